From an optimization exercise on the open Yosys and OpenROAD flow, aimed at a short achievable clock period and few clock cycles per item; shortcuts taken in it are not production practice. In this exercise RTL edits were held to simulation tests only and were not proved equivalent to the original. The runs stand in the order in which they began. Some may have run side by side, so a run need not build on the results above it, and the first need not be the original design. The series may have gaps, and a smaller design here may also do less where the tests do not look. Power figures rest on the tool's default switching activity, not on a simulated workload.

**run.sh**
```bash
#!/bin/bash
# synth_recipe.tcl (not shown) runs the flow's synth.tcl, then flattens the netlist and writes it again
# the make line also repeats each setting of config.mk as NAME=value (left out here)
make -C /OpenROAD-flow-scripts/flow DESIGN_CONFIG=/design/flow/config.mk WORK_HOME=/design/flow/orfs CLKGATE_MAP_FILE= SYNTH_SCRIPT=/design/flow/synth_recipe.tcl finish
```
**config.mk**
```make
export PLATFORM = sky130hd
export DESIGN_NAME = lc4_top
export DESIGN_NICKNAME = lc4_top
export VERILOG_FILES = /design/flow/design.v
export SDC_FILE = /design/flow/constraint.sdc
export NUM_CORES = 4
export LEC_CHECK = 0
export CAP_MARGIN = 20
export CORE_MARGIN = 2
export CORE_UTILIZATION = 40
export SLEW_MARGIN = 20
```
**constraint.sdc**
```tcl
create_clock -name core_clock -period 4.3 [get_ports {clk}]
set_input_delay 0.8600 -clock core_clock [delete_from_list [all_inputs] [get_ports {clk}]]
set_output_delay 0.8600 -clock core_clock [all_outputs]
set_load 0.01 [all_outputs]
```
**design.v**
```verilog
`timescale 1ns/100ps
package lc4_isa_pkg;
   localparam int NUM_REGS = 8;
   typedef logic [15:0] word_t;
   typedef logic [2:0]  reg_sel_t;
   typedef enum logic [3:0] {
      OP_BR    = 4'b0000,
      OP_ADD   = 4'b0001,
      OP_AND   = 4'b0101,
      OP_LDR   = 4'b0110,
      OP_STR   = 4'b0111,
      OP_CONST = 4'b1001
   } opcode_e;
   typedef struct packed {
      logic n;
      logic z;
      logic p;
   } nzp_t;
   typedef struct packed {
      opcode_e  opcode;
      reg_sel_t rd;
      reg_sel_t rs;
      logic [2:0] subop;
      reg_sel_t rt;
   } rr_fmt_t;
   typedef struct packed {
      opcode_e  opcode;
      reg_sel_t rd;
      reg_sel_t rs;
      logic     imm_form;
      logic [4:0] imm5;
   } ri_fmt_t;
   typedef struct packed {
      opcode_e  opcode;
      reg_sel_t rd;
      reg_sel_t rs;
      logic [5:0] imm6;
   } mem_fmt_t;
   typedef struct packed {
      opcode_e  opcode;
      nzp_t     nzp;
      logic [8:0] imm9;
   } br_fmt_t;
   typedef struct packed {
      opcode_e  opcode;
      reg_sel_t rd;
      logic [8:0] imm9;
   } const_fmt_t;
   typedef union packed {
      rr_fmt_t    rr;
      ri_fmt_t    ri;
      mem_fmt_t   mem;
      br_fmt_t    br;
      const_fmt_t cnst;
   } insn_u;
   function automatic nzp_t nzp_of(word_t value);
      nzp_t flags;
      flags.n = value[15];
      flags.z = (value == '0);
      flags.p = !value[15] && (value != '0);
      nzp_of = flags;
   endfunction
   typedef enum logic [1:0] {
      ALU_ADD,
      ALU_AND,
      ALU_CONST,
      ALU_BRANCH
   } alu_op_e;
   typedef struct packed {
      logic    valid;
      logic    rs_re;
      logic    rt_re;
      logic    rf_we;
      logic    nzp_we;
      logic    is_load;
      logic    is_store;
      logic    is_branch;
      logic    use_imm;
      alu_op_e alu_op;
   } ctrl_t;
   typedef struct packed {
      word_t pc;
      insn_u insn;
      logic  valid;
   } fd_t;
   typedef struct packed {
      word_t    pc;
      insn_u    insn;
      ctrl_t    ctrl;
      reg_sel_t rs_sel;
      reg_sel_t rt_sel;
      reg_sel_t wsel;
      word_t    rs_data;
      word_t    rt_data;
   } dx_t;
   typedef struct packed {
      word_t    pc;
      word_t    insn;
      ctrl_t    ctrl;
      reg_sel_t wsel;
      reg_sel_t rt_sel;
      word_t    result;
      word_t    store_data;
   } xm_t;
   typedef struct packed {
      logic     rf_we;
      reg_sel_t wsel;
      word_t    data;
   } wb_t;
   typedef struct packed {
      logic     valid;
      word_t    pc;
      word_t    insn;
      logic     rf_we;
      reg_sel_t wsel;
      word_t    wdata;
   } retire_t;
endpackage
`timescale 1ns/100ps
module lc4_decoder
(
   input  lc4_isa_pkg::insn_u    i_insn,
   output lc4_isa_pkg::ctrl_t    o_ctrl,
   output lc4_isa_pkg::reg_sel_t o_rs_sel,
   output lc4_isa_pkg::reg_sel_t o_rt_sel,
   output lc4_isa_pkg::reg_sel_t o_wsel
);
   always_comb begin
      o_ctrl   = '0;
      o_rs_sel = i_insn.rr.rs;
      o_rt_sel = i_insn.rr.rt;
      o_wsel   = i_insn.rr.rd;
      case (i_insn.rr.opcode)
         lc4_isa_pkg::OP_ADD, lc4_isa_pkg::OP_AND: begin
            if (i_insn.ri.imm_form || i_insn.rr.subop == 3'b000) begin
               o_ctrl.valid   = 1'b1;
               o_ctrl.rs_re   = 1'b1;
               o_ctrl.rt_re   = !i_insn.ri.imm_form;
               o_ctrl.rf_we   = 1'b1;
               o_ctrl.nzp_we  = 1'b1;
               o_ctrl.use_imm = i_insn.ri.imm_form;
               o_ctrl.alu_op  = (i_insn.rr.opcode == lc4_isa_pkg::OP_AND) ? lc4_isa_pkg::ALU_AND : lc4_isa_pkg::ALU_ADD;
            end
         end
         lc4_isa_pkg::OP_CONST: begin
            o_ctrl.valid  = 1'b1;
            o_ctrl.rf_we  = 1'b1;
            o_ctrl.nzp_we = 1'b1;
            o_ctrl.alu_op = lc4_isa_pkg::ALU_CONST;
         end
         lc4_isa_pkg::OP_LDR: begin
            o_ctrl.valid   = 1'b1;
            o_ctrl.rs_re   = 1'b1;
            o_ctrl.rf_we   = 1'b1;
            o_ctrl.nzp_we  = 1'b1;
            o_ctrl.is_load = 1'b1;
            o_ctrl.use_imm = 1'b1;
         end
         lc4_isa_pkg::OP_STR: begin
            o_ctrl.valid    = 1'b1;
            o_ctrl.rs_re    = 1'b1;
            o_ctrl.rt_re    = 1'b1;
            o_ctrl.is_store = 1'b1;
            o_ctrl.use_imm  = 1'b1;
            o_rt_sel        = i_insn.mem.rd;
         end
         lc4_isa_pkg::OP_BR: begin
            o_ctrl.valid     = 1'b1;
            o_ctrl.is_branch = 1'b1;
            o_ctrl.alu_op    = lc4_isa_pkg::ALU_BRANCH;
         end
         default: ;
      endcase
   end
endmodule
`timescale 1ns/100ps
module lc4_regfile
(
   input  logic     gwe,
   input  logic     i_reset,
   input  lc4_isa_pkg::reg_sel_t i_rs_sel,
   input  lc4_isa_pkg::reg_sel_t i_rt_sel,
   output lc4_isa_pkg::word_t    o_rs_data,
   output lc4_isa_pkg::word_t    o_rt_data,
   input  lc4_isa_pkg::wb_t      i_wb
);
   lc4_isa_pkg::word_t regs [lc4_isa_pkg::NUM_REGS];
   always_ff @(posedge gwe) begin
      if (i_reset) begin
         for (int i = 0; i < lc4_isa_pkg::NUM_REGS; i++) begin
            regs[i] <= '0;
         end
      end else if (i_wb.rf_we) begin
         regs[i_wb.wsel] <= i_wb.data;
      end
   end
   assign o_rs_data = (i_wb.rf_we && i_wb.wsel == i_rs_sel) ? i_wb.data : regs[i_rs_sel];
   assign o_rt_data = (i_wb.rf_we && i_wb.wsel == i_rt_sel) ? i_wb.data : regs[i_rt_sel];
endmodule
`timescale 1ns/100ps
module lc4_fetch
#(
   parameter logic [15:0] RESET_PC = 16'h8200
) (
   input  logic  gwe,
   input  logic  i_reset,
   input  logic  i_stall,
   input  logic  i_redirect,
   input  lc4_isa_pkg::word_t i_target,
   output lc4_isa_pkg::word_t o_imem_addr,
   input  lc4_isa_pkg::word_t i_imem_data,
   output lc4_isa_pkg::fd_t   o_fd
);
   lc4_isa_pkg::word_t pc_q;
   assign o_imem_addr = pc_q;
   always_ff @(posedge gwe) begin
      if (i_reset) begin
         pc_q       <= RESET_PC;
         o_fd.valid <= 1'b0;
      end else if (i_redirect) begin
         pc_q       <= i_target;
         o_fd.valid <= 1'b0;
      end else if (!i_stall) begin
         pc_q       <= pc_q + 16'd1;
         o_fd.pc    <= pc_q;
         o_fd.insn  <= i_imem_data;
         o_fd.valid <= 1'b1;
      end
   end
endmodule
`timescale 1ns/100ps
module lc4_decode_stage
(
   input  logic gwe,
   input  logic i_reset,
   input  lc4_isa_pkg::fd_t  i_fd,
   input  logic i_redirect,
   input  lc4_isa_pkg::wb_t  i_wb,
   output logic o_stall,
   output lc4_isa_pkg::dx_t  o_dx
);
   lc4_isa_pkg::ctrl_t    dec_ctrl;
   lc4_isa_pkg::reg_sel_t rs_sel;
   lc4_isa_pkg::reg_sel_t rt_sel;
   lc4_isa_pkg::reg_sel_t wsel;
   lc4_isa_pkg::word_t    rs_data;
   lc4_isa_pkg::word_t    rt_data;
   logic     dec_valid;
   logic     rs_hazard;
   logic     rt_hazard;
   lc4_decoder lc4_decoder_i (
      .i_insn   (i_fd.insn),
      .o_ctrl   (dec_ctrl),
      .o_rs_sel (rs_sel),
      .o_rt_sel (rt_sel),
      .o_wsel   (wsel)
   );
   lc4_regfile lc4_regfile_i (
      .gwe       (gwe),
      .i_reset   (i_reset),
      .i_rs_sel  (rs_sel),
      .i_rt_sel  (rt_sel),
      .o_rs_data (rs_data),
      .o_rt_data (rt_data),
      .i_wb      (i_wb)
   );
   assign dec_valid = i_fd.valid && dec_ctrl.valid;
   assign rs_hazard = dec_ctrl.rs_re && rs_sel == o_dx.wsel;
   assign rt_hazard = dec_ctrl.rt_re && !dec_ctrl.is_store && rt_sel == o_dx.wsel;
   assign o_stall   = dec_valid && o_dx.ctrl.valid && o_dx.ctrl.is_load &&
                      (rs_hazard || rt_hazard);
   always_ff @(posedge gwe) begin
      if (i_reset) begin
         o_dx.ctrl <= '0;
      end else begin
         o_dx.pc      <= i_fd.pc;
         o_dx.insn    <= i_fd.insn;
         o_dx.rs_sel  <= rs_sel;
         o_dx.rt_sel  <= rt_sel;
         o_dx.wsel    <= wsel;
         o_dx.rs_data <= rs_data;
         o_dx.rt_data <= rt_data;
         if (o_stall || i_redirect || !dec_valid) begin
            o_dx.ctrl <= '0;
         end else begin
            o_dx.ctrl <= dec_ctrl;
         end
      end
   end
endmodule
`timescale 1ns/100ps
module lc4_execute
(
   input  logic  gwe,
   input  logic  i_reset,
   input  lc4_isa_pkg::dx_t   i_dx,
   input  lc4_isa_pkg::wb_t   i_wb,
   input  lc4_isa_pkg::nzp_t  i_cond,
   output logic  o_redirect,
   output lc4_isa_pkg::word_t o_target,
   output lc4_isa_pkg::xm_t   o_xm
);
   lc4_isa_pkg::word_t rs_val;
   lc4_isa_pkg::word_t rt_val;
   lc4_isa_pkg::word_t imm_val;
   lc4_isa_pkg::word_t op_b;
   lc4_isa_pkg::word_t alu_res;
   function automatic lc4_isa_pkg::word_t bypass(lc4_isa_pkg::reg_sel_t sel, lc4_isa_pkg::word_t rf_val, lc4_isa_pkg::xm_t xm, lc4_isa_pkg::wb_t wb);
      if (xm.ctrl.rf_we && !xm.ctrl.is_load && xm.wsel == sel) begin
         bypass = xm.result;
      end else if (wb.rf_we && wb.wsel == sel) begin
         bypass = wb.data;
      end else begin
         bypass = rf_val;
      end
   endfunction
   always_comb begin
      rs_val = bypass(i_dx.rs_sel, i_dx.rs_data, o_xm, i_wb);
      rt_val = bypass(i_dx.rt_sel, i_dx.rt_data, o_xm, i_wb);
   end
   assign imm_val = (i_dx.ctrl.is_load || i_dx.ctrl.is_store) ?
                    {{10{i_dx.insn.mem.imm6[5]}}, i_dx.insn.mem.imm6} :
                    {{11{i_dx.insn.ri.imm5[4]}}, i_dx.insn.ri.imm5};
   assign op_b = i_dx.ctrl.use_imm ? imm_val : rt_val;
   always_comb begin
      case (i_dx.ctrl.alu_op)
         lc4_isa_pkg::ALU_ADD:    alu_res = rs_val + op_b;
         lc4_isa_pkg::ALU_AND:    alu_res = rs_val & op_b;
         lc4_isa_pkg::ALU_CONST:  alu_res = {{7{i_dx.insn.cnst.imm9[8]}}, i_dx.insn.cnst.imm9};
         lc4_isa_pkg::ALU_BRANCH: alu_res = i_dx.pc + 16'd1 + {{7{i_dx.insn.br.imm9[8]}}, i_dx.insn.br.imm9};
         default:    alu_res = '0;
      endcase
   end
   assign o_redirect = i_dx.ctrl.valid && i_dx.ctrl.is_branch &&
                       ((i_dx.insn.br.nzp & i_cond) != '0);
   assign o_target   = alu_res;
   always_ff @(posedge gwe) begin
      if (i_reset) begin
         o_xm.ctrl <= '0;
      end else begin
         o_xm.ctrl       <= i_dx.ctrl;
         o_xm.pc         <= i_dx.pc;
         o_xm.insn       <= i_dx.insn;
         o_xm.wsel       <= i_dx.wsel;
         o_xm.rt_sel     <= i_dx.rt_sel;
         o_xm.result     <= alu_res;
         o_xm.store_data <= rt_val;
      end
   end
endmodule
`timescale 1ns/100ps
module lc4_memory_stage
(
   input  logic    gwe,
   input  logic    i_reset,
   input  lc4_isa_pkg::xm_t     i_xm,
   output lc4_isa_pkg::word_t   o_dmem_addr,
   output logic    o_dmem_we,
   output lc4_isa_pkg::word_t   o_dmem_wdata,
   input  lc4_isa_pkg::word_t   i_dmem_data,
   output lc4_isa_pkg::nzp_t    o_cond,
   output lc4_isa_pkg::wb_t     o_wb,
   output lc4_isa_pkg::retire_t o_retire
);
   lc4_isa_pkg::nzp_t  nzp_q;
   lc4_isa_pkg::nzp_t  m_nzp;
   lc4_isa_pkg::word_t m_result;
   logic  wm_hit;
   assign o_dmem_addr = (i_xm.ctrl.is_load || i_xm.ctrl.is_store) ? i_xm.result : '0;
   assign o_dmem_we   = i_xm.ctrl.valid && i_xm.ctrl.is_store;
   assign wm_hit       = i_xm.ctrl.is_store && o_wb.rf_we && o_wb.wsel == i_xm.rt_sel;
   assign o_dmem_wdata = wm_hit ? o_wb.data : i_xm.store_data;
   assign m_result = i_xm.ctrl.is_load ? i_dmem_data : i_xm.result;
   assign m_nzp    = lc4_isa_pkg::nzp_of(m_result);
   assign o_cond = i_xm.ctrl.nzp_we ? m_nzp : nzp_q;
   always_ff @(posedge gwe) begin
      if (i_reset) begin
         nzp_q <= '0;
      end else if (i_xm.ctrl.valid && i_xm.ctrl.nzp_we) begin
         nzp_q <= m_nzp;
      end
   end
   always_ff @(posedge gwe) begin
      if (i_reset) begin
         o_retire.valid <= 1'b0;
         o_retire.rf_we <= 1'b0;
      end else begin
         o_retire.valid <= i_xm.ctrl.valid;
         o_retire.rf_we <= i_xm.ctrl.rf_we;
         o_retire.pc    <= i_xm.pc;
         o_retire.insn  <= i_xm.insn;
         o_retire.wsel  <= i_xm.wsel;
         o_retire.wdata <= m_result;
      end
   end
   assign o_wb.rf_we = o_retire.rf_we;
   assign o_wb.wsel  = o_retire.wsel;
   assign o_wb.data  = o_retire.wdata;
endmodule
`timescale 1ns/100ps
module lc4_pipeline
#(
   parameter logic [15:0] RESET_PC = 16'h8200
) (
   input  logic    gwe,
   input  logic    i_reset,
   output lc4_isa_pkg::word_t   o_imem_addr,
   input  lc4_isa_pkg::word_t   i_imem_data,
   output lc4_isa_pkg::word_t   o_dmem_addr,
   output logic    o_dmem_we,
   output lc4_isa_pkg::word_t   o_dmem_wdata,
   input  lc4_isa_pkg::word_t   i_dmem_data,
   output lc4_isa_pkg::retire_t o_retire
);
   lc4_isa_pkg::fd_t   fd;
   lc4_isa_pkg::dx_t   dx;
   lc4_isa_pkg::xm_t   xm;
   lc4_isa_pkg::wb_t   wb;
   lc4_isa_pkg::nzp_t  cond;
   logic  stall;
   logic  redirect;
   lc4_isa_pkg::word_t target;
   lc4_fetch #(
      .RESET_PC (RESET_PC)
   ) lc4_fetch_i (
      .gwe         (gwe),
      .i_reset     (i_reset),
      .i_stall     (stall),
      .i_redirect  (redirect),
      .i_target    (target),
      .o_imem_addr (o_imem_addr),
      .i_imem_data (i_imem_data),
      .o_fd        (fd)
   );
   lc4_decode_stage lc4_decode_stage_i (
      .gwe        (gwe),
      .i_reset    (i_reset),
      .i_fd       (fd),
      .i_redirect (redirect),
      .i_wb       (wb),
      .o_stall    (stall),
      .o_dx       (dx)
   );
   lc4_execute lc4_execute_i (
      .gwe        (gwe),
      .i_reset    (i_reset),
      .i_dx       (dx),
      .i_wb       (wb),
      .i_cond     (cond),
      .o_redirect (redirect),
      .o_target   (target),
      .o_xm       (xm)
   );
   lc4_memory_stage lc4_memory_stage_i (
      .gwe          (gwe),
      .i_reset      (i_reset),
      .i_xm         (xm),
      .o_dmem_addr  (o_dmem_addr),
      .o_dmem_we    (o_dmem_we),
      .o_dmem_wdata (o_dmem_wdata),
      .i_dmem_data  (i_dmem_data),
      .o_cond       (cond),
      .o_wb         (wb),
      .o_retire     (o_retire)
   );
endmodule
`timescale 1ns/100ps
module lc4_top (
   input  logic        clk,
   input  logic        i_reset,
   output logic [15:0] o_imem_addr,
   input  logic [15:0] i_imem_data,
   output logic [15:0] o_dmem_addr,
   output logic        o_dmem_we,
   output logic [15:0] o_dmem_wdata,
   input  logic [15:0] i_dmem_data,
   output logic        o_retire_valid,
   output logic [15:0] o_retire_pc,
   output logic [15:0] o_retire_insn,
   output logic        o_retire_rf_we,
   output logic [2:0]  o_retire_wsel,
   output logic [15:0] o_retire_wdata
);
   lc4_isa_pkg::retire_t retire;
   lc4_pipeline #(
      .RESET_PC (16'h8200)
   ) lc4_pipeline_i (
      .gwe          (clk),
      .i_reset      (i_reset),
      .o_imem_addr  (o_imem_addr),
      .i_imem_data  (i_imem_data),
      .o_dmem_addr  (o_dmem_addr),
      .o_dmem_we    (o_dmem_we),
      .o_dmem_wdata (o_dmem_wdata),
      .i_dmem_data  (i_dmem_data),
      .o_retire     (retire)
   );
   assign o_retire_valid = retire.valid;
   assign o_retire_pc    = retire.pc;
   assign o_retire_insn  = retire.insn;
   assign o_retire_rf_we = retire.rf_we;
   assign o_retire_wsel  = retire.wsel;
   assign o_retire_wdata = retire.wdata;
endmodule
```
==> Flow_metrics.wiki, run 1 <==
{| class="wikitable"
! Metric !! Value
|-
| Unique cell type count in the Yosys netlist || 90
|-
| Worst EP required || 4.61 ns
|-
| Count of endpoints failing setup in the final report || 0
|-
| Placement row count || 80
|-
| Unrepaired setup endpoints after global routing || false
|-
| Post-CTS Hold Buffers || 0
|-
| Vias per cell || 5.51
|-
| Die ar. || 49700 um2
|-
| Total power consumption of the routed design || 9.42 mW
|-
| Critical path buffer and inverter count || 2
|-
| Number of detailed-routing iterations run before antenna repair || 7
|-
| Worst Max-Slew Pin Slew || 1.09 ns
|-
| Nets in the synthesized netlist || 1651
|-
| Most repeated cell in the gate-level netlist after synthesis || edfxtp_1
|-
| Delay contributed by the slowest stage of the critical path || 0.46 ns
|-
| Crit. path cell count || 16
|-
| Die Span X || 223 um
|-
| Post-Route WL || 54000 um
|-
| Type of element launching the critical path || register
|-
| Clock tree root driver cell || clkbuf_16
|-
| Worst setup path category || reg -> reg
|-
| Predominant post-synthesis flop cell || edfxtp_1
|-
| Global router's overall resource usage || 21.7%
|-
| Sw Pwr || 2.42 mW
|-
| Remaining Overflow, GRT || 0
|-
| First-pass GRT wire length || 81400 um
|-
| Worst slew margin relative to its limit || 27.5%
|-
| Post-route DRC violation count || 0
|-
| Type of destination of the critical path || register
|-
| Min cycle time layout || 4.11 ns
|-
| Portion of total power attributed to combinational logic || 13.0%
|-
| Logic depth of the worst register-to-register path || 16
|-
| Longest Clk Path Bufs || 3
|-
| Setup total negative slack || 0 ns
|-
| Internal power || 7.00 mW
|-
| Max cap viols || 0
|-
| Leakage power total || 8.34 nW
|-
| Top cell type by total area after synthesis || edfxtp_1
|-
| Tcrit/Tclk final || 95.6%
|-
| Number of global-route vias before repair || 13118
|-
| Largest net degree at the start of global routing || 196
|-
| Fraction of synthesized cell area taken by the top area cell type || 53.5%
|-
| Number of sinks on the clock net || 376
|-
| Cell Chain, Critical Path || xor2_1 > nor4_2 > buf_4 > nand2_1 > o21ai_0 > mux2_2 > ha_1 > inv_1 > fa_1 > nor2b_1 > o2111a_1 > o31a_1 > o41ai_2 > or3_1 > and4_1 > or3_1
|-
| Io pins || 136
|-
| Syn. warnings || 6
|-
| Worst slack on hold paths || 0.415 ns
|-
| Pre-CTS setup slack || 0.161 ns
|-
| Count of flip-flops with a built-in enable after synthesis || 342
|-
| Worst-path fanout max || 3
|-
| Final HPWL DP || 37000 um
|-
| Switching share of power || 25.7%
|-
| Share of synthesized area occupied by flip-flops and latches || 57.1%
|-
| Worst Hold Path Cells || 0
|-
| Maximum resistive drop on vdd || 0.000239 V
|-
| CP delay by family, top || simple AND/OR/NAND/NOR gates
|-
| Class of the tightest hold or removal check || reg -> reg
|-
| Number of instances in the synthesized netlist || 1583
|-
| Achievable Freq || 243 MHz
|-
| Count of final max-slew check failures || 0
|-
| Final Hold Fails || 0
|-
| Floorplan Core Area || 47500 um2
|-
| Share of synthesized registers carrying an async set or reset || 0%
|-
| Count of input and output buffers || 135
|-
| Initial antenna violation count || 0
|-
| Initial Utilization || 40.3%
|-
| Die H || 223 um
|-
| Syn-to-layout area delta || 19.1%
|-
| Mean Syn Cell Area || 12.1 um2
|-
| Part of the power in registers || 47.4%
|-
| Routed Antenna Nets || 0
|-
| Proportion of power drawn by the clock network || 39.6%
|-
| 1st-iter DRT viols || 1197
|-
| Share of layout cells above drive strength 1 || 14.4%
|-
| Top cell types by occurrence after synthesis || 342 x edfxtp_1, 235 x nand2_1, 135 x and2_1
|-
| Weighted congestion reported at the end of routability-driven placement || 0.899
|-
| Via count || 13079
|-
| Number of synthesized register bits || 376
|-
| CP dominant cell by count || or3_1
|-
| CTS clock-pin slew for the worst setup and hold paths || 0.06 ns
|-
| Area contributors post-synth || edfxtp_1 54%, nand2_1 4.6%, mux4_2 4.6%
|-
| Nets || 1792
|-
| Data arrival time of the critical path || 4.42 ns
|-
| Clock tree from TritonCTS || built
|-
| Outcome || finished clean
|-
| Syn Std Cell Area || 19200 um2
|-
| ANT cells || 0
|-
| Number of buffers created by CTS || 42
|-
| Areal power density over the cells || 412 nW/um2
|-
| H-tree depth || 2
|-
| PnR worst setup slack || 0.190 ns
|-
| Later-pin clock latency in the skew report || 0.57 ns
|-
| Final worst clock skew || 0.0162 ns
|-
| Slowest library cell on the worst path || fa_1
|-
| DR WL/cell || 22.7 um
|}
## layout make-up
type                       instances  area, um2
clock buffer                      57       1210
clock inverter                    21        235
fill                            4197      24700
inverter                          23       93.8
multi-input combinational       1081       7720
sequential                       376      11000
tap                              615        769
timing repair buffer             200       1870
## path summary, 6_finish.rpt
check / start / end / slack [ns]
max: lc4_pipeline_i.lc4_execute_i.o_xm[60] / lc4_pipeline_i.lc4_execute_i.o_xm[30] / 0.19
min: lc4_pipeline_i.lc4_execute_i.o_xm[50] / lc4_pipeline_i.lc4_memory_stage_i.o_retire[21] / 0.41
max reg2reg: lc4_pipeline_i.lc4_execute_i.o_xm[60] / lc4_pipeline_i.lc4_execute_i.o_xm[30] / 0.19
min reg2reg: lc4_pipeline_i.lc4_execute_i.o_xm[50] / lc4_pipeline_i.lc4_memory_stage_i.o_retire[21] / 0.41
## registers in the layout, summed over array words and instances, names as in the netlist
name and count:
lc4_pipeline_i.lc4_decode_stage_i.o_dx 75, lc4_pipeline_i.lc4_fetch_i.pc_q 16, lc4_pipeline_i.lc4_fetch_i.o_fd 33, lc4_pipeline_i.lc4_memory_stage_i.nzp_q 3, lc4_pipeline_i.lc4_memory_stage_i.o_retire 50, lc4_pipeline_i.lc4_decode_stage_i.lc4_regfile_i.regs 128
lc4_pipeline_i.lc4_execute_i.o_xm 71
## metal layers
metal | wire [um] | global-route usage (%)
met3 | 2960 | 3.71
met2 | 27400 | 38.6
met4 | 1920 | 8.10
met5 | 0 | 0
met1 | 21700 | 26.5
## cells by family after synthesis
| family | Yosys count | share of synthesized area, % |
|---|---|---|
| buf+inv | 126 | 2.96 |
| simple gates | 599 | 15.8 |
| fa+ha+maj | 34 | 2.30 |
| flops | 376 | 57.1 |
| mux | 136 | 10.0 |
| xor+xnor | 59 | 2.69 |
| compound gates | 253 | 9.17 |
## per-stage QoR
| stage | std cells | area (um2) | utilization [%] |
|---|---|---|---|
| after CTS | 2372 | 22800 | 48.0 |
| after floorplan | 1583 | 19200 | - |
| final | 2373 | 22800 | 48.1 |
| after global placement | 2294 | 21400 | 45.0 |
| after global routing | 2373 | 22800 | 48.1 |
| after detailed placement | 2294 | 21400 | 45.0 |
## power groups by stage
stage          Combinational, mW  Sequential [mW]  Clock [mW]
4_1_cts                     1.22             4.47        3.80
5_1_grt                     1.31             4.49        3.94
2_1_floorplan              0.769             4.43           0
6_report                    1.22             4.47        3.73
3_5_place_dp                1.21             4.54           0
3_3_place_gp                1.21             4.54           0
## worst reg2reg max path: cells and delay by family (launching register included)
family / cells / cell delay (ns)
simple gates: 6 / 1.45
compound gates: 4 / 0.66
xor+xnor: 1 / 0.20
mux: 1 / 0.20
buf+inv: 2 / 0.24
fa+ha+maj: 2 / 0.65
flops: 1 / 0.45
## placed cells by master, fill, tap and decap left out, types with 6 or more instances in the layout
cell type / instances
and2_1: 135
nor3_2: 6
o21ai_1: 25
inv_1: 21
nand3_1: 45
mux4_2: 39
clkdlybuf4s50_1: 135
o21ai_0: 61
clkbuf_1: 6
nor2_1: 52
mux2i_1: 54
clkbuf_16: 43
a311oi_1: 17
a21oi_1: 29
nand2_1: 235
buf_4: 62
or2_2: 6
clkinv_2: 6
and3_1: 21
mux2_2: 39
clkbuf_8: 8
edfxtp_1: 342
dfxtp_1: 34
o21a_1: 19
a21o_1: 10
nand2b_1: 7
or3_1: 7
a31oi_1: 19
nor2b_1: 33
xnor2_1: 32
clkinv_1: 6
xor2_1: 27
ha_1: 32
nor3_1: 21
## what timing repair did
item | CTS | global route
setup buffers | 0 | 1
setup endpoints to repair | 0 | 3
resized for setup | 0 | 2
Testbench counts, summed over its fixed seeds: cycles 57,676, items 42,737.
==> run 2: changes to the inputs <==
==> design.v (replaced) <==
`timescale 1ns/100ps
package lc4_isa_pkg;
   localparam int NUM_REGS = 8;
   localparam logic [3:0] OP_BR    = 4'b0000;
   localparam logic [3:0] OP_ADD   = 4'b0001;
   localparam logic [3:0] OP_AND   = 4'b0101;
   localparam logic [3:0] OP_LDR   = 4'b0110;
   localparam logic [3:0] OP_STR   = 4'b0111;
   localparam logic [3:0] OP_CONST = 4'b1001;
endpackage
`timescale 1ns/100ps
module lc4_decoder
(
   input  logic [15:0] i_insn,
   output logic        o_valid,
   output logic        o_rs_re,
   output logic        o_rt_re,
   output logic        o_rf_we,
   output logic        o_is_load,
   output logic        o_is_store,
   output logic        o_is_branch,
   output logic        o_is_const,
   output logic        o_is_and,
   output logic        o_use_imm,
   output logic [2:0]  o_rs_sel,
   output logic [2:0]  o_rt_sel,
   output logic [2:0]  o_wsel
);
   logic [3:0] op;
   logic       alu_ok;
   assign op     = i_insn[15:12];
   assign alu_ok = (op == lc4_isa_pkg::OP_ADD || op == lc4_isa_pkg::OP_AND) &&
                   (i_insn[5] || i_insn[4:3] == 2'b00);
   assign o_is_load   = op == lc4_isa_pkg::OP_LDR;
   assign o_is_store  = op == lc4_isa_pkg::OP_STR;
   assign o_is_branch = op == lc4_isa_pkg::OP_BR;
   assign o_is_const  = op == lc4_isa_pkg::OP_CONST;
   assign o_is_and    = op == lc4_isa_pkg::OP_AND;
   assign o_rf_we     = alu_ok || o_is_const || o_is_load;
   assign o_valid     = o_rf_we || o_is_store || o_is_branch;
   assign o_rs_re     = alu_ok || o_is_load || o_is_store;
   assign o_rt_re     = (alu_ok && !i_insn[5]) || o_is_store;
   assign o_use_imm   = !(alu_ok && !i_insn[5]);
   assign o_rs_sel    = i_insn[8:6];
   assign o_rt_sel    = o_is_store ? i_insn[11:9] : i_insn[2:0];
   assign o_wsel      = i_insn[11:9];
endmodule
`timescale 1ns/100ps
module lc4_regfile
(
   input  logic        clk,
   input  logic        i_reset,
   input  logic [2:0]  i_rs_sel,
   input  logic [2:0]  i_rt_sel,
   output logic [15:0] o_rs_data,
   output logic [15:0] o_rt_data,
   input  logic        i_we,
   input  logic [2:0]  i_wsel,
   input  logic [15:0] i_wdata
);
   logic [15:0] regs [8];
   always_ff @(posedge clk) begin
      if (i_reset) begin
         for (int i = 0; i < 8; i++) begin
            regs[i] <= '0;
         end
      end else if (i_we) begin
         regs[i_wsel] <= i_wdata;
      end
   end
   assign o_rs_data = regs[i_rs_sel];
   assign o_rt_data = regs[i_rt_sel];
endmodule
`timescale 1ns/100ps
`timescale 1ns/100ps
`timescale 1ns/100ps
`timescale 1ns/100ps
`timescale 1ns/100ps
module lc4_pipeline
#(
   parameter logic [15:0] RESET_PC = 16'h8200
) (
   input  logic        clk,
   input  logic        i_reset,
   output logic [15:0] o_imem_addr,
   input  logic [15:0] i_imem_data,
   output logic [15:0] o_dmem_addr,
   output logic        o_dmem_we,
   output logic [15:0] o_dmem_wdata,
   input  logic [15:0] i_dmem_data,
   output logic        o_retire_valid,
   output logic [15:0] o_retire_pc,
   output logic [15:0] o_retire_insn,
   output logic        o_retire_rf_we,
   output logic [2:0]  o_retire_wsel,
   output logic [15:0] o_retire_wdata
);
   logic [15:0] pc_q;
   logic        fd_valid;
   logic [15:0] fd_pc;
   logic [15:0] fd_insn;
   logic        fd_pred;
   logic [15:0] fd_alt;
   logic        dx_valid;
   logic [15:0] dx_pc;
   logic [15:0] dx_insn;
   logic        dx_rf_we;
   logic [2:0]  dx_wsel;
   logic        dx_is_load;
   logic        dx_is_store;
   logic        dx_is_br;
   logic        dx_is_and;
   logic [15:0] dx_a;
   logic [15:0] dx_b;
   logic [15:0] dx_sd;
   logic        dx_fwd_a;
   logic        dx_fwd_b;
   logic        dx_fwd_sd;
   logic        dx_pred;
   logic [15:0] dx_alt;
   logic        xm_valid;
   logic [15:0] xm_pc;
   logic [15:0] xm_insn;
   logic        xm_rf_we;
   logic [2:0]  xm_wsel;
   logic        xm_is_load;
   logic        xm_we;
   logic [15:0] xm_res;
   logic [15:0] xm_sd;
   logic [2:0]  xm_nzp;
   logic [2:0]  nzp_q;
   logic        mw_valid;
   logic [15:0] mw_pc;
   logic [15:0] mw_insn;
   logic        mw_rf_we;
   logic [2:0]  mw_wsel;
   logic [15:0] mw_data;
   logic        stall;
   logic        redirect;
   logic [15:0] f_insn;
   logic [15:0] f_pcp1;
   logic [9:0]  f_lo;
   logic [6:0]  f_hi;
   logic [15:0] f_target;
   logic        f_pred;
   assign o_imem_addr = pc_q;
   assign f_insn      = i_imem_data;
   assign f_pcp1      = pc_q + 16'd1;
   assign f_lo     = {1'b0, f_pcp1[8:0]} + {1'b0, f_insn[8:0]};
   always_comb begin
      case ({f_insn[8], f_lo[9]})
         2'b01:   f_hi = f_pcp1[15:9] + 7'd1;
         2'b10:   f_hi = f_pcp1[15:9] - 7'd1;
         default: f_hi = f_pcp1[15:9];
      endcase
   end
   assign f_target = {f_hi, f_lo[8:0]};
   assign f_pred = f_insn[15:12] == lc4_isa_pkg::OP_BR && f_insn[11:9] != 3'b000 &&
                   (f_insn[8] || f_insn[11:9] == 3'b111);
   always_ff @(posedge clk) begin
      if (i_reset) begin
         pc_q     <= RESET_PC;
         fd_valid <= 1'b0;
      end else if (redirect) begin
         pc_q     <= dx_alt;
         fd_valid <= 1'b0;
      end else if (!stall) begin
         pc_q     <= f_pred ? f_target : f_pcp1;
         fd_valid <= 1'b1;
         fd_pc    <= pc_q;
         fd_insn  <= f_insn;
         fd_pred  <= f_pred;
         fd_alt   <= f_pred ? f_pcp1 : f_target;
      end
   end
   logic        d_valid;
   logic        d_rs_re;
   logic        d_rt_re;
   logic        d_rf_we;
   logic        d_is_load;
   logic        d_is_store;
   logic        d_is_br;
   logic        d_is_const;
   logic        d_is_and;
   logic        d_use_imm;
   logic [2:0]  d_rs_sel;
   logic [2:0]  d_rt_sel;
   logic [2:0]  d_wsel;
   logic [15:0] rf_rs;
   logic [15:0] rf_rt;
   logic [15:0] d_rs_val;
   logic [15:0] d_rt_val;
   logic [15:0] d_imm;
   logic [15:0] m_result;
   logic        x_wr_rs;
   logic        x_wr_rt;
   lc4_decoder lc4_decoder_i (
      .i_insn      (fd_insn),
      .o_valid     (d_valid),
      .o_rs_re     (d_rs_re),
      .o_rt_re     (d_rt_re),
      .o_rf_we     (d_rf_we),
      .o_is_load   (d_is_load),
      .o_is_store  (d_is_store),
      .o_is_branch (d_is_br),
      .o_is_const  (d_is_const),
      .o_is_and    (d_is_and),
      .o_use_imm   (d_use_imm),
      .o_rs_sel    (d_rs_sel),
      .o_rt_sel    (d_rt_sel),
      .o_wsel      (d_wsel)
   );
   lc4_regfile lc4_regfile_i (
      .clk       (clk),
      .i_reset   (i_reset),
      .i_rs_sel  (d_rs_sel),
      .i_rt_sel  (d_rt_sel),
      .o_rs_data (rf_rs),
      .o_rt_data (rf_rt),
      .i_we      (mw_valid && mw_rf_we),
      .i_wsel    (mw_wsel),
      .i_wdata   (mw_data)
   );
   always_comb begin
      if (xm_valid && xm_rf_we && xm_wsel == d_rs_sel)      d_rs_val = m_result;
      else if (mw_valid && mw_rf_we && mw_wsel == d_rs_sel) d_rs_val = mw_data;
      else                                                  d_rs_val = rf_rs;
      if (xm_valid && xm_rf_we && xm_wsel == d_rt_sel)      d_rt_val = m_result;
      else if (mw_valid && mw_rf_we && mw_wsel == d_rt_sel) d_rt_val = mw_data;
      else                                                  d_rt_val = rf_rt;
   end
   always_comb begin
      if (d_is_load || d_is_store) d_imm = {{10{fd_insn[5]}}, fd_insn[5:0]};
      else if (d_is_const)         d_imm = {{7{fd_insn[8]}}, fd_insn[8:0]};
      else                         d_imm = {{11{fd_insn[4]}}, fd_insn[4:0]};
   end
   assign x_wr_rs = dx_valid && dx_rf_we && dx_wsel == d_rs_sel;
   assign x_wr_rt = dx_valid && dx_rf_we && dx_wsel == d_rt_sel;
   assign stall = fd_valid && d_valid && dx_is_load &&
                  ((d_rs_re && x_wr_rs) || (d_rt_re && !d_is_store && x_wr_rt));
   always_ff @(posedge clk) begin
      if (i_reset) begin
         dx_valid <= 1'b0;
      end else begin
         dx_valid    <= fd_valid && d_valid && !stall && !redirect;
         dx_pc       <= fd_pc;
         dx_insn     <= fd_insn;
         dx_rf_we    <= d_rf_we;
         dx_wsel     <= d_wsel;
         dx_is_load  <= d_is_load;
         dx_is_store <= d_is_store;
         dx_is_br    <= d_is_br;
         dx_is_and   <= d_is_and;
         dx_a        <= d_is_const ? 16'd0 : d_rs_val;
         dx_b        <= d_use_imm ? d_imm : d_rt_val;
         dx_sd       <= d_rt_val;
         dx_fwd_a    <= !d_is_const && x_wr_rs;
         dx_fwd_b    <= !d_use_imm && x_wr_rt;
         dx_fwd_sd   <= x_wr_rt;
         dx_pred     <= fd_pred;
         dx_alt      <= fd_alt;
      end
   end
   logic [15:0] x_a;
   logic [15:0] x_b;
   logic [15:0] x_sum;
   logic [15:0] x_res;
   logic        x_z;
   logic [2:0]  cond;
   logic        taken;
   assign x_a   = dx_fwd_a ? xm_res : dx_a;
   assign x_b   = dx_fwd_b ? xm_res : dx_b;
   assign x_sum = x_a + x_b;
   assign x_res = dx_is_and ? (x_a & x_b) : x_sum;
   assign x_z = dx_is_and ? ((x_a & x_b) == 16'd0)
                          : ((x_a ^ x_b) == {x_a[14:0] | x_b[14:0], 1'b0});
   always_comb begin
      if (xm_valid && xm_rf_we) begin
         if (xm_is_load) cond = {i_dmem_data[15], i_dmem_data == 16'd0,
                                 !i_dmem_data[15] && i_dmem_data != 16'd0};
         else            cond = xm_nzp;
      end else begin
         cond = nzp_q;
      end
   end
   assign taken    = (dx_insn[11:9] & cond) != 3'b000;
   assign redirect = dx_valid && dx_is_br && (taken != dx_pred);
   always_ff @(posedge clk) begin
      if (i_reset) begin
         xm_valid <= 1'b0;
         xm_we    <= 1'b0;
      end else begin
         xm_valid   <= dx_valid;
         xm_we      <= dx_valid && dx_is_store;
         xm_pc      <= dx_pc;
         xm_insn    <= dx_insn;
         xm_rf_we   <= dx_rf_we;
         xm_wsel    <= dx_wsel;
         xm_is_load <= dx_is_load;
         xm_res     <= x_res;
         xm_sd      <= dx_fwd_sd ? m_result : dx_sd;
         xm_nzp     <= {x_res[15], x_z, !x_res[15] && !x_z};
      end
   end
   assign o_dmem_addr  = xm_res;
   assign o_dmem_we    = xm_we;
   assign o_dmem_wdata = xm_sd;
   assign m_result = xm_is_load ? i_dmem_data : xm_res;
   always_ff @(posedge clk) begin
      if (i_reset) begin
         nzp_q <= 3'b000;
      end else if (xm_valid && xm_rf_we) begin
         nzp_q <= cond;
      end
   end
   always_ff @(posedge clk) begin
      if (i_reset) begin
         mw_valid <= 1'b0;
         mw_rf_we <= 1'b0;
      end else begin
         mw_valid <= xm_valid;
         mw_rf_we <= xm_rf_we;
         mw_pc    <= xm_pc;
         mw_insn  <= xm_insn;
         mw_wsel  <= xm_wsel;
         mw_data  <= m_result;
      end
   end
   assign o_retire_valid = mw_valid;
   assign o_retire_pc    = mw_pc;
   assign o_retire_insn  = mw_insn;
   assign o_retire_rf_we = mw_rf_we;
   assign o_retire_wsel  = mw_wsel;
   assign o_retire_wdata = mw_data;
endmodule
`timescale 1ns/100ps
module lc4_top (
   input  logic        clk,
   input  logic        i_reset,
   output logic [15:0] o_imem_addr,
   input  logic [15:0] i_imem_data,
   output logic [15:0] o_dmem_addr,
   output logic        o_dmem_we,
   output logic [15:0] o_dmem_wdata,
   input  logic [15:0] i_dmem_data,
   output logic        o_retire_valid,
   output logic [15:0] o_retire_pc,
   output logic [15:0] o_retire_insn,
   output logic        o_retire_rf_we,
   output logic [2:0]  o_retire_wsel,
   output logic [15:0] o_retire_wdata
);
   lc4_pipeline #(
      .RESET_PC (16'h8200)
   ) lc4_pipeline_i (
      .clk            (clk),
      .i_reset        (i_reset),
      .o_imem_addr    (o_imem_addr),
      .i_imem_data    (i_imem_data),
      .o_dmem_addr    (o_dmem_addr),
      .o_dmem_we      (o_dmem_we),
      .o_dmem_wdata   (o_dmem_wdata),
      .i_dmem_data    (i_dmem_data),
      .o_retire_valid (o_retire_valid),
      .o_retire_pc    (o_retire_pc),
      .o_retire_insn  (o_retire_insn),
      .o_retire_rf_we (o_retire_rf_we),
      .o_retire_wsel  (o_retire_wsel),
      .o_retire_wdata (o_retire_wdata)
   );
endmodule
==> run 2 against run 1 <==
Sequential share of layout area is 1.3 points higher; flip-flop and latch count rose by 50; via count shrank 0.58%; design area increased by 11%; largest cell class unchanged.
==> Flow_metrics.wiki, run 2 <==
{| class="wikitable"
! Metric !! Value
|-
| H-tree depth || 2
|-
| Delay contributed by the slowest stage of the critical path || 0.53 ns
|-
| Number of detailed-routing iterations run before antenna repair || 5
|-
| Number of buffers created by CTS || 46
|-
| Area contributors post-synth || edfxtp_1 57%, mux4_2 6.9%, and2_1 4.0%
|-
| Capture point of the worst reg-to-reg path || lc4_pipeline_i.pc_q[15]
|-
| Top cell type by total area after synthesis || edfxtp_1
|-
| Number of sinks on the clock net || 426
|-
| Number of synthesized register bits || 426
|-
| Worst setup path category || in -> reg
|-
| Routed length on met1 || 23700 um
|-
| Data arrival time of the critical path || 4.68 ns
|-
| Register containing the most flip-flops in the final layout || lc4_pipeline_i.lc4_regfile_i.regs
|-
| Mean Syn Cell Area || 13.4 um2
|-
| Unique cell type count in the Yosys netlist || 74
|-
| Longest Clk Path Bufs || 3
|-
| Predominant post-synthesis flop cell || edfxtp_1
|-
| Type of element launching the critical path || input port
|-
| Io pins || 136
|-
| Class of the tightest hold or removal check || reg -> reg
|-
| Pre-CTS setup slack || -0.691 ns
|-
| Worst slack on hold paths || 0.412 ns
|-
| Worst setup startpoint || i_imem_data[2]
|-
| Global router's overall resource usage || 18.8%
|-
| Die H || 232 um
|-
| Count of input and output buffers || 135
|-
| Final worst clock skew || 0.0190 ns
|-
| Share of synthesized registers carrying an async set or reset || 0%
|-
| Post-route DRC violation count || 0
|-
| Type of destination of the critical path || register
|-
| Met3 WL || 2710 um
|-
| DR WL/cell || 20.6 um
|-
| Vias per cell || 5.24
|-
| Initial Utilization || 40.5%
|-
| Via count || 13003
|-
| Unrepaired setup endpoints after global routing || true
|-
| Number of global-route vias before repair || 12849
|-
| Fill cell total of the finished layout || 4469
|-
| Nets in the synthesized netlist || 1640
|-
| Later-pin clock latency in the skew report || 0.58 ns
|-
| Worst-path fanout max || 3
|-
| Number of instances in the synthesized netlist || 1557
|-
| Die Span X || 232 um
|-
| Top cell types by occurrence after synthesis || 398 x edfxtp_1, 133 x and2_1, 130 x nor2_1
|-
| Clock tree root driver cell || clkbuf_16
|-
| Most common cell after layout, fill and taps aside || edfxtp_1
|-
| Slowest library cell on the worst path || clkdlybuf4s50_1
|-
| ANT cells || 0
|-
| Maximum resistive drop on vdd || 0.000237 V
|-
| Startpoint of the worst-slack reg-to-reg timing path || lc4_pipeline_i.pc_q[0]
|-
| Uppermost layer routed || met4
|-
| Count of flip-flops with a built-in enable after synthesis || 398
|-
| Final Hold Fails || 0
|-
| Logic depth of the worst register-to-register path || 20
|-
| Areal power density over the cells || 426 nW/um2
|-
| Remaining Overflow, GRT || 0
|-
| Reg-to-reg setup timing slack || 0.11 ns
|-
| First-pass GRT wire length || 77400 um
|-
| Syn-to-layout area delta || 22.1%
|-
| Placement row count || 83
|-
| Syn. warnings || 2
|-
| Floorplan Core Area || 51400 um2
|-
| CP dominant cell by count || a21oi_2
|-
| Tcrit/Tclk final || 98.3%
|-
| Die ar. || 53900 um2
|-
| Worst Setup EP || lc4_pipeline_i.pc_q[15]
|-
| CTS clock-pin slew for the worst setup and hold paths || 0.06 ns
|-
| Number of flip-flops in the largest register || 128
|-
| Worst Hold Path Cells || 0
|-
| Clock tree from TritonCTS || built
|-
| Worst Max-Slew Pin Slew || 1.08 ns
|-
| Achievable Freq || 237 MHz
|-
| 1st-iter DRT viols || 1217
|-
| Share of layout cells above drive strength 1 || 18.6%
|-
| Final Core Density || 49.5%
|-
| Min cycle time layout || 4.23 ns
|-
| Fraction of synthesized cell area taken by the top area cell type || 57.4%
|-
| Final HPWL DP || 34600 um
|-
| Commonest cells after routing, fill and taps aside || 398 x edfxtp_1, 133 x and2_1, 133 x clkdlybuf4s50_1, 127 x nor2_1, 110 x nand2_1
|-
| Total met2 wirelength after detailed routing || 23700 um
|-
| Total power consumption of the routed design || 10.8 mW
|-
| Worst EP required || 4.76 ns
|-
| Post-Route WL || 51100 um
|-
| Syn Std Cell Area || 20800 um2
|-
| Weighted congestion reported at the end of routability-driven placement || 0.865
|-
| Initial antenna violation count || 0
|-
| Max cap viols || 0
|-
| Post-CTS Hold Buffers || 0
|-
| Largest net degree at the start of global routing || 142
|-
| Nets || 1847
|-
| Worst slew margin relative to its limit || 27.7%
|-
| Leakage power total || 9.62 nW
|-
| Most repeated cell in the gate-level netlist after synthesis || edfxtp_1
|-
| Count of endpoints failing setup in the final report || 0
|-
| Cell Chain, Critical Path || clkdlybuf4s50_1 > ha_4 > a21oi_2 > o21bai_1 > a21oi_2 > o21ai_2 > a21o_1 > a21oi_2 > ha_2 > xnor3_1 > ha_4 > a31oi_4 > o311ai_4 > a211oi_2 > o31ai_1 > a21o_1 > a211o_1 > nand4b_1 > a31o_1
|-
| PnR worst setup slack || 0.0741 ns
|-
| Share of synthesized area occupied by flip-flops and latches || 60.1%
|-
| Count of final max-slew check failures || 0
|-
| Outcome || finished clean
|-
| Routed Antenna Nets || 0
|}
-- run 2: kinds of logic after synthesis --
| logic type | after synthesis | share of synthesized area, % |
|---|---|---|
| compound gates | 216 | 6.48 |
| xor+xnor | 78 | 3.35 |
| mux | 180 | 12.9 |
| buf+inv | 145 | 2.80 |
| flops | 426 | 60.1 |
| fa+ha+maj | 49 | 3.02 |
| simple gates | 463 | 11.4 |
-- run 2: worst max-delay path, delay by kind of cell --
family,cells,cell delay (ns)
AO/OA/AOI/OAI,13,2.21
XOR/XNOR,1,0.27
adder cells (fa/ha/maj),3,0.64
buffers and inverters,1,0.53
AND/OR/NAND/NOR,1,0.18
-- run 2: metrics by stage --
step	TNS [ns]	std cells	instance area, um2
2_1_floorplan	-0.0155	1557	20900
3_3_place_gp	-3.88	2388	23600
3_5_place_dp	-4.34	2388	23600
4_1_cts	0	2478	25300
5_1_grt	-0.264	2480	25400
6_report	0	2480	25400
-- run 2: what timing repair did --
action | in CTS | in global routing
cloned | 0 | 0
gates resized for setup | 12 | 18
setup endpoints to repair | 3 | 7
setup buffers | 6 | 3
pin swaps | 12 | 18
-- run 2: power breakdown --
group | internal (mW) | switching (mW)
combinational | 0.763 | 0.843
sequential | 4.87 | 0.249
clock | 2.45 | 1.67
-- run 2: area by class of cell --
cell class	instances	area, um2	share of cell area (%)
Timing Repair Buffer	240	2220	8.73
Tap cell	680	851	3.35
Inverter	64	248	0.974
Multi-Input combinational cell	986	8010	31.5
Clock inverter	31	365	1.44
Sequential cell	426	12500	49.2
Clock buffer	53	1210	4.75
-- run 2: per-layer routing --
layer	up-vias	track usage, %
li1	6168	-
met1	6423	27.3
met2	348	29.8
met3	64	2.87
met4	0	4.53
met5	-	0
-- run 2: worst min path at each step --
| stage | start | slack (ns) | end |
|---|---|---|---|
| 4_1_cts | lc4_pipeline_i.fd_alt[9] | 0.41 | lc4_pipeline_i.dx_alt[9] |
| 3_5_place_dp | lc4_pipeline_i.fd_alt[9] | 0.40 | lc4_pipeline_i.dx_alt[9] |
| 5_1_grt | lc4_pipeline_i.xm_pc[7] | 0.42 | lc4_pipeline_i.mw_pc[7] |
| 6_report | lc4_pipeline_i.fd_alt[9] | 0.41 | lc4_pipeline_i.dx_alt[9] |
| 3_3_place_gp | lc4_pipeline_i.dx_insn[14] | 0.40 | lc4_pipeline_i.xm_insn[14] |
| 2_1_floorplan | lc4_pipeline_i.fd_alt[0] | 0.40 | lc4_pipeline_i.dx_alt[0] |
Testbench counts for the RTL of run 2, summed over its fixed seeds: cycles 48,598, items 42,737.
==> run 3: changes to the inputs <==
--- a/design.v
+++ b/design.v
@@ -74,6 +74,29 @@
 `timescale 1ns/100ps
 `timescale 1ns/100ps
 `timescale 1ns/100ps
+module lc4_add16
+(
+   input  logic [15:0] i_a,
+   input  logic [15:0] i_b,
+   output logic [15:0] o_sum
+);
+   logic [15:0] g [5];
+   logic [15:0] p [5];
+   assign g[0] = i_a & i_b;
+   assign p[0] = i_a ^ i_b;
+   for (genvar k = 0; k < 4; k++) begin : g_lvl
+      for (genvar i = 0; i < 16; i++) begin : g_bit
+         if (i >= (1 << k)) begin : g_comb
+            assign g[k+1][i] = g[k][i] | (p[k][i] & g[k][i - (1 << k)]);
+            assign p[k+1][i] = p[k][i] & p[k][i - (1 << k)];
+         end else begin : g_pass
+            assign g[k+1][i] = g[k][i];
+            assign p[k+1][i] = p[k][i];
+         end
+      end
+   end
+   assign o_sum = p[0] ^ {g[4][14:0], 1'b0};
+endmodule
 `timescale 1ns/100ps
 `timescale 1ns/100ps
 module lc4_pipeline
@@ -95,18 +118,25 @@
    output logic [2:0]  o_retire_wsel,
    output logic [15:0] o_retire_wdata
 );
+   localparam int NBTB = 4;
    logic [15:0] pc_q;
+   logic [NBTB-1:0] btb_v;
+   logic [15:0]     btb_pc  [NBTB];
+   logic [15:0]     btb_tgt [NBTB];
+   logic [1:0]      btb_ptr;
    logic        fd_valid;
    logic [15:0] fd_pc;
    logic [15:0] fd_insn;
    logic        fd_pred;
-   logic [15:0] fd_alt;
+   logic        fd_use_rs;
+   logic        fd_use_rt;
    logic        dx_valid;
    logic [15:0] dx_pc;
    logic [15:0] dx_insn;
    logic        dx_rf_we;
    logic [2:0]  dx_wsel;
    logic        dx_is_load;
+   logic        dx_ld;
    logic        dx_is_store;
    logic        dx_is_br;
    logic        dx_is_and;
@@ -117,6 +147,8 @@
    logic        dx_fwd_b;
    logic        dx_fwd_sd;
    logic        dx_pred;
+   logic        dx_learn;
+   logic [15:0] dx_tgt;
    logic [15:0] dx_alt;
    logic        xm_valid;
    logic [15:0] xm_pc;
@@ -137,40 +169,77 @@
    logic [15:0] mw_data;
    logic        stall;
    logic        redirect;
-   logic [15:0] f_insn;
-   logic [15:0] f_pcp1;
-   logic [9:0]  f_lo;
-   logic [6:0]  f_hi;
-   logic [15:0] f_target;
-   logic        f_pred;
+   logic [15:0] m_result;
+   logic [2:0]  m_nzp;
+   logic [NBTB-1:0] f_hit_v;
+   logic            f_hit;
+   logic [15:0]     f_tgt;
+   logic [15:0]     f_pcp1;
+   logic [15:0]     f_next;
+   logic            f_use_rs;
+   logic            f_use_rt;
    assign o_imem_addr = pc_q;
-   assign f_insn      = i_imem_data;
-   assign f_pcp1      = pc_q + 16'd1;
-   assign f_lo     = {1'b0, f_pcp1[8:0]} + {1'b0, f_insn[8:0]};
    always_comb begin
-      case ({f_insn[8], f_lo[9]})
-         2'b01:   f_hi = f_pcp1[15:9] + 7'd1;
-         2'b10:   f_hi = f_pcp1[15:9] - 7'd1;
-         default: f_hi = f_pcp1[15:9];
+      case (i_imem_data[15:12])
+         lc4_isa_pkg::OP_ADD, lc4_isa_pkg::OP_AND: begin
+            f_use_rs = 1'b1;
+            f_use_rt = !i_imem_data[5];
+         end
+         lc4_isa_pkg::OP_LDR, lc4_isa_pkg::OP_STR: begin
+            f_use_rs = 1'b1;
+            f_use_rt = 1'b0;
+         end
+         default: begin
+            f_use_rs = 1'b0;
+            f_use_rt = 1'b0;
+         end
       endcase
    end
-   assign f_target = {f_hi, f_lo[8:0]};
-   assign f_pred = f_insn[15:12] == lc4_isa_pkg::OP_BR && f_insn[11:9] != 3'b000 &&
-                   (f_insn[8] || f_insn[11:9] == 3'b111);
+   assign f_pcp1      = pc_q + 16'd1;
+   always_comb begin
+      f_tgt = '0;
+      for (int i = 0; i < NBTB; i++) begin
+         f_hit_v[i] = btb_v[i] && btb_pc[i] == pc_q;
+         f_tgt      = f_tgt | ({16{f_hit_v[i]}} & btb_tgt[i]);
+      end
+   end
+   assign f_hit = |f_hit_v;
+   always_comb begin
+      if (stall)      f_next = pc_q;
+      else if (f_hit) f_next = f_tgt;
+      else            f_next = f_pcp1;
+   end
+   always_ff @(posedge clk) begin
+      if (i_reset)       pc_q <= RESET_PC;
+      else if (redirect) pc_q <= dx_alt;
+      else               pc_q <= f_next;
+   end
+   always_ff @(posedge clk) begin
+      if (i_reset || redirect) fd_valid <= 1'b0;
+      else if (!stall)         fd_valid <= 1'b1;
+   end
+   always_ff @(posedge clk) begin
+      if (!stall) begin
+         fd_pc   <= pc_q;
+         fd_insn <= i_imem_data;
+         fd_pred <= f_hit;
+         fd_use_rs <= f_use_rs;
+         fd_use_rt <= f_use_rt;
+      end
+   end
    always_ff @(posedge clk) begin
       if (i_reset) begin
-         pc_q     <= RESET_PC;
-         fd_valid <= 1'b0;
-      end else if (redirect) begin
-         pc_q     <= dx_alt;
-         fd_valid <= 1'b0;
-      end else if (!stall) begin
-         pc_q     <= f_pred ? f_target : f_pcp1;
-         fd_valid <= 1'b1;
-         fd_pc    <= pc_q;
-         fd_insn  <= f_insn;
-         fd_pred  <= f_pred;
-         fd_alt   <= f_pred ? f_pcp1 : f_target;
+         btb_v   <= '0;
+         btb_ptr <= '0;
+      end else if (dx_valid && dx_learn) begin
+         btb_v[btb_ptr] <= 1'b1;
+         btb_ptr        <= btb_ptr + 2'd1;
+      end
+   end
+   always_ff @(posedge clk) begin
+      if (dx_valid && dx_learn) begin
+         btb_pc[btb_ptr]  <= dx_pc;
+         btb_tgt[btb_ptr] <= dx_tgt;
       end
    end
    logic        d_valid;
@@ -191,7 +260,8 @@
    logic [15:0] d_rs_val;
    logic [15:0] d_rt_val;
    logic [15:0] d_imm;
-   logic [15:0] m_result;
+   logic [15:0] d_pcp1;
+   logic [15:0] d_target;
    logic        x_wr_rs;
    logic        x_wr_rt;
    lc4_decoder lc4_decoder_i (
@@ -236,81 +306,111 @@
    end
    assign x_wr_rs = dx_valid && dx_rf_we && dx_wsel == d_rs_sel;
    assign x_wr_rt = dx_valid && dx_rf_we && dx_wsel == d_rt_sel;
-   assign stall = fd_valid && d_valid && dx_is_load &&
-                  ((d_rs_re && x_wr_rs) || (d_rt_re && !d_is_store && x_wr_rt));
+   assign stall = fd_valid && dx_ld &&
+                  ((fd_use_rs && fd_insn[8:6] == dx_wsel) || (fd_use_rt && fd_insn[2:0] == dx_wsel));
+   assign d_pcp1   = fd_pc + 16'd1;
+   assign d_target = d_pcp1 + {{7{fd_insn[8]}}, fd_insn[8:0]};
    always_ff @(posedge clk) begin
       if (i_reset) begin
          dx_valid <= 1'b0;
+         dx_ld    <= 1'b0;
       end else begin
-         dx_valid    <= fd_valid && d_valid && !stall && !redirect;
-         dx_pc       <= fd_pc;
-         dx_insn     <= fd_insn;
-         dx_rf_we    <= d_rf_we;
-         dx_wsel     <= d_wsel;
-         dx_is_load  <= d_is_load;
-         dx_is_store <= d_is_store;
-         dx_is_br    <= d_is_br;
-         dx_is_and   <= d_is_and;
-         dx_a        <= d_is_const ? 16'd0 : d_rs_val;
-         dx_b        <= d_use_imm ? d_imm : d_rt_val;
-         dx_sd       <= d_rt_val;
-         dx_fwd_a    <= !d_is_const && x_wr_rs;
-         dx_fwd_b    <= !d_use_imm && x_wr_rt;
-         dx_fwd_sd   <= x_wr_rt;
-         dx_pred     <= fd_pred;
-         dx_alt      <= fd_alt;
+         dx_valid <= fd_valid && d_valid && !stall && !redirect;
+         dx_ld    <= fd_valid && d_is_load && !stall && !redirect;
       end
    end
+   always_ff @(posedge clk) begin
+      dx_pc       <= fd_pc;
+      dx_insn     <= fd_insn;
+      dx_rf_we    <= d_rf_we;
+      dx_wsel     <= d_wsel;
+      dx_is_load  <= d_is_load;
+      dx_is_store <= d_is_store;
+      dx_is_br    <= d_is_br;
+      dx_is_and   <= d_is_and;
+      dx_a        <= d_is_const ? 16'd0 : d_rs_val;
+      dx_b        <= d_use_imm ? d_imm : d_rt_val;
+      dx_sd       <= d_rt_val;
+      dx_fwd_a    <= !d_is_const && x_wr_rs;
+      dx_fwd_b    <= !d_use_imm && x_wr_rt;
+      dx_fwd_sd   <= x_wr_rt;
+      dx_pred     <= fd_pred;
+      dx_learn    <= d_is_br && !fd_pred && fd_insn[11:9] != 3'b000 &&
+                     (fd_insn[8] || fd_insn[11:9] == 3'b111);
+      dx_tgt      <= d_target;
+      dx_alt      <= fd_pred ? d_pcp1 : d_target;
+   end
    logic [15:0] x_a;
    logic [15:0] x_b;
    logic [15:0] x_sum;
    logic [15:0] x_res;
    logic        x_z;
    logic [2:0]  cond;
-   logic        taken;
-   assign x_a   = dx_fwd_a ? xm_res : dx_a;
-   assign x_b   = dx_fwd_b ? xm_res : dx_b;
-   assign x_sum = x_a + x_b;
+   assign x_a = dx_fwd_a ? xm_res : dx_a;
+   assign x_b = dx_fwd_b ? xm_res : dx_b;
+   lc4_add16 lc4_add16_i (
+      .i_a   (x_a),
+      .i_b   (x_b),
+      .o_sum (x_sum)
+   );
    assign x_res = dx_is_and ? (x_a & x_b) : x_sum;
    assign x_z = dx_is_and ? ((x_a & x_b) == 16'd0)
                           : ((x_a ^ x_b) == {x_a[14:0] | x_b[14:0], 1'b0});
+   logic       x_br;
+   logic [2:0] x_mask;
+   logic       r_n;
+   logic       r_z;
+   logic       r_p;
+   logic       r_reg;
+   logic       m_z;
+   logic       m_ld_flags;
+   assign x_br   = dx_valid && dx_is_br;
+   assign x_mask = dx_insn[11:9];
+   assign r_n    = x_br && (x_mask[2] != dx_pred);
+   assign r_z    = x_br && (x_mask[1] != dx_pred);
+   assign r_p    = x_br && (x_mask[0] != dx_pred);
    always_comb begin
-      if (xm_valid && xm_rf_we) begin
-         if (xm_is_load) cond = {i_dmem_data[15], i_dmem_data == 16'd0,
-                                 !i_dmem_data[15] && i_dmem_data != 16'd0};
-         else            cond = xm_nzp;
-      end else begin
-         cond = nzp_q;
-      end
+      if (xm_valid && xm_rf_we) cond = xm_nzp;
+      else                      cond = nzp_q;
+   end
+   assign r_reg      = x_br && (((x_mask & cond) != 3'b000) != dx_pred);
+   assign m_ld_flags = xm_valid && xm_rf_we && xm_is_load;
+   assign m_z        = i_dmem_data == 16'd0;
+   always_comb begin
+      if (!m_ld_flags)         redirect = r_reg;
+      else if (i_dmem_data[15]) redirect = r_n;
+      else if (m_z)             redirect = r_z;
+      else                      redirect = r_p;
    end
-   assign taken    = (dx_insn[11:9] & cond) != 3'b000;
-   assign redirect = dx_valid && dx_is_br && (taken != dx_pred);
    always_ff @(posedge clk) begin
       if (i_reset) begin
          xm_valid <= 1'b0;
          xm_we    <= 1'b0;
       end else begin
-         xm_valid   <= dx_valid;
-         xm_we      <= dx_valid && dx_is_store;
-         xm_pc      <= dx_pc;
-         xm_insn    <= dx_insn;
-         xm_rf_we   <= dx_rf_we;
-         xm_wsel    <= dx_wsel;
-         xm_is_load <= dx_is_load;
-         xm_res     <= x_res;
-         xm_sd      <= dx_fwd_sd ? m_result : dx_sd;
-         xm_nzp     <= {x_res[15], x_z, !x_res[15] && !x_z};
+         xm_valid <= dx_valid;
+         xm_we    <= dx_valid && dx_is_store;
       end
    end
+   always_ff @(posedge clk) begin
+      xm_pc      <= dx_pc;
+      xm_insn    <= dx_insn;
+      xm_rf_we   <= dx_rf_we;
+      xm_wsel    <= dx_wsel;
+      xm_is_load <= dx_is_load;
+      xm_res     <= x_res;
+      xm_sd      <= dx_fwd_sd ? m_result : dx_sd;
+      xm_nzp     <= {x_res[15], x_z, !x_res[15] && !x_z};
+   end
    assign o_dmem_addr  = xm_res;
    assign o_dmem_we    = xm_we;
    assign o_dmem_wdata = xm_sd;
    assign m_result = xm_is_load ? i_dmem_data : xm_res;
+   assign m_nzp    = xm_is_load ? {i_dmem_data[15], m_z, !i_dmem_data[15] && !m_z} : xm_nzp;
    always_ff @(posedge clk) begin
       if (i_reset) begin
          nzp_q <= 3'b000;
       end else if (xm_valid && xm_rf_we) begin
-         nzp_q <= cond;
+         nzp_q <= m_nzp;
       end
    end
    always_ff @(posedge clk) begin
@@ -320,12 +420,14 @@
       end else begin
          mw_valid <= xm_valid;
          mw_rf_we <= xm_rf_we;
-         mw_pc    <= xm_pc;
-         mw_insn  <= xm_insn;
-         mw_wsel  <= xm_wsel;
-         mw_data  <= m_result;
       end
    end
+   always_ff @(posedge clk) begin
+      mw_pc   <= xm_pc;
+      mw_insn <= xm_insn;
+      mw_wsel <= xm_wsel;
+      mw_data <= m_result;
+   end
    assign o_retire_valid = mw_valid;
    assign o_retire_pc    = mw_pc;
    assign o_retire_insn  = mw_insn;
--- a/config.mk
+++ b/config.mk
@@ -5,7 +5,9 @@
 export SDC_FILE = /design/flow/constraint.sdc
 export NUM_CORES = 4
 export LEC_CHECK = 0
+export ABC_CLOCK_PERIOD_IN_PS = 2000
 export CAP_MARGIN = 20
 export CORE_MARGIN = 2
 export CORE_UTILIZATION = 40
+export SETUP_SLACK_MARGIN = 1.8
 export SLEW_MARGIN = 20
==> run 3 against run 2 <==
Still clean; worst hold slack worse by 0.11 ns; power up 21%; flip-flop and latch count up 138; highest routed layer unchanged.
==> Flow_metrics.wiki, run 3 <==
{| class="wikitable"
! Metric !! Value
|-
| Area contributors post-synth || edfxtp_1 36%, dfxtp_1 22%, mux2i_1 5.4%
|-
| PnR worst setup slack || 1.33 ns
|-
| Min cycle time layout || 2.97 ns
|-
| Final worst clock skew || 0.0265 ns
|-
| Area after DPL || 27000 um2
|-
| Die ar. || 63300 um2
|-
| Number of global-route vias before repair || 17748
|-
| Initial Utilization || 40.5%
|-
| Weighted congestion reported at the end of routability-driven placement || 0.881
|-
| Syn-to-layout area delta || 29.2%
|-
| Areal power density over the cells || 415 nW/um2
|-
| Count of input and output buffers || 135
|-
| Type of element launching the critical path || register
|-
| CTS clock-pin slew for the worst setup and hold paths || 0.06 ns
|-
| Global router's overall resource usage || 22.7%
|-
| Syn Std Cell Area || 24500 um2
|-
| Post-CTS Hold Buffers || 0
|-
| Data arrival time of the critical path || 3.48 ns
|-
| Nets in the synthesized netlist || 2137
|-
| Syn. warnings || 5
|-
| Placement row count || 90
|-
| Achievable Freq || 337 MHz
|-
| Top cell type by total area after synthesis || edfxtp_1
|-
| Die H || 252 um
|-
| Final HPWL DP || 47400 um
|-
| Top cell types by occurrence after synthesis || 291 x edfxtp_1, 273 x dfxtp_1, 150 x nor2_1
|-
| Pre-CTS setup slack || 0.658 ns
|-
| Post-Route WL || 73500 um
|-
| Remaining Overflow, GRT || 0
|-
| Largest net degree at the start of global routing || 43
|-
| Commonest cells after routing, fill and taps aside || 291 x edfxtp_1, 214 x dfxtp_1, 140 x buf_4, 139 x nor2_1, 136 x and2_1
|-
| Leakage power total || 12.3 nW
|-
| Count of final max-slew check failures || 0
|-
| Number of synthesized register bits || 564
|-
| Via count || 17353
|-
| Design Area, Final || 31700 um2
|-
| Outcome || finished clean
|-
| Nets || 2398
|-
| Class of the tightest hold or removal check || reg -> reg
|-
| Post-route DRC violation count || 0
|-
| Share of synthesized registers carrying an async set or reset || 0%
|-
| Share of layout cells above drive strength 1 || 25.7%
|-
| Initial antenna violation count || 2
|-
| Most common cell after layout, fill and taps aside || edfxtp_1
|-
| Number of buffers created by CTS || 59
|-
| Type of destination of the critical path || register
|-
| Unrepaired setup endpoints after global routing || true
|-
| Count of flip-flops with a built-in enable after synthesis || 291
|-
| Largest registers || lc4_pipeline_i.lc4_regfile_i.regs x128, lc4_pipeline_i.btb_pc x64, lc4_pipeline_i.btb_tgt x64
|-
| Worst slack on hold paths || 0.305 ns
|-
| Die Span X || 252 um
|-
| 1st-iter DRT viols || 1386
|-
| Maximum resistive drop on vdd || 0.000504 V
|-
| Final Hold Fails || 0
|-
| Worst EP required || 4.81 ns
|-
| Number of sinks on the clock net || 564
|-
| Routed Antenna Nets || 0
|-
| Mean Syn Cell Area || 12.0 um2
|-
| Later-pin clock latency in the skew report || 0.64 ns
|-
| Max cap viols || 0
|-
| Most repeated cell in the gate-level netlist after synthesis || edfxtp_1
|-
| Tcrit/Tclk final || 69.0%
|-
| Predominant post-synthesis flop cell || edfxtp_1
|-
| First-pass GRT wire length || 109000 um
|-
| H-tree depth || 2
|-
| Number of detailed-routing iterations run before antenna repair || 5
|-
| Fraction of synthesized cell area taken by the top area cell type || 35.7%
|-
| Vias per cell || 5.53
|-
| Number of instances in the synthesized netlist || 2044
|-
| Register containing the most flip-flops in the final layout || lc4_pipeline_i.lc4_regfile_i.regs
|-
| Worst setup path category || reg -> reg
|-
| Number of flip-flops in the largest register || 128
|-
| Worst-path fanout max || 6
|-
| Floorplan Core Area || 60500 um2
|-
| Final Core Density || 52.4%
|-
| Worst Max-Slew Pin Slew || 0.803 ns
|-
| Longest Clk Path Bufs || 3
|-
| Setup total negative slack || 0 ns
|-
| Clock tree from TritonCTS || built
|-
| Count of endpoints failing setup in the final report || 0
|-
| Io pins || 136
|-
| Clock tree root driver cell || clkbuf_16
|-
| Worst slew margin relative to its limit || 46.4%
|-
| Fill cell total of the finished layout || 5053
|-
| Unique cell type count in the Yosys netlist || 76
|-
| DR WL/cell || 23.4 um
|-
| Share of synthesized area occupied by flip-flops and latches || 58.0%
|}
run 3: cell count changes after synthesis, sizes merged, moves of 20 or more:
cell / before / now
and3: 3 / 30
clkbuf: 57 / 92
dfxtp: 28 / 273
edfxtp: 398 / 291
mux2: 39 / 17
mux2i: 77 / 134
mux4: 64 / 32
nand2: 111 / 73
nand3: 11 / 69
nor2: 130 / 150
nor3: 13 / 35
o22ai: 1 / 34
xnor2: 37 / 74
xor2: 40 / 68
run 3: logic make-up (layout without fill, tap and decap cells):
kind of cell    after synthesis  count (layout)  share of synthesized area (%)
compound gates              286             287                           8.22
xor+xnor                    142             142                           5.07
fa+ha+maj                    59              59                           3.07
buf+inv                     197             503                           3.22
flops                       564             564                           58.0
mux                         183             183                           9.28
other cells                   0               2                              0
simple gates                613             615                           13.2
run 3: layout make-up:
type / instances / area, um2 / share of cell area (%)
Sequential cell: 564 / 14400 / 45.3
Multi-Input combinational cell: 1286 / 11100 / 35.0
Timing Repair Buffer: 315 / 3010 / 9.52
Clock buffer: 78 / 1640 / 5.18
Tap cell: 782 / 978 / 3.09
Clock inverter: 31 / 303 / 0.956
Inverter: 79 / 302 / 0.952
Antenna cell: 2 / 5.00 / 0.0158
run 3: worst paths after layout:
kind	from	endpoint	slack (ns)	cells past startpoint
worst max-delay path	lc4_pipeline_i.fd_pc[2]	lc4_pipeline_i.dx_alt[10]	1.33	10
worst min-delay path	lc4_pipeline_i.dx_insn[14]	lc4_pipeline_i.xm_insn[14]	0.31	0
worst max register to register	lc4_pipeline_i.fd_pc[2]	lc4_pipeline_i.dx_alt[10]	1.33	10
worst min register to register	lc4_pipeline_i.dx_insn[14]	lc4_pipeline_i.xm_insn[14]	0.31	0
run 3: worst max-delay path, stage by stage, from the launching register on:
cell and delay, ns:
edfxtp_1 0.50, and4_4 0.29, nand4_1 0.14, xnor2_2 0.28, ha_1 0.33, a21oi_2 0.18, nor3b_4 0.22, a211oi_1 0.12
o21ai_1 0.18, or4b_4 0.47, o221a_2 0.13
run 3: repair_timing:
item                                    CTS  global route
gates resized for setup                 334            93
endpoints found under the hold margin     0             0
endpoints found under the setup margin  152            86
pin swaps                                65            57
setup buffers                            88            24
cloned                                    6             4
run 3: where the power goes:
group | internal, mW | switching, mW
clock network | 2.88 | 2.20
registers | 5.99 | 0.427
logic | 0.775 | 0.883
run 3: per-layer routing:
metal	part of all wire (%)	GRT usage, %	wire length, um	vias to the layer above
li1	-	-	-	7903
met1	41	28.9	29800	8618
met2	49	39.4	36300	675
met3	6.1	2.91	4460	157
met4	3.9	8.96	2890	0
met5	0	0	0	-
run 3: through the flow:
stage / cells / power [mW]
5_1_grt: 3136 / 13.6
3_5_place_dp: 2904 / 7.89
6_report: 3137 / 13.2
4_1_cts: 3107 / 13.1
3_3_place_gp: 2904 / 7.87
2_1_floorplan: 2044 / 7.10
Testbench counts for the RTL of run 3, summed over its fixed seeds: cycles 50,524, items 42,737.
==> run 4: changes to the inputs <==
--- a/design.v
+++ b/design.v
@@ -128,6 +128,10 @@
    logic [15:0] fd_pc;
    logic [15:0] fd_insn;
    logic        fd_pred;
+   logic [15:0] fd_pcp1;
+   logic [6:0]  fd_hi_inc;
+   logic [6:0]  fd_hi_dec;
+   logic [NBTB-1:0] fd_hit_v;
    logic        fd_use_rs;
    logic        fd_use_rt;
    logic        dx_valid;
@@ -147,7 +151,7 @@
    logic        dx_fwd_b;
    logic        dx_fwd_sd;
    logic        dx_pred;
-   logic        dx_learn;
+   logic [NBTB-1:0] dx_hit_v;
    logic [15:0] dx_tgt;
    logic [15:0] dx_alt;
    logic        xm_valid;
@@ -168,6 +172,7 @@
    logic [2:0]  mw_wsel;
    logic [15:0] mw_data;
    logic        stall;
+   logic        x_br;
    logic        redirect;
    logic [15:0] m_result;
    logic [2:0]  m_nzp;
@@ -221,8 +226,12 @@
    always_ff @(posedge clk) begin
       if (!stall) begin
          fd_pc   <= pc_q;
+         fd_pcp1 <= f_pcp1;
+         fd_hi_inc <= pc_q[15:9] + 7'd1 + {6'd0, pc_q[8:0] == 9'h1ff};
+         fd_hi_dec <= pc_q[15:9] - 7'd1 + {6'd0, pc_q[8:0] == 9'h1ff};
          fd_insn <= i_imem_data;
          fd_pred <= f_hit;
+         fd_hit_v <= f_hit_v;
          fd_use_rs <= f_use_rs;
          fd_use_rt <= f_use_rt;
       end
@@ -231,13 +240,15 @@
       if (i_reset) begin
          btb_v   <= '0;
          btb_ptr <= '0;
-      end else if (dx_valid && dx_learn) begin
+      end else if (redirect && !dx_pred) begin
          btb_v[btb_ptr] <= 1'b1;
-         btb_ptr        <= btb_ptr + 2'd1;
+         btb_ptr        <= btb_ptr + 1'b1;
+      end else if (redirect && dx_pred) begin
+         btb_v <= btb_v & ~dx_hit_v;
       end
    end
    always_ff @(posedge clk) begin
-      if (dx_valid && dx_learn) begin
+      if (x_br && !dx_pred) begin
          btb_pc[btb_ptr]  <= dx_pc;
          btb_tgt[btb_ptr] <= dx_tgt;
       end
@@ -262,6 +273,8 @@
    logic [15:0] d_imm;
    logic [15:0] d_pcp1;
    logic [15:0] d_target;
+   logic [9:0]  d_lo;
+   logic [6:0]  d_hi;
    logic        x_wr_rs;
    logic        x_wr_rt;
    lc4_decoder lc4_decoder_i (
@@ -308,8 +321,16 @@
    assign x_wr_rt = dx_valid && dx_rf_we && dx_wsel == d_rt_sel;
    assign stall = fd_valid && dx_ld &&
                   ((fd_use_rs && fd_insn[8:6] == dx_wsel) || (fd_use_rt && fd_insn[2:0] == dx_wsel));
-   assign d_pcp1   = fd_pc + 16'd1;
-   assign d_target = d_pcp1 + {{7{fd_insn[8]}}, fd_insn[8:0]};
+   assign d_pcp1 = fd_pcp1;
+   assign d_lo   = {1'b0, fd_pcp1[8:0]} + {1'b0, fd_insn[8:0]};
+   always_comb begin
+      case ({fd_insn[8], d_lo[9]})
+         2'b01:   d_hi = fd_hi_inc;
+         2'b10:   d_hi = fd_hi_dec;
+         default: d_hi = fd_pcp1[15:9];
+      endcase
+   end
+   assign d_target = {d_hi, d_lo[8:0]};
    always_ff @(posedge clk) begin
       if (i_reset) begin
          dx_valid <= 1'b0;
@@ -335,8 +356,7 @@
       dx_fwd_b    <= !d_use_imm && x_wr_rt;
       dx_fwd_sd   <= x_wr_rt;
       dx_pred     <= fd_pred;
-      dx_learn    <= d_is_br && !fd_pred && fd_insn[11:9] != 3'b000 &&
-                     (fd_insn[8] || fd_insn[11:9] == 3'b111);
+      dx_hit_v    <= fd_hit_v;
       dx_tgt      <= d_target;
       dx_alt      <= fd_pred ? d_pcp1 : d_target;
    end
@@ -356,7 +376,6 @@
    assign x_res = dx_is_and ? (x_a & x_b) : x_sum;
    assign x_z = dx_is_and ? ((x_a & x_b) == 16'd0)
                           : ((x_a ^ x_b) == {x_a[14:0] | x_b[14:0], 1'b0});
-   logic       x_br;
    logic [2:0] x_mask;
    logic       r_n;
    logic       r_z;
==> run 4 against run 3 <==
Still clean; via count fell by 1.3%; synthesized cell count fell by 2.5%; combinational power barely moved; final cell count rose by 1.6%; non-clock buffer count rose by 34; clock power rose by 8.9%; area after synthesis rose by 2.7%; register-to-register slack improved by 0.30 ns; critical endpoint is now lc4_pipeline_i.dx_alt[13]; largest cell class unchanged; largest power group unchanged.
==> Flow_metrics.wiki, run 4 <==
{| class="wikitable"
! Metric !! Value
|-
| Remaining Overflow, GRT || 0
|-
| Max cap viols || 0
|-
| Total met2 wirelength after detailed routing || 37300 um
|-
| Count of input and output buffers || 135
|-
| CP delay by family, top || compound AO/OA/AOI/OAI gates
|-
| Dominant combinational cell family by area after synthesis || simple AND/OR/NAND/NOR gates
|-
| Areal power density over the cells || 424 nW/um2
|-
| Tcrit/Tclk final || 62.0%
|-
| Die ar. || 64900 um2
|-
| Register Area || 15400 um2
|-
| Area of the multi-input gates || 10800 um2
|-
| Nets in the synthesized netlist || 2081
|-
| Vias per cell || 5.38
|-
| Count of endpoints failing setup in the final report || 0
|-
| Area after DPL || 27800 um2
|-
| Number of synthesized register bits || 600
|-
| Clock tree root driver cell || clkbuf_16
|-
| Final Core Density || 53.3%
|-
| Later-pin clock latency in the skew report || 0.64 ns
|-
| Worst Max-Slew Pin Slew || 1.08 ns
|-
| Worst EP required || 4.81 ns
|-
| Type of destination of the critical path || register
|-
| Count of flip-flops with a built-in enable after synthesis || 324
|-
| Outcome || finished clean
|-
| Xor-xnor portion of the synthesized cell area || 4.84%
|-
| Area contributors post-synth || edfxtp_1 39%, dfxtp_1 22%, mux2i_1 3.8%
|-
| Number of sinks on the clock net || 600
|-
| Fraction of synthesized cell area taken by the top area cell type || 38.7%
|-
| Routed Antenna Nets || 0
|-
| Type of element launching the critical path || register
|-
| Class of the tightest hold or removal check || reg -> reg
|-
| Initial Utilization || 40.6%
|-
| Post-Route WL || 73500 um
|-
| First-pass GRT wire length || 107000 um
|-
| CP dominant cell by count || a21oi_2
|-
| Fraction of the mapped netlist area in simple logic gates || 11.2%
|-
| Longest Clk Path Bufs || 3
|-
| Total power consumption of the routed design || 14.0 mW
|-
| Nets || 2384
|-
| Largest net degree at the start of global routing || 44
|-
| Syn. warnings || 5
|-
| Achievable Freq || 375 MHz
|-
| Largest registers || lc4_pipeline_i.lc4_regfile_i.regs x128, lc4_pipeline_i.btb_pc x64, lc4_pipeline_i.btb_tgt x64
|-
| Die Span X || 255 um
|-
| Design Area, Final || 33000 um2
|-
| Number of buffers created by CTS || 61
|-
| H-tree depth || 2
|-
| DR WL/cell || 23.1 um
|-
| Clock tree from TritonCTS || built
|-
| 1st-iter DRT viols || 1347
|-
| Synthesized-area fraction occupied by adder cells || 2.74%
|-
| Top cell type by total area after synthesis || edfxtp_1
|-
| Compound-Gate Fraction of Synth Area || 7.89%
|-
| Floorplan Core Area || 61900 um2
|-
| Worst slew margin relative to its limit || 28.1%
|-
| Initial antenna violation count || 3
|-
| ANT cells || 0
|-
| Syn-to-layout area delta || 31.3%
|-
| Fill cell total of the finished layout || 5190
|-
| Routed length on met1 || 28700 um
|-
| Share of synthesized registers carrying an async set or reset || 0%
|-
| Share of layout cells above drive strength 1 || 30.3%
|-
| Critical path buffer and inverter count || 2
|-
| Leakage power total || 12.9 nW
|-
| Min cycle time layout || 2.66 ns
|-
| Count of final max-slew check failures || 0
|-
| Post-CTS Hold Buffers || 0
|-
| Worst setup path category || reg -> reg
|-
| Setup total negative slack || 0 ns
|-
| Worst-path fanout max || 7
|-
| Most common cell after layout, fill and taps aside || edfxtp_1
|-
| Predominant post-synthesis flop cell || edfxtp_1
|-
| Most repeated cell in the gate-level netlist after synthesis || edfxtp_1
|-
| Register containing the most flip-flops in the final layout || lc4_pipeline_i.lc4_regfile_i.regs
|-
| Top cell types by occurrence after synthesis || 324 x edfxtp_1, 276 x dfxtp_1, 139 x and2_1
|-
| Cell Chain, Critical Path || buf_6 > ha_4 > a21o_1 > a21oi_2 > o21bai_1 > a21oi_2 > o21bai_1 > a21oi_2 > o21ai_2 > inv_2 > ha_4 > a22oi_2 > o21ai_2 > mux2_2
|-
| Number of instances in the synthesized netlist || 1993
|-
| Final HPWL DP || 45900 um
|-
| Placement row count || 91
|-
| Maximum resistive drop on vdd || 0.000288 V
|-
| Number of detailed-routing iterations run before antenna repair || 6
|-
| Delay contributed by the slowest stage of the critical path || 0.39 ns
|-
| Worst slack on hold paths || 0.317 ns
|-
| Multiplexer share of the synthesized area || 9.73%
|-
| Commonest cells after routing, fill and taps aside || 324 x edfxtp_1, 222 x dfxtp_1, 150 x buf_4, 139 x and2_1, 108 x nor2_1
|-
| Mean Syn Cell Area || 12.6 um2
|-
| Global router's overall resource usage || 22.2%
|-
| Uppermost layer routed || met5
|-
| Final worst clock skew || 0.0260 ns
|-
| Die H || 255 um
|-
| Share of synthesized area occupied by flip-flops and latches || 60.6%
|-
| Post-route DRC violation count || 0
|-
| Final Hold Fails || 0
|-
| Slowest library cell on the worst path || edfxtp_1
|-
| Io pins || 136
|-
| Met3 WL || 4360 um
|-
| Unrepaired setup endpoints after global routing || true
|-
| Number of global-route vias before repair || 17425
|-
| Weighted congestion reported at the end of routability-driven placement || 0.882
|-
| CTS clock-pin slew for the worst setup and hold paths || 0.06 ns
|-
| Data arrival time of the critical path || 3.18 ns
|-
| Unique cell type count in the Yosys netlist || 71
|-
| Via count || 17136
|-
| Syn Std Cell Area || 25200 um2
|-
| Number of flip-flops in the largest register || 128
|}
## run 4: kinds of logic after synthesis
group                    count (synthesis)
XOR/XNOR                               139
AND/OR/NAND/NOR                        534
adder cells (fa/ha/maj)                 54
flip-flops                             600
multiplexers                           184
AO/OA/AOI/OAI                          297
buffers and inverters                  185
## run 4: timing repair
action	in CTS	in global routing
resized for setup	357	163
pin swaps	92	65
setup buffers	116	34
endpoints found under the setup margin	227	86
gates cloned	8	1
## run 4: worst paths after layout
path / from / endpoint / slack [ns] / cells after the start
worst max register to register: lc4_pipeline_i.fd_insn[1] / lc4_pipeline_i.dx_alt[13] / 1.64 / 14
worst max-delay path: lc4_pipeline_i.fd_insn[1] / lc4_pipeline_i.dx_alt[13] / 1.64 / 14
worst min register to register: lc4_pipeline_i.dx_insn[1] / lc4_pipeline_i.xm_insn[1] / 0.32 / 0
worst min-delay path: lc4_pipeline_i.dx_insn[1] / lc4_pipeline_i.xm_insn[1] / 0.32 / 0
## run 4: through the flow
| step | worst slack, ns | instances |
|---|---|---|
| after floorplan | 1.66 | 1993 |
| after global placement | 0.675 | 2911 |
| after detailed placement | 0.651 | 2911 |
| after CTS | 1.57 | 3151 |
| after global routing | 1.53 | 3186 |
| final | 1.64 | 3186 |
## run 4: area by class of cell
type                       count  share of cell area, %
tap                          837                   3.17
sequential                   600                   46.6
multi-input combinational   1208                   32.8
clock buffer                  76                   5.04
clock inverter                40                   1.32
inverter                      76                  0.905
timing repair buffer         349                   10.2
## run 4: worst register-to-register path, delay by kind of cell (launching register included)
kind | cells | cell delay [ns]
AO/OA/AOI/OAI | 9 | 1.22
multiplexers | 1 | 0.27
flip-flops | 1 | 0.39
buffers and inverters | 2 | 0.23
adder cells (fa/ha/maj) | 2 | 0.46
## run 4: layer usage
metal / vias up / global-route usage [%]
met5: - / 0
met4: 2 / 8.86
met3: 163 / 3.55
met2: 564 / 39.4
met1: 8566 / 27.0
li1: 7841 / -
## run 4: power breakdown
group	total [mW]	internal [mW]	leakage (nW)	switching [mW]
sequential	6.79	6.37	5.57	0.421
clock	5.53	3.24	1.03	2.30
combinational	1.68	0.807	6.28	0.873
total	14.0	10.4	12.9	3.59
Testbench counts for the RTL of run 4, summed over its fixed seeds: cycles 48,228, items 42,737.
==> run 5: changes to the inputs <==
--- a/design.v
+++ b/design.v
@@ -129,6 +129,10 @@
    logic [15:0] fd_insn;
    logic        fd_pred;
    logic [15:0] fd_pcp1;
+   logic [9:0]  fd_lo;
+   logic [2:0]  fd_rt_sel;
+   logic        fd_use_imm;
+   logic [15:0] fd_imm;
    logic [6:0]  fd_hi_inc;
    logic [6:0]  fd_hi_dec;
    logic [NBTB-1:0] fd_hit_v;
@@ -147,9 +151,7 @@
    logic [15:0] dx_a;
    logic [15:0] dx_b;
    logic [15:0] dx_sd;
-   logic        dx_fwd_a;
-   logic        dx_fwd_b;
-   logic        dx_fwd_sd;
+   logic        dx_sd_ld;
    logic        dx_pred;
    logic [NBTB-1:0] dx_hit_v;
    logic [15:0] dx_tgt;
@@ -172,6 +174,7 @@
    logic [2:0]  mw_wsel;
    logic [15:0] mw_data;
    logic        stall;
+   logic [15:0] x_res;
    logic        x_br;
    logic        redirect;
    logic [15:0] m_result;
@@ -184,6 +187,16 @@
    logic            f_use_rs;
    logic            f_use_rt;
    assign o_imem_addr = pc_q;
+   logic [2:0]  f_rt_sel;
+   logic [15:0] f_imm;
+   assign f_rt_sel = i_imem_data[15:12] == lc4_isa_pkg::OP_STR ? i_imem_data[11:9] : i_imem_data[2:0];
+   always_comb begin
+      case (i_imem_data[15:12])
+         lc4_isa_pkg::OP_LDR, lc4_isa_pkg::OP_STR: f_imm = {{10{i_imem_data[5]}}, i_imem_data[5:0]};
+         lc4_isa_pkg::OP_CONST:                    f_imm = {{7{i_imem_data[8]}}, i_imem_data[8:0]};
+         default:                                  f_imm = {{11{i_imem_data[4]}}, i_imem_data[4:0]};
+      endcase
+   end
    always_comb begin
       case (i_imem_data[15:12])
          lc4_isa_pkg::OP_ADD, lc4_isa_pkg::OP_AND: begin
@@ -227,6 +240,11 @@
       if (!stall) begin
          fd_pc   <= pc_q;
          fd_pcp1 <= f_pcp1;
+         fd_lo   <= {1'b0, f_pcp1[8:0]} + {1'b0, i_imem_data[8:0]};
+         fd_rt_sel  <= f_rt_sel;
+         fd_use_imm <= !((i_imem_data[15:12] == lc4_isa_pkg::OP_ADD ||
+                          i_imem_data[15:12] == lc4_isa_pkg::OP_AND) && !i_imem_data[5]);
+         fd_imm     <= f_imm;
          fd_hi_inc <= pc_q[15:9] + 7'd1 + {6'd0, pc_q[8:0] == 9'h1ff};
          fd_hi_dec <= pc_q[15:9] - 7'd1 + {6'd0, pc_q[8:0] == 9'h1ff};
          fd_insn <= i_imem_data;
@@ -270,10 +288,8 @@
    logic [15:0] rf_rt;
    logic [15:0] d_rs_val;
    logic [15:0] d_rt_val;
-   logic [15:0] d_imm;
    logic [15:0] d_pcp1;
    logic [15:0] d_target;
-   logic [9:0]  d_lo;
    logic [6:0]  d_hi;
    logic        x_wr_rs;
    logic        x_wr_rt;
@@ -297,7 +313,7 @@
       .clk       (clk),
       .i_reset   (i_reset),
       .i_rs_sel  (d_rs_sel),
-      .i_rt_sel  (d_rt_sel),
+      .i_rt_sel  (fd_rt_sel),
       .o_rs_data (rf_rs),
       .o_rt_data (rf_rt),
       .i_we      (mw_valid && mw_rf_we),
@@ -308,29 +324,23 @@
       if (xm_valid && xm_rf_we && xm_wsel == d_rs_sel)      d_rs_val = m_result;
       else if (mw_valid && mw_rf_we && mw_wsel == d_rs_sel) d_rs_val = mw_data;
       else                                                  d_rs_val = rf_rs;
-      if (xm_valid && xm_rf_we && xm_wsel == d_rt_sel)      d_rt_val = m_result;
-      else if (mw_valid && mw_rf_we && mw_wsel == d_rt_sel) d_rt_val = mw_data;
+      if (xm_valid && xm_rf_we && xm_wsel == fd_rt_sel)      d_rt_val = m_result;
+      else if (mw_valid && mw_rf_we && mw_wsel == fd_rt_sel) d_rt_val = mw_data;
       else                                                  d_rt_val = rf_rt;
    end
-   always_comb begin
-      if (d_is_load || d_is_store) d_imm = {{10{fd_insn[5]}}, fd_insn[5:0]};
-      else if (d_is_const)         d_imm = {{7{fd_insn[8]}}, fd_insn[8:0]};
-      else                         d_imm = {{11{fd_insn[4]}}, fd_insn[4:0]};
-   end
    assign x_wr_rs = dx_valid && dx_rf_we && dx_wsel == d_rs_sel;
-   assign x_wr_rt = dx_valid && dx_rf_we && dx_wsel == d_rt_sel;
+   assign x_wr_rt = dx_valid && dx_rf_we && dx_wsel == fd_rt_sel;
    assign stall = fd_valid && dx_ld &&
                   ((fd_use_rs && fd_insn[8:6] == dx_wsel) || (fd_use_rt && fd_insn[2:0] == dx_wsel));
    assign d_pcp1 = fd_pcp1;
-   assign d_lo   = {1'b0, fd_pcp1[8:0]} + {1'b0, fd_insn[8:0]};
    always_comb begin
-      case ({fd_insn[8], d_lo[9]})
+      case ({fd_insn[8], fd_lo[9]})
          2'b01:   d_hi = fd_hi_inc;
          2'b10:   d_hi = fd_hi_dec;
          default: d_hi = fd_pcp1[15:9];
       endcase
    end
-   assign d_target = {d_hi, d_lo[8:0]};
+   assign d_target = {d_hi, fd_lo[8:0]};
    always_ff @(posedge clk) begin
       if (i_reset) begin
          dx_valid <= 1'b0;
@@ -349,12 +359,15 @@
       dx_is_store <= d_is_store;
       dx_is_br    <= d_is_br;
       dx_is_and   <= d_is_and;
-      dx_a        <= d_is_const ? 16'd0 : d_rs_val;
-      dx_b        <= d_use_imm ? d_imm : d_rt_val;
-      dx_sd       <= d_rt_val;
-      dx_fwd_a    <= !d_is_const && x_wr_rs;
-      dx_fwd_b    <= !d_use_imm && x_wr_rt;
-      dx_fwd_sd   <= x_wr_rt;
+      if (d_is_const)                dx_a <= 16'd0;
+      else if (x_wr_rs && !dx_is_load) dx_a <= x_res;
+      else                           dx_a <= d_rs_val;
+      if (fd_use_imm)                dx_b <= fd_imm;
+      else if (x_wr_rt && !dx_is_load) dx_b <= x_res;
+      else                           dx_b <= d_rt_val;
+      if (x_wr_rt && !dx_is_load)    dx_sd <= x_res;
+      else                           dx_sd <= d_rt_val;
+      dx_sd_ld    <= x_wr_rt && dx_is_load;
       dx_pred     <= fd_pred;
       dx_hit_v    <= fd_hit_v;
       dx_tgt      <= d_target;
@@ -363,11 +376,10 @@
    logic [15:0] x_a;
    logic [15:0] x_b;
    logic [15:0] x_sum;
-   logic [15:0] x_res;
    logic        x_z;
    logic [2:0]  cond;
-   assign x_a = dx_fwd_a ? xm_res : dx_a;
-   assign x_b = dx_fwd_b ? xm_res : dx_b;
+   assign x_a = dx_a;
+   assign x_b = dx_b;
    lc4_add16 lc4_add16_i (
       .i_a   (x_a),
       .i_b   (x_b),
@@ -417,7 +429,7 @@
       xm_wsel    <= dx_wsel;
       xm_is_load <= dx_is_load;
       xm_res     <= x_res;
-      xm_sd      <= dx_fwd_sd ? m_result : dx_sd;
+      xm_sd      <= dx_sd_ld ? i_dmem_data : dx_sd;
       xm_nzp     <= {x_res[15], x_z, !x_res[15] && !x_z};
    end
    assign o_dmem_addr  = xm_res;
--- a/config.mk
+++ b/config.mk
@@ -9,5 +9,5 @@
 export CAP_MARGIN = 20
 export CORE_MARGIN = 2
 export CORE_UTILIZATION = 40
-export SETUP_SLACK_MARGIN = 1.8
+export SETUP_SLACK_MARGIN = 2.4
 export SLEW_MARGIN = 20
==> run 5 against run 4 <==
Design area grew 8.4%; maximum frequency shrank 2.6%; core utilization grew 2.0 points; critical endpoint is now lc4_pipeline_i.dx_b[8]; largest cell class unchanged; still clean on timing, DRC and antenna; sequential share of layout area shrank 1.8 points.
==> Flow_metrics.wiki, run 5 <==
{| class="wikitable"
! Metric !! Value
|-
| Outcome || finished clean
|-
| Longest Clk Path Bufs || 3
|-
| Maximum resistive drop on vdd || 0.000360 V
|-
| Min cycle time layout || 2.73 ns
|-
| Delay contributed by the slowest stage of the critical path || 0.45 ns
|-
| Mean Syn Cell Area || 12.8 um2
|-
| Source of the worst hold timing path || lc4_pipeline_i.xm_pc[8]
|-
| Worst setup path category || reg -> reg
|-
| Worst slew margin relative to its limit || 33.1%
|-
| Share of synthesized area occupied by flip-flops and latches || 60.3%
|-
| Commonest cells after routing, fill and taps aside || 342 x edfxtp_1, 186 x dfxtp_1, 172 x buf_6, 151 x buf_4, 138 x and2_1
|-
| Nets in the synthesized netlist || 2139
|-
| Area contributors post-synth || edfxtp_1 39%, dfxtp_1 21%, mux4_2 5.5%
|-
| Tcrit/Tclk final || 63.6%
|-
| Number of buffers created by CTS || 68
|-
| PnR worst setup slack || 1.57 ns
|-
| Fraction of synthesized cell area taken by the top area cell type || 39.1%
|-
| Initial antenna violation count || 2
|-
| Later-pin clock latency in the skew report || 0.62 ns
|-
| Area after DPL || 29000 um2
|-
| Clock tree from TritonCTS || built
|-
| Number of instances in the synthesized netlist || 2051
|-
| CTS clock-pin slew for the worst setup and hold paths || 0.06 ns
|-
| Final HPWL DP || 47600 um
|-
| Count of endpoints failing setup in the final report || 0
|-
| Most repeated cell in the gate-level netlist after synthesis || edfxtp_1
|-
| Type of destination of the critical path || register
|-
| Number of synthesized register bits || 619
|-
| Data arrival time of the critical path || 3.27 ns
|-
| Number of global-route vias before repair || 18811
|-
| Top cell type by total area after synthesis || edfxtp_1
|-
| Count of final max-slew check failures || 0
|-
| Most common cell after layout, fill and taps aside || edfxtp_1
|-
| Routed Antenna Nets || 0
|-
| Startpoint of the worst-slack reg-to-reg timing path || lc4_pipeline_i.dx_b[0]
|-
| Worst EP required || 4.83 ns
|-
| Number of sinks on the clock net || 619
|-
| Max cap viols || 0
|-
| Worst Max-Slew Pin Slew || 1.00 ns
|-
| Design Area, Final || 35800 um2
|-
| Final worst clock skew || 0.0291 ns
|-
| Syn. warnings || 5
|-
| Count of input and output buffers || 135
|-
| Predominant post-synthesis flop cell || edfxtp_1
|-
| Global router's overall resource usage || 23.9%
|-
| Pre-CTS setup slack || 0.282 ns
|-
| Worst setup startpoint || lc4_pipeline_i.dx_b[0]
|-
| Unrepaired setup endpoints after global routing || true
|-
| Die H || 260 um
|-
| Worst Hold Path Cells || 0
|-
| Type of element launching the critical path || register
|-
| Cell Chain, Critical Path || ha_4 > fa_2 > a21o_1 > a21o_1 > a2111o_1 > buf_6 > a2111oi_4 > nor3b_2 > inv_1 > mux2i_1 > o21ai_1
|-
| Die Span X || 260 um
|-
| Final Hold Fails || 0
|-
| Leakage power total || 13.7 nW
|-
| Total power consumption of the routed design || 15.3 mW
|-
| Achievable Freq || 366 MHz
|-
| Count of flip-flops with a built-in enable after synthesis || 342
|-
| Worst Setup EP || lc4_pipeline_i.dx_b[8]
|-
| Number of flip-flops in the largest register || 128
|-
| Share of layout cells above drive strength 1 || 41.1%
|-
| Io pins || 136
|-
| Clock tree root driver cell || clkbuf_16
|-
| Floorplan Core Area || 64700 um2
|-
| Remaining Overflow, GRT || 0
|-
| Placement row count || 93
|-
| Post-route DRC violation count || 0
|-
| Largest registers || lc4_pipeline_i.lc4_regfile_i.regs x128, lc4_pipeline_i.btb_pc x64, lc4_pipeline_i.btb_tgt x64
|-
| ANT cells || 0
|-
| 1st-iter DRT viols || 1695
|-
| Initial Utilization || 40.6%
|-
| Areal power density over the cells || 427 nW/um2
|-
| Slowest library cell on the worst path || a2111o_1
|-
| Share of synthesized registers carrying an async set or reset || 0%
|-
| Unique cell type count in the Yosys netlist || 78
|-
| Reg-to-reg setup timing slack || 1.57 ns
|-
| Setup total negative slack || 0 ns
|-
| DR WL/cell || 24.5 um
|-
| CP dominant cell by count || a21o_1
|-
| Worst slack on hold paths || 0.320 ns
|-
| Largest net degree at the start of global routing || 75
|-
| Nets || 2526
|-
| Post-Route WL || 82200 um
|-
| Number of detailed-routing iterations run before antenna repair || 5
|-
| Fill cell total of the finished layout || 5163
|-
| Top cell types by occurrence after synthesis || 342 x edfxtp_1, 277 x dfxtp_1, 138 x and2_1
|-
| Capture point of the worst reg-to-reg path || lc4_pipeline_i.dx_b[8]
|-
| Via count || 18486
|-
| Vias per cell || 5.52
|-
| Class of the tightest hold or removal check || reg -> reg
|-
| Weighted congestion reported at the end of routability-driven placement || 0.883
|-
| H-tree depth || 3
|-
| Worst-path fanout max || 4
|-
| First-pass GRT wire length || 120000 um
|-
| Register containing the most flip-flops in the final layout || lc4_pipeline_i.lc4_regfile_i.regs
|-
| Die ar. || 67700 um2
|-
| Logic depth of the worst register-to-register path || 11
|-
| Syn Std Cell Area || 26200 um2
|-
| Syn-to-layout area delta || 36.4%
|}
[run 5: layout make-up]
cell class | instances | area (um2) | area share (%)
inverters | 84 | 359 | 1.00
repair inverters | 2 | 22.5 | 0.0629
clock inverters | 24 | 299 | 0.835
multi-input cells | 1231 | 11500 | 32.2
repair buffers | 432 | 4520 | 12.6
clock buffers | 102 | 1950 | 5.46
well taps | 855 | 1070 | 2.99
flip-flops and latches | 619 | 16000 | 44.8
[run 5: critical path: cells and delay by family (launching register included)]
kind	cells	cell delay, ns
flip-flops	1	0.33
AO/OA/AOI/OAI	5	1.32
AND/OR/NAND/NOR	1	0.13
buffers and inverters	2	0.25
multiplexers	1	0.09
adder cells (fa/ha/maj)	2	0.52
[run 5: through the flow]
step | util (%) | cells
global placement | 44.8 | 2962
detailed placement | 44.8 | 2962
finish | 55.3 | 3349
CTS | 53.5 | 3299
floorplan | - | 2051
global route | 55.3 | 3349
[run 5: per-layer routing]
layer | part of all wire, % | track usage [%] | vias to the layer above | wire length, um
met5 | 0.016 | 0 | - | 13
met4 | 3.6 | 8.76 | 2 | 2960
met2 | 49 | 40.8 | 723 | 40600
met3 | 6.6 | 3.63 | 179 | 5400
li1 | - | - | 8221 | -
met1 | 40 | 30.9 | 9361 | 33200
[run 5: power breakdown]
group	internal [mW]	leakage (nW)	total (mW)	switching, mW
sequential	6.61	5.82	6.93	0.321
combinational	1.21	6.82	2.47	1.26
clock	3.43	1.10	5.87	2.44
total	11.3	13.7	15.3	4.02
[run 5: worst min-delay path by stage]
stage	endpoint	slack [ns]
after global routing	lc4_pipeline_i.mw_pc[14]	0.33
after global placement	lc4_pipeline_i.mw_pc[5]	0.31
after floorplan	lc4_pipeline_i.mw_insn[0]	0.31
after detailed placement	lc4_pipeline_i.mw_pc[5]	0.31
after CTS	lc4_pipeline_i.mw_pc[8]	0.32
final	lc4_pipeline_i.mw_pc[8]	0.32
[run 5: cell families after synthesis]
kind of cell	after synthesis	share of synthesized area (%)
simple gates	598	12.1
buf+inv	204	3.38
mux	173	9.93
fa+ha+maj	54	2.63
compound gates	268	7.15
flops	619	60.3
xor+xnor	135	4.51
[run 5: timing repair]
action                                  4_1_cts  5_1_grt
hold buffers                                  0        0
endpoints found under the setup margin      584      503
gates resized for setup                     932      169
pin swaps                                    99       73
gates cloned                                 11        5
setup buffers                               200       45
hold endpoints to repair                      0        0
Testbench counts for the RTL of run 5, summed over its fixed seeds: cycles 48,228, items 42,737.
==> run 6: changes to the inputs <==
==> design.v: back to that of run 4 <==
==> run 6 against run 5 <==
Core utilization grew 3.6 points; via count shrank 1.6%; sequential power is 3.0% lower; wire length down 2.6%; power decreased by 3.3%.
==> Flow_metrics.wiki, run 6 <==
{| class="wikitable"
! Metric !! Value
|-
| Global router's overall resource usage || 23.7%
|-
| Weighted congestion reported at the end of routability-driven placement || 0.858
|-
| Number of instances in the synthesized netlist || 1993
|-
| Proportion of power drawn by the clock network || 39.6%
|-
| Predominant post-synthesis flop cell || edfxtp_1
|-
| Largest net degree at the start of global routing || 47
|-
| Areal power density over the cells || 405 nW/um2
|-
| Area contributors post-synth || edfxtp_1 39%, dfxtp_1 22%, mux2i_1 3.8%
|-
| Initial Utilization || 40.6%
|-
| Maximum resistive drop on vdd || 0.000268 V
|-
| Number of synthesized register bits || 600
|-
| Internal power || 10.9 mW
|-
| Sw Pwr || 3.91 mW
|-
| Floorplan Core Area || 61900 um2
|-
| Post-CTS Hold Buffers || 0
|-
| Type of destination of the critical path || register
|-
| Type of element launching the critical path || register
|-
| Reg-to-reg setup timing slack || 1.51 ns
|-
| Design Area, Final || 36500 um2
|-
| Count of final max-slew check failures || 0
|-
| Most repeated cell in the gate-level netlist after synthesis || edfxtp_1
|-
| Via count || 18182
|-
| Count of input and output buffers || 135
|-
| Area of the multi-input gates || 11800 um2
|-
| Cell Chain, Critical Path || buf_6 > ha_4 > a21o_1 > a21oi_2 > o21bai_1 > a21oi_2 > o21bai_1 > a21oi_2 > o21ai_2 > ha_4 > buf_12 > nand2_2 > o21ai_2 > mux2_4
|-
| Setup total negative slack || 0 ns
|-
| Post-Route WL || 80100 um
|-
| Tcrit/Tclk final || 64.9%
|-
| Top cell types by occurrence after synthesis || 324 x edfxtp_1, 276 x dfxtp_1, 139 x and2_1
|-
| Number of flip-flops in the largest register || 128
|-
| Initial antenna violation count || 3
|-
| Capture point of the worst reg-to-reg path || lc4_pipeline_i.dx_alt[14]
|-
| Die Span X || 255 um
|-
| Share of synthesized registers carrying an async set or reset || 0%
|-
| Clock tree root driver cell || clkbuf_16
|-
| Nets in the synthesized netlist || 2081
|-
| Post-route DRC violation count || 0
|-
| Syn Std Cell Area || 25200 um2
|-
| Unrepaired setup endpoints after global routing || true
|-
| Part of the power in registers || 45.5%
|-
| Io pins || 136
|-
| Total power consumption of the routed design || 14.8 mW
|-
| Worst Max-Slew Pin Slew || 1.05 ns
|-
| Most common cell after layout, fill and taps aside || edfxtp_1
|-
| First-pass GRT wire length || 114000 um
|-
| Number of detailed-routing iterations run before antenna repair || 7
|-
| Unique cell type count in the Yosys netlist || 71
|-
| Register Area || 15500 um2
|-
| Worst slew margin relative to its limit || 30.2%
|-
| PnR worst setup slack || 1.51 ns
|-
| Data arrival time of the critical path || 3.29 ns
|-
| Final HPWL DP || 46000 um
|-
| Outcome || finished clean
|-
| Number of sinks on the clock net || 600
|-
| Remaining Overflow, GRT || 0
|-
| 1st-iter DRT viols || 1575
|-
| Critical path buffer and inverter count || 2
|-
| Clock tree from TritonCTS || built
|-
| Endpoint of the worst hold-timing path || lc4_pipeline_i.mw_insn[8]
|-
| Post-route insts no fill || 3338
|-
| Area after DPL || 28100 um2
|-
| Placed insts || 2904
|-
| Fraction of synthesized cell area taken by the top area cell type || 38.7%
|-
| Top cell type by total area after synthesis || edfxtp_1
|-
| Achievable Freq || 359 MHz
|-
| Crit. path cell count || 14
|-
| Syn-to-layout area delta || 45.0%
|-
| Portion of total power attributed to combinational logic || 14.9%
|-
| Source of the worst hold timing path || lc4_pipeline_i.xm_insn[8]
|-
| CP dominant cell by count || a21oi_2
|-
| Die ar. || 64900 um2
|-
| Vias per cell || 5.45
|-
| Leakage power total || 14.3 nW
|-
| Commonest cells after routing, fill and taps aside || 324 x edfxtp_1, 187 x dfxtp_1, 180 x buf_6, 170 x buf_4, 137 x and2_1
|-
| Routed Antenna Nets || 0
|-
| Max cap viols || 0
|-
| Count of endpoints failing setup in the final report || 0
|-
| Logic depth of the worst register-to-register path || 14
|-
| Register containing the most flip-flops in the final layout || lc4_pipeline_i.lc4_regfile_i.regs
|-
| Pre-CTS setup slack || 0.669 ns
|-
| DR WL/cell || 24.0 um
|-
| Startpoint of the worst-slack reg-to-reg timing path || lc4_pipeline_i.fd_insn[1]
|-
| Fill cell total of the finished layout || 4730
|-
| Class of the tightest hold or removal check || reg -> reg
|-
| Delay contributed by the slowest stage of the critical path || 0.38 ns
|-
| Final Hold Fails || 0
|-
| Placement row count || 91
|-
| H-tree depth || 3
|-
| Number of global-route vias before repair || 18142
|-
| Mean Syn Cell Area || 12.6 um2
|-
| Final Core Density || 58.9%
|-
| Syn. warnings || 5
|-
| Number of buffers created by CTS || 67
|-
| Worst slack on hold paths || 0.323 ns
|-
| Longest Clk Path Bufs || 3
|-
| Count of flip-flops with a built-in enable after synthesis || 324
|-
| Worst EP required || 4.80 ns
|-
| CP delay by family, top || compound AO/OA/AOI/OAI gates
|-
| Switching share of power || 26.5%
|-
| Min cycle time layout || 2.79 ns
|-
| Slowest library cell on the worst path || edfxtp_1
|-
| Largest registers || lc4_pipeline_i.lc4_regfile_i.regs x128, lc4_pipeline_i.btb_pc x64, lc4_pipeline_i.btb_tgt x64
|-
| Share of layout cells above drive strength 1 || 45.2%
|-
| Later-pin clock latency in the skew report || 0.63 ns
|-
| Share of synthesized area occupied by flip-flops and latches || 60.6%
|-
| Worst Hold Path Cells || 0
|-
| Worst-path fanout max || 7
|-
| Nets || 2532
|-
| Final worst clock skew || 0.0298 ns
|-
| Worst setup path category || reg -> reg
|-
| Die H || 255 um
|-
| CTS clock-pin slew for the worst setup and hold paths || 0.06 ns
|}
## run 6: cell types whose count changed in the layout (fill, tap and decap cells not counted), moves of 20 or more
cell     change
a21oi_2     +31
mux2i_1     +28
mux4_2      -22
nand3_1     -69
nand4_1     -20
nor2_1      -20
o21ai_2     +20
## run 6: worst max path at each step
stage                                         start                        end  slack (ns)
after CTS                 lc4_pipeline_i.fd_insn[1]  lc4_pipeline_i.dx_alt[12]        1.58
after global routing      lc4_pipeline_i.fd_insn[4]  lc4_pipeline_i.dx_alt[12]        1.46
after detailed placement             i_dmem_data[3]     lc4_pipeline_i.pc_q[9]        0.67
final                     lc4_pipeline_i.fd_insn[1]  lc4_pipeline_i.dx_alt[14]        1.51
after floorplan           lc4_pipeline_i.fd_insn[1]  lc4_pipeline_i.dx_alt[15]        1.66
after global placement               i_dmem_data[3]     lc4_pipeline_i.pc_q[9]        0.72
## run 6: per-layer routing
layer / share of wire (%) / GRT usage [%] / wire length [um]
met5: 0.014 / 0 / 11
met4: 4.8 / 10.1 / 3840
met3: 6.0 / 3.57 / 4840
met2: 50 / 41.3 / 40400
met1: 39 / 29.3 / 31000
## run 6: cells by family after synthesis
family | after synthesis | synth area share [%]
buffers and inverters | 185 | 3.00
XOR/XNOR | 139 | 4.84
adder cells (fa/ha/maj) | 54 | 2.74
multiplexers | 184 | 9.73
flip-flops | 600 | 60.6
AND/OR/NAND/NOR | 534 | 11.2
AO/OA/AOI/OAI | 297 | 7.89
## run 6: timing repair
action / in CTS / in global routing
gates resized for setup: 1046 / 270
endpoints found under the setup margin: 631 / 462
pin swaps: 141 / 109
cloned: 14 / 13
setup buffers: 215 / 66
## run 6: final cells by class
| type | count | share of cell area, % |
|---|---|---|
| clock inverter | 26 | 0.744 |
| sequential | 600 | 42.5 |
| multi-input combinational | 1208 | 32.4 |
| antenna | 3 | 0.0206 |
| timing repair buffer | 491 | 15.2 |
| clock buffer | 97 | 5.47 |
| tap | 837 | 2.87 |
| inverter | 76 | 0.861 |
## run 6: power groups by stage
| stage | Clock [mW] | Combinational, mW | Sequential, mW |
|---|---|---|---|
| floorplan | 0 | 0.794 | 6.71 |
| global placement | 0 | 1.41 | 6.86 |
| detailed placement | 0 | 1.42 | 6.86 |
| CTS | 5.92 | 2.01 | 6.70 |
| global route | 6.13 | 2.34 | 6.74 |
| finish | 5.84 | 2.20 | 6.72 |
Testbench counts for the RTL of run 6, summed over its fixed seeds: cycles 48,228, items 42,737.
==> run 7: changes to the inputs <==
--- a/design.v
+++ b/design.v
@@ -129,6 +129,10 @@
    logic [15:0] fd_insn;
    logic        fd_pred;
    logic [15:0] fd_pcp1;
+   logic [9:0]  fd_lo;
+   logic [2:0]  fd_rt_sel;
+   logic        fd_use_imm;
+   logic [15:0] fd_imm;
    logic [6:0]  fd_hi_inc;
    logic [6:0]  fd_hi_dec;
    logic [NBTB-1:0] fd_hit_v;
@@ -140,16 +144,13 @@
    logic        dx_rf_we;
    logic [2:0]  dx_wsel;
    logic        dx_is_load;
-   logic        dx_ld;
    logic        dx_is_store;
    logic        dx_is_br;
    logic        dx_is_and;
    logic [15:0] dx_a;
    logic [15:0] dx_b;
    logic [15:0] dx_sd;
-   logic        dx_fwd_a;
-   logic        dx_fwd_b;
-   logic        dx_fwd_sd;
+   logic        dx_sd_fwd;
    logic        dx_pred;
    logic [NBTB-1:0] dx_hit_v;
    logic [15:0] dx_tgt;
@@ -163,6 +164,7 @@
    logic        xm_we;
    logic [15:0] xm_res;
    logic [15:0] xm_sd;
+   logic        xm_z;
    logic [2:0]  xm_nzp;
    logic [2:0]  nzp_q;
    logic        mw_valid;
@@ -172,6 +174,7 @@
    logic [2:0]  mw_wsel;
    logic [15:0] mw_data;
    logic        stall;
+   logic [15:0] x_res;
    logic        x_br;
    logic        redirect;
    logic [15:0] m_result;
@@ -184,6 +187,16 @@
    logic            f_use_rs;
    logic            f_use_rt;
    assign o_imem_addr = pc_q;
+   logic [2:0]  f_rt_sel;
+   logic [15:0] f_imm;
+   assign f_rt_sel = i_imem_data[15:12] == lc4_isa_pkg::OP_STR ? i_imem_data[11:9] : i_imem_data[2:0];
+   always_comb begin
+      case (i_imem_data[15:12])
+         lc4_isa_pkg::OP_LDR, lc4_isa_pkg::OP_STR: f_imm = {{10{i_imem_data[5]}}, i_imem_data[5:0]};
+         lc4_isa_pkg::OP_CONST:                    f_imm = {{7{i_imem_data[8]}}, i_imem_data[8:0]};
+         default:                                  f_imm = {{11{i_imem_data[4]}}, i_imem_data[4:0]};
+      endcase
+   end
    always_comb begin
       case (i_imem_data[15:12])
          lc4_isa_pkg::OP_ADD, lc4_isa_pkg::OP_AND: begin
@@ -227,6 +240,11 @@
       if (!stall) begin
          fd_pc   <= pc_q;
          fd_pcp1 <= f_pcp1;
+         fd_lo   <= 10'(({1'b0, pc_q[8:0], 1'b1} + {1'b0, i_imem_data[8:0], 1'b1}) >> 1);
+         fd_rt_sel  <= f_rt_sel;
+         fd_use_imm <= !((i_imem_data[15:12] == lc4_isa_pkg::OP_ADD ||
+                          i_imem_data[15:12] == lc4_isa_pkg::OP_AND) && !i_imem_data[5]);
+         fd_imm     <= f_imm;
          fd_hi_inc <= pc_q[15:9] + 7'd1 + {6'd0, pc_q[8:0] == 9'h1ff};
          fd_hi_dec <= pc_q[15:9] - 7'd1 + {6'd0, pc_q[8:0] == 9'h1ff};
          fd_insn <= i_imem_data;
@@ -270,12 +288,9 @@
    logic [15:0] rf_rt;
    logic [15:0] d_rs_val;
    logic [15:0] d_rt_val;
-   logic [15:0] d_imm;
    logic [15:0] d_pcp1;
    logic [15:0] d_target;
-   logic [9:0]  d_lo;
    logic [6:0]  d_hi;
-   logic        x_wr_rs;
    logic        x_wr_rt;
    lc4_decoder lc4_decoder_i (
       .i_insn      (fd_insn),
@@ -297,7 +312,7 @@
       .clk       (clk),
       .i_reset   (i_reset),
       .i_rs_sel  (d_rs_sel),
-      .i_rt_sel  (d_rt_sel),
+      .i_rt_sel  (fd_rt_sel),
       .o_rs_data (rf_rs),
       .o_rt_data (rf_rt),
       .i_we      (mw_valid && mw_rf_we),
@@ -308,36 +323,27 @@
       if (xm_valid && xm_rf_we && xm_wsel == d_rs_sel)      d_rs_val = m_result;
       else if (mw_valid && mw_rf_we && mw_wsel == d_rs_sel) d_rs_val = mw_data;
       else                                                  d_rs_val = rf_rs;
-      if (xm_valid && xm_rf_we && xm_wsel == d_rt_sel)      d_rt_val = m_result;
-      else if (mw_valid && mw_rf_we && mw_wsel == d_rt_sel) d_rt_val = mw_data;
+      if (xm_valid && xm_rf_we && xm_wsel == fd_rt_sel)      d_rt_val = m_result;
+      else if (mw_valid && mw_rf_we && mw_wsel == fd_rt_sel) d_rt_val = mw_data;
       else                                                  d_rt_val = rf_rt;
    end
-   always_comb begin
-      if (d_is_load || d_is_store) d_imm = {{10{fd_insn[5]}}, fd_insn[5:0]};
-      else if (d_is_const)         d_imm = {{7{fd_insn[8]}}, fd_insn[8:0]};
-      else                         d_imm = {{11{fd_insn[4]}}, fd_insn[4:0]};
-   end
-   assign x_wr_rs = dx_valid && dx_rf_we && dx_wsel == d_rs_sel;
-   assign x_wr_rt = dx_valid && dx_rf_we && dx_wsel == d_rt_sel;
-   assign stall = fd_valid && dx_ld &&
+   assign x_wr_rt = dx_valid && dx_rf_we && dx_wsel == fd_rt_sel;
+   assign stall = fd_valid && dx_valid && dx_rf_we &&
                   ((fd_use_rs && fd_insn[8:6] == dx_wsel) || (fd_use_rt && fd_insn[2:0] == dx_wsel));
    assign d_pcp1 = fd_pcp1;
-   assign d_lo   = {1'b0, fd_pcp1[8:0]} + {1'b0, fd_insn[8:0]};
    always_comb begin
-      case ({fd_insn[8], d_lo[9]})
+      case ({fd_insn[8], fd_lo[9]})
          2'b01:   d_hi = fd_hi_inc;
          2'b10:   d_hi = fd_hi_dec;
          default: d_hi = fd_pcp1[15:9];
       endcase
    end
-   assign d_target = {d_hi, d_lo[8:0]};
+   assign d_target = {d_hi, fd_lo[8:0]};
    always_ff @(posedge clk) begin
       if (i_reset) begin
          dx_valid <= 1'b0;
-         dx_ld    <= 1'b0;
       end else begin
          dx_valid <= fd_valid && d_valid && !stall && !redirect;
-         dx_ld    <= fd_valid && d_is_load && !stall && !redirect;
       end
    end
    always_ff @(posedge clk) begin
@@ -350,11 +356,9 @@
       dx_is_br    <= d_is_br;
       dx_is_and   <= d_is_and;
       dx_a        <= d_is_const ? 16'd0 : d_rs_val;
-      dx_b        <= d_use_imm ? d_imm : d_rt_val;
+      dx_b        <= fd_use_imm ? fd_imm : d_rt_val;
       dx_sd       <= d_rt_val;
-      dx_fwd_a    <= !d_is_const && x_wr_rs;
-      dx_fwd_b    <= !d_use_imm && x_wr_rt;
-      dx_fwd_sd   <= x_wr_rt;
+      dx_sd_fwd   <= x_wr_rt;
       dx_pred     <= fd_pred;
       dx_hit_v    <= fd_hit_v;
       dx_tgt      <= d_target;
@@ -363,11 +367,10 @@
    logic [15:0] x_a;
    logic [15:0] x_b;
    logic [15:0] x_sum;
-   logic [15:0] x_res;
    logic        x_z;
    logic [2:0]  cond;
-   assign x_a = dx_fwd_a ? xm_res : dx_a;
-   assign x_b = dx_fwd_b ? xm_res : dx_b;
+   assign x_a = dx_a;
+   assign x_b = dx_b;
    lc4_add16 lc4_add16_i (
       .i_a   (x_a),
       .i_b   (x_b),
@@ -417,13 +420,14 @@
       xm_wsel    <= dx_wsel;
       xm_is_load <= dx_is_load;
       xm_res     <= x_res;
-      xm_sd      <= dx_fwd_sd ? m_result : dx_sd;
-      xm_nzp     <= {x_res[15], x_z, !x_res[15] && !x_z};
+      xm_sd      <= dx_sd_fwd ? m_result : dx_sd;
+      xm_z       <= x_z;
    end
    assign o_dmem_addr  = xm_res;
    assign o_dmem_we    = xm_we;
    assign o_dmem_wdata = xm_sd;
    assign m_result = xm_is_load ? i_dmem_data : xm_res;
+   assign xm_nzp   = {xm_res[15], xm_z, !xm_res[15] && !xm_z};
    assign m_nzp    = xm_is_load ? {i_dmem_data[15], m_z, !i_dmem_data[15] && !m_z} : xm_nzp;
    always_ff @(posedge clk) begin
       if (i_reset) begin
--- a/config.mk
+++ b/config.mk
@@ -9,5 +9,5 @@
 export CAP_MARGIN = 20
 export CORE_MARGIN = 2
 export CORE_UTILIZATION = 40
-export SETUP_SLACK_MARGIN = 2.4
+export SETUP_SLACK_MARGIN = 2.0
 export SLEW_MARGIN = 20
==> run 7 against run 6 <==
Non-clock buffer count shrank 204; core utilization shrank 8.5 points; clock power shrank 7.5%; synthesized cell count shrank 6.5%; wire length shrank 16%; clock-buffer cell count shrank 2; die area shrank 0.43%; worst hold slack gained 0.0026 ns; maximum frequency grew 2.4%; sequential share of layout area grew 8.7 points.
==> Flow_metrics.wiki, run 7 <==
{| class="wikitable"
! Metric !! Value
|-
| Outcome || finished clean
|-
| Mean Syn Cell Area || 13.4 um2
|-
| Min cycle time layout || 2.72 ns
|-
| Predominant post-synthesis flop cell || edfxtp_1
|-
| Synthesized-area fraction occupied by adder cells || 2.76%
|-
| Source of the worst hold timing path || lc4_pipeline_i.xm_insn[8]
|-
| Count of final max-slew check failures || 0
|-
| Weighted congestion reported at the end of routability-driven placement || 0.836
|-
| Share of synthesized area occupied by flip-flops and latches || 63.0%
|-
| Share of synthesized registers carrying an async set or reset || 0%
|-
| Clock tree from TritonCTS || built
|-
| Final HPWL DP || 42500 um
|-
| Final worst clock skew || 0.0230 ns
|-
| Via count || 15610
|-
| Dominant combinational cell family by area after synthesis || simple AND/OR/NAND/NOR gates
|-
| Maximum resistive drop on vdd || 0.000339 V
|-
| Count of flip-flops with a built-in enable after synthesis || 342
|-
| Type of destination of the critical path || register
|-
| Longest Clk Path Bufs || 3
|-
| Worst-path fanout max || 6
|-
| Type of element launching the critical path || input port
|-
| Nets in the synthesized netlist || 1951
|-
| Number of instances in the synthesized netlist || 1863
|-
| Most common cell after layout, fill and taps aside || edfxtp_1
|-
| Initial Utilization || 40.5%
|-
| Syn-to-layout area delta || 24.3%
|-
| Top cell types by occurrence after synthesis || 342 x edfxtp_1, 275 x dfxtp_1, 134 x and2_1
|-
| Vias per cell || 5.20
|-
| Number of global-route vias before repair || 16202
|-
| Largest registers || lc4_pipeline_i.lc4_regfile_i.regs x128, lc4_pipeline_i.btb_pc x64, lc4_pipeline_i.btb_tgt x64
|-
| Placement row count || 91
|-
| Placed insts || 2779
|-
| Achievable Freq || 367 MHz
|-
| Count of input and output buffers || 135
|-
| Area contributors post-synth || edfxtp_1 41%, dfxtp_1 22%, mux4_2 5.8%
|-
| Syn. warnings || 5
|-
| Worst Max-Slew Pin Slew || 0.996 ns
|-
| Setup total negative slack || 0 ns
|-
| Most repeated cell in the gate-level netlist after synthesis || edfxtp_1
|-
| Compound-Gate Fraction of Synth Area || 6.03%
|-
| Fraction of synthesized cell area taken by the top area cell type || 41.0%
|-
| Logic depth of the worst register-to-register path || 10
|-
| Worst EP required || 4.88 ns
|-
| Data arrival time of the critical path || 3.30 ns
|-
| Count of endpoints failing setup in the final report || 0
|-
| Top cell type by total area after synthesis || edfxtp_1
|-
| Number of sinks on the clock net || 617
|-
| Commonest cells after routing, fill and taps aside || 342 x edfxtp_1, 232 x dfxtp_1, 134 x and2_1, 113 x nor2_1, 103 x buf_4
|-
| Worst setup path category || in -> reg
|-
| Die ar. || 64700 um2
|-
| Tcrit/Tclk final || 63.3%
|-
| 1st-iter DRT viols || 1260
|-
| Number of flip-flops in the largest register || 128
|-
| Number of synthesized register bits || 617
|-
| CTS clock-pin slew for the worst setup and hold paths || 0.07 ns
|-
| Capture point of the worst reg-to-reg path || lc4_pipeline_i.pc_q[6]
|-
| Worst slew margin relative to its limit || 33.6%
|-
| Remaining Overflow, GRT || 0
|-
| Floorplan Core Area || 61800 um2
|-
| Reg-to-reg setup timing slack || 1.72 ns
|-
| Post-CTS Hold Buffers || 0
|-
| Global router's overall resource usage || 20.7%
|-
| Areal power density over the cells || 442 nW/um2
|-
| Post-Route WL || 67100 um
|-
| Multiplexer share of the synthesized area || 10.0%
|-
| Number of buffers created by CTS || 60
|-
| Syn Std Cell Area || 25100 um2
|-
| Die Span X || 254 um
|-
| First-pass GRT wire length || 99200 um
|-
| Later-pin clock latency in the skew report || 0.64 ns
|-
| Endpoint of the worst hold-timing path || lc4_pipeline_i.mw_insn[8]
|-
| Unrepaired setup endpoints after global routing || true
|-
| ANT cells || 0
|-
| Initial antenna violation count || 3
|-
| Routed Antenna Nets || 0
|-
| Largest net degree at the start of global routing || 50
|-
| Fraction of the mapped netlist area in simple logic gates || 10.6%
|-
| Max cap viols || 0
|-
| Xor-xnor portion of the synthesized cell area || 4.89%
|-
| Clock tree root driver cell || clkbuf_16
|-
| Unique cell type count in the Yosys netlist || 66
|-
| DR WL/cell || 22.4 um
|-
| Share of layout cells above drive strength 1 || 25.6%
|-
| Io pins || 136
|-
| Nets || 2200
|-
| Class of the tightest hold or removal check || reg -> reg
|-
| Post-route insts no fill || 3001
|-
| Register containing the most flip-flops in the final layout || lc4_pipeline_i.lc4_regfile_i.regs
|-
| Final Hold Fails || 0
|-
| Post-route DRC violation count || 0
|-
| H-tree depth || 2
|-
| Worst Hold Path Cells || 0
|-
| Number of detailed-routing iterations run before antenna repair || 7
|-
| Startpoint of the worst-slack reg-to-reg timing path || lc4_pipeline_i.pc_q[3]
|-
| Leakage power total || 12.0 nW
|-
| Total power consumption of the routed design || 13.8 mW
|-
| Fill cell total of the finished layout || 5305
|-
| Die H || 254 um
|}
run 7: cell count changes in the layout (fill, tap and decap cells not counted), moves of 29 or more:
cell           before  now
dlygate4sd2_1       1   89
buf_12             45   16
buf_6             180   27
mux2i_1            67   35
buf_4             170  103
mux2_2             32   61
dfxtp_1           187  232
dfxtp_2            39    7
a21oi_2            49    9
run 7: kinds of logic after synthesis:
kind of cell	count (synthesis)
simple gates	495
fa+ha+maj	54
mux	162
flops	617
buf+inv	164
xor+xnor	140
compound gates	231
run 7: routing by layer:
layer | wire, um | global-route usage (%)
met3 | 3670 | 3.90
met4 | 2220 | 7.45
met5 | 27 | 0
met2 | 33700 | 36.2
met1 | 27500 | 25.4
run 7: worst max path at each step:
stage                          from                 endpoint  slack [ns]  cells past startpoint
floorplan            i_dmem_data[6]  lc4_pipeline_i.pc_q[14]        1.41                     11
global placement    i_dmem_data[11]   lc4_pipeline_i.pc_q[3]        0.43                     10
detailed placement  i_dmem_data[11]   lc4_pipeline_i.pc_q[5]        0.39                     10
CTS                  i_dmem_data[7]   lc4_pipeline_i.pc_q[4]        1.63                     11
global route        i_dmem_data[13]  lc4_pipeline_i.pc_q[15]        1.51                     13
finish               i_dmem_data[8]   lc4_pipeline_i.pc_q[5]        1.58                     11
run 7: power by group:
part	total, mW	internal [mW]	switching [mW]
clock	5.40	3.08	2.32
sequential	6.92	6.56	0.364
combinational	1.43	0.669	0.761
total	13.8	10.3	3.44
run 7: per-stage QoR:
stage	utilization, %	hold slack [ns]	setup WS (ns)	instance area (um2)
floorplan	-	0.310	1.41	25300
global placement	44.6	0.311	0.433	27500
detailed placement	44.6	0.313	0.392	27500
CTS	49.8	0.326	1.63	30800
global route	50.4	0.332	1.51	31100
finish	50.4	0.326	1.58	31100
run 7: repair_timing:
| item | 4_1_cts | 5_1_grt |
|---|---|---|
| setup buffers | 86 | 18 |
| pin swaps | 64 | 39 |
| cloned | 3 | 1 |
| gates resized for setup | 373 | 42 |
| endpoints found under the setup margin | 292 | 92 |
run 7: critical path, cell delays in order:
cell	delay, ns
buf_6	0.10
nor4_4	0.36
nand4_1	0.27
mux2_4	0.38
o31ai_4	0.32
buf_4	0.18
nor3_4	0.04
or2_4	0.31
buf_12	0.17
nor3_1	0.16
a32o_1	0.16
run 7: final cells by class:
| cell class | count | area, um2 | share of cell area [%] |
|---|---|---|---|
| clock inverter | 19 | 186 | 0.599 |
| timing repair buffer | 287 | 2690 | 8.64 |
| clock buffer | 95 | 1850 | 5.94 |
| inverter | 64 | 253 | 0.812 |
| sequential | 617 | 15900 | 51.1 |
| multi-input combinational | 1082 | 9190 | 29.5 |
| tap | 837 | 1050 | 3.36 |
Testbench counts for the RTL of run 7, summed over its fixed seeds: cycles 49,175, items 42,737.
==> run 8: changes to the inputs <==
--- a/design.v
+++ b/design.v
@@ -152,6 +152,7 @@
    logic [15:0] dx_sd;
    logic        dx_sd_fwd;
    logic        dx_pred;
+   logic        dx_inbtb;
    logic [NBTB-1:0] dx_hit_v;
    logic [15:0] dx_tgt;
    logic [15:0] dx_alt;
@@ -177,8 +178,16 @@
    logic [15:0] x_res;
    logic        x_br;
    logic        redirect;
+   logic        d_redirect;
+   logic        x_taken;
+   logic            upd_add;
+   logic            upd_drop;
+   logic [15:0]     upd_pc;
+   logic [15:0]     upd_tgt;
+   logic [NBTB-1:0] upd_hit_v;
    logic [15:0] m_result;
    logic [2:0]  m_nzp;
+   logic        m_z;
    logic [NBTB-1:0] f_hit_v;
    logic            f_hit;
    logic [15:0]     f_tgt;
@@ -230,10 +239,11 @@
    always_ff @(posedge clk) begin
       if (i_reset)       pc_q <= RESET_PC;
       else if (redirect) pc_q <= dx_alt;
+      else if (d_redirect) pc_q <= d_target;
       else               pc_q <= f_next;
    end
    always_ff @(posedge clk) begin
-      if (i_reset || redirect) fd_valid <= 1'b0;
+      if (i_reset || redirect || d_redirect) fd_valid <= 1'b0;
       else if (!stall)         fd_valid <= 1'b1;
    end
    always_ff @(posedge clk) begin
@@ -258,17 +268,17 @@
       if (i_reset) begin
          btb_v   <= '0;
          btb_ptr <= '0;
-      end else if (redirect && !dx_pred) begin
+      end else if (upd_add) begin
          btb_v[btb_ptr] <= 1'b1;
          btb_ptr        <= btb_ptr + 1'b1;
-      end else if (redirect && dx_pred) begin
-         btb_v <= btb_v & ~dx_hit_v;
+      end else if (upd_drop) begin
+         btb_v <= btb_v & ~upd_hit_v;
       end
    end
    always_ff @(posedge clk) begin
-      if (x_br && !dx_pred) begin
-         btb_pc[btb_ptr]  <= dx_pc;
-         btb_tgt[btb_ptr] <= dx_tgt;
+      if (upd_add) begin
+         btb_pc[btb_ptr]  <= upd_pc;
+         btb_tgt[btb_ptr] <= upd_tgt;
       end
    end
    logic        d_valid;
@@ -329,7 +339,8 @@
    end
    assign x_wr_rt = dx_valid && dx_rf_we && dx_wsel == fd_rt_sel;
    assign stall = fd_valid && dx_valid && dx_rf_we &&
-                  ((fd_use_rs && fd_insn[8:6] == dx_wsel) || (fd_use_rt && fd_insn[2:0] == dx_wsel));
+                  ((fd_use_rs && fd_insn[8:6] == dx_wsel) || (fd_use_rt && fd_insn[2:0] == dx_wsel) ||
+                   (d_is_br && dx_is_load));
    assign d_pcp1 = fd_pcp1;
    always_comb begin
       case ({fd_insn[8], fd_lo[9]})
@@ -339,6 +350,10 @@
       endcase
    end
    assign d_target = {d_hi, fd_lo[8:0]};
+   logic d_spred;
+   assign d_spred    = d_is_br && !fd_pred && fd_insn[11:9] != 3'b000 &&
+                       (fd_insn[8] || fd_insn[11:9] == 3'b111);
+   assign d_redirect = fd_valid && d_spred && !redirect && !stall;
    always_ff @(posedge clk) begin
       if (i_reset) begin
          dx_valid <= 1'b0;
@@ -359,10 +374,11 @@
       dx_b        <= fd_use_imm ? fd_imm : d_rt_val;
       dx_sd       <= d_rt_val;
       dx_sd_fwd   <= x_wr_rt;
-      dx_pred     <= fd_pred;
+      dx_pred     <= fd_pred || d_spred;
+      dx_inbtb    <= fd_pred;
       dx_hit_v    <= fd_hit_v;
       dx_tgt      <= d_target;
-      dx_alt      <= fd_pred ? d_pcp1 : d_target;
+      dx_alt      <= (fd_pred || d_spred) ? d_pcp1 : d_target;
    end
    logic [15:0] x_a;
    logic [15:0] x_b;
@@ -380,29 +396,27 @@
    assign x_z = dx_is_and ? ((x_a & x_b) == 16'd0)
                           : ((x_a ^ x_b) == {x_a[14:0] | x_b[14:0], 1'b0});
    logic [2:0] x_mask;
-   logic       r_n;
-   logic       r_z;
-   logic       r_p;
-   logic       r_reg;
-   logic       m_z;
-   logic       m_ld_flags;
    assign x_br   = dx_valid && dx_is_br;
    assign x_mask = dx_insn[11:9];
-   assign r_n    = x_br && (x_mask[2] != dx_pred);
-   assign r_z    = x_br && (x_mask[1] != dx_pred);
-   assign r_p    = x_br && (x_mask[0] != dx_pred);
    always_comb begin
       if (xm_valid && xm_rf_we) cond = xm_nzp;
       else                      cond = nzp_q;
    end
-   assign r_reg      = x_br && (((x_mask & cond) != 3'b000) != dx_pred);
-   assign m_ld_flags = xm_valid && xm_rf_we && xm_is_load;
-   assign m_z        = i_dmem_data == 16'd0;
-   always_comb begin
-      if (!m_ld_flags)         redirect = r_reg;
-      else if (i_dmem_data[15]) redirect = r_n;
-      else if (m_z)             redirect = r_z;
-      else                      redirect = r_p;
+   assign x_taken  = (x_mask & cond) != 3'b000;
+   assign redirect = x_br && (x_taken != dx_pred);
+   always_ff @(posedge clk) begin
+      if (i_reset) begin
+         upd_add  <= 1'b0;
+         upd_drop <= 1'b0;
+      end else begin
+         upd_add  <= x_br && x_taken && !dx_inbtb;
+         upd_drop <= x_br && !x_taken && dx_inbtb;
+      end
+   end
+   always_ff @(posedge clk) begin
+      upd_pc    <= dx_pc;
+      upd_tgt   <= dx_tgt;
+      upd_hit_v <= dx_hit_v;
    end
    always_ff @(posedge clk) begin
       if (i_reset) begin
@@ -428,6 +442,7 @@
    assign o_dmem_wdata = xm_sd;
    assign m_result = xm_is_load ? i_dmem_data : xm_res;
    assign xm_nzp   = {xm_res[15], xm_z, !xm_res[15] && !xm_z};
+   assign m_z      = i_dmem_data == 16'd0;
    assign m_nzp    = xm_is_load ? {i_dmem_data[15], m_z, !i_dmem_data[15] && !m_z} : xm_nzp;
    always_ff @(posedge clk) begin
       if (i_reset) begin
==> run 8 against run 7 <==
Highest routed layer is now met4; combinational power grew 6%; sequential power increased by 3.6%; sequential share of layout area about the same; power up 5.1%.
==> Flow_metrics.wiki, run 8 <==
{| class="wikitable"
! Metric !! Value
|-
| Die Span X || 258 um
|-
| Longest Clk Path Bufs || 3
|-
| Later-pin clock latency in the skew report || 0.61 ns
|-
| Count of endpoints failing setup in the final report || 0
|-
| Largest registers || lc4_pipeline_i.lc4_regfile_i.regs x128, lc4_pipeline_i.btb_pc x64, lc4_pipeline_i.btb_tgt x64
|-
| Count of flip-flops with a built-in enable after synthesis || 342
|-
| Initial antenna violation count || 1
|-
| Syn-to-layout area delta || 23.6%
|-
| DR WL/cell || 22.1 um
|-
| Syn. warnings || 5
|-
| Number of instances in the synthesized netlist || 1969
|-
| Maximum resistive drop on vdd || 0.000436 V
|-
| Number of synthesized register bits || 640
|-
| Top cell types by occurrence after synthesis || 342 x edfxtp_1, 298 x dfxtp_1, 138 x and2_1
|-
| Placement row count || 93
|-
| Die ar. || 66800 um2
|-
| Switching share of power || 25.4%
|-
| Portion of total power attributed to combinational logic || 10.5%
|-
| Largest net degree at the start of global routing || 57
|-
| Syn Std Cell Area || 25900 um2
|-
| Clock tree root driver cell || clkbuf_16
|-
| Fraction of synthesized cell area taken by the top area cell type || 39.7%
|-
| Nets || 2301
|-
| Share of synthesized area occupied by flip-flops and latches || 62.7%
|-
| Via count || 16618
|-
| Post-Route WL || 69000 um
|-
| Vias per cell || 5.33
|-
| Areal power density over the cells || 452 nW/um2
|-
| Worst Max-Slew Pin Slew || 0.946 ns
|-
| Final Core Density || 49.8%
|-
| Post-route insts no fill || 3118
|-
| Weighted congestion reported at the end of routability-driven placement || 0.896
|-
| Worst Hold Path Cells || 0
|-
| Class of the tightest hold or removal check || reg -> reg
|-
| Post-route DRC violation count || 0
|-
| Max cap viols || 0
|-
| Compound-Gate Fraction of Synth Area || 6.09%
|-
| Number of flip-flops in the largest register || 128
|-
| Share of synthesized registers carrying an async set or reset || 0%
|-
| 1st-iter DRT viols || 1403
|-
| Part of the power in registers || 49.6%
|-
| Io pins || 136
|-
| Number of global-route vias before repair || 16791
|-
| Unrepaired setup endpoints after global routing || true
|-
| Global router's overall resource usage || 20.3%
|-
| Achievable Freq || 402 MHz
|-
| Xor-xnor portion of the synthesized cell area || 4.77%
|-
| Type of destination of the critical path || register
|-
| Worst EP required || 4.83 ns
|-
| Remaining Overflow, GRT || 0
|-
| Leakage power total || 12.5 nW
|-
| Predominant post-synthesis flop cell || edfxtp_1
|-
| Min cycle time layout || 2.49 ns
|-
| Post-CTS Hold Buffers || 0
|-
| Fraction of the mapped netlist area in simple logic gates || 11.5%
|-
| Most repeated cell in the gate-level netlist after synthesis || edfxtp_1
|-
| Number of sinks on the clock net || 640
|-
| Synthesized-area fraction occupied by adder cells || 2.86%
|-
| Clock tree from TritonCTS || built
|-
| Worst-path fanout max || 7
|-
| Type of element launching the critical path || register
|-
| Die H || 258 um
|-
| First-pass GRT wire length || 103000 um
|-
| Share of layout cells above drive strength 1 || 22.9%
|-
| Final HPWL DP || 44900 um
|-
| Final Hold Fails || 0
|-
| Floorplan Core Area || 64200 um2
|-
| Worst slew margin relative to its limit || 36.9%
|-
| Data arrival time of the critical path || 3.01 ns
|-
| ANT cells || 0
|-
| Nets in the synthesized netlist || 2061
|-
| Unique cell type count in the Yosys netlist || 70
|-
| Number of detailed-routing iterations run before antenna repair || 5
|-
| Multiplexer share of the synthesized area || 9.31%
|-
| Routed Antenna Nets || 0
|-
| Internal power || 10.8 mW
|-
| Outcome || finished clean
|-
| Area contributors post-synth || edfxtp_1 40%, dfxtp_1 23%, mux4_2 5.6%
|-
| Register containing the most flip-flops in the final layout || lc4_pipeline_i.lc4_regfile_i.regs
|-
| Sw Pwr || 3.66 mW
|-
| Setup total negative slack || 0 ns
|-
| Proportion of power drawn by the clock network || 39.8%
|-
| Commonest cells after routing, fill and taps aside || 342 x edfxtp_1, 263 x dfxtp_1, 138 x and2_1, 128 x nor2_1, 103 x buf_4
|-
| Number of buffers created by CTS || 68
|-
| H-tree depth || 3
|-
| Count of final max-slew check failures || 0
|-
| Logic depth of the worst register-to-register path || 9
|-
| Dominant combinational cell family by area after synthesis || simple AND/OR/NAND/NOR gates
|-
| Top cell type by total area after synthesis || edfxtp_1
|-
| Most common cell after layout, fill and taps aside || edfxtp_1
|-
| Mean Syn Cell Area || 13.1 um2
|-
| CTS clock-pin slew for the worst setup and hold paths || 0.06 ns
|-
| Placed insts || 2895
|-
| Final worst clock skew || 0.0240 ns
|-
| Initial Utilization || 40.3%
|-
| Count of input and output buffers || 135
|-
| Worst setup path category || reg -> reg
|-
| Tcrit/Tclk final || 57.8%
|}
-- run 8: cell count changes in the layout (fill, tap and decap cells not counted), moves of 15 or more --
cell             previous run  this run
nor2_1                    113       128
xor2_1                     61        83
clkdlybuf4s50_1            14        30
xnor2_1                    75        44
dfxtp_1                   232       263
nand3_1                    19        41
buf_6                      27         9
-- run 8: kinds of logic (layout without fill, tap and decap cells) --
group | Yosys count | count (layout)
AO/OA/AOI/OAI | 250 | 250
XOR/XNOR | 141 | 141
adder cells (fa/ha/maj) | 58 | 58
buffers and inverters | 168 | 460
flip-flops | 640 | 640
multiplexers | 154 | 154
AND/OR/NAND/NOR | 558 | 560
-- run 8: per-layer routing --
metal,up-vias,GRT usage [%],share of wire (%)
li1,7620,-,-
met1,8378,26.4,42
met2,497,34.7,50
met3,123,2.95,4.8
met4,0,7.31,3.1
met5,-,0,0
-- run 8: through the flow --
step / hold slack, ns / area, um2 / power, mW / setup slack [ns]
2_1_floorplan: 0.310 / 26000 / 7.95 / 1.89
3_3_place_gp: 0.310 / 28200 / 8.77 / 1.11
3_5_place_dp: 0.312 / 28200 / 8.78 / 0.990
4_1_cts: 0.320 / 31400 / 14.5 / 1.77
5_1_grt: 0.329 / 32000 / 15.0 / 1.73
6_report: 0.314 / 32000 / 14.5 / 1.81
-- run 8: power groups by stage --
stage	Clock, mW	Sequential [mW]	Combinational, mW
floorplan	0	7.20	0.753
global placement	0	7.30	1.47
detailed placement	0	7.32	1.47
CTS	5.85	7.18	1.48
global route	6.11	7.22	1.65
finish	5.76	7.17	1.52
-- run 8: final cells by class --
| type | instances | area [um2] |
|---|---|---|
| fill | 5519 | 32200 |
| sequential | 640 | 16400 |
| multi-input combinational | 1163 | 9560 |
| timing repair buffer | 270 | 2530 |
| clock buffer | 88 | 1880 |
| tap | 855 | 1070 |
| clock inverter | 36 | 333 |
| inverter | 66 | 267 |
-- run 8: critical path, cell delays in order, from the launching register on --
cell	delay, ns
dfxtp_4	0.37
buf_12	0.14
xor2_1	0.17
or4_4	0.52
nor3b_4	0.23
buf_12	0.16
a22oi_2	0.09
and3_4	0.21
a211o_1	0.30
a211oi_2	0.21
-- run 8: timing repair --
action | 4_1_cts | 5_1_grt
resized for setup | 236 | 83
pin swaps | 11 | 43
setup buffers | 62 | 32
cloned | 2 | 3
endpoints found under the setup margin | 290 | 73
-- run 8: path summary, 6_finish.rpt --
path	startpoint	end	slack (ns)
max	lc4_pipeline_i.pc_q[0]	lc4_pipeline_i.pc_q[11]	1.81
min	lc4_pipeline_i.xm_insn[3]	lc4_pipeline_i.mw_insn[3]	0.31
max reg2reg	lc4_pipeline_i.pc_q[0]	lc4_pipeline_i.pc_q[11]	1.81
min reg2reg	lc4_pipeline_i.xm_insn[3]	lc4_pipeline_i.mw_insn[3]	0.31
Testbench counts for the RTL of run 8, summed over its fixed seeds: cycles 48,944, items 42,737.
==> run 9: changes to the inputs <==
--- a/design.v
+++ b/design.v
@@ -72,6 +72,27 @@
    assign o_rt_data = regs[i_rt_sel];
 endmodule
 `timescale 1ns/100ps
+module lc4_btb_lookup
+#(
+   parameter int NBTB = 4
+) (
+   input  logic [NBTB-1:0]    i_v,
+   input  logic [16*NBTB-1:0] i_pc,
+   input  logic [16*NBTB-1:0] i_tgt,
+   input  logic [15:0]        i_addr,
+   output logic [NBTB-1:0]    o_hit_v,
+   output logic               o_hit,
+   output logic [15:0]        o_tgt
+);
+   always_comb begin
+      o_tgt = '0;
+      for (int i = 0; i < NBTB; i++) begin
+         o_hit_v[i] = i_v[i] && i_pc[16*i +: 16] == i_addr;
+         o_tgt      = o_tgt | ({16{o_hit_v[i]}} & i_tgt[16*i +: 16]);
+      end
+   end
+   assign o_hit = |o_hit_v;
+endmodule
 `timescale 1ns/100ps
 `timescale 1ns/100ps
 module lc4_add16
@@ -122,6 +143,7 @@
    logic [15:0] pc_q;
    logic [NBTB-1:0] btb_v;
    logic [15:0]     btb_pc  [NBTB];
+   logic [15:0]     btb_pcm1 [NBTB];
    logic [15:0]     btb_tgt [NBTB];
    logic [1:0]      btb_ptr;
    logic        fd_valid;
@@ -163,10 +185,11 @@
    logic [2:0]  xm_wsel;
    logic        xm_is_load;
    logic        xm_we;
+   logic [15:0] xm_sum;
+   logic [15:0] xm_and;
+   logic        xm_is_and;
    logic [15:0] xm_res;
    logic [15:0] xm_sd;
-   logic        xm_z;
-   logic [2:0]  xm_nzp;
    logic [2:0]  nzp_q;
    logic        mw_valid;
    logic [15:0] mw_pc;
@@ -175,18 +198,18 @@
    logic [2:0]  mw_wsel;
    logic [15:0] mw_data;
    logic        stall;
-   logic [15:0] x_res;
    logic        x_br;
    logic        redirect;
    logic        d_redirect;
+   logic [15:0] d_target;
    logic        x_taken;
    logic            upd_add;
    logic            upd_drop;
    logic [15:0]     upd_pc;
+   logic [15:0]     upd_pcm1;
    logic [15:0]     upd_tgt;
    logic [NBTB-1:0] upd_hit_v;
    logic [15:0] m_result;
-   logic [2:0]  m_nzp;
    logic        m_z;
    logic [NBTB-1:0] f_hit_v;
    logic            f_hit;
@@ -222,15 +245,99 @@
          end
       endcase
    end
-   assign f_pcp1      = pc_q + 16'd1;
+   logic f_lo_c;
+   assign f_lo_c = pc_q[8:0] == 9'h1ff;
+   assign f_pcp1 = {f_lo_c ? pc_q[15:9] + 7'd1 : pc_q[15:9], pc_q[8:0] + 9'd1};
+   logic [16*NBTB-1:0] btb_pc_f;
+   logic [16*NBTB-1:0] btb_pcm1_f;
+   logic [16*NBTB-1:0] btb_tgt_f;
+   logic [NBTB-1:0]    lk_hit_v [3];
+   logic [2:0]         lk_hit;
+   logic [15:0]        lk_tgt   [3];
+   logic [NBTB-1:0]    nx_hit_v;
+   logic               nx_hit;
+   logic [15:0]        nx_tgt;
+   logic [NBTB-1:0]    q_hit_v;
+   logic               q_hit;
+   logic [15:0]        q_tgt;
    always_comb begin
-      f_tgt = '0;
       for (int i = 0; i < NBTB; i++) begin
-         f_hit_v[i] = btb_v[i] && btb_pc[i] == pc_q;
-         f_tgt      = f_tgt | ({16{f_hit_v[i]}} & btb_tgt[i]);
+         btb_pc_f[16*i +: 16]   = btb_pc[i];
+         btb_pcm1_f[16*i +: 16] = btb_pcm1[i];
+         btb_tgt_f[16*i +: 16]  = btb_tgt[i];
+      end
+   end
+   lc4_btb_lookup #(
+      .NBTB (NBTB)
+   ) lc4_btb_lookup_seq (
+      .i_v     (btb_v),
+      .i_pc    (btb_pcm1_f),
+      .i_tgt   (btb_tgt_f),
+      .i_addr  (pc_q),
+      .o_hit_v (lk_hit_v[0]),
+      .o_hit   (lk_hit[0]),
+      .o_tgt   (lk_tgt[0])
+   );
+   lc4_btb_lookup #(
+      .NBTB (NBTB)
+   ) lc4_btb_lookup_tgt (
+      .i_v     (btb_v),
+      .i_pc    (btb_pc_f),
+      .i_tgt   (btb_tgt_f),
+      .i_addr  (q_tgt),
+      .o_hit_v (lk_hit_v[1]),
+      .o_hit   (lk_hit[1]),
+      .o_tgt   (lk_tgt[1])
+   );
+   lc4_btb_lookup #(
+      .NBTB (NBTB)
+   ) lc4_btb_lookup_alt (
+      .i_v     (btb_v),
+      .i_pc    (btb_pc_f),
+      .i_tgt   (btb_tgt_f),
+      .i_addr  (dx_alt),
+      .o_hit_v (lk_hit_v[2]),
+      .o_hit   (lk_hit[2]),
+      .o_tgt   (lk_tgt[2])
+   );
+   assign f_hit_v = q_hit_v;
+   assign f_hit   = q_hit;
+   assign f_tgt   = q_tgt;
+   always_comb begin
+      if (redirect) begin
+         nx_hit_v = lk_hit_v[2];
+         nx_hit   = lk_hit[2];
+         nx_tgt   = lk_tgt[2];
+      end else if (d_redirect) begin
+         nx_hit_v = '0;
+         nx_hit   = 1'b0;
+         nx_tgt   = q_tgt;
+      end else if (stall) begin
+         nx_hit_v = q_hit_v;
+         nx_hit   = q_hit;
+         nx_tgt   = q_tgt;
+      end else if (f_hit) begin
+         nx_hit_v = lk_hit_v[1];
+         nx_hit   = lk_hit[1];
+         nx_tgt   = lk_tgt[1];
+      end else begin
+         nx_hit_v = lk_hit_v[0];
+         nx_hit   = lk_hit[0];
+         nx_tgt   = lk_tgt[0];
       end
    end
-   assign f_hit = |f_hit_v;
+   always_ff @(posedge clk) begin
+      if (i_reset) begin
+         q_hit_v <= '0;
+         q_hit   <= 1'b0;
+      end else begin
+         q_hit_v <= nx_hit_v;
+         q_hit   <= nx_hit;
+      end
+   end
+   always_ff @(posedge clk) begin
+      q_tgt <= nx_tgt;
+   end
    always_comb begin
       if (stall)      f_next = pc_q;
       else if (f_hit) f_next = f_tgt;
@@ -255,8 +362,8 @@
          fd_use_imm <= !((i_imem_data[15:12] == lc4_isa_pkg::OP_ADD ||
                           i_imem_data[15:12] == lc4_isa_pkg::OP_AND) && !i_imem_data[5]);
          fd_imm     <= f_imm;
-         fd_hi_inc <= pc_q[15:9] + 7'd1 + {6'd0, pc_q[8:0] == 9'h1ff};
-         fd_hi_dec <= pc_q[15:9] - 7'd1 + {6'd0, pc_q[8:0] == 9'h1ff};
+         fd_hi_inc <= f_lo_c ? pc_q[15:9] + 7'd2 : pc_q[15:9] + 7'd1;
+         fd_hi_dec <= f_lo_c ? pc_q[15:9] : pc_q[15:9] - 7'd1;
          fd_insn <= i_imem_data;
          fd_pred <= f_hit;
          fd_hit_v <= f_hit_v;
@@ -278,6 +385,7 @@
    always_ff @(posedge clk) begin
       if (upd_add) begin
          btb_pc[btb_ptr]  <= upd_pc;
+         btb_pcm1[btb_ptr] <= upd_pcm1;
          btb_tgt[btb_ptr] <= upd_tgt;
       end
    end
@@ -299,7 +407,6 @@
    logic [15:0] d_rs_val;
    logic [15:0] d_rt_val;
    logic [15:0] d_pcp1;
-   logic [15:0] d_target;
    logic [6:0]  d_hi;
    logic        x_wr_rt;
    lc4_decoder lc4_decoder_i (
@@ -384,7 +491,7 @@
    logic [15:0] x_b;
    logic [15:0] x_sum;
    logic        x_z;
-   logic [2:0]  cond;
+   logic        x_n;
    assign x_a = dx_a;
    assign x_b = dx_b;
    lc4_add16 lc4_add16_i (
@@ -392,17 +499,13 @@
       .i_b   (x_b),
       .o_sum (x_sum)
    );
-   assign x_res = dx_is_and ? (x_a & x_b) : x_sum;
    assign x_z = dx_is_and ? ((x_a & x_b) == 16'd0)
                           : ((x_a ^ x_b) == {x_a[14:0] | x_b[14:0], 1'b0});
+   assign x_n = dx_is_and ? (x_a[15] & x_b[15]) : x_sum[15];
    logic [2:0] x_mask;
    assign x_br   = dx_valid && dx_is_br;
    assign x_mask = dx_insn[11:9];
-   always_comb begin
-      if (xm_valid && xm_rf_we) cond = xm_nzp;
-      else                      cond = nzp_q;
-   end
-   assign x_taken  = (x_mask & cond) != 3'b000;
+   assign x_taken  = (x_mask & nzp_q) != 3'b000;
    assign redirect = x_br && (x_taken != dx_pred);
    always_ff @(posedge clk) begin
       if (i_reset) begin
@@ -415,6 +518,7 @@
    end
    always_ff @(posedge clk) begin
       upd_pc    <= dx_pc;
+      upd_pcm1  <= dx_pc - 16'd1;
       upd_tgt   <= dx_tgt;
       upd_hit_v <= dx_hit_v;
    end
@@ -433,22 +537,24 @@
       xm_rf_we   <= dx_rf_we;
       xm_wsel    <= dx_wsel;
       xm_is_load <= dx_is_load;
-      xm_res     <= x_res;
+      xm_sum     <= x_sum;
+      xm_and     <= x_a & x_b;
+      xm_is_and  <= dx_is_and;
       xm_sd      <= dx_sd_fwd ? m_result : dx_sd;
-      xm_z       <= x_z;
    end
-   assign o_dmem_addr  = xm_res;
+   assign o_dmem_addr  = xm_sum;
    assign o_dmem_we    = xm_we;
    assign o_dmem_wdata = xm_sd;
+   assign xm_res   = xm_is_and ? xm_and : xm_sum;
    assign m_result = xm_is_load ? i_dmem_data : xm_res;
-   assign xm_nzp   = {xm_res[15], xm_z, !xm_res[15] && !xm_z};
    assign m_z      = i_dmem_data == 16'd0;
-   assign m_nzp    = xm_is_load ? {i_dmem_data[15], m_z, !i_dmem_data[15] && !m_z} : xm_nzp;
    always_ff @(posedge clk) begin
       if (i_reset) begin
          nzp_q <= 3'b000;
-      end else if (xm_valid && xm_rf_we) begin
-         nzp_q <= m_nzp;
+      end else if (dx_valid && dx_rf_we && !dx_is_load) begin
+         nzp_q <= {x_n, x_z, !x_n && !x_z};
+      end else if (xm_valid && xm_is_load) begin
+         nzp_q <= {i_dmem_data[15], m_z, !i_dmem_data[15] && !m_z};
       end
    end
    always_ff @(posedge clk) begin
==> run 9 against run 8 <==
Critical endpoint is now lc4_pipeline_i.nzp_q[2]; wire length up 39%; register-to-register slack improved by 0.06 ns; maximum frequency up 2.4%; clock skew down 0.0013 ns; via count increased by 28%; final cell count rose by 24%; largest power group unchanged; clock-buffer cell count increased by 26; worst hold slack gained 0.0030 ns; sequential power rose by about 20%; area after synthesis is 23% higher; synthesized cell count is 27% higher; flip-flop and latch count grew 117.
==> Flow_metrics.wiki, run 9 <==
{| class="wikitable"
! Metric !! Value
|-
| Fill cell total of the finished layout || 6888
|-
| Syn-to-layout area delta || 22.0%
|-
| Syn. warnings || 8
|-
| Setup total negative slack || 0 ns
|-
| Slowest library cell on the worst path || or3_4
|-
| Worst slack on hold paths || 0.317 ns
|-
| Number of sinks on the clock net || 757
|-
| Tcrit/Tclk final || 56.5%
|-
| Mean Syn Cell Area || 12.7 um2
|-
| Remaining Overflow, GRT || 0
|-
| Worst EP required || 4.81 ns
|-
| Register Area || 19500 um2
|-
| Type of destination of the critical path || register
|-
| Count of final max-slew check failures || 0
|-
| Nets in the synthesized netlist || 2598
|-
| Share of synthesized registers carrying an async set or reset || 0%
|-
| Die H || 286 um
|-
| Largest net degree at the start of global routing || 49
|-
| Min cycle time layout || 2.43 ns
|-
| Clock tree from TritonCTS || built
|-
| Worst slew margin relative to its limit || 36.5%
|-
| Most common cell after layout, fill and taps aside || edfxtp_1
|-
| Initial antenna violation count || 4
|-
| Crit. path cell count || 9
|-
| Number of buffers created by CTS || 79
|-
| Maximum resistive drop on vdd || 0.000330 V
|-
| Nets || 2861
|-
| Final Hold Fails || 0
|-
| Share of synthesized area occupied by flip-flops and latches || 60.7%
|-
| CP delay by family, top || compound AO/OA/AOI/OAI gates
|-
| Worst Hold Path Cells || 0
|-
| Vias per cell || 5.50
|-
| Initial Utilization || 40.4%
|-
| Predominant post-synthesis flop cell || edfxtp_1
|-
| Fraction of synthesized cell area taken by the top area cell type || 39.7%
|-
| Count of endpoints failing setup in the final report || 0
|-
| Weighted congestion reported at the end of routability-driven placement || 0.922
|-
| Critical path buffer and inverter count || 1
|-
| Most repeated cell in the gate-level netlist after synthesis || edfxtp_1
|-
| Worst-path fanout max || 4
|-
| Clock tree root driver cell || clkbuf_16
|-
| Type of element launching the critical path || register
|-
| Die ar. || 82000 um2
|-
| Commonest cells after routing, fill and taps aside || 422 x edfxtp_1, 278 x dfxtp_1, 218 x nand2_1, 170 x xnor2_1, 139 x buf_4
|-
| Worst Max-Slew Pin Slew || 0.951 ns
|-
| Number of global-route vias before repair || 21729
|-
| Leakage power total || 15.0 nW
|-
| Area contributors post-synth || edfxtp_1 40%, dfxtp_1 21%, xnor2_1 4.8%
|-
| CTS clock-pin slew for the worst setup and hold paths || 0.06 ns
|-
| Unrepaired setup endpoints after global routing || true
|-
| Data arrival time of the critical path || 2.94 ns
|-
| Count of flip-flops with a built-in enable after synthesis || 422
|-
| Areal power density over the cells || 434 nW/um2
|-
| Area of the multi-input gates || 12100 um2
|-
| Logic depth of the worst register-to-register path || 9
|-
| Delay contributed by the slowest stage of the critical path || 0.42 ns
|-
| Class of the tightest hold or removal check || reg -> reg
|-
| ANT cells || 0
|-
| First-pass GRT wire length || 140000 um
|-
| Io pins || 136
|-
| Placement row count || 103
|-
| Final HPWL DP || 61500 um
|-
| Floorplan Core Area || 79000 um2
|-
| Achievable Freq || 412 MHz
|-
| H-tree depth || 3
|-
| Syn Std Cell Area || 31900 um2
|-
| Number of flip-flops in the largest register || 128
|-
| Post-Route WL || 95900 um
|-
| Die Span X || 286 um
|-
| Longest Clk Path Bufs || 3
|-
| Via count || 21343
|-
| Later-pin clock latency in the skew report || 0.62 ns
|-
| Max cap viols || 0
|-
| Number of instances in the synthesized netlist || 2504
|-
| Final worst clock skew || 0.0227 ns
|-
| Worst setup path category || reg -> reg
|-
| Count of input and output buffers || 135
|-
| DR WL/cell || 24.7 um
|-
| Global router's overall resource usage || 22.9%
|-
| Cell Chain, Critical Path || inv_2 > ha_4 > a211oi_2 > o21a_1 > or3_4 > o311ai_2 > o211ai_1 > xnor2_2 > o31a_1
|-
| Share of layout cells above drive strength 1 || 21.2%
|-
| Register containing the most flip-flops in the final layout || lc4_pipeline_i.lc4_regfile_i.regs
|-
| Routed Antenna Nets || 0
|-
| Outcome || finished clean
|-
| Top cell types by occurrence after synthesis || 422 x edfxtp_1, 335 x dfxtp_1, 219 x nand2_1
|-
| 1st-iter DRT viols || 2385
|-
| Post-route DRC violation count || 0
|-
| Top cell type by total area after synthesis || edfxtp_1
|-
| Number of synthesized register bits || 757
|-
| Number of detailed-routing iterations run before antenna repair || 9
|-
| Unique cell type count in the Yosys netlist || 65
|-
| Post-CTS Hold Buffers || 0
|}
run 9: changes by cell type after synthesis, sizes merged, moves of 23 or more:
cell | previous run | this run
a21oi | 79 | 149
buf | 36 | 90
nand2 | 88 | 220
nand3 | 43 | 16
mux2 | 55 | 32
dfxtp | 298 | 335
xnor2 | 44 | 174
a222oi | 5 | 49
mux2i | 35 | 68
edfxtp | 342 | 422
run 9: routing by layer:
layer  vias up  global-route usage (%)  part of all wire [%]
met1     10569                    29.1                    39
met4         6                    9.61                   4.3
met2      1006                    38.8                    49
met3       228                    3.88                   7.4
li1       9534                       -                     -
met5         -                       0                 0.039
run 9: worst register-to-register path, stage by stage (launching register included):
cell and delay, ns:
dfxtp_2 0.34, inv_2 0.05, ha_4 0.28, a211oi_2 0.08, o21a_1 0.18, or3_4 0.42, o311ai_2 0.22, o211ai_1 0.22
xnor2_2 0.24, o31a_1 0.27
run 9: final cells by class:
class | count | area share, %
Clock buffer | 114 | 5.90
Clock inverter | 30 | 0.633
Inverter | 60 | 0.620
Multi-Input combinational cell | 1539 | 31.1
Sequential cell | 757 | 50.2
Tap cell | 1050 | 3.38
Timing Repair Buffer | 329 | 8.20
Timing Repair inverter | 1 | 0.0225
run 9: cells by family after synthesis:
| group | synth area share (%) |
|---|---|
| xor gates and xnor gates | 7.80 |
| buffers and inverters | 3.13 |
| muxes | 7.78 |
| adders and majority gates | 2.40 |
| DFF | 60.7 |
| AOI/OAI and AO/OA | 6.72 |
| and+or+nand+nor | 11.4 |
run 9: path summary, 6_finish.rpt:
check        slack [ns]                        end                 startpoint
max reg2reg        1.87    lc4_pipeline_i.nzp_q[2]     lc4_pipeline_i.dx_b[1]
min reg2reg        0.32  lc4_pipeline_i.xm_insn[5]  lc4_pipeline_i.dx_insn[5]
max                1.87    lc4_pipeline_i.nzp_q[2]     lc4_pipeline_i.dx_b[1]
min                0.32  lc4_pipeline_i.xm_insn[5]  lc4_pipeline_i.dx_insn[5]
run 9: through the flow:
stage / setup WS (ns) / util [%] / power [mW] / instances / cell area [um2]
6_report: 1.87 / 49.3 / 16.9 / 3880 / 38900
5_1_grt: 1.82 / 49.3 / 17.4 / 3880 / 38900
4_1_cts: 1.80 / 48.4 / 16.9 / 3837 / 38300
3_5_place_dp: 1.20 / 43.4 / 10.3 / 3599 / 34300
3_3_place_gp: 1.19 / 43.4 / 10.2 / 3598 / 34300
2_1_floorplan: 1.83 / - / 9.38 / 2504 / 31900
run 9: repair_timing:
action	CTS	global route
setup endpoints to repair	302	73
setup buffers	85	40
pin swaps	55	54
cloned	9	3
gates resized for setup	305	78
run 9: power by group:
group          switching (mW)  internal, mW
clock                    2.89          3.85
sequential              0.484          8.08
combinational           0.864         0.717
total                    4.23          12.7
Testbench counts for the RTL of run 9, summed over its fixed seeds: cycles 49,058, items 42,737.
==> run 10: changes to the inputs <==
--- a/design.v
+++ b/design.v
@@ -169,6 +169,7 @@
    logic        dx_is_store;
    logic        dx_is_br;
    logic        dx_is_and;
+   logic        dx_slow;
    logic [15:0] dx_a;
    logic [15:0] dx_b;
    logic [15:0] dx_sd;
@@ -409,6 +410,8 @@
    logic [15:0] d_pcp1;
    logic [6:0]  d_hi;
    logic        x_wr_rt;
+   logic        x_wr_rs;
+   logic [15:0] x_quick;
    lc4_decoder lc4_decoder_i (
       .i_insn      (fd_insn),
       .o_valid     (d_valid),
@@ -445,9 +448,12 @@
       else                                                  d_rt_val = rf_rt;
    end
    assign x_wr_rt = dx_valid && dx_rf_we && dx_wsel == fd_rt_sel;
+   assign x_wr_rs = dx_valid && dx_rf_we && dx_wsel == d_rs_sel;
+   assign x_quick = dx_is_and ? (dx_a & dx_b) : dx_b;
    assign stall = fd_valid && dx_valid && dx_rf_we &&
-                  ((fd_use_rs && fd_insn[8:6] == dx_wsel) || (fd_use_rt && fd_insn[2:0] == dx_wsel) ||
-                   (d_is_br && dx_is_load));
+                  ((dx_slow && fd_use_rs && fd_insn[8:6] == dx_wsel) ||
+                   (dx_slow && fd_use_rt && fd_insn[2:0] == dx_wsel) ||
+                   (d_is_br && dx_is_load && fd_insn[11:9] != 3'b000 && fd_insn[11:9] != 3'b111));
    assign d_pcp1 = fd_pcp1;
    always_comb begin
       case ({fd_insn[8], fd_lo[9]})
@@ -477,10 +483,16 @@
       dx_is_store <= d_is_store;
       dx_is_br    <= d_is_br;
       dx_is_and   <= d_is_and;
-      dx_a        <= d_is_const ? 16'd0 : d_rs_val;
-      dx_b        <= fd_use_imm ? fd_imm : d_rt_val;
-      dx_sd       <= d_rt_val;
-      dx_sd_fwd   <= x_wr_rt;
+      if (d_is_const)                 dx_a <= 16'd0;
+      else if (x_wr_rs && !dx_slow)   dx_a <= x_quick;
+      else                            dx_a <= d_rs_val;
+      if (fd_use_imm)                 dx_b <= fd_imm;
+      else if (x_wr_rt && !dx_slow)   dx_b <= x_quick;
+      else                            dx_b <= d_rt_val;
+      if (x_wr_rt && !dx_slow)        dx_sd <= x_quick;
+      else                            dx_sd <= d_rt_val;
+      dx_slow     <= d_rf_we && !d_is_and && !d_is_const;
+      dx_sd_fwd   <= x_wr_rt && dx_slow;
       dx_pred     <= fd_pred || d_spred;
       dx_inbtb    <= fd_pred;
       dx_hit_v    <= fd_hit_v;
==> run 10 against run 9 <==
Wire length is 4.7% higher; flip-flop and latch count up 1; clock-buffer cell count is 2 higher; worst setup slack improved by 0.018 ns; clock power rose by 6.8%; combinational power up 14%; sequential share of layout area decreased by 1.2 points; maximum frequency is 0.75% higher; core utilization increased by 0.36 points; power rose by 4.4%; worst hold slack improved by 0.0060 ns; via count grew 3.0%; critical endpoint is now lc4_pipeline_i.q_tgt[10].
==> Flow_metrics.wiki, run 10 <==
{| class="wikitable"
! Metric !! Value
|-
| Outcome || finished clean
|-
| Count of final max-slew check failures || 0
|-
| Clock tree from TritonCTS || built
|-
| Syn Std Cell Area || 32600 um2
|-
| Count of input and output buffers || 135
|-
| H-tree depth || 3
|-
| Achievable Freq || 415 MHz
|-
| Post-route DRC violation count || 0
|-
| 1st-iter DRT viols || 2404
|-
| Nets || 2846
|-
| Later-pin clock latency in the skew report || 0.65 ns
|-
| Setup total negative slack || 0 ns
|-
| Number of synthesized register bits || 758
|-
| Mean Syn Cell Area || 13.0 um2
|-
| Placement row count || 104
|-
| Final Hold Fails || 0
|-
| Cell Chain, Critical Path || xnor2_1 > nand4_1 > nor4_1 > and3_4 > a222oi_1 > nand2_1 > and3_1
|-
| Share of synthesized area occupied by flip-flops and latches || 59.5%
|-
| Class of the tightest hold or removal check || reg -> reg
|-
| Capture point of the worst reg-to-reg path || lc4_pipeline_i.q_tgt[10]
|-
| Delay contributed by the slowest stage of the critical path || 0.62 ns
|-
| Final worst clock skew || 0.0385 ns
|-
| Most repeated cell in the gate-level netlist after synthesis || edfxtp_1
|-
| Clock tree root driver cell || clkbuf_16
|-
| Initial antenna violation count || 9
|-
| Largest net degree at the start of global routing || 67
|-
| First-pass GRT wire length || 145000 um
|-
| Worst setup startpoint || lc4_pipeline_i.dx_alt[6]
|-
| Top cell types by occurrence after synthesis || 422 x edfxtp_1, 336 x dfxtp_1, 213 x xnor2_1
|-
| Number of detailed-routing iterations run before antenna repair || 10
|-
| Vias per cell || 5.66
|-
| Global router's overall resource usage || 23.5%
|-
| Die ar. || 83800 um2
|-
| Type of destination of the critical path || register
|-
| Leakage power total || 14.9 nW
|-
| Worst setup path category || reg -> reg
|-
| Count of flip-flops with a built-in enable after synthesis || 422
|-
| Slowest library cell on the worst path || dfxtp_1
|-
| Final Core Density || 49.6%
|-
| Worst-path fanout max || 18
|-
| Io pins || 136
|-
| CTS clock-pin slew for the worst setup and hold paths || 0.06 ns
|-
| Data arrival time of the critical path || 2.91 ns
|-
| Startpoint of the worst-slack reg-to-reg timing path || lc4_pipeline_i.dx_alt[6]
|-
| Area contributors post-synth || edfxtp_1 39%, dfxtp_1 21%, xnor2_1 5.7%
|-
| Source of the worst hold timing path || lc4_pipeline_i.dx_tgt[6]
|-
| Area after DPL || 34900 um2
|-
| Number of global-route vias before repair || 21923
|-
| Reg-to-reg setup timing slack || 1.89 ns
|-
| Top cell type by total area after synthesis || edfxtp_1
|-
| Worst slew margin relative to its limit || 31.2%
|-
| Min cycle time layout || 2.41 ns
|-
| Die Span X || 289 um
|-
| Logic depth of the worst register-to-register path || 7
|-
| Post-Route WL || 100000 um
|-
| Share of synthesized registers carrying an async set or reset || 0%
|-
| Die H || 289 um
|-
| Syn. warnings || 8
|-
| Post-route insts no fill || 3882
|-
| Unique cell type count in the Yosys netlist || 85
|-
| Number of sinks on the clock net || 758
|-
| Final HPWL DP || 65100 um
|-
| Maximum resistive drop on vdd || 0.000272 V
|-
| Areal power density over the cells || 441 nW/um2
|-
| Count of endpoints failing setup in the final report || 0
|-
| Placed insts || 3595
|-
| Fraction of synthesized cell area taken by the top area cell type || 38.9%
|-
| Worst Max-Slew Pin Slew || 1.02 ns
|-
| Endpoint of the worst hold-timing path || lc4_pipeline_i.upd_tgt[6]
|-
| Number of instances in the synthesized netlist || 2510
|-
| Worst EP required || 4.80 ns
|-
| Commonest cells after routing, fill and taps aside || 422 x edfxtp_1, 280 x dfxtp_1, 209 x xnor2_1, 136 x and2_1, 129 x nand2_1
|-
| Longest Clk Path Bufs || 3
|-
| Worst Hold Path Cells || 0
|-
| Weighted congestion reported at the end of routability-driven placement || 0.885
|-
| Via count || 21988
|-
| Worst slack on hold paths || 0.323 ns
|-
| Routed Antenna Nets || 0
|-
| Syn-to-layout area delta || 22.6%
|-
| DR WL/cell || 25.9 um
|-
| Remaining Overflow, GRT || 0
|-
| Unrepaired setup endpoints after global routing || true
|-
| Number of flip-flops in the largest register || 128
|-
| Share of layout cells above drive strength 1 || 24.4%
|-
| Floorplan Core Area || 80500 um2
|-
| Initial Utilization || 40.5%
|-
| Number of buffers created by CTS || 82
|-
| Nets in the synthesized netlist || 2604
|-
| Tcrit/Tclk final || 56.1%
|-
| Predominant post-synthesis flop cell || edfxtp_1
|-
| Max cap viols || 0
|-
| Type of element launching the critical path || register
|-
| Register containing the most flip-flops in the final layout || lc4_pipeline_i.lc4_regfile_i.regs
|-
| Most common cell after layout, fill and taps aside || edfxtp_1
|-
| Design Area, Final || 40000 um2
|}
## run 10: cell types whose count changed after synthesis, moves of 12 or more
cell	delta
xnor2_1	+39
mux2_2	+17
clkbuf_1	+23
a21oi_1	-32
xor2_1	-40
nor3_1	+19
a21oi_2	+12
nor2_1	-48
nand2_1	-86
a211oi_1	+38
a211oi_2	+27
## run 10: cell families after synthesis
kind of cell    count (synthesis)  synth area share (%)
flops                         758                  59.5
simple gates                  604                  10.3
compound gates                383                  8.39
xor+xnor                      283                  7.60
buf+inv                       233                  3.37
mux                           189                  8.50
fa+ha+maj                      60                  2.35
## run 10: worst max path at each step
stage	to	cells after the start	slack (ns)
CTS	lc4_pipeline_i.q_tgt[6]	10	1.87
global placement	lc4_pipeline_i.pc_q[15]	12	1.20
floorplan	lc4_pipeline_i.fd_lo[8]	11	1.92
finish	lc4_pipeline_i.q_tgt[10]	7	1.89
global route	lc4_pipeline_i.q_hit	12	1.84
detailed placement	lc4_pipeline_i.pc_q[12]	12	1.15
## run 10: final cells by class
| cell class | count | area (um2) |
|---|---|---|
| fill | 6942 | 40600 |
| clock inverter | 35 | 413 |
| timing repair buffer | 316 | 3090 |
| tap | 1060 | 1330 |
| sequential | 758 | 19600 |
| inverter | 71 | 290 |
| multi-input combinational | 1523 | 12900 |
| antenna | 3 | 7.51 |
| clock buffer | 116 | 2340 |
## run 10: worst max-delay path: cells and delay by family, from the launching register on
family,cells,cell delay [ns]
XOR/XNOR,1,0.28
AO/OA/AOI/OAI,1,0.16
flip-flops,1,0.62
AND/OR/NAND/NOR,5,1.21
## run 10: report_power, final
group	internal (mW)	switching [mW]
Combinational	0.836	0.968
Clock	4.25	2.95
Sequential	8.09	0.542
## run 10: what timing repair did
action / in CTS / in global routing
pin swaps: 73 / 49
endpoints found under the setup margin: 479 / 124
gates cloned: 11 / 3
setup buffers: 87 / 32
hold buffers: 0 / 0
gates resized for setup: 356 / 93
## run 10: per-layer routing
| layer | up-vias | GRT usage, % | share of wire, % |
|---|---|---|---|
| li1 | 9668 | - | - |
| met1 | 11157 | 31.0 | 42 |
| met2 | 950 | 39.0 | 48 |
| met3 | 207 | 4.43 | 7.2 |
| met4 | 6 | 7.76 | 3.2 |
| met5 | - | 0 | 0.041 |
## run 10: per-stage QoR
stage | setup slack, ns | power (mW)
detailed placement | 1.15 | 10.4
floorplan | 1.92 | 9.47
global route | 1.84 | 18.2
finish | 1.89 | 17.6
global placement | 1.20 | 10.4
CTS | 1.87 | 17.7
Testbench counts for the RTL of run 10, summed over its fixed seeds: cycles 48,297, items 42,737.
==> run 11: changes to the inputs <==
--- a/design.v
+++ b/design.v
@@ -74,7 +74,8 @@
 `timescale 1ns/100ps
 module lc4_btb_lookup
 #(
-   parameter int NBTB = 4
+   parameter int NBTB = 4,
+   parameter int TAGW = 8
 ) (
    input  logic [NBTB-1:0]    i_v,
    input  logic [16*NBTB-1:0] i_pc,
@@ -87,7 +88,7 @@
    always_comb begin
       o_tgt = '0;
       for (int i = 0; i < NBTB; i++) begin
-         o_hit_v[i] = i_v[i] && i_pc[16*i +: 16] == i_addr;
+         o_hit_v[i] = i_v[i] && i_pc[16*i +: TAGW] == i_addr[TAGW-1:0];
          o_tgt      = o_tgt | ({16{o_hit_v[i]}} & i_tgt[16*i +: 16]);
       end
    end
@@ -150,6 +151,9 @@
    logic [15:0] fd_pc;
    logic [15:0] fd_insn;
    logic        fd_pred;
+   logic        fd_pc_ok;
+   logic        fd_is_br;
+   logic        fd_spred;
    logic [15:0] fd_pcp1;
    logic [9:0]  fd_lo;
    logic [2:0]  fd_rt_sel;
@@ -205,11 +209,10 @@
    logic [15:0] d_target;
    logic        x_taken;
    logic            upd_add;
-   logic            upd_drop;
+   logic [NBTB-1:0] upd_drop_v;
    logic [15:0]     upd_pc;
    logic [15:0]     upd_pcm1;
    logic [15:0]     upd_tgt;
-   logic [NBTB-1:0] upd_hit_v;
    logic [15:0] m_result;
    logic        m_z;
    logic [NBTB-1:0] f_hit_v;
@@ -301,6 +304,13 @@
       .o_hit   (lk_hit[2]),
       .o_tgt   (lk_tgt[2])
    );
+   logic f_pc_ok;
+   always_comb begin
+      f_pc_ok = 1'b0;
+      for (int i = 0; i < NBTB; i++) begin
+         f_pc_ok = f_pc_ok | (q_hit_v[i] && btb_pc[i] == pc_q && btb_tgt[i] == q_tgt);
+      end
+   end
    assign f_hit_v = q_hit_v;
    assign f_hit   = q_hit;
    assign f_tgt   = q_tgt;
@@ -347,7 +357,7 @@
    always_ff @(posedge clk) begin
       if (i_reset)       pc_q <= RESET_PC;
       else if (redirect) pc_q <= dx_alt;
-      else if (d_redirect) pc_q <= d_target;
+      else if (d_redirect) pc_q <= d_take ? d_target : d_pcp1;
       else               pc_q <= f_next;
    end
    always_ff @(posedge clk) begin
@@ -367,6 +377,10 @@
          fd_hi_dec <= f_lo_c ? pc_q[15:9] : pc_q[15:9] - 7'd1;
          fd_insn <= i_imem_data;
          fd_pred <= f_hit;
+         fd_pc_ok <= f_pc_ok;
+         fd_is_br <= i_imem_data[15:12] == lc4_isa_pkg::OP_BR;
+         fd_spred <= i_imem_data[15:12] == lc4_isa_pkg::OP_BR && i_imem_data[11:9] != 3'b000 &&
+                     (i_imem_data[8] || i_imem_data[11:9] == 3'b111);
          fd_hit_v <= f_hit_v;
          fd_use_rs <= f_use_rs;
          fd_use_rt <= f_use_rt;
@@ -376,11 +390,12 @@
       if (i_reset) begin
          btb_v   <= '0;
          btb_ptr <= '0;
-      end else if (upd_add) begin
-         btb_v[btb_ptr] <= 1'b1;
-         btb_ptr        <= btb_ptr + 1'b1;
-      end else if (upd_drop) begin
-         btb_v <= btb_v & ~upd_hit_v;
+      end else begin
+         for (int i = 0; i < NBTB; i++) begin
+            if (upd_add && btb_ptr == 2'(i)) btb_v[i] <= 1'b1;
+            else if (upd_drop_v[i])          btb_v[i] <= 1'b0;
+         end
+         if (upd_add) btb_ptr <= btb_ptr + 1'b1;
       end
    end
    always_ff @(posedge clk) begin
@@ -463,10 +478,13 @@
       endcase
    end
    assign d_target = {d_hi, fd_lo[8:0]};
-   logic d_spred;
-   assign d_spred    = d_is_br && !fd_pred && fd_insn[11:9] != 3'b000 &&
-                       (fd_insn[8] || fd_insn[11:9] == 3'b111);
-   assign d_redirect = fd_valid && d_spred && !redirect && !stall;
+   logic d_ok;
+   logic d_take;
+   logic d_drop;
+   assign d_ok   = fd_pred && fd_pc_ok;
+   assign d_take = d_ok || fd_spred;
+   assign d_drop     = fd_valid && !redirect && !stall && fd_pred && !d_ok;
+   assign d_redirect = fd_valid && !redirect && !stall && (fd_pred ? !d_ok : d_take);
    always_ff @(posedge clk) begin
       if (i_reset) begin
          dx_valid <= 1'b0;
@@ -493,11 +511,11 @@
       else                            dx_sd <= d_rt_val;
       dx_slow     <= d_rf_we && !d_is_and && !d_is_const;
       dx_sd_fwd   <= x_wr_rt && dx_slow;
-      dx_pred     <= fd_pred || d_spred;
-      dx_inbtb    <= fd_pred;
+      dx_pred     <= d_take;
+      dx_inbtb    <= d_ok;
       dx_hit_v    <= fd_hit_v;
       dx_tgt      <= d_target;
-      dx_alt      <= (fd_pred || d_spred) ? d_pcp1 : d_target;
+      dx_alt      <= d_take ? d_pcp1 : d_target;
    end
    logic [15:0] x_a;
    logic [15:0] x_b;
@@ -521,18 +539,18 @@
    assign redirect = x_br && (x_taken != dx_pred);
    always_ff @(posedge clk) begin
       if (i_reset) begin
-         upd_add  <= 1'b0;
-         upd_drop <= 1'b0;
+         upd_add    <= 1'b0;
+         upd_drop_v <= '0;
       end else begin
-         upd_add  <= x_br && x_taken && !dx_inbtb;
-         upd_drop <= x_br && !x_taken && dx_inbtb;
+         upd_add    <= x_br && x_taken && !dx_inbtb;
+         upd_drop_v <= ({NBTB{x_br && !x_taken && dx_inbtb}} & dx_hit_v) |
+                       ({NBTB{d_drop}} & fd_hit_v);
       end
    end
    always_ff @(posedge clk) begin
       upd_pc    <= dx_pc;
       upd_pcm1  <= dx_pc - 16'd1;
       upd_tgt   <= dx_tgt;
-      upd_hit_v <= dx_hit_v;
    end
    always_ff @(posedge clk) begin
       if (i_reset) begin
==> run 11 against run 10 <==
Still clean; register-to-register slack hardly changed; die area fell by 3.4%; power fell by 5.0%; non-clock buffer count increased by 61; synthesized cell count up 2.6%; first-iteration DRC count fell by 15%; largest cell class unchanged.
==> Flow_metrics.wiki, run 11 <==
{| class="wikitable"
! Metric !! Value
|-
| Outcome || finished clean
|-
| Setup total negative slack || 0 ns
|-
| Worst setup path category || reg -> reg
|-
| Top cell types by occurrence after synthesis || 392 x edfxtp_1, 327 x dfxtp_1, 230 x xnor2_1
|-
| 1st-iter DRT viols || 2044
|-
| Register Area || 18500 um2
|-
| Vias per cell || 5.61
|-
| Largest net degree at the start of global routing || 42
|-
| Max cap viols || 0
|-
| Number of global-route vias before repair || 22272
|-
| Startpoint of the worst-slack reg-to-reg timing path || lc4_pipeline_i.pc_q[0]
|-
| Post-route DRC violation count || 0
|-
| PnR worst setup slack || 1.89 ns
|-
| First-pass GRT wire length || 141000 um
|-
| Die Span X || 284 um
|-
| Longest Clk Path Bufs || 3
|-
| Number of synthesized register bits || 719
|-
| Data arrival time of the critical path || 2.88 ns
|-
| Io pins || 136
|-
| Worst EP required || 4.77 ns
|-
| Weighted congestion reported at the end of routability-driven placement || 0.897
|-
| Worst-path fanout max || 8
|-
| Areal power density over the cells || 421 nW/um2
|-
| Share of layout cells above drive strength 1 || 22.9%
|-
| Nets in the synthesized netlist || 2665
|-
| Later-pin clock latency in the skew report || 0.62 ns
|-
| Syn. warnings || 8
|-
| Worst slew margin relative to its limit || 32.2%
|-
| Maximum resistive drop on vdd || 0.000304 V
|-
| Unrepaired setup endpoints after global routing || true
|-
| Die ar. || 80900 um2
|-
| Pre-CTS setup slack || 1.28 ns
|-
| Placement row count || 102
|-
| Number of detailed-routing iterations run before antenna repair || 6
|-
| Largest registers || lc4_pipeline_i.lc4_regfile_i.regs x128, lc4_pipeline_i.btb_pc x64, lc4_pipeline_i.btb_tgt x64
|-
| Count of flip-flops with a built-in enable after synthesis || 392
|-
| Type of destination of the critical path || register
|-
| Initial Utilization || 40.5%
|-
| Min cycle time layout || 2.41 ns
|-
| Remaining Overflow, GRT || 0
|-
| Predominant post-synthesis flop cell || edfxtp_1
|-
| Post-CTS Hold Buffers || 0
|-
| Mean Syn Cell Area || 12.2 um2
|-
| Post-Route WL || 97900 um
|-
| Final worst clock skew || 0.0258 ns
|-
| Total power consumption of the routed design || 16.8 mW
|-
| Share of synthesized registers carrying an async set or reset || 0%
|-
| H-tree depth || 3
|-
| Worst Hold Path Cells || 0
|-
| ANT cells || 0
|-
| Fill cell total of the finished layout || 6709
|-
| Floorplan Core Area || 77700 um2
|-
| Final HPWL DP || 61400 um
|-
| CTS clock-pin slew for the worst setup and hold paths || 0.06 ns
|-
| Count of input and output buffers || 135
|-
| Number of sinks on the clock net || 719
|-
| Achievable Freq || 415 MHz
|-
| Logic depth of the worst register-to-register path || 8
|-
| Post-route insts no fill || 3985
|-
| Share of synthesized area occupied by flip-flops and latches || 58.2%
|-
| Count of final max-slew check failures || 0
|-
| Clock tree root driver cell || clkbuf_16
|-
| Commonest cells after routing, fill and taps aside || 392 x edfxtp_1, 275 x dfxtp_1, 221 x xnor2_1, 209 x nand2_1, 177 x buf_4
|-
| Class of the tightest hold or removal check || reg -> reg
|-
| Via count || 22336
|-
| Global router's overall resource usage || 23.0%
|-
| Count of endpoints failing setup in the final report || 0
|-
| Capture point of the worst reg-to-reg path || lc4_pipeline_i.fd_pc_ok
|-
| Final Core Density || 51.1%
|-
| Nets || 2971
|-
| Routed Antenna Nets || 0
|-
| Area contributors post-synth || edfxtp_1 37%, dfxtp_1 21%, xnor2_1 6.4%
|-
| Fraction of synthesized cell area taken by the top area cell type || 37.4%
|-
| Design Area, Final || 39800 um2
|-
| Most common cell after layout, fill and taps aside || edfxtp_1
|-
| Type of element launching the critical path || register
|-
| Syn-to-layout area delta || 26.3%
|-
| Final Hold Fails || 0
|-
| Top cell type by total area after synthesis || edfxtp_1
|-
| Leakage power total || 15.0 nW
|-
| Number of flip-flops in the largest register || 128
|-
| Clock tree from TritonCTS || built
|-
| Source of the worst hold timing path || lc4_pipeline_i.dx_insn[8]
|-
| Die H || 284 um
|-
| Worst slack on hold paths || 0.322 ns
|-
| Number of buffers created by CTS || 78
|-
| Placed insts || 3654
|-
| Area after DPL || 34000 um2
|-
| Unique cell type count in the Yosys netlist || 64
|-
| Reg-to-reg setup timing slack || 1.89 ns
|-
| Number of instances in the synthesized netlist || 2575
|-
| Initial antenna violation count || 2
|-
| Tcrit/Tclk final || 56.0%
|-
| Most repeated cell in the gate-level netlist after synthesis || edfxtp_1
|-
| Register containing the most flip-flops in the final layout || lc4_pipeline_i.lc4_regfile_i.regs
|-
| Endpoint of the worst hold-timing path || lc4_pipeline_i.xm_insn[8]
|-
| DR WL/cell || 24.6 um
|-
| Syn Std Cell Area || 31500 um2
|-
| Area of the multi-input gates || 13200 um2
|-
| Worst Max-Slew Pin Slew || 1.02 ns
|}
[run 11: power breakdown]
part	total, mW	internal (mW)	switching, mW
combinational	1.66	0.783	0.880
sequential	8.15	7.67	0.474
clock	6.94	4.15	2.79
total	16.8	12.6	4.15
[run 11: worst max-delay path, cell delays in order, from the launching register on]
cell and delay, ns:
dfxtp_4 0.36, buf_12 0.14, buf_4 0.17, xnor2_1 0.26
nand4_1 0.20, nor4_4 0.38, nand4_1 0.21, nor4_2 0.32
or4_1 0.20
[run 11: layer usage]
layer	routed length, um	global-route usage [%]	part of all wire [%]	vias to the layer above
li1	-	-	-	9916
met1	39100	29.8	40	11079
met2	47300	38.8	48	1073
met3	7220	3.47	7.4	268
met4	4210	8.51	4.3	0
met5	0	0	0	-
[run 11: cell type report]
cell class	instances	area share, %
Sequential cell	719	46.4
Multi-Input combinational cell	1629	33.2
Timing Repair Buffer	377	9.62
Clock buffer	116	5.90
Tap cell	1040	3.27
Clock inverter	28	0.803
Inverter	75	0.774
Timing Repair inverter	1	0.0220
[run 11: logic make-up after synthesis]
group	after synthesis	synth area share, %
xor+xnor	307	8.54
compound gates	385	8.23
fa+ha+maj	56	2.27
simple gates	703	11.5
mux	176	8.26
flops	719	58.2
buf+inv	229	3.01
[run 11: how the worst max path moves through the flow]
stage	cells after the start	start	end	slack, ns
after CTS	1	lc4_pipeline_i.pc_q[14]	o_imem_addr[14]	1.79
after detailed placement	9	i_imem_data[1]	lc4_pipeline_i.fd_lo[9]	1.28
after global placement	11	i_imem_data[0]	lc4_pipeline_i.fd_lo[8]	1.27
after global routing	8	lc4_pipeline_i.btb_pc[2][1]	lc4_pipeline_i.q_tgt[12]	1.87
after floorplan	8	i_imem_data[1]	lc4_pipeline_i.fd_lo[9]	2.00
final	8	lc4_pipeline_i.pc_q[0]	lc4_pipeline_i.fd_pc_ok	1.89
[run 11: what timing repair did]
| action | CTS | global route |
|---|---|---|
| pin swaps | 30 | 56 |
| gates cloned | 3 | 13 |
| setup buffers | 74 | 97 |
| setup endpoints to repair | 304 | 149 |
| gates resized for setup | 313 | 132 |
Testbench counts for the RTL of run 11, summed over its fixed seeds: cycles 48,297, items 42,737.
==> run 12: changes to the inputs <==
--- a/config.mk
+++ b/config.mk
@@ -8,6 +8,6 @@
 export ABC_CLOCK_PERIOD_IN_PS = 2000
 export CAP_MARGIN = 20
 export CORE_MARGIN = 2
-export CORE_UTILIZATION = 40
+export CORE_UTILIZATION = 55
 export SETUP_SLACK_MARGIN = 2.0
 export SLEW_MARGIN = 20
==> run 12 against run 11 <==
Worst setup slack gained 0.027 ns; clock skew decreased by 0.0012 ns; critical endpoint unchanged; die area fell by 27%; design area decreased by 1.7%; power shrank 0.47%; final cell count decreased by 7.4%; via count decreased by 1.1%; still clean on timing, DRC and antenna; worst hold slack barely moved; critical path type unchanged; combinational power increased by 6%; sequential power about the same; flip-flop and latch count is the same; largest cell class unchanged.
==> Flow_metrics.wiki, run 12 <==
{| class="wikitable"
! Metric !! Value
|-
| Largest registers || lc4_pipeline_i.lc4_regfile_i.regs x128, lc4_pipeline_i.btb_pc x64, lc4_pipeline_i.btb_tgt x64
|-
| Floorplan Core Area || 56500 um2
|-
| Worst Max-Slew Pin Slew || 0.837 ns
|-
| Class of the tightest hold or removal check || reg -> reg
|-
| Placement row count || 87
|-
| Die H || 243 um
|-
| DR WL/cell || 25.9 um
|-
| Count of endpoints failing setup in the final report || 0
|-
| Fill cell total of the finished layout || 4060
|-
| Later-pin clock latency in the skew report || 0.63 ns
|-
| Largest net degree at the start of global routing || 40
|-
| Worst-path fanout max || 5
|-
| Mean Syn Cell Area || 12.2 um2
|-
| Type of destination of the critical path || register
|-
| Initial antenna violation count || 2
|-
| Share of synthesized area occupied by flip-flops and latches || 58.2%
|-
| Top cell type by total area after synthesis || edfxtp_1
|-
| Count of final max-slew check failures || 0
|-
| Routed length on met1 || 36600 um
|-
| Unrepaired setup endpoints after global routing || true
|-
| Area contributors post-synth || edfxtp_1 37%, dfxtp_1 21%, xnor2_1 6.4%
|-
| Outcome || finished clean
|-
| Routed Antenna Nets || 0
|-
| Nets || 2962
|-
| Total met2 wirelength after detailed routing || 47100 um
|-
| Post-Route WL || 95700 um
|-
| H-tree depth || 3
|-
| Tcrit/Tclk final || 55.4%
|-
| Maximum resistive drop on vdd || 0.000477 V
|-
| Worst slack on hold paths || 0.322 ns
|-
| Weighted congestion reported at the end of routability-driven placement || 0.903
|-
| ANT cells || 0
|-
| Most common cell after layout, fill and taps aside || edfxtp_1
|-
| Syn Std Cell Area || 31500 um2
|-
| Die Span X || 243 um
|-
| Uppermost layer routed || met4
|-
| Count of input and output buffers || 135
|-
| Vias per cell || 5.99
|-
| Most repeated cell in the gate-level netlist after synthesis || edfxtp_1
|-
| Global router's overall resource usage || 31.7%
|-
| Share of layout cells above drive strength 1 || 22.7%
|-
| Io pins || 136
|-
| Number of instances in the synthesized netlist || 2575
|-
| Number of sinks on the clock net || 719
|-
| Min cycle time layout || 2.38 ns
|-
| Final worst clock skew || 0.0245 ns
|-
| Achievable Freq || 420 MHz
|-
| Number of synthesized register bits || 719
|-
| Top cell types by occurrence after synthesis || 392 x edfxtp_1, 327 x dfxtp_1, 230 x xnor2_1
|-
| CTS clock-pin slew for the worst setup and hold paths || 0.06 ns
|-
| Initial Utilization || 55.7%
|-
| Die ar. || 59200 um2
|-
| Clock tree root driver cell || clkbuf_16
|-
| Number of detailed-routing iterations run before antenna repair || 5
|-
| Worst setup path category || reg -> reg
|-
| Post-route DRC violation count || 0
|-
| Worst slew margin relative to its limit || 43.6%
|-
| Reg-to-reg setup timing slack || 1.92 ns
|-
| Nets in the synthesized netlist || 2665
|-
| Final HPWL DP || 61400 um
|-
| Number of buffers created by CTS || 77
|-
| Longest Clk Path Bufs || 3
|-
| First-pass GRT wire length || 139000 um
|-
| Areal power density over the cells || 427 nW/um2
|-
| 1st-iter DRT viols || 1898
|-
| Count of flip-flops with a built-in enable after synthesis || 392
|-
| Via count || 22101
|-
| Worst EP required || 4.78 ns
|-
| Fraction of synthesized cell area taken by the top area cell type || 37.4%
|-
| Clock tree from TritonCTS || built
|-
| Type of element launching the critical path || register
|-
| Commonest cells after routing, fill and taps aside || 392 x edfxtp_1, 271 x dfxtp_1, 219 x xnor2_1, 209 x nand2_1, 178 x buf_4
|-
| Syn. warnings || 8
|-
| Number of flip-flops in the largest register || 128
|-
| Met3 WL || 6610 um
|-
| Post-CTS Hold Buffers || 0
|-
| Number of global-route vias before repair || 22064
|-
| Final Hold Fails || 0
|-
| Unique cell type count in the Yosys netlist || 64
|-
| Syn-to-layout area delta || 24.2%
|-
| Register containing the most flip-flops in the final layout || lc4_pipeline_i.lc4_regfile_i.regs
|-
| Remaining Overflow, GRT || 0
|-
| Leakage power total || 14.8 nW
|-
| Data arrival time of the critical path || 2.86 ns
|-
| Predominant post-synthesis flop cell || edfxtp_1
|-
| Setup total negative slack || 0 ns
|-
| Share of synthesized registers carrying an async set or reset || 0%
|-
| Max cap viols || 0
|}
==> run 12: cell counts after synthesis <==
No cell type changed its count.
==> run 12: cell type report <==
class	count	area, um2	area share [%]
repair buffers	369	3520	9.02
multi-input cells	1627	13200	33.8
flip-flops and latches	719	18500	47.2
repair inverters	3	22.5	0.0576
clock inverters	26	256	0.656
well taps	756	946	2.42
clock buffers	117	2350	6.00
inverters	75	304	0.778
==> run 12: metrics by stage <==
step / area, um2 / cells / util [%] / worst slack (ns) / total power, mW
final: 39100 / 3692 / 69.2 / 1.92 / 16.7
after global routing: 39100 / 3692 / 69.2 / 1.86 / 17.2
after CTS: 37900 / 3620 / 67.2 / 1.86 / 16.6
after detailed placement: 33700 / 3372 / 59.7 / 1.27 / 9.84
after global placement: 33700 / 3371 / 59.7 / 1.29 / 9.83
after floorplan: 31500 / 2575 / - / 2.00 / 8.95
==> run 12: layer usage <==
metal,vias to the layer above,track usage (%)
met5,-,0
met2,1009,54.4
met3,289,4.39
met4,0,16.2
met1,10899,39.1
li1,9904,-
==> run 12: timing repair <==
action | CTS | global route
gates cloned | 6 | 4
setup buffers | 99 | 68
gates resized for setup | 328 | 128
setup endpoints to repair | 295 | 138
pin swaps | 32 | 53
==> run 12: power by group <==
part	internal [mW]	switching [mW]	total, mW
clock network	4.02	2.76	6.78
registers	7.68	0.458	8.13
logic	0.810	0.946	1.76
==> run 12: worst paths after layout <==
| path | startpoint | end | cells past startpoint |
|---|---|---|---|
| worst max register to register | lc4_pipeline_i.pc_q[5] | lc4_pipeline_i.fd_pc_ok | 8 |
| worst max-delay path | lc4_pipeline_i.pc_q[5] | lc4_pipeline_i.fd_pc_ok | 8 |
| worst min register to register | lc4_pipeline_i.dx_insn[12] | lc4_pipeline_i.xm_insn[12] | 0 |
| worst min-delay path | lc4_pipeline_i.dx_insn[12] | lc4_pipeline_i.xm_insn[12] | 0 |
==> run 12: kinds of logic after synthesis <==
family          after synthesis  share of synthesized area, %
mux                         176                          8.26
simple gates                703                          11.5
compound gates              385                          8.23
buf+inv                     229                          3.01
fa+ha+maj                    56                          2.27
flops                       719                          58.2
xor+xnor                    307                          8.54
==> run 12: worst max-delay path, stage by stage, from the launching register on <==
cell and delay, ns:
dfxtp_2 0.33, buf_12 0.13, buf_4 0.17, xnor2_2 0.27
nand4_1 0.28, nor4_4 0.35, nand4_1 0.16, nor4_1 0.34
or4_4 0.21
==> run 13: changes to the inputs <==
--- a/design.v
+++ b/design.v
@@ -535,7 +535,8 @@
    logic [2:0] x_mask;
    assign x_br   = dx_valid && dx_is_br;
    assign x_mask = dx_insn[11:9];
-   assign x_taken  = (x_mask & nzp_q) != 3'b000;
+   assign x_taken  = (x_mask[2] && nzp_q[2]) || (x_mask[1] && nzp_q[1]) ||
+                     (x_mask[0] && nzp_q[0] && !nzp_q[2] && !nzp_q[1]);
    assign redirect = x_br && (x_taken != dx_pred);
    always_ff @(posedge clk) begin
       if (i_reset) begin
@@ -582,9 +583,9 @@
       if (i_reset) begin
          nzp_q <= 3'b000;
       end else if (dx_valid && dx_rf_we && !dx_is_load) begin
-         nzp_q <= {x_n, x_z, !x_n && !x_z};
+         nzp_q <= {x_n, x_z, 1'b1};
       end else if (xm_valid && xm_is_load) begin
-         nzp_q <= {i_dmem_data[15], m_z, !i_dmem_data[15] && !m_z};
+         nzp_q <= {i_dmem_data[15], m_z, 1'b1};
       end
    end
    always_ff @(posedge clk) begin
--- a/config.mk
+++ b/config.mk
@@ -8,6 +8,6 @@
 export ABC_CLOCK_PERIOD_IN_PS = 2000
 export CAP_MARGIN = 20
 export CORE_MARGIN = 2
-export CORE_UTILIZATION = 55
+export CORE_UTILIZATION = 40
 export SETUP_SLACK_MARGIN = 2.0
 export SLEW_MARGIN = 20
==> run 13 against run 12 <==
Critical path type unchanged; area after synthesis is 0.38% lower; register-to-register slack better by 0.06 ns; largest power group unchanged; power up 0.88%; wire length up 2.2%; sequential share of layout area up 0.31 points; final cell count rose by 5.6%; largest cell class unchanged; sequential power hardly changed; via count is 1.2% lower; clock-buffer cell count down 8; core utilization decreased by 19 points.
==> Flow_metrics.wiki, run 13 <==
{| class="wikitable"
! Metric !! Value
|-
| Outcome || finished clean
|-
| Cell Chain, Critical Path || or3_1 > and4_1 > o311a_4 > buf_12 > buf_12 > a211oi_2 > a211oi_1 > nor3_1
|-
| Worst setup path category || reg -> reg
|-
| Clock tree from TritonCTS || built
|-
| Post-route insts no fill || 3899
|-
| Number of instances in the synthesized netlist || 2555
|-
| Leakage power total || 14.6 nW
|-
| Count of flip-flops with a built-in enable after synthesis || 392
|-
| Share of synthesized registers carrying an async set or reset || 0%
|-
| Largest registers || lc4_pipeline_i.lc4_regfile_i.regs x128, lc4_pipeline_i.btb_pc x64, lc4_pipeline_i.btb_tgt x64
|-
| Final Core Density || 50.1%
|-
| CP delay by family, top || simple AND/OR/NAND/NOR gates
|-
| Weighted congestion reported at the end of routability-driven placement || 0.903
|-
| Data arrival time of the critical path || 2.84 ns
|-
| Post-Route WL || 97800 um
|-
| Worst slack on hold paths || 0.309 ns
|-
| Most repeated cell in the gate-level netlist after synthesis || edfxtp_1
|-
| Count of endpoints failing setup in the final report || 0
|-
| Commonest cells after routing, fill and taps aside || 392 x edfxtp_1, 274 x dfxtp_1, 231 x xnor2_1, 170 x nand2_1, 141 x and2_1
|-
| Maximum resistive drop on vdd || 0.000300 V
|-
| Share of layout cells above drive strength 1 || 20.7%
|-
| Area contributors post-synth || edfxtp_1 38%, dfxtp_1 21%, xnor2_1 6.7%
|-
| Placed insts || 3627
|-
| Unique cell type count in the Yosys netlist || 70
|-
| Largest net degree at the start of global routing || 37
|-
| Design Area, Final || 38800 um2
|-
| Achievable Freq || 432 MHz
|-
| Vias per cell || 5.60
|-
| Worst EP required || 4.82 ns
|-
| PnR worst setup slack || 1.98 ns
|-
| Number of detailed-routing iterations run before antenna repair || 7
|-
| Final Hold Fails || 0
|-
| Tcrit/Tclk final || 53.9%
|-
| Register Area || 18500 um2
|-
| Io pins || 136
|-
| Worst-path fanout max || 7
|-
| Nets || 2882
|-
| Share of synthesized area occupied by flip-flops and latches || 58.4%
|-
| Global router's overall resource usage || 23.4%
|-
| Top cell types by occurrence after synthesis || 392 x edfxtp_1, 327 x dfxtp_1, 240 x xnor2_1
|-
| Later-pin clock latency in the skew report || 0.65 ns
|-
| Syn. warnings || 8
|-
| Die ar. || 80600 um2
|-
| Worst Max-Slew Pin Slew || 0.922 ns
|-
| Remaining Overflow, GRT || 0
|-
| Nets in the synthesized netlist || 2645
|-
| Predominant post-synthesis flop cell || edfxtp_1
|-
| Post-route DRC violation count || 0
|-
| Register containing the most flip-flops in the final layout || lc4_pipeline_i.lc4_regfile_i.regs
|-
| Fill cell total of the finished layout || 6761
|-
| Class of the tightest hold or removal check || reg -> reg
|-
| Number of synthesized register bits || 719
|-
| Placement row count || 102
|-
| Total power consumption of the routed design || 16.8 mW
|-
| Floorplan Core Area || 77500 um2
|-
| Worst slew margin relative to its limit || 38.5%
|-
| Clock tree root driver cell || clkbuf_16
|-
| Critical path buffer and inverter count || 2
|-
| Fraction of synthesized cell area taken by the top area cell type || 37.5%
|-
| Die H || 284 um
|-
| Max cap viols || 0
|-
| Min cycle time layout || 2.32 ns
|-
| Mean Syn Cell Area || 12.3 um2
|-
| Initial antenna violation count || 5
|-
| Via count || 21840
|-
| Areal power density over the cells || 433 nW/um2
|-
| Type of element launching the critical path || register
|-
| Number of sinks on the clock net || 719
|-
| Setup total negative slack || 0 ns
|-
| Number of flip-flops in the largest register || 128
|-
| Area after DPL || 33900 um2
|-
| Slowest library cell on the worst path || o311a_4
|-
| First-pass GRT wire length || 142000 um
|-
| 1st-iter DRT viols || 2191
|-
| Syn Std Cell Area || 31400 um2
|-
| Count of input and output buffers || 135
|-
| CTS clock-pin slew for the worst setup and hold paths || 0.06 ns
|-
| Area of the multi-input gates || 12900 um2
|-
| Number of buffers created by CTS || 80
|-
| Die Span X || 284 um
|-
| Top cell type by total area after synthesis || edfxtp_1
|-
| Initial Utilization || 40.5%
|-
| Count of final max-slew check failures || 0
|-
| CP dominant cell by count || buf_12
|-
| H-tree depth || 3
|-
| Final HPWL DP || 63700 um
|-
| DR WL/cell || 25.1 um
|-
| Final worst clock skew || 0.0426 ns
|-
| Most common cell after layout, fill and taps aside || edfxtp_1
|-
| Number of global-route vias before repair || 21898
|-
| Routed Antenna Nets || 0
|-
| Type of destination of the critical path || register
|-
| Pre-CTS setup slack || 1.28 ns
|-
| Delay contributed by the slowest stage of the critical path || 0.47 ns
|-
| Unrepaired setup endpoints after global routing || true
|-
| Longest Clk Path Bufs || 3
|-
| Syn-to-layout area delta || 23.8%
|}
run 13: cell count changes after synthesis, moves of 8 or more:
cell,before,now
nand2_1,211,174
a211oi_1,59,34
a21oi_1,90,114
o22ai_1,2,16
xor2_1,77,65
o211ai_1,20,10
xnor2_1,230,240
and2_1,136,145
and3_1,22,13
nor2_1,115,123
nor4_1,34,26
run 13: area by class of cell:
type | instances | area share (%)
tap | 1040 | 3.35
multi-input combinational | 1608 | 33.3
antenna | 1 | 0.00644
timing repair buffer | 300 | 7.74
clock inverter | 39 | 1.20
sequential | 719 | 47.5
timing repair inverter | 2 | 0.0451
inverter | 81 | 0.883
clock buffer | 109 | 5.92
run 13: final timing paths:
kind / end / startpoint / slack (ns) / cells past startpoint
worst max-delay path: lc4_pipeline_i.pc_q[4] / lc4_pipeline_i.fd_insn[10] / 1.98 / 8
worst min-delay path: lc4_pipeline_i.upd_tgt[4] / lc4_pipeline_i.dx_tgt[4] / 0.31 / 0
worst max register to register: lc4_pipeline_i.pc_q[4] / lc4_pipeline_i.fd_insn[10] / 1.98 / 8
worst min register to register: lc4_pipeline_i.upd_tgt[4] / lc4_pipeline_i.dx_tgt[4] / 0.31 / 0
run 13: per-layer routing:
metal	global-route usage (%)	share of wire (%)	up-vias	wire length, um
met5	0	0.048	-	47
met4	9.27	4.3	8	4180
met3	4.36	7.3	259	7130
met2	39.6	48	944	47200
met1	29.7	40	10887	39200
li1	-	-	9742	-
run 13: repair_timing:
action	CTS	global route
setup buffers	76	39
hold buffers	0	0
gates cloned	5	3
setup endpoints to repair	367	102
pin swaps	19	26
gates resized for setup	286	99
run 13: cells by family (layout without fill, tap and decap cells):
group | count (synthesis) | count (layout) | share of synthesized area [%]
mux | 177 | 177 | 8.33
buf+inv | 229 | 531 | 2.97
other cells | 0 | 1 | 0
flops | 719 | 719 | 58.4
compound gates | 404 | 404 | 8.50
xor+xnor | 305 | 305 | 8.52
simple gates | 665 | 666 | 11.0
fa+ha+maj | 56 | 56 | 2.28
run 13: power by group:
group          switching [mW]  internal, mW  total, mW
clock                    2.92          4.16       7.09
combinational           0.882         0.742       1.62
sequential              0.452          7.66       8.11
total                    4.26          12.6       16.8
run 13: worst reg2reg max path, cell delays in order (launching register included):
cell	delay, ns
edfxtp_1	0.40
or3_1	0.37
and4_1	0.22
o311a_4	0.47
buf_12	0.18
buf_12	0.13
a211oi_2	0.16
a211oi_1	0.07
nor3_1	0.20
Testbench counts for the RTL of run 13, summed over its fixed seeds: cycles 48,297, items 42,737.
==> run 14: changes to the inputs <==
--- a/design.v
+++ b/design.v
@@ -80,16 +80,20 @@
    input  logic [NBTB-1:0]    i_v,
    input  logic [16*NBTB-1:0] i_pc,
    input  logic [16*NBTB-1:0] i_tgt,
+   input  logic [16*NBTB-1:0] i_fpc,
    input  logic [15:0]        i_addr,
    output logic [NBTB-1:0]    o_hit_v,
    output logic               o_hit,
-   output logic [15:0]        o_tgt
+   output logic [15:0]        o_tgt,
+   output logic [15:0]        o_pc
 );
    always_comb begin
       o_tgt = '0;
+      o_pc  = '0;
       for (int i = 0; i < NBTB; i++) begin
          o_hit_v[i] = i_v[i] && i_pc[16*i +: TAGW] == i_addr[TAGW-1:0];
          o_tgt      = o_tgt | ({16{o_hit_v[i]}} & i_tgt[16*i +: 16]);
+         o_pc       = o_pc | ({16{o_hit_v[i]}} & i_fpc[16*i +: 16]);
       end
    end
    assign o_hit = |o_hit_v;
@@ -258,12 +262,15 @@
    logic [NBTB-1:0]    lk_hit_v [3];
    logic [2:0]         lk_hit;
    logic [15:0]        lk_tgt   [3];
+   logic [15:0]        lk_pc    [3];
    logic [NBTB-1:0]    nx_hit_v;
    logic               nx_hit;
    logic [15:0]        nx_tgt;
+   logic [15:0]        nx_pc;
    logic [NBTB-1:0]    q_hit_v;
    logic               q_hit;
    logic [15:0]        q_tgt;
+   logic [15:0]        q_pc;
    always_comb begin
       for (int i = 0; i < NBTB; i++) begin
          btb_pc_f[16*i +: 16]   = btb_pc[i];
@@ -277,10 +284,12 @@
       .i_v     (btb_v),
       .i_pc    (btb_pcm1_f),
       .i_tgt   (btb_tgt_f),
+      .i_fpc   (btb_pc_f),
       .i_addr  (pc_q),
       .o_hit_v (lk_hit_v[0]),
       .o_hit   (lk_hit[0]),
-      .o_tgt   (lk_tgt[0])
+      .o_tgt   (lk_tgt[0]),
+      .o_pc    (lk_pc[0])
    );
    lc4_btb_lookup #(
       .NBTB (NBTB)
@@ -288,10 +297,12 @@
       .i_v     (btb_v),
       .i_pc    (btb_pc_f),
       .i_tgt   (btb_tgt_f),
+      .i_fpc   (btb_pc_f),
       .i_addr  (q_tgt),
       .o_hit_v (lk_hit_v[1]),
       .o_hit   (lk_hit[1]),
-      .o_tgt   (lk_tgt[1])
+      .o_tgt   (lk_tgt[1]),
+      .o_pc    (lk_pc[1])
    );
    lc4_btb_lookup #(
       .NBTB (NBTB)
@@ -299,18 +310,15 @@
       .i_v     (btb_v),
       .i_pc    (btb_pc_f),
       .i_tgt   (btb_tgt_f),
+      .i_fpc   (btb_pc_f),
       .i_addr  (dx_alt),
       .o_hit_v (lk_hit_v[2]),
       .o_hit   (lk_hit[2]),
-      .o_tgt   (lk_tgt[2])
+      .o_tgt   (lk_tgt[2]),
+      .o_pc    (lk_pc[2])
    );
    logic f_pc_ok;
-   always_comb begin
-      f_pc_ok = 1'b0;
-      for (int i = 0; i < NBTB; i++) begin
-         f_pc_ok = f_pc_ok | (q_hit_v[i] && btb_pc[i] == pc_q && btb_tgt[i] == q_tgt);
-      end
-   end
+   assign f_pc_ok = q_pc == pc_q && (q_hit_v & (q_hit_v - 1'b1)) == '0;
    assign f_hit_v = q_hit_v;
    assign f_hit   = q_hit;
    assign f_tgt   = q_tgt;
@@ -319,22 +327,27 @@
          nx_hit_v = lk_hit_v[2];
          nx_hit   = lk_hit[2];
          nx_tgt   = lk_tgt[2];
+         nx_pc    = lk_pc[2];
       end else if (d_redirect) begin
          nx_hit_v = '0;
          nx_hit   = 1'b0;
          nx_tgt   = q_tgt;
+         nx_pc    = q_pc;
       end else if (stall) begin
          nx_hit_v = q_hit_v;
          nx_hit   = q_hit;
          nx_tgt   = q_tgt;
+         nx_pc    = q_pc;
       end else if (f_hit) begin
          nx_hit_v = lk_hit_v[1];
          nx_hit   = lk_hit[1];
          nx_tgt   = lk_tgt[1];
+         nx_pc    = lk_pc[1];
       end else begin
          nx_hit_v = lk_hit_v[0];
          nx_hit   = lk_hit[0];
          nx_tgt   = lk_tgt[0];
+         nx_pc    = lk_pc[0];
       end
    end
    always_ff @(posedge clk) begin
@@ -348,6 +361,7 @@
    end
    always_ff @(posedge clk) begin
       q_tgt <= nx_tgt;
+      q_pc  <= nx_pc;
    end
    always_comb begin
       if (stall)      f_next = pc_q;
@@ -535,6 +549,13 @@
    logic [2:0] x_mask;
    assign x_br   = dx_valid && dx_is_br;
    assign x_mask = dx_insn[11:9];
+   logic x_known;
+   always_comb begin
+      x_known = upd_add && upd_pc == dx_pc;
+      for (int i = 0; i < NBTB; i++) begin
+         if (btb_v[i] && btb_pc[i] == dx_pc) x_known = 1'b1;
+      end
+   end
    assign x_taken  = (x_mask[2] && nzp_q[2]) || (x_mask[1] && nzp_q[1]) ||
                      (x_mask[0] && nzp_q[0] && !nzp_q[2] && !nzp_q[1]);
    assign redirect = x_br && (x_taken != dx_pred);
@@ -543,7 +564,7 @@
          upd_add    <= 1'b0;
          upd_drop_v <= '0;
       end else begin
-         upd_add    <= x_br && x_taken && !dx_inbtb;
+         upd_add    <= x_br && x_taken && !dx_inbtb && !x_known;
          upd_drop_v <= ({NBTB{x_br && !x_taken && dx_inbtb}} & dx_hit_v) |
                        ({NBTB{d_drop}} & fd_hit_v);
       end
--- a/config.mk
+++ b/config.mk
@@ -8,6 +8,6 @@
 export ABC_CLOCK_PERIOD_IN_PS = 2000
 export CAP_MARGIN = 20
 export CORE_MARGIN = 2
-export CORE_UTILIZATION = 40
+export CORE_UTILIZATION = 55
 export SETUP_SLACK_MARGIN = 2.0
 export SLEW_MARGIN = 20
==> run 14 against run 13 <==
Area after synthesis is 5.5% higher; critical path depth is 2 higher; worst setup slack worse by 0.044 ns; first-iteration DRC count is 20% higher; design area is 6.1% higher; power is 1.0% higher; core utilization is 19 points higher; critical endpoint is now lc4_pipeline_i.q_pc[11].
==> Flow_metrics.wiki, run 14 <==
{| class="wikitable"
! Metric !! Value
|-
| DR WL/cell || 27.8 um
|-
| Number of buffers created by CTS || 76
|-
| Routed Antenna Nets || 0
|-
| Type of element launching the critical path || register
|-
| Maximum resistive drop on vdd || 0.000382 V
|-
| Later-pin clock latency in the skew report || 0.63 ns
|-
| Number of flip-flops in the largest register || 128
|-
| Class of the tightest hold or removal check || reg -> reg
|-
| Fill cell total of the finished layout || 4239
|-
| Type of destination of the critical path || register
|-
| Clock tree root driver cell || clkbuf_16
|-
| Post-route DRC violation count || 0
|-
| Fraction of synthesized cell area taken by the top area cell type || 37.0%
|-
| Floorplan Core Area || 59200 um2
|-
| Achievable Freq || 424 MHz
|-
| Most common cell after layout, fill and taps aside || edfxtp_1
|-
| Data arrival time of the critical path || 2.83 ns
|-
| Post-route insts no fill || 3869
|-
| Syn Std Cell Area || 33100 um2
|-
| Mean Syn Cell Area || 12.0 um2
|-
| Worst Max-Slew Pin Slew || 0.903 ns
|-
| Leakage power total || 15.8 nW
|-
| Top cell type by total area after synthesis || edfxtp_1
|-
| Largest net degree at the start of global routing || 42
|-
| Share of layout cells above drive strength 1 || 24.8%
|-
| Clock tree from TritonCTS || built
|-
| Initial antenna violation count || 1
|-
| Worst Hold Path Cells || 0
|-
| Predominant post-synthesis flop cell || edfxtp_1
|-
| Worst slew margin relative to its limit || 39.7%
|-
| Areal power density over the cells || 412 nW/um2
|-
| First-pass GRT wire length || 155000 um
|-
| Area contributors post-synth || edfxtp_1 37%, dfxtp_1 20%, xnor2_1 5.1%
|-
| Initial Utilization || 55.8%
|-
| Worst EP required || 4.77 ns
|-
| Unique cell type count in the Yosys netlist || 83
|-
| Number of detailed-routing iterations run before antenna repair || 10
|-
| Die ar. || 62100 um2
|-
| Post-Route WL || 108000 um
|-
| Total power consumption of the routed design || 17.0 mW
|-
| 1st-iter DRT viols || 2630
|-
| Syn. warnings || 9
|-
| Tcrit/Tclk final || 54.9%
|-
| Most repeated cell in the gate-level netlist after synthesis || edfxtp_1
|-
| Via count || 24412
|-
| Register containing the most flip-flops in the final layout || lc4_pipeline_i.lc4_regfile_i.regs
|-
| Number of sinks on the clock net || 735
|-
| Outcome || finished clean
|-
| Area of the multi-input gates || 14200 um2
|-
| Final HPWL DP || 66700 um
|-
| Register Area || 19000 um2
|-
| Worst slack on hold paths || 0.326 ns
|-
| Final worst clock skew || 0.0232 ns
|-
| Worst-path fanout max || 15
|-
| Commonest cells after routing, fill and taps aside || 408 x edfxtp_1, 267 x dfxtp_1, 204 x nand2_1, 189 x xnor2_1, 189 x buf_4
|-
| Syn-to-layout area delta || 24.6%
|-
| Die H || 249 um
|-
| Max cap viols || 0
|-
| Placement row count || 89
|-
| Count of input and output buffers || 135
|-
| Count of endpoints failing setup in the final report || 0
|-
| Number of global-route vias before repair || 24352
|-
| Vias per cell || 6.31
|-
| Met2 demand-to-capacity share in global routing || 56.4%
|-
| Most used routing layer || met2
|-
| Nets || 3122
|-
| Count of final max-slew check failures || 0
|-
| GR met3 Demand/Resource || 5.13%
|-
| Worst setup path category || reg -> reg
|-
| Count of flip-flops with a built-in enable after synthesis || 408
|-
| Number of instances in the synthesized netlist || 2758
|-
| Share of synthesized registers carrying an async set or reset || 0%
|-
| Remaining Overflow, GRT || 0
|-
| Top cell types by occurrence after synthesis || 408 x edfxtp_1, 327 x dfxtp_1, 205 x nand2_1
|-
| Logic depth of the worst register-to-register path || 10
|-
| Share of synthesized area occupied by flip-flops and latches || 56.8%
|-
| Number of synthesized register bits || 735
|-
| Min cycle time layout || 2.36 ns
|-
| Unrepaired setup endpoints after global routing || true
|-
| Final Hold Fails || 0
|-
| Weighted congestion reported at the end of routability-driven placement || 0.978
|-
| Io pins || 136
|-
| H-tree depth || 3
|-
| Nets in the synthesized netlist || 2848
|-
| Global router's overall resource usage || 33.3%
|-
| Setup total negative slack || 0 ns
|-
| Placed insts || 3517
|-
| Die Span X || 249 um
|-
| Met1 global-route usage || 41.3%
|-
| Longest Clk Path Bufs || 3
|-
| CTS clock-pin slew for the worst setup and hold paths || 0.06 ns
|-
| Largest registers || lc4_pipeline_i.lc4_regfile_i.regs x128, lc4_pipeline_i.btb_pc x64, lc4_pipeline_i.btb_tgt x64
|}
-- run 14: cell count changes after synthesis, sizes merged, moves of 16 or more --
cell	change
nor2	+18
a21oi	+16
buf	+38
a222oi	+23
edfxtp	+16
nand2	+32
a221oi	+21
xnor2	-48
a211oi	+24
clkbuf	+31
-- run 14: kinds of logic after synthesis --
group           Yosys count  synth area share [%]
compound gates          522                  11.1
xor+xnor                271                  7.17
fa+ha+maj                57                  2.19
buf+inv                 293                  3.87
flops                   735                  56.8
mux                     175                  7.84
simple gates            705                  11.0
-- run 14: metal layers --
metal	up-vias	share of wire, %	wire, um
met5	-	0.0084	9
met4	2	6.4	6870
met3	370	8.0	8610
met2	1385	49	52200
met1	11985	37	39800
li1	10670	-	-
-- run 14: final cells by class --
type,instances,area share (%)
clock buffer,102,5.23
inverter,76,0.777
multi-input combinational,1732,34.5
clock inverter,38,1.04
sequential,735,46.0
tap,773,2.35
antenna,2,0.0121
timing repair inverter,3,0.0546
timing repair buffer,408,10.1
-- run 14: power breakdown --
group	total (mW)	internal, mW	switching [mW]
Combinational	1.84	0.840	1.00
Sequential	8.30	7.84	0.458
Clock	6.85	4.03	2.83
-- run 14: path summary, 6_finish.rpt --
| check | start | end | slack (ns) |
|---|---|---|---|
| worst max-delay path | lc4_pipeline_i.q_tgt[4] | lc4_pipeline_i.q_pc[11] | 1.94 |
| worst min-delay path | lc4_pipeline_i.xm_insn[3] | lc4_pipeline_i.mw_insn[3] | 0.33 |
| worst max register to register | lc4_pipeline_i.q_tgt[4] | lc4_pipeline_i.q_pc[11] | 1.94 |
| worst min register to register | lc4_pipeline_i.xm_insn[3] | lc4_pipeline_i.mw_insn[3] | 0.33 |
-- run 14: worst max-delay path, stage by stage (launching register included) --
cell and delay [ns]:
edfxtp_1 0.38, buf_6 0.17, xnor2_1 0.19, nand4_1 0.20, nor3_4 0.27, buf_12 0.15
buf_6 0.21, a221o_1 0.19, a221oi_2 0.04, a31oi_1 0.17, a21boi_2 0.23
-- run 14: timing repair --
action                     CTS  global route
setup buffers              130            58
pin swaps                   35            56
resized for setup          337           152
hold buffers                 0             0
cloned                       9            13
setup endpoints to repair  346           181
-- run 14: per-stage QoR --
step / area [um2] / setup WS (ns) / utilization (%)
global route: 41200 / 1.88 / 69.6
floorplan: 33200 / 1.86 / -
global placement: 35200 / 1.28 / 59.3
detailed placement: 35200 / 1.26 / 59.3
finish: 41200 / 1.94 / 69.6
CTS: 39700 / 1.92 / 67.0
Testbench counts for the RTL of run 14, summed over its fixed seeds: cycles 48,297, items 42,737.
==> run 15: changes to the inputs <==
--- a/design.v
+++ b/design.v
@@ -123,6 +123,34 @@
    end
    assign o_sum = p[0] ^ {g[4][14:0], 1'b0};
 endmodule
+module lc4_ksadd
+#(
+   parameter int W = 10,
+   parameter int L = 4
+) (
+   input  logic [W-1:0] i_a,
+   input  logic [W-1:0] i_b,
+   output logic [W-1:0] o_sum,
+   output logic         o_cout
+);
+   logic [W-1:0] g [L+1];
+   logic [W-1:0] p [L+1];
+   assign g[0] = i_a & i_b;
+   assign p[0] = i_a ^ i_b;
+   for (genvar k = 0; k < L; k++) begin : g_lvl
+      for (genvar i = 0; i < W; i++) begin : g_bit
+         if (i >= (1 << k)) begin : g_comb
+            assign g[k+1][i] = g[k][i] | (p[k][i] & g[k][i - (1 << k)]);
+            assign p[k+1][i] = p[k][i] & p[k][i - (1 << k)];
+         end else begin : g_pass
+            assign g[k+1][i] = g[k][i];
+            assign p[k+1][i] = p[k][i];
+         end
+      end
+   end
+   assign o_sum  = p[0] ^ {g[L][W-2:0], 1'b0};
+   assign o_cout = g[L][W-1];
+endmodule
 `timescale 1ns/100ps
 `timescale 1ns/100ps
 module lc4_pipeline
@@ -168,6 +196,9 @@
    logic [NBTB-1:0] fd_hit_v;
    logic        fd_use_rs;
    logic        fd_use_rt;
+   logic        fd_dep_rs;
+   logic        fd_dep_rt;
+   logic        fd_dep_br;
    logic        dx_valid;
    logic [15:0] dx_pc;
    logic [15:0] dx_insn;
@@ -253,6 +284,17 @@
          end
       endcase
    end
+   logic [9:0] f_lo_sum;
+   logic       f_lo_cout;
+   lc4_ksadd #(
+      .W (10),
+      .L (4)
+   ) lc4_ksadd_lo (
+      .i_a    ({pc_q[8:0], 1'b1}),
+      .i_b    ({i_imem_data[8:0], 1'b1}),
+      .o_sum  (f_lo_sum),
+      .o_cout (f_lo_cout)
+   );
    logic f_lo_c;
    assign f_lo_c = pc_q[8:0] == 9'h1ff;
    assign f_pcp1 = {f_lo_c ? pc_q[15:9] + 7'd1 : pc_q[15:9], pc_q[8:0] + 9'd1};
@@ -382,7 +424,7 @@
       if (!stall) begin
          fd_pc   <= pc_q;
          fd_pcp1 <= f_pcp1;
-         fd_lo   <= 10'(({1'b0, pc_q[8:0], 1'b1} + {1'b0, i_imem_data[8:0], 1'b1}) >> 1);
+         fd_lo   <= {f_lo_cout, f_lo_sum[9:1]};
          fd_rt_sel  <= f_rt_sel;
          fd_use_imm <= !((i_imem_data[15:12] == lc4_isa_pkg::OP_ADD ||
                           i_imem_data[15:12] == lc4_isa_pkg::OP_AND) && !i_imem_data[5]);
@@ -398,6 +440,10 @@
          fd_hit_v <= f_hit_v;
          fd_use_rs <= f_use_rs;
          fd_use_rt <= f_use_rt;
+         fd_dep_rs <= i_imem_data[8:6] == fd_insn[11:9];
+         fd_dep_rt <= f_rt_sel == fd_insn[11:9];
+         fd_dep_br <= i_imem_data[15:12] == lc4_isa_pkg::OP_BR &&
+                      i_imem_data[11:9] != 3'b000 && i_imem_data[11:9] != 3'b111;
       end
    end
    always_ff @(posedge clk) begin
@@ -476,13 +522,12 @@
       else if (mw_valid && mw_rf_we && mw_wsel == fd_rt_sel) d_rt_val = mw_data;
       else                                                  d_rt_val = rf_rt;
    end
-   assign x_wr_rt = dx_valid && dx_rf_we && dx_wsel == fd_rt_sel;
-   assign x_wr_rs = dx_valid && dx_rf_we && dx_wsel == d_rs_sel;
+   assign x_wr_rt = dx_valid && dx_rf_we && fd_dep_rt;
+   assign x_wr_rs = dx_valid && dx_rf_we && fd_dep_rs;
    assign x_quick = dx_is_and ? (dx_a & dx_b) : dx_b;
    assign stall = fd_valid && dx_valid && dx_rf_we &&
-                  ((dx_slow && fd_use_rs && fd_insn[8:6] == dx_wsel) ||
-                   (dx_slow && fd_use_rt && fd_insn[2:0] == dx_wsel) ||
-                   (d_is_br && dx_is_load && fd_insn[11:9] != 3'b000 && fd_insn[11:9] != 3'b111));
+                  ((dx_slow && ((fd_use_rs && fd_dep_rs) || (fd_use_rt && fd_dep_rt))) ||
+                   (fd_dep_br && dx_is_load));
    assign d_pcp1 = fd_pcp1;
    always_comb begin
       case ({fd_insn[8], fd_lo[9]})
--- a/config.mk
+++ b/config.mk
@@ -8,6 +8,6 @@
 export ABC_CLOCK_PERIOD_IN_PS = 2000
 export CAP_MARGIN = 20
 export CORE_MARGIN = 2
-export CORE_UTILIZATION = 55
+export CORE_UTILIZATION = 40
 export SETUP_SLACK_MARGIN = 2.0
 export SLEW_MARGIN = 20
==> run 15 against run 14 <==
Still clean; flip-flop and latch count increased by 3; final cell count increased by 4.4%; critical path depth decreased by 1; power decreased by 0.72%; critical path type unchanged; critical endpoint is now lc4_pipeline_i.q_pc[8]; largest cell class unchanged; largest power group unchanged.
==> Flow_metrics.wiki, run 15 <==
{| class="wikitable"
! Metric !! Value
|-
| Outcome || finished clean
|-
| Min cycle time layout || 2.46 ns
|-
| Clock tree from TritonCTS || built
|-
| Share of synthesized area occupied by flip-flops and latches || 57.4%
|-
| Initial Utilization || 40.2%
|-
| Post-route DRC violation count || 0
|-
| Number of instances in the synthesized netlist || 2722
|-
| Longest Clk Path Bufs || 3
|-
| Number of global-route vias before repair || 23654
|-
| Count of endpoints failing setup in the final report || 0
|-
| 1st-iter DRT viols || 2237
|-
| Multiplexer share of the synthesized area || 7.92%
|-
| Weighted congestion reported at the end of routability-driven placement || 0.943
|-
| Worst slew margin relative to its limit || 41.3%
|-
| Leakage power total || 15.2 nW
|-
| Capture point of the worst reg-to-reg path || lc4_pipeline_i.q_pc[8]
|-
| Final Hold Fails || 0
|-
| Tcrit/Tclk final || 57.3%
|-
| CP dominant cell by count || buf_12
|-
| Worst-path fanout max || 7
|-
| Io pins || 136
|-
| Number of detailed-routing iterations run before antenna repair || 6
|-
| Largest net degree at the start of global routing || 47
|-
| ANT cells || 0
|-
| Worst Max-Slew Pin Slew || 0.868 ns
|-
| Type of element launching the critical path || register
|-
| Nets || 2997
|-
| Routed Antenna Nets || 0
|-
| Most repeated cell in the gate-level netlist after synthesis || edfxtp_1
|-
| H-tree depth || 3
|-
| Syn. warnings || 12
|-
| Logic depth of the worst register-to-register path || 9
|-
| Worst Hold Path Cells || 0
|-
| Fraction of synthesized cell area taken by the top area cell type || 37.5%
|-
| Areal power density over the cells || 417 nW/um2
|-
| Slowest library cell on the worst path || or3_4
|-
| Later-pin clock latency in the skew report || 0.63 ns
|-
| Vias per cell || 5.82
|-
| Syn-to-layout area delta || 22.9%
|-
| Share of synthesized registers carrying an async set or reset || 0%
|-
| Number of sinks on the clock net || 738
|-
| Count of flip-flops with a built-in enable after synthesis || 411
|-
| CTS clock-pin slew for the worst setup and hold paths || 0.06 ns
|-
| Via count || 23511
|-
| Die ar. || 84500 um2
|-
| Xor-xnor portion of the synthesized cell area || 7.08%
|-
| Area of the multi-input gates || 13800 um2
|-
| Synthesized-area fraction occupied by adder cells || 2.18%
|-
| Worst setup path category || reg -> reg
|-
| Worst slack on hold paths || 0.322 ns
|-
| Commonest cells after routing, fill and taps aside || 411 x edfxtp_1, 264 x dfxtp_1, 207 x nand2_1, 187 x xnor2_1, 135 x and2_1
|-
| Unique cell type count in the Yosys netlist || 71
|-
| Fraction of the mapped netlist area in simple logic gates || 10.8%
|-
| Critical path buffer and inverter count || 3
|-
| Type of destination of the critical path || register
|-
| Mean Syn Cell Area || 12.1 um2
|-
| Worst EP required || 4.67 ns
|-
| Clock tree root driver cell || clkbuf_16
|-
| Max cap viols || 0
|-
| Unrepaired setup endpoints after global routing || true
|-
| Final HPWL DP || 64700 um
|-
| Global router's overall resource usage || 23.6%
|-
| Number of synthesized register bits || 738
|-
| Number of buffers created by CTS || 80
|-
| Die H || 291 um
|-
| Count of input and output buffers || 135
|-
| Reg-to-reg setup timing slack || 1.84 ns
|-
| Syn Std Cell Area || 32900 um2
|-
| Most common cell after layout, fill and taps aside || edfxtp_1
|-
| Count of final max-slew check failures || 0
|-
| Share of layout cells above drive strength 1 || 21.5%
|-
| Maximum resistive drop on vdd || 0.000317 V
|-
| Source of the worst hold timing path || lc4_pipeline_i.dx_tgt[4]
|-
| Register Area || 19000 um2
|-
| Predominant post-synthesis flop cell || edfxtp_1
|-
| Final worst clock skew || 0.0435 ns
|-
| Die Span X || 291 um
|-
| CP delay by family, top || simple AND/OR/NAND/NOR gates
|-
| Register containing the most flip-flops in the final layout || lc4_pipeline_i.lc4_regfile_i.regs
|-
| Dominant combinational cell family by area after synthesis || compound AO/OA/AOI/OAI gates
|-
| Endpoint of the worst hold-timing path || lc4_pipeline_i.upd_tgt[4]
|-
| DR WL/cell || 25.6 um
|-
| Post-Route WL || 103000 um
|-
| Achievable Freq || 406 MHz
|-
| Data arrival time of the critical path || 2.83 ns
|-
| Pre-CTS setup slack || 1.11 ns
|-
| PnR worst setup slack || 1.84 ns
|-
| Delay contributed by the slowest stage of the critical path || 0.42 ns
|-
| Fill cell total of the finished layout || 7133
|-
| Nets in the synthesized netlist || 2812
|-
| Compound-Gate Fraction of Synth Area || 11.0%
|-
| First-pass GRT wire length || 151000 um
|-
| Top cell type by total area after synthesis || edfxtp_1
|-
| Startpoint of the worst-slack reg-to-reg timing path || lc4_pipeline_i.nzp_q[1]
|-
| Setup total negative slack || 0 ns
|-
| Remaining Overflow, GRT || 0
|-
| Class of the tightest hold or removal check || reg -> reg
|-
| Floorplan Core Area || 81700 um2
|-
| Area contributors post-synth || edfxtp_1 38%, dfxtp_1 20%, xnor2_1 5.0%
|-
| Top cell types by occurrence after synthesis || 411 x edfxtp_1, 327 x dfxtp_1, 209 x nand2_1
|-
| Placement row count || 105
|-
| Number of flip-flops in the largest register || 128
|-
| Cell Chain, Critical Path || and4bb_4 > o21a_4 > or3_4 > buf_12 > buf_12 > buf_16 > a221o_1 > a221oi_2 > nor3_1
|-
| Initial antenna violation count || 1
|-
| Largest registers || lc4_pipeline_i.lc4_regfile_i.regs x128, lc4_pipeline_i.btb_pc x64, lc4_pipeline_i.btb_tgt x64
|}
run 15: changes by cell type in the layout (fill, tap and decap cells not counted), moves of 17 or more:
| cell | previous run | this run |
|---|---|---|
| buf_4 | 189 | 113 |
| a221o_1 | 29 | 79 |
| a21oi_1 | 110 | 69 |
| a222oi_1 | 29 | 0 |
| a221oi_2 | 22 | 48 |
| a211oi_2 | 27 | 2 |
| a22oi_1 | 41 | 17 |
| a211oi_1 | 31 | 52 |
| nor3_1 | 32 | 53 |
| a221oi_1 | 29 | 48 |
| dfxtp_2 | 24 | 41 |
run 15: worst max path at each step:
| stage | slack, ns | to | from | cells past startpoint |
|---|---|---|---|---|
| 6_report | 1.84 | lc4_pipeline_i.q_pc[8] | lc4_pipeline_i.nzp_q[1] | 9 |
| 3_3_place_gp | 1.09 | lc4_pipeline_i.fd_lo[6] | i_imem_data[0] | 10 |
| 4_1_cts | 1.85 | lc4_pipeline_i.q_tgt[1] | lc4_pipeline_i.nzp_q[2] | 9 |
| 2_1_floorplan | 1.99 | lc4_pipeline_i.fd_lo[6] | i_imem_data[0] | 9 |
| 5_1_grt | 1.80 | lc4_pipeline_i.q_tgt[1] | lc4_pipeline_i.nzp_q[1] | 9 |
| 3_5_place_dp | 1.11 | lc4_pipeline_i.fd_lo[8] | i_imem_data[0] | 10 |
run 15: area by class of cell:
type	count	share of cell area, %
clock buffer	118	5.66
tap	1070	3.31
inverter	70	0.765
timing repair inverter	2	0.0433
multi-input combinational	1699	34.2
clock inverter	26	0.811
timing repair buffer	316	8.18
sequential	738	47.1
run 15: logic make-up (layout without fill, tap and decap cells):
family,after synthesis,after routing
xor gates and xnor gates,266,266
DFF,738,738
AOI/OAI and AO/OA,485,485
buffers and inverters,285,532
adders and majority gates,57,57
and+or+nand+nor,715,715
muxes,176,176
run 15: what timing repair did:
item	in CTS	in global routing
gates cloned	7	10
endpoints found under the setup margin	357	155
pin swaps	34	44
setup buffers	41	48
gates resized for setup	351	153
hold buffers	0	0
run 15: power by group:
part	switching (mW)	total (mW)	internal, mW	leakage (nW)
logic	0.872	1.64	0.764	7.04
registers	0.446	8.31	7.86	6.93
clock network	2.81	6.92	4.11	1.27
run 15: through the flow:
stage,total power [mW],instances,area (um2),util (%)
global route,17.4,4039,40400,49.5
floorplan,9.13,2722,33000,-
detailed placement,9.98,3789,35500,43.4
finish,16.9,4039,40400,49.5
global placement,9.96,3789,35500,43.4
CTS,16.9,3981,39300,48.1
run 15: per-layer routing:
layer | vias up | share of wire, % | routed length [um] | GRT usage (%)
met5 | - | 0 | 0 | 0
met4 | 0 | 3.6 | 3750 | 9.65
met3 | 228 | 7.9 | 8170 | 4.35
met2 | 1053 | 48 | 49400 | 39.2
met1 | 11821 | 41 | 42100 | 30.5
li1 | 10409 | - | - | -
Testbench counts for the RTL of run 15, summed over its fixed seeds: cycles 48,297, items 42,737.
==> run 16: changes to the inputs <==
--- a/design.v
+++ b/design.v
@@ -541,9 +541,14 @@
    logic d_take;
    logic d_drop;
    assign d_ok   = fd_pred && fd_pc_ok;
-   assign d_take = d_ok || fd_spred;
+   logic d_exact;
+   logic d_ftaken;
+   assign d_exact  = fd_is_br && !(dx_valid && dx_rf_we) && !(xm_valid && xm_is_load);
+   assign d_ftaken = (fd_insn[11] && nzp_q[2]) || (fd_insn[10] && nzp_q[1]) ||
+                     (fd_insn[9] && nzp_q[0] && !nzp_q[2] && !nzp_q[1]);
+   assign d_take   = d_exact ? d_ftaken : (d_ok || fd_spred);
    assign d_drop     = fd_valid && !redirect && !stall && fd_pred && !d_ok;
-   assign d_redirect = fd_valid && !redirect && !stall && (fd_pred ? !d_ok : d_take);
+   assign d_redirect = fd_valid && !redirect && !stall && (fd_pred ? !(d_ok && d_take) : d_take);
    always_ff @(posedge clk) begin
       if (i_reset) begin
          dx_valid <= 1'b0;
==> run 16 against run 15 <==
Flip-flop and latch count is 1 higher; final cell count is 3.1% higher; sequential power is 1% higher; area after synthesis is 0.62% higher; highest routed layer is now met5; critical endpoint is now lc4_pipeline_i.pc_q[15]; first-iteration DRC count is 11% higher; critical path type unchanged; combinational power is 9% higher; die area is 0.61% higher; clock-buffer cell count is 1 lower; sequential share of layout area is 1.1 points lower.
==> Flow_metrics.wiki, run 16 <==
{| class="wikitable"
! Metric !! Value
|-
| Outcome || finished clean
|-
| Most common cell after layout, fill and taps aside || edfxtp_1
|-
| Sw Pwr || 4.40 mW
|-
| Min cycle time layout || 2.43 ns
|-
| Switching share of power || 25.1%
|-
| Count of final max-slew check failures || 0
|-
| Portion of total power attributed to combinational logic || 10.2%
|-
| Data arrival time of the critical path || 2.92 ns
|-
| Max cap viols || 0
|-
| Weighted congestion reported at the end of routability-driven placement || 0.944
|-
| Number of detailed-routing iterations run before antenna repair || 7
|-
| Syn Std Cell Area || 33100 um2
|-
| Class of the tightest hold or removal check || reg -> reg
|-
| Number of global-route vias before repair || 24436
|-
| Count of endpoints failing setup in the final report || 0
|-
| Worst Max-Slew Pin Slew || 1.05 ns
|-
| Largest net degree at the start of global routing || 60
|-
| Number of flip-flops in the largest register || 128
|-
| H-tree depth || 3
|-
| 1st-iter DRT viols || 2486
|-
| Setup total negative slack || 0 ns
|-
| CP dominant cell by count || and3_4
|-
| Area contributors post-synth || edfxtp_1 37%, dfxtp_1 20%, xnor2_1 5.0%
|-
| Number of instances in the synthesized netlist || 2753
|-
| Top cell types by occurrence after synthesis || 412 x edfxtp_1, 327 x dfxtp_1, 187 x xnor2_1
|-
| Share of layout cells above drive strength 1 || 23.7%
|-
| Worst-path fanout max || 4
|-
| Areal power density over the cells || 422 nW/um2
|-
| Die H || 292 um
|-
| Final HPWL DP || 67200 um
|-
| Io pins || 136
|-
| Delay contributed by the slowest stage of the critical path || 0.37 ns
|-
| Initial Utilization || 40.4%
|-
| Post-route DRC violation count || 0
|-
| Part of the power in registers || 48.0%
|-
| Most repeated cell in the gate-level netlist after synthesis || edfxtp_1
|-
| Final worst clock skew || 0.0350 ns
|-
| Post-Route WL || 109000 um
|-
| CTS clock-pin slew for the worst setup and hold paths || 0.06 ns
|-
| Unrepaired setup endpoints after global routing || true
|-
| Register containing the most flip-flops in the final layout || lc4_pipeline_i.lc4_regfile_i.regs
|-
| Placement row count || 105
|-
| Number of buffers created by CTS || 84
|-
| First-pass GRT wire length || 157000 um
|-
| Number of synthesized register bits || 739
|-
| Syn-to-layout area delta || 25.5%
|-
| Worst slack on hold paths || 0.325 ns
|-
| Maximum resistive drop on vdd || 0.000338 V
|-
| Nets || 3113
|-
| Leakage power total || 15.6 nW
|-
| Post-route insts no fill || 4164
|-
| Global router's overall resource usage || 24.4%
|-
| Final Hold Fails || 0
|-
| Worst slew margin relative to its limit || 29.7%
|-
| Remaining Overflow, GRT || 0
|-
| Floorplan Core Area || 82000 um2
|-
| Type of element launching the critical path || register
|-
| Top cell type by total area after synthesis || edfxtp_1
|-
| Commonest cells after routing, fill and taps aside || 412 x edfxtp_1, 271 x dfxtp_1, 177 x xnor2_1, 177 x buf_4, 161 x a22oi_1
|-
| Number of sinks on the clock net || 739
|-
| Type of destination of the critical path || register
|-
| Longest Clk Path Bufs || 3
|-
| Count of flip-flops with a built-in enable after synthesis || 412
|-
| Die ar. || 85000 um2
|-
| Unique cell type count in the Yosys netlist || 69
|-
| Nets in the synthesized netlist || 2843
|-
| Later-pin clock latency in the skew report || 0.64 ns
|-
| Worst EP required || 4.79 ns
|-
| Proportion of power drawn by the clock network || 41.8%
|-
| Cell Chain, Critical Path || and3_4 > and3_4 > and3_4 > ha_4 > nand4_1 > nor2_1 > xor2_1 > nor2b_1 > a211oi_2 > a211oi_2 > a2111o_1
|-
| Vias per cell || 5.87
|-
| Clock tree root driver cell || clkbuf_16
|-
| DR WL/cell || 26.2 um
|-
| Fraction of synthesized cell area taken by the top area cell type || 37.4%
|-
| Placed insts || 3815
|-
| Worst setup path category || reg -> reg
|-
| Mean Syn Cell Area || 12.0 um2
|-
| Achievable Freq || 411 MHz
|-
| Syn. warnings || 12
|-
| Via count || 24440
|-
| Tcrit/Tclk final || 56.5%
|-
| Internal power || 13.1 mW
|-
| Slowest library cell on the worst path || dfxtp_4
|-
| Largest registers || lc4_pipeline_i.lc4_regfile_i.regs x128, lc4_pipeline_i.btb_pc x64, lc4_pipeline_i.btb_tgt x64
|-
| Die Span X || 292 um
|-
| Initial antenna violation count || 5
|-
| Predominant post-synthesis flop cell || edfxtp_1
|-
| Share of synthesized area occupied by flip-flops and latches || 57.2%
|-
| Share of synthesized registers carrying an async set or reset || 0%
|-
| Clock tree from TritonCTS || built
|-
| Routed Antenna Nets || 0
|-
| Count of input and output buffers || 135
|}
-- run 16: cell types whose count changed after synthesis, sizes merged, moves of 29 or more --
cell | previous run | this run
a22oi | 17 | 163
a211oi | 55 | 11
a221o | 79 | 0
nand2 | 209 | 119
a221oi | 97 | 23
a21oi | 73 | 102
-- run 16: area by class of cell --
cell class	count	area, um2
antenna	1	2.50
tap	1070	1340
fill	7077	40500
timing repair buffer	398	4020
inverter	73	289
multi-input combinational	1727	14000
clock inverter	39	459
clock buffer	117	2370
sequential	739	19100
-- run 16: per-layer routing --
| layer | vias to the layer above | global-route usage [%] | routed length, um |
|---|---|---|---|
| met5 | - | 0 | 27 |
| li1 | 10663 | - | - |
| met3 | 335 | 3.76 | 8110 |
| met4 | 4 | 11.4 | 5600 |
| met2 | 1199 | 40.7 | 52200 |
| met1 | 12239 | 31.2 | 43300 |
-- run 16: final timing paths --
| kind | slack (ns) | startpoint | to | cells past startpoint |
|---|---|---|---|---|
| worst max-delay path | 1.87 | lc4_pipeline_i.pc_q[5] | lc4_pipeline_i.pc_q[15] | 11 |
| worst max register to register | 1.87 | lc4_pipeline_i.pc_q[5] | lc4_pipeline_i.pc_q[15] | 11 |
| worst min-delay path | 0.32 | lc4_pipeline_i.xm_insn[7] | lc4_pipeline_i.mw_insn[7] | 0 |
| worst min register to register | 0.32 | lc4_pipeline_i.xm_insn[7] | lc4_pipeline_i.mw_insn[7] | 0 |
-- run 16: critical path: cells and delay by family (launching register included) --
kind / cells / cell delay [ns]
and+or+nand+nor: 6 / 1.03
xor gates and xnor gates: 1 / 0.10
DFF: 1 / 0.37
adders and majority gates: 1 / 0.16
AOI/OAI and AO/OA: 3 / 0.62
-- run 16: kinds of logic after synthesis --
| group | count (synthesis) | synth area share, % |
|---|---|---|
| adder cells (fa/ha/maj) | 57 | 2.17 |
| AND/OR/NAND/NOR | 652 | 10.1 |
| flip-flops | 739 | 57.2 |
| buffers and inverters | 288 | 3.41 |
| XOR/XNOR | 269 | 7.12 |
| AO/OA/AOI/OAI | 538 | 11.1 |
| multiplexers | 210 | 8.99 |
-- run 16: metrics by stage --
stage	setup WS, ns	power [mW]	utilization [%]	area [um2]
floorplan	1.88	9.28	-	33300
global route	1.78	18.1	50.6	41500
global placement	1.20	10.2	43.6	35700
detailed placement	1.13	10.2	43.6	35700
finish	1.87	17.5	50.6	41500
CTS	1.83	17.5	49.0	40200
-- run 16: what timing repair did --
action,CTS,global route
pin swaps,40,51
gates resized for setup,302,168
setup endpoints to repair,323,155
hold buffers,0,0
gates cloned,9,15
setup buffers,104,64
-- run 16: power groups by stage --
stage / Clock, mW / Sequential, mW / Combinational (mW)
floorplan: 0 / 8.32 / 0.962
global placement: 0 / 8.54 / 1.61
detailed placement: 0 / 8.56 / 1.63
CTS: 7.40 / 8.41 / 1.70
finish: 7.31 / 8.41 / 1.78
global route: 7.69 / 8.45 / 1.92
Testbench counts for the RTL of run 16, summed over its fixed seeds: cycles 48,109, items 42,737.
==> run 17: changes to the inputs <==
--- a/design.v
+++ b/design.v
@@ -301,10 +301,10 @@
    logic [16*NBTB-1:0] btb_pc_f;
    logic [16*NBTB-1:0] btb_pcm1_f;
    logic [16*NBTB-1:0] btb_tgt_f;
-   logic [NBTB-1:0]    lk_hit_v [3];
-   logic [2:0]         lk_hit;
-   logic [15:0]        lk_tgt   [3];
-   logic [15:0]        lk_pc    [3];
+   logic [NBTB-1:0]    lk_hit_v [2];
+   logic [1:0]         lk_hit;
+   logic [15:0]        lk_tgt   [2];
+   logic [15:0]        lk_pc    [2];
    logic [NBTB-1:0]    nx_hit_v;
    logic               nx_hit;
    logic [15:0]        nx_tgt;
@@ -346,36 +346,13 @@
       .o_tgt   (lk_tgt[1]),
       .o_pc    (lk_pc[1])
    );
-   lc4_btb_lookup #(
-      .NBTB (NBTB)
-   ) lc4_btb_lookup_alt (
-      .i_v     (btb_v),
-      .i_pc    (btb_pc_f),
-      .i_tgt   (btb_tgt_f),
-      .i_fpc   (btb_pc_f),
-      .i_addr  (dx_alt),
-      .o_hit_v (lk_hit_v[2]),
-      .o_hit   (lk_hit[2]),
-      .o_tgt   (lk_tgt[2]),
-      .o_pc    (lk_pc[2])
-   );
    logic f_pc_ok;
    assign f_pc_ok = q_pc == pc_q && (q_hit_v & (q_hit_v - 1'b1)) == '0;
    assign f_hit_v = q_hit_v;
    assign f_hit   = q_hit;
    assign f_tgt   = q_tgt;
    always_comb begin
-      if (redirect) begin
-         nx_hit_v = lk_hit_v[2];
-         nx_hit   = lk_hit[2];
-         nx_tgt   = lk_tgt[2];
-         nx_pc    = lk_pc[2];
-      end else if (d_redirect) begin
-         nx_hit_v = '0;
-         nx_hit   = 1'b0;
-         nx_tgt   = q_tgt;
-         nx_pc    = q_pc;
-      end else if (stall) begin
+      if (stall) begin
          nx_hit_v = q_hit_v;
          nx_hit   = q_hit;
          nx_tgt   = q_tgt;
@@ -397,8 +374,8 @@
          q_hit_v <= '0;
          q_hit   <= 1'b0;
       end else begin
-         q_hit_v <= nx_hit_v;
-         q_hit   <= nx_hit;
+         q_hit_v <= (redirect || d_redirect) ? '0 : nx_hit_v;
+         q_hit   <= (redirect || d_redirect) ? 1'b0 : nx_hit;
       end
    end
    always_ff @(posedge clk) begin
==> run 17 against run 16 <==
Worst hold slack worse by 0.0068 ns; area after synthesis is 6.7% lower; critical path depth is 3 lower; first-iteration DRC count is 37% lower; flip-flop and latch count stayed put; design area is 11% lower; clock-buffer cell count is 17 lower; core utilization is 2.1 points lower; wire length is 20% lower; non-clock buffer count is 161 lower; via count is 19% lower.
==> Flow_metrics.wiki, run 17 <==
{| class="wikitable"
! Metric !! Value
|-
| 1st-iter DRT viols || 1563
|-
| Tcrit/Tclk final || 53.1%
|-
| Data arrival time of the critical path || 2.64 ns
|-
| Most repeated cell in the gate-level netlist after synthesis || edfxtp_1
|-
| Proportion of power drawn by the clock network || 41.8%
|-
| Mean Syn Cell Area || 13.0 um2
|-
| Most common cell after layout, fill and taps aside || edfxtp_1
|-
| Reg-to-reg setup timing slack || 2.02 ns
|-
| Count of endpoints failing setup in the final report || 0
|-
| Register Area || 19000 um2
|-
| Floorplan Core Area || 76200 um2
|-
| Clock tree root driver cell || clkbuf_16
|-
| Post-Route WL || 87300 um
|-
| Maximum resistive drop on vdd || 0.000329 V
|-
| Remaining Overflow, GRT || 0
|-
| Die H || 282 um
|-
| Vias per cell || 5.42
|-
| Nets in the synthesized netlist || 2470
|-
| Type of destination of the critical path || register
|-
| Largest registers || lc4_pipeline_i.lc4_regfile_i.regs x128, lc4_pipeline_i.btb_pc x64, lc4_pipeline_i.btb_tgt x64
|-
| Part of the power in registers || 49.1%
|-
| Syn. warnings || 12
|-
| Total power consumption of the routed design || 16.9 mW
|-
| CTS clock-pin slew for the worst setup and hold paths || 0.06 ns
|-
| Die Span X || 282 um
|-
| Achievable Freq || 438 MHz
|-
| First-pass GRT wire length || 128000 um
|-
| Syn Std Cell Area || 30900 um2
|-
| Cell Chain, Critical Path || buf_4 > and3_1 > and4_4 > ha_4 > buf_4 > o21ai_0 > or2_2 > xnor2_1
|-
| Global router's overall resource usage || 21.9%
|-
| Switching share of power || 24.3%
|-
| Unique cell type count in the Yosys netlist || 70
|-
| Worst EP required || 4.66 ns
|-
| Number of detailed-routing iterations run before antenna repair || 7
|-
| Delay contributed by the slowest stage of the critical path || 0.40 ns
|-
| Number of buffers created by CTS || 79
|-
| Number of synthesized register bits || 739
|-
| Post-CTS Hold Buffers || 0
|-
| Portion of total power attributed to combinational logic || 9.0%
|-
| Top cell types by occurrence after synthesis || 412 x edfxtp_1, 327 x dfxtp_1, 161 x nand2_1
|-
| Share of synthesized registers carrying an async set or reset || 0%
|-
| DR WL/cell || 23.8 um
|-
| Post-route insts no fill || 3661
|-
| Number of global-route vias before repair || 20025
|-
| CP dominant cell by count || buf_4
|-
| Largest net degree at the start of global routing || 59
|-
| Routed Antenna Nets || 0
|-
| Worst slew margin relative to its limit || 41.6%
|-
| Outcome || finished clean
|-
| Type of element launching the critical path || register
|-
| Fraction of synthesized cell area taken by the top area cell type || 40.1%
|-
| Sw Pwr || 4.10 mW
|-
| Io pins || 136
|-
| Worst setup path category || reg -> reg
|-
| Number of flip-flops in the largest register || 128
|-
| Final HPWL DP || 57700 um
|-
| Final Hold Fails || 0
|-
| Area after DPL || 33400 um2
|-
| Fill cell total of the finished layout || 6714
|-
| Count of final max-slew check failures || 0
|-
| Initial antenna violation count || 4
|-
| Register containing the most flip-flops in the final layout || lc4_pipeline_i.lc4_regfile_i.regs
|-
| Max cap viols || 0
|-
| Initial Utilization || 40.5%
|-
| H-tree depth || 3
|-
| Area of the multi-input gates || 11500 um2
|-
| Slowest library cell on the worst path || dfxtp_4
|-
| Internal power || 12.8 mW
|-
| Number of instances in the synthesized netlist || 2380
|-
| Setup total negative slack || 0 ns
|-
| Worst Max-Slew Pin Slew || 0.874 ns
|-
| Worst-path fanout max || 9
|-
| Nets || 2655
|-
| Placed insts || 3453
|-
| Later-pin clock latency in the skew report || 0.63 ns
|-
| Syn-to-layout area delta || 19.8%
|-
| Clock tree from TritonCTS || built
|-
| Share of layout cells above drive strength 1 || 18.9%
|-
| Unrepaired setup endpoints after global routing || true
|-
| Class of the tightest hold or removal check || reg -> reg
|-
| Design Area, Final || 37000 um2
|-
| Count of input and output buffers || 135
|-
| Min cycle time layout || 2.28 ns
|-
| Post-route DRC violation count || 0
|-
| Weighted congestion reported at the end of routability-driven placement || 0.874
|-
| Critical path buffer and inverter count || 2
|-
| Share of synthesized area occupied by flip-flops and latches || 61.3%
|-
| Top cell type by total area after synthesis || edfxtp_1
|-
| Predominant post-synthesis flop cell || edfxtp_1
|-
| CP delay by family, top || simple AND/OR/NAND/NOR gates
|-
| Areal power density over the cells || 457 nW/um2
|-
| Area contributors post-synth || edfxtp_1 40%, dfxtp_1 21%, mux4_2 4.7%
|-
| Die ar. || 79400 um2
|-
| Count of flip-flops with a built-in enable after synthesis || 412
|-
| Final worst clock skew || 0.0256 ns
|-
| Commonest cells after routing, fill and taps aside || 412 x edfxtp_1, 289 x dfxtp_1, 158 x nand2_1, 144 x xnor2_1, 132 x and2_1
|-
| Via count || 19831
|-
| Placement row count || 101
|-
| Longest Clk Path Bufs || 3
|-
| Number of sinks on the clock net || 739
|-
| Leakage power total || 14.1 nW
|}
## run 17: final cells by class
class / instances / share of cell area [%]
Sequential cell: 739 / 51.5
Multi-Input combinational cell: 1443 / 31.1
Clock buffer: 100 / 5.95
Timing Repair Buffer: 237 / 5.88
Tap cell: 1030 / 3.48
Clock inverter: 46 / 1.38
Inverter: 64 / 0.690
Timing Repair inverter: 1 / 0.0169
Antenna cell: 1 / 0.00677
## run 17: repair_timing
| action | in CTS | in global routing |
|---|---|---|
| gates resized for setup | 251 | 47 |
| gates cloned | 5 | 2 |
| setup buffers | 29 | 25 |
| pin swaps | 5 | 6 |
| endpoints found under the setup margin | 349 | 88 |
## run 17: power groups by stage
stage                     Combinational (mW)  Sequential (mW)  Clock, mW
after floorplan                        0.834             8.28          0
after global placement                  1.55             8.43          0
after detailed placement                1.55             8.45          0
after CTS                               1.51             8.31       7.18
after global routing                    1.65             8.35       7.45
final                                   1.53             8.30       7.07
## run 17: path summary, 6_finish.rpt
path | start | end | cells past startpoint
max | lc4_pipeline_i.pc_q[4] | lc4_pipeline_i.fd_hi_inc[5] | 8
min | lc4_pipeline_i.dx_insn[14] | lc4_pipeline_i.xm_insn[14] | 0
max reg2reg | lc4_pipeline_i.pc_q[4] | lc4_pipeline_i.fd_hi_inc[5] | 8
min reg2reg | lc4_pipeline_i.dx_insn[14] | lc4_pipeline_i.xm_insn[14] | 0
## run 17: kinds of logic after synthesis
family                     after synthesis  share of synthesized area [%]
adders and majority gates               57                           2.33
DFF                                    739                           61.3
xor gates and xnor gates               238                           6.75
AOI/OAI and AO/OA                      328                           6.96
and+or+nand+nor                        599                           10.1
buffers and inverters                  202                           2.69
muxes                                  217                           9.90
## run 17: metrics by stage
step,hold WS [ns],utilization (%),setup WS [ns]
2_1_floorplan,0.310,-,1.88
3_3_place_gp,0.311,43.8,1.11
3_5_place_dp,0.312,43.8,1.11
4_1_cts,0.319,48.1,1.97
5_1_grt,0.328,48.5,1.90
6_report,0.318,48.5,2.02
## run 17: layer usage
metal	global-route usage, %	part of all wire, %	vias to the layer above
met4	8.29	3.9	4
met3	3.84	6.0	190
met5	0	0.022	-
met2	37.6	49	678
met1	27.5	41	9949
li1	-	-	9010
## run 17: worst register-to-register path, cell delays in order, from the launching register on
cell and delay (ns):
dfxtp_4 0.40, buf_4 0.18, and3_1 0.19, and4_4 0.27, ha_4 0.19, buf_4 0.19
o21ai_0 0.13, or2_2 0.33, xnor2_1 0.13
Testbench counts for the RTL of run 17, summed over its fixed seeds: cycles 48,112, items 42,737.
==> run 18: changes to the inputs <==
--- a/config.mk
+++ b/config.mk
@@ -8,6 +8,6 @@
 export ABC_CLOCK_PERIOD_IN_PS = 2000
 export CAP_MARGIN = 20
 export CORE_MARGIN = 2
-export CORE_UTILIZATION = 40
-export SETUP_SLACK_MARGIN = 2.0
+export CORE_UTILIZATION = 50
+export SETUP_SLACK_MARGIN = 2.2
 export SLEW_MARGIN = 20
==> run 18 against run 17 <==
Area after synthesis is the same; clock-buffer cell count increased by 11; sequential power is 0.8% lower; core utilization rose by 15 points; final cell count is 3.2% lower; largest cell class unchanged; register-to-register slack got worse by 0.07 ns; sequential share of layout area decreased by 2.8 points; power up 1.5%; critical path type unchanged; die area decreased by 20%; clock power about the same; global-route usage rose by 6.7 points; synthesized cell count is the same.
==> Flow_metrics.wiki, run 18 <==
{| class="wikitable"
! Metric !! Value
|-
| Outcome || finished clean
|-
| Internal power || 12.9 mW
|-
| Final Hold Fails || 0
|-
| Initial antenna violation count || 1
|-
| Largest registers || lc4_pipeline_i.lc4_regfile_i.regs x128, lc4_pipeline_i.btb_pc x64, lc4_pipeline_i.btb_tgt x64
|-
| Vias per cell || 5.84
|-
| Leakage power total || 15.0 nW
|-
| Io pins || 136
|-
| Die H || 252 um
|-
| Share of layout cells above drive strength 1 || 29.5%
|-
| Nets || 2777
|-
| Worst Hold Path Cells || 0
|-
| Nets in the synthesized netlist || 2470
|-
| H-tree depth || 3
|-
| Die Span X || 252 um
|-
| Post-Route WL || 93500 um
|-
| Most repeated cell in the gate-level netlist after synthesis || edfxtp_1
|-
| Number of detailed-routing iterations run before antenna repair || 5
|-
| Tcrit/Tclk final || 54.7%
|-
| Data arrival time of the critical path || 2.84 ns
|-
| Endpoint of the worst hold-timing path || lc4_pipeline_i.upd_tgt[6]
|-
| Count of input and output buffers || 135
|-
| Min cycle time layout || 2.35 ns
|-
| Maximum resistive drop on vdd || 0.000323 V
|-
| Predominant post-synthesis flop cell || edfxtp_1
|-
| Class of the tightest hold or removal check || reg -> reg
|-
| Die ar. || 63700 um2
|-
| Proportion of power drawn by the clock network || 41.0%
|-
| DR WL/cell || 26.4 um
|-
| Unrepaired setup endpoints after global routing || true
|-
| Longest Clk Path Bufs || 3
|-
| Areal power density over the cells || 438 nW/um2
|-
| Remaining Overflow, GRT || 0
|-
| Initial Utilization || 50.3%
|-
| Sw Pwr || 4.25 mW
|-
| CTS clock-pin slew for the worst setup and hold paths || 0.06 ns
|-
| Largest net degree at the start of global routing || 71
|-
| Max cap viols || 0
|-
| Type of destination of the critical path || register
|-
| Top cell types by occurrence after synthesis || 412 x edfxtp_1, 327 x dfxtp_1, 161 x nand2_1
|-
| Worst slew margin relative to its limit || 40.2%
|-
| Count of endpoints failing setup in the final report || 0
|-
| Number of instances in the synthesized netlist || 2380
|-
| Part of the power in registers || 48.0%
|-
| Worst EP required || 4.79 ns
|-
| Via count || 20693
|-
| Number of sinks on the clock net || 739
|-
| Mean Syn Cell Area || 13.0 um2
|-
| Number of buffers created by CTS || 79
|-
| Total power consumption of the routed design || 17.2 mW
|-
| Clock tree root driver cell || clkbuf_16
|-
| Fraction of synthesized cell area taken by the top area cell type || 40.1%
|-
| ANT cells || 0
|-
| Clock tree from TritonCTS || built
|-
| Switching share of power || 24.8%
|-
| Final HPWL DP || 55100 um
|-
| Source of the worst hold timing path || lc4_pipeline_i.dx_tgt[6]
|-
| Global router's overall resource usage || 28.5%
|-
| Number of global-route vias before repair || 20870
|-
| Weighted congestion reported at the end of routability-driven placement || 0.910
|-
| Register containing the most flip-flops in the final layout || lc4_pipeline_i.lc4_regfile_i.regs
|-
| Commonest cells after routing, fill and taps aside || 412 x edfxtp_1, 264 x dfxtp_1, 152 x nand2_1, 141 x xnor2_1, 137 x buf_4
|-
| Number of flip-flops in the largest register || 128
|-
| Type of element launching the critical path || register
|-
| Count of flip-flops with a built-in enable after synthesis || 412
|-
| Syn Std Cell Area || 30900 um2
|-
| Logic depth of the worst register-to-register path || 10
|-
| Worst-path fanout max || 7
|-
| Final worst clock skew || 0.0181 ns
|-
| Achievable Freq || 425 MHz
|-
| Share of synthesized registers carrying an async set or reset || 0%
|-
| Post-route DRC violation count || 0
|-
| 1st-iter DRT viols || 1517
|-
| Routed Antenna Nets || 0
|-
| Top cell type by total area after synthesis || edfxtp_1
|-
| Count of final max-slew check failures || 0
|-
| Later-pin clock latency in the skew report || 0.62 ns
|-
| Syn-to-layout area delta || 27.0%
|-
| Capture point of the worst reg-to-reg path || lc4_pipeline_i.q_pc[3]
|-
| Unique cell type count in the Yosys netlist || 70
|-
| Share of synthesized area occupied by flip-flops and latches || 61.3%
|-
| Floorplan Core Area || 61400 um2
|-
| Reg-to-reg setup timing slack || 1.95 ns
|-
| Placement row count || 91
|-
| Post-CTS Hold Buffers || 0
|-
| Portion of total power attributed to combinational logic || 11.0%
|-
| Number of synthesized register bits || 739
|-
| Startpoint of the worst-slack reg-to-reg timing path || lc4_pipeline_i.q_tgt[1]
|-
| First-pass GRT wire length || 133000 um
|-
| Syn. warnings || 12
|-
| Worst Max-Slew Pin Slew || 0.896 ns
|-
| Worst setup path category || reg -> reg
|-
| Area contributors post-synth || edfxtp_1 40%, dfxtp_1 21%, mux4_2 4.7%
|-
| Most common cell after layout, fill and taps aside || edfxtp_1
|-
| Setup total negative slack || 0 ns
|}
-- run 18: cell counts after synthesis --
No cell type changed its count.
-- run 18: cell type report --
type,count,area (um2)
Clock buffer,111,2260
Clock inverter,36,440
Fill cell,4576,22200
Inverter,64,259
Multi-Input combinational cell,1445,12500
Sequential cell,739,19100
Tap cell,790,988
Timing Repair Buffer,358,3680
-- run 18: through the flow --
step	hold WS, ns	cells	cell area (um2)	worst slack [ns]	utilization [%]
after detailed placement	0.312	3210	33100	1.05	54.0
after global placement	0.310	3210	33100	1.06	54.0
final	0.323	3543	39200	1.95	63.9
after CTS	0.319	3480	37800	1.95	61.6
after floorplan	0.310	2380	31100	1.88	-
after global routing	0.317	3543	39200	1.89	63.9
-- run 18: power groups by stage --
stage / clock, mW / sequential [mW] / combinational (mW)
final: 7.04 / 8.23 / 1.89
after global routing: 7.39 / 8.27 / 2.02
after CTS: 7.13 / 8.22 / 1.78
after detailed placement: 0 / 8.44 / 1.55
after global placement: 0 / 8.42 / 1.54
after floorplan: 0 / 8.28 / 0.841
-- run 18: repair_timing --
item,4_1_cts,5_1_grt
setup buffers,111,52
pin swaps,62,79
gates cloned,12,11
gates resized for setup,501,213
endpoints found under the setup margin,519,191
-- run 18: cells by family after synthesis --
kind of cell	count (synthesis)	synth area share (%)
AO/OA/AOI/OAI	328	6.96
XOR/XNOR	238	6.75
flip-flops	739	61.3
AND/OR/NAND/NOR	599	10.1
adder cells (fa/ha/maj)	57	2.33
multiplexers	217	9.90
buffers and inverters	202	2.69
-- run 18: how the worst max path moves through the flow --
stage | depth (start not counted) | slack, ns | end | startpoint
2_1_floorplan | 8 | 1.88 | lc4_pipeline_i.fd_lo[8] | i_imem_data[0]
3_5_place_dp | 9 | 1.05 | lc4_pipeline_i.fd_lo[8] | i_imem_data[0]
3_3_place_gp | 9 | 1.06 | lc4_pipeline_i.fd_lo[8] | i_imem_data[0]
6_report | 10 | 1.95 | lc4_pipeline_i.q_pc[3] | lc4_pipeline_i.q_tgt[1]
5_1_grt | 10 | 1.89 | lc4_pipeline_i.q_pc[1] | lc4_pipeline_i.q_tgt[1]
4_1_cts | 11 | 1.95 | lc4_pipeline_i.q_pc[4] | lc4_pipeline_i.pc_q[0]
-- run 18: per-layer routing --
metal	up-vias	GRT usage, %	part of all wire, %
li1	9276	-	-
met1	10427	33.5	38
met2	765	52.0	52
met3	225	3.52	5.2
met4	0	13.1	4.3
met5	-	0	0
-- run 18: critical path, cell delays in order (launching register included) --
cell and delay [ns]:
edfxtp_1 0.50, buf_6 0.17, xor2_1 0.16, nor4_2 0.30, nand4_1 0.28, mux2i_4 0.25, buf_12 0.14, buf_12 0.13
buf_16 0.16, a22oi_2 0.06, nand2_1 0.07
==> run 19: changes to the inputs <==
--- a/design.v
+++ b/design.v
@@ -413,7 +413,7 @@
          fd_pc_ok <= f_pc_ok;
          fd_is_br <= i_imem_data[15:12] == lc4_isa_pkg::OP_BR;
          fd_spred <= i_imem_data[15:12] == lc4_isa_pkg::OP_BR && i_imem_data[11:9] != 3'b000 &&
-                     (i_imem_data[8] || i_imem_data[11:9] == 3'b111);
+                     (i_imem_data[8] || i_imem_data[11:9] == 3'b111 || i_imem_data[11:9] == 3'b101);
          fd_hit_v <= f_hit_v;
          fd_use_rs <= f_use_rs;
          fd_use_rt <= f_use_rt;
--- a/config.mk
+++ b/config.mk
@@ -8,6 +8,6 @@
 export ABC_CLOCK_PERIOD_IN_PS = 2000
 export CAP_MARGIN = 20
 export CORE_MARGIN = 2
-export CORE_UTILIZATION = 50
-export SETUP_SLACK_MARGIN = 2.2
+export CORE_UTILIZATION = 40
+export SETUP_SLACK_MARGIN = 2.0
 export SLEW_MARGIN = 20
==> run 19 against run 18 <==
Core utilization down 16 points; clock skew up 0.0058 ns; critical path depth down 3; worst hold slack worse by 0.0052 ns; via count down 3.9%; maximum frequency up 0.75%; worst setup slack better by 0.017 ns; flip-flop and latch count unchanged; combinational power down 19%; wire length down 4.3%; largest power group unchanged; global-route usage down 6.4 points.
==> Flow_metrics.wiki, run 19 <==
{| class="wikitable"
! Metric !! Value
|-
| Outcome || finished clean
|-
| Nets || 2632
|-
| Vias per cell || 5.45
|-
| Area contributors post-synth || edfxtp_1 40%, dfxtp_1 21%, xnor2_1 4.9%
|-
| DR WL/cell || 24.5 um
|-
| Die ar. || 79600 um2
|-
| PnR worst setup slack || 1.97 ns
|-
| Startpoint of the worst-slack reg-to-reg timing path || lc4_pipeline_i.q_tgt[4]
|-
| Post-route DRC violation count || 0
|-
| Xor-xnor portion of the synthesized cell area || 6.76%
|-
| Final Hold Fails || 0
|-
| Worst EP required || 4.80 ns
|-
| Dominant combinational cell family by area after synthesis || simple AND/OR/NAND/NOR gates
|-
| Synthesized-area fraction occupied by adder cells || 2.29%
|-
| Initial antenna violation count || 6
|-
| Predominant post-synthesis flop cell || edfxtp_1
|-
| Commonest cells after routing, fill and taps aside || 412 x edfxtp_1, 281 x dfxtp_1, 172 x xnor2_1, 141 x nand2_1, 136 x and2_1
|-
| Total met2 wirelength after detailed routing || 44000 um
|-
| Floorplan Core Area || 77100 um2
|-
| Achievable Freq || 429 MHz
|-
| Fill cell total of the finished layout || 6864
|-
| Areal power density over the cells || 458 nW/um2
|-
| Post-CTS Hold Buffers || 0
|-
| Worst-path fanout max || 15
|-
| Number of global-route vias before repair || 19944
|-
| Most common cell after layout, fill and taps aside || edfxtp_1
|-
| 1st-iter DRT viols || 1633
|-
| Part of the power in registers || 48.9%
|-
| Data arrival time of the critical path || 2.83 ns
|-
| Multiplexer share of the synthesized area || 9.79%
|-
| Initial Utilization || 40.2%
|-
| Area of the multi-input gates || 11600 um2
|-
| First-pass GRT wire length || 130000 um
|-
| Maximum resistive drop on vdd || 0.000308 V
|-
| Share of layout cells above drive strength 1 || 18.7%
|-
| Worst setup path category || reg -> reg
|-
| Setup total negative slack || 0 ns
|-
| Met3 WL || 5450 um
|-
| Syn. warnings || 12
|-
| Routed Antenna Nets || 0
|-
| Proportion of power drawn by the clock network || 42.0%
|-
| Routed length on met1 || 36400 um
|-
| Top cell type by total area after synthesis || edfxtp_1
|-
| Number of sinks on the clock net || 739
|-
| Type of destination of the critical path || register
|-
| Post-Route WL || 89400 um
|-
| Most repeated cell in the gate-level netlist after synthesis || edfxtp_1
|-
| Fraction of the mapped netlist area in simple logic gates || 9.85%
|-
| Nets in the synthesized netlist || 2463
|-
| Count of endpoints failing setup in the final report || 0
|-
| Switching share of power || 24.6%
|-
| Count of final max-slew check failures || 0
|-
| Count of input and output buffers || 135
|-
| Top cell types by occurrence after synthesis || 412 x edfxtp_1, 327 x dfxtp_1, 174 x xnor2_1
|-
| Global router's overall resource usage || 22.2%
|-
| Total power consumption of the routed design || 17.0 mW
|-
| Pre-CTS setup slack || 1.08 ns
|-
| Number of detailed-routing iterations run before antenna repair || 7
|-
| Register containing the most flip-flops in the final layout || lc4_pipeline_i.lc4_regfile_i.regs
|-
| Fraction of synthesized cell area taken by the top area cell type || 40.0%
|-
| Count of flip-flops with a built-in enable after synthesis || 412
|-
| Worst slew margin relative to its limit || 40.4%
|-
| Number of instances in the synthesized netlist || 2373
|-
| Final worst clock skew || 0.0239 ns
|-
| Reg-to-reg setup timing slack || 1.97 ns
|-
| Final HPWL DP || 58400 um
|-
| Min cycle time layout || 2.33 ns
|-
| Mean Syn Cell Area || 13.0 um2
|-
| Io pins || 136
|-
| Number of flip-flops in the largest register || 128
|-
| Class of the tightest hold or removal check || reg -> reg
|-
| Die H || 282 um
|-
| Syn-to-layout area delta || 19.9%
|-
| Longest Clk Path Bufs || 3
|-
| Number of synthesized register bits || 739
|-
| Unrepaired setup endpoints after global routing || true
|-
| Clock tree from TritonCTS || built
|-
| Worst setup startpoint || lc4_pipeline_i.q_tgt[4]
|-
| Worst Max-Slew Pin Slew || 0.894 ns
|-
| Syn Std Cell Area || 31000 um2
|-
| Largest registers || lc4_pipeline_i.lc4_regfile_i.regs x128, lc4_pipeline_i.btb_pc x64, lc4_pipeline_i.btb_tgt x64
|-
| Share of synthesized area occupied by flip-flops and latches || 61.1%
|-
| Type of element launching the critical path || register
|-
| Largest net degree at the start of global routing || 48
|-
| Max cap viols || 0
|-
| Clock tree root driver cell || clkbuf_16
|-
| H-tree depth || 3
|-
| Register Area || 19100 um2
|-
| Compound-Gate Fraction of Synth Area || 7.41%
|-
| Via count || 19891
|-
| Share of synthesized registers carrying an async set or reset || 0%
|-
| Leakage power total || 14.0 nW
|-
| Uppermost layer routed || met5
|-
| Internal power || 12.8 mW
|-
| Tcrit/Tclk final || 54.3%
|-
| Source of the worst hold timing path || lc4_pipeline_i.xm_insn[6]
|-
| Sw Pwr || 4.19 mW
|-
| Die Span X || 282 um
|-
| Later-pin clock latency in the skew report || 0.64 ns
|-
| Portion of total power attributed to combinational logic || 9.1%
|-
| Unique cell type count in the Yosys netlist || 71
|-
| Remaining Overflow, GRT || 0
|-
| Weighted congestion reported at the end of routability-driven placement || 0.873
|-
| Placement row count || 102
|-
| Number of buffers created by CTS || 80
|-
| CTS clock-pin slew for the worst setup and hold paths || 0.06 ns
|}
-- run 19: cell types whose count changed after synthesis, moves of 7 or more --
cell,change
a211oi_2,+16
a21o_1,+7
a21oi_1,-16
and3_1,+15
mux2_2,-12
mux2i_1,+11
nand2_1,-19
nor2b_1,-16
nor4_1,-7
o22a_1,-14
o31ai_1,+11
xnor2_1,+30
xor2_1,-29
-- run 19: power groups by stage --
stage / Combinational [mW] / Clock, mW / Sequential, mW
2_1_floorplan: 0.831 / 0 / 8.28
3_5_place_dp: 1.57 / 0 / 8.46
4_1_cts: 1.53 / 7.26 / 8.32
5_1_grt: 1.66 / 7.54 / 8.37
3_3_place_gp: 1.57 / 0 / 8.45
6_report: 1.54 / 7.14 / 8.31
-- run 19: path summary, 6_finish.rpt --
| kind | cells past startpoint | endpoint |
|---|---|---|
| min | 0 | lc4_pipeline_i.mw_insn[6] |
| max reg2reg | 7 | lc4_pipeline_i.q_pc[8] |
| min reg2reg | 0 | lc4_pipeline_i.mw_insn[6] |
| max | 7 | lc4_pipeline_i.q_pc[8] |
-- run 19: cells by family (layout without fill, tap and decap cells) --
group | count (synthesis) | count (layout)
flip-flops | 739 | 739
multiplexers | 216 | 220
other | 0 | 3
buffers and inverters | 208 | 438
AO/OA/AOI/OAI | 333 | 334
adder cells (fa/ha/maj) | 56 | 56
XOR/XNOR | 239 | 239
AND/OR/NAND/NOR | 582 | 582
-- run 19: timing repair --
item                       CTS  global route
pin swaps                    5             7
setup buffers               29            23
setup endpoints to repair  350           227
gates cloned                 6             0
gates resized for setup    242            49
-- run 19: layout make-up --
class / count / area share, %
Antenna cell: 3 / 0.0202
Sequential cell: 739 / 51.4
Tap cell: 1040 / 3.51
Timing Repair Buffer: 226 / 5.75
Clock inverter: 33 / 1.14
Inverter: 64 / 0.681
Clock buffer: 115 / 6.28
Multi-Input combinational cell: 1431 / 31.3
-- run 19: critical path, cell delays in order, from the launching register on --
cell      delay, ns
edfxtp_1       0.58
xnor2_1        0.30
nand4_1        0.15
nor3_1         0.51
mux2_4         0.28
buf_12         0.18
a22oi_1        0.09
nand2_1        0.08
-- run 19: metrics by stage --
stage / instance area (um2) / hold WS (ns) / cells / util, %
2_1_floorplan: 31000 / 0.310 / 2373 / -
3_3_place_gp: 33300 / 0.310 / 3442 / 43.2
3_5_place_dp: 33300 / 0.313 / 3442 / 43.2
4_1_cts: 36700 / 0.325 / 3625 / 47.6
5_1_grt: 37100 / 0.326 / 3649 / 48.2
6_report: 37100 / 0.318 / 3651 / 48.2
-- run 19: layer usage --
metal | GRT usage [%] | vias to the layer above
met5 | 0 | -
met4 | 8.36 | 8
met3 | 3.70 | 201
met2 | 38.5 | 733
met1 | 27.8 | 9949
li1 | - | 9000
Testbench counts for the RTL of run 19, summed over its fixed seeds: cycles 48,005, items 42,737.
==> run 20: changes to the inputs <==
--- a/config.mk
+++ b/config.mk
@@ -8,6 +8,6 @@
 export ABC_CLOCK_PERIOD_IN_PS = 2000
 export CAP_MARGIN = 20
 export CORE_MARGIN = 2
-export CORE_UTILIZATION = 40
+export CORE_UTILIZATION = 45
 export SETUP_SLACK_MARGIN = 2.0
 export SLEW_MARGIN = 20
==> run 20 against run 19 <==
Clock power is 1% higher; core utilization increased by 5.7 points; synthesized cell count unchanged; global-route usage up 2.3 points; first-iteration DRC count decreased by 6.6%; clock skew rose by 0.013 ns; clock-buffer cell count down 2; critical endpoint is now lc4_pipeline_i.upd_add.
==> Flow_metrics.wiki, run 20 <==
{| class="wikitable"
! Metric !! Value
|-
| Clock tree from TritonCTS || built
|-
| Cell Chain, Critical Path || xnor2_1 > nand4_1 > nor4_4 > nor4b_1 > and3_1
|-
| Predominant post-synthesis flop cell || edfxtp_1
|-
| Count of endpoints failing setup in the final report || 0
|-
| Remaining Overflow, GRT || 0
|-
| Worst setup path category || reg -> reg
|-
| Share of layout cells above drive strength 1 || 18.4%
|-
| Clock tree root driver cell || clkbuf_16
|-
| Vias per cell || 5.63
|-
| Setup total negative slack || 0 ns
|-
| Crit. path cell count || 5
|-
| Routed Antenna Nets || 0
|-
| DR WL/cell || 25.2 um
|-
| Weighted congestion reported at the end of routability-driven placement || 0.852
|-
| Delay contributed by the slowest stage of the critical path || 0.78 ns
|-
| Commonest cells after routing, fill and taps aside || 412 x edfxtp_1, 286 x dfxtp_1, 172 x xnor2_1, 141 x nand2_1, 135 x and2_1
|-
| H-tree depth || 3
|-
| Mean Syn Cell Area || 13.0 um2
|-
| Worst-path fanout max || 9
|-
| Logic depth of the worst register-to-register path || 5
|-
| Outcome || finished clean
|-
| Number of detailed-routing iterations run before antenna repair || 6
|-
| Count of input and output buffers || 135
|-
| Areal power density over the cells || 465 nW/um2
|-
| Syn. warnings || 12
|-
| Fraction of synthesized cell area taken by the top area cell type || 40.0%
|-
| Worst EP required || 4.88 ns
|-
| Critical path buffer and inverter count || 0
|-
| Nets in the synthesized netlist || 2463
|-
| Longest Clk Path Bufs || 3
|-
| Syn Std Cell Area || 31000 um2
|-
| Top cell type by total area after synthesis || edfxtp_1
|-
| Endpoint of the worst hold-timing path || lc4_pipeline_i.xm_insn[3]
|-
| Syn-to-layout area delta || 18.9%
|-
| Reg-to-reg setup timing slack || 1.99 ns
|-
| Startpoint of the worst-slack reg-to-reg timing path || lc4_pipeline_i.dx_pc[5]
|-
| Number of buffers created by CTS || 79
|-
| Type of destination of the critical path || register
|-
| Number of sinks on the clock net || 739
|-
| Number of global-route vias before repair || 20435
|-
| Source of the worst hold timing path || lc4_pipeline_i.dx_insn[3]
|-
| Die ar. || 70900 um2
|-
| Later-pin clock latency in the skew report || 0.63 ns
|-
| Count of final max-slew check failures || 0
|-
| Floorplan Core Area || 68300 um2
|-
| Largest registers || lc4_pipeline_i.lc4_regfile_i.regs x128, lc4_pipeline_i.btb_pc x64, lc4_pipeline_i.btb_tgt x64
|-
| Via count || 19640
|-
| CTS clock-pin slew for the worst setup and hold paths || 0.07 ns
|-
| Worst slack on hold paths || 0.320 ns
|-
| Worst slew margin relative to its limit || 32.2%
|-
| Final worst clock skew || 0.0364 ns
|-
| Global router's overall resource usage || 24.5%
|-
| 1st-iter DRT viols || 1526
|-
| Area contributors post-synth || edfxtp_1 40%, dfxtp_1 21%, xnor2_1 4.9%
|-
| Max cap viols || 0
|-
| Min cycle time layout || 2.31 ns
|-
| Io pins || 136
|-
| Data arrival time of the critical path || 2.89 ns
|-
| Number of instances in the synthesized netlist || 2373
|-
| Initial Utilization || 45.3%
|-
| Post-Route WL || 88000 um
|-
| Share of synthesized registers carrying an async set or reset || 0%
|-
| Worst Hold Path Cells || 0
|-
| Most common cell after layout, fill and taps aside || edfxtp_1
|-
| Post-CTS Hold Buffers || 0
|-
| Placement row count || 96
|-
| Unrepaired setup endpoints after global routing || true
|-
| Die Span X || 266 um
|-
| Capture point of the worst reg-to-reg path || lc4_pipeline_i.upd_add
|-
| Fill cell total of the finished layout || 5673
|-
| Initial antenna violation count || 8
|-
| Worst Max-Slew Pin Slew || 1.02 ns
|-
| Final HPWL DP || 56800 um
|-
| CP delay by family, top || simple AND/OR/NAND/NOR gates
|-
| Achievable Freq || 433 MHz
|-
| Share of synthesized area occupied by flip-flops and latches || 61.1%
|-
| Slowest library cell on the worst path || dfxtp_1
|-
| Leakage power total || 14.0 nW
|-
| Type of element launching the critical path || register
|-
| Number of synthesized register bits || 739
|-
| Maximum resistive drop on vdd || 0.000383 V
|-
| Top cell types by occurrence after synthesis || 412 x edfxtp_1, 327 x dfxtp_1, 174 x xnor2_1
|-
| Register containing the most flip-flops in the final layout || lc4_pipeline_i.lc4_regfile_i.regs
|-
| Tcrit/Tclk final || 53.7%
|-
| Die H || 266 um
|-
| Unique cell type count in the Yosys netlist || 71
|-
| Count of flip-flops with a built-in enable after synthesis || 412
|-
| First-pass GRT wire length || 129000 um
|-
| Largest net degree at the start of global routing || 63
|-
| Post-route DRC violation count || 0
|-
| Final Hold Fails || 0
|-
| Class of the tightest hold or removal check || reg -> reg
|-
| Nets || 2623
|-
| Number of flip-flops in the largest register || 128
|-
| Most repeated cell in the gate-level netlist after synthesis || edfxtp_1
|}
-- run 20: cell counts after synthesis --
No cell type changed its count.
-- run 20: worst max-delay path by stage --
| stage | slack [ns] | start | endpoint |
|---|---|---|---|
| after floorplan | 2.01 | i_reset | lc4_pipeline_i.lc4_regfile_i.regs[0][0] |
| after global placement | 1.25 | i_imem_data[14] | lc4_pipeline_i.fd_dep_rt |
| after detailed placement | 1.19 | i_imem_data[14] | lc4_pipeline_i.fd_dep_rt |
| after CTS | 1.86 | lc4_pipeline_i.pc_q[3] | o_imem_addr[3] |
| after global routing | 1.93 | lc4_pipeline_i.fd_rt_sel[1] | lc4_pipeline_i.dx_b[14] |
| final | 1.99 | lc4_pipeline_i.dx_pc[5] | lc4_pipeline_i.upd_add |
-- run 20: repair_timing --
item	CTS	global route
gates resized for setup	234	57
setup buffers	29	2
setup endpoints to repair	349	127
gates cloned	1	5
pin swaps	5	7
-- run 20: kinds of logic (layout without fill, tap and decap cells) --
logic type,Yosys count,in the layout,share of synthesized area [%]
buffers and inverters,208,429,2.80
XOR/XNOR,239,239,6.76
multiplexers,216,220,9.79
AND/OR/NAND/NOR,582,582,9.85
flip-flops,739,739,61.1
AO/OA/AOI/OAI,333,334,7.41
adder cells (fa/ha/maj),56,56,2.29
other,0,5,0
-- run 20: worst register-to-register path, cell delays in order (launching register included) --
cell and delay [ns]:
dfxtp_1 0.78, xnor2_1 0.20, nand4_1 0.21, nor4_4 0.10
nor4b_1 0.69, and3_1 0.28
-- run 20: cell type report --
class / count / area [um2] / share of cell area, %
Sequential cell: 739 / 19100 / 51.8
Multi-Input combinational cell: 1431 / 11600 / 31.5
Clock buffer: 113 / 2340 / 6.36
Timing Repair Buffer: 218 / 1990 / 5.41
Tap cell: 882 / 1100 / 3.00
Clock inverter: 34 / 444 / 1.21
Inverter: 64 / 253 / 0.687
Antenna cell: 5 / 12.5 / 0.0340
-- run 20: routing by layer --
layer,part of all wire (%),wire (um),vias to the layer above,global-route usage [%]
met5,0.078,69,-,0
met4,3.8,3320,10,9.52
met3,6.2,5490,184,4.34
met2,51,44900,665,43.5
met1,39,34200,9814,29.5
li1,-,-,8967,-
-- run 20: report_power, final --
group          internal, mW  switching [mW]  leakage (nW)  total, mW
registers              7.88           0.441          6.93       8.32
logic                 0.715           0.846          5.67       1.56
clock network          4.40            2.83          1.36       7.23
-- run 20: through the flow --
step | worst slack, ns | total power, mW | area, um2 | instances | utilization [%]
after floorplan | 2.01 | 9.11 | 31000 | 2373 | -
after global placement | 1.25 | 10.0 | 33200 | 3297 | 48.6
after detailed placement | 1.19 | 10.0 | 33200 | 3297 | 48.6
after CTS | 1.86 | 17.2 | 36500 | 3474 | 53.4
after global routing | 1.93 | 17.7 | 36800 | 3481 | 53.8
final | 1.99 | 17.1 | 36800 | 3486 | 53.9

[afterwards: timing with drivers on the ports]
Ports are ideal in the flow. The routed layouts listed here were re-timed in OpenROAD.
Step 1: set_driving_cell puts a clkbuf_16 on clk and a buf_2 on each other input, an assumption about the parent block.
Step 2 also shifts input and output timing later by t, the mid clock arrival at the registers, as if the neighbouring blocks saw the same clock.
Slacks: ideal / step 1 / step 2; pairs: ideal / step 1.
run | t (ns) | setup slack, ns | latest minus earliest clock arrival (ns)
run 1 | 0.625 | 0.190 / 0.190 / 0.190 | 0.017 / 0.017
run 2 | 0.625 | 0.074 / 0.106 / -0.519 | 0.023 / 0.023
run 3 | 0.681 | 1.335 / 1.335 / 1.183 | 0.026 / 0.027
run 4 | 0.685 | 1.635 / 1.635 / 1.183 | 0.028 / 0.027
run 5 | 0.676 | 1.565 / 1.565 / 1.109 | 0.032 / 0.032
run 6 | 0.676 | 1.511 / 1.511 / 1.033 | 0.032 / 0.032
run 7 | 0.691 | 1.576 / 1.601 / 0.910 | 0.030 / 0.030
run 8 | 0.665 | 1.813 / 1.813 / 1.458 | 0.026 / 0.027
run 9 | 0.674 | 1.871 / 1.871 / 1.453 | 0.027 / 0.027
run 10 | 0.688 | 1.890 / 1.890 / 1.319 | 0.043 / 0.043
run 11 | 0.684 | 1.893 / 1.893 / 1.378 | 0.030 / 0.029
run 12 | 0.682 | 1.920 / 1.920 / 1.419 | 0.028 / 0.028
run 13 | 0.695 | 1.984 / 1.960 / 1.334 | 0.043 / 0.043
run 14 | 0.684 | 1.940 / 1.940 / 1.439 | 0.026 / 0.025
run 15 | 0.679 | 1.838 / 1.838 / 1.377 | 0.044 / 0.044
run 16 | 0.689 | 1.869 / 1.869 / 1.402 | 0.038 / 0.038
run 17 | 0.672 | 2.017 / 1.986 / 1.373 | 0.031 / 0.031
run 18 | 0.677 | 1.949 / 1.949 / 1.457 | 0.019 / 0.019
run 19 | 0.688 | 1.967 / 1.967 / 1.377 | 0.026 / 0.026
run 20 | 0.677 | 1.990 / 1.973 / 1.387 | 0.037 / 0.038
With both steps, setup timing fails in run 2, where it was met with ideal ports. The setup slack of run 7, which loses most, moves by +0.025 ns with the drivers and by -0.666 ns with both steps.
